From an optimization exercise on the open Yosys and OpenROAD flow, aimed at small area, a short achievable clock period and few clock cycles per item; shortcuts taken in it are not production practice. Where RTL was checked, it was by simulation tests only, not by an equivalence proof against the original. Order is by start time. A run may have started before the one above it ended, and the first run may already hold edits. The series may have gaps, and a smaller design here may also do less where the tests do not look. For runs 8 to 10, 13, 17 to 21 and 24, only the layout was checked, not whether the RTL still works. Power is estimated from default activity; no workload was simulated.

--- flow/run.sh ---
#!/bin/bash
# The standard layout (standard.sh), except that the port buffers
# use the smallest plain buffer cell and the constant outputs share one tie
# cell.
export BUFFER_PORTS_ARGS="-buffer_cell sky130_fd_sc_hd__buf_1"
export SKIP_REPAIR_TIE_FANOUT=1
bash standard.sh > standard.log 2>&1
--- standard.sh ---
#!/bin/bash
# synth_recipe.tcl (not shown) runs the flow's synth.tcl, then flattens the netlist and writes it again
# the make line also repeats each setting of config.mk as NAME=value (left out here)
make -C /OpenROAD-flow-scripts/flow DESIGN_CONFIG=/design/flow/config.mk WORK_HOME=/design/flow/orfs CLKGATE_MAP_FILE= SYNTH_SCRIPT=/design/flow/synth_recipe.tcl "${@:-finish}"
--- config.mk ---
export PLATFORM = sky130hd
export DESIGN_NAME = lc4_top
export DESIGN_NICKNAME = lc4_top
export VERILOG_FILES = /design/flow/design.v
export SDC_FILE = /design/flow/constraint.sdc
export NUM_CORES = 4
export LEC_CHECK = 0
export CAP_MARGIN = 20
export CORE_MARGIN = 2
export CORE_UTILIZATION = 60
export CTS_CLUSTER_DIAMETER = 100
export CTS_CLUSTER_SIZE = 25
export PLACE_DENSITY = 0.7
export SETUP_SLACK_MARGIN = 5
export SLEW_MARGIN = 20
--- constraint.sdc ---
create_clock -name core_clock -period 8.0 [get_ports {clk}]
set_input_delay 1.6000 -clock core_clock [delete_from_list [all_inputs] [get_ports {clk}]]
set_output_delay 1.6000 -clock core_clock [all_outputs]
set_load 0.01 [all_outputs]
--- design.v ---
package lc4_pkg;
    localparam int WORD_W    = 16;
    localparam int REG_IDX_W = 3;
    localparam int NUM_REGS  = 8;
    localparam logic [WORD_W-1:0] RESET_PC = 16'h8200;
    localparam logic [3:0] OP_ARITH = 4'd1;
    localparam logic [3:0] OP_LOGIC = 4'd5;
    localparam logic [3:0] OP_LDR   = 4'd6;
    localparam logic [3:0] OP_STR   = 4'd7;
    localparam logic [3:0] OP_CONST = 4'd9;
    localparam logic [1:0] SUB_ADD = 2'b00;
    localparam logic [1:0] SUB_SUB = 2'b10;
    localparam logic [1:0] SUB_AND = 2'b00;
    localparam logic [1:0] SUB_OR  = 2'b10;
    localparam logic [1:0] SUB_XOR = 2'b11;
    localparam logic [2:0] ALU_ADD  = 3'd0;
    localparam logic [2:0] ALU_SUB  = 3'd1;
    localparam logic [2:0] ALU_AND  = 3'd2;
    localparam logic [2:0] ALU_OR   = 3'd3;
    localparam logic [2:0] ALU_XOR  = 3'd4;
    localparam logic [2:0] ALU_PASS = 3'd5;  
    typedef logic [WORD_W-1:0]    word_t;
    typedef logic [REG_IDX_W-1:0] reg_idx_t;
    typedef struct packed {
        logic [3:0] opcode;
        reg_idx_t   rd;
        reg_idx_t   rs;
        logic       imm_flag;
        logic [1:0] sub_op;
        reg_idx_t   rt;
    } insn_reg_t;
    typedef struct packed {
        logic [3:0] opcode;
        reg_idx_t   rd_rt;  
        reg_idx_t   rs;
        logic [5:0] offset6;
    } insn_off_t;
    typedef struct packed {
        logic [3:0] opcode;
        reg_idx_t   rd;
        logic [8:0] imm9;
    } insn_cst_t;
    typedef union packed {
        insn_reg_t rv;
        insn_off_t ov;
        insn_cst_t cv;
    } insn_u;
    typedef struct packed {
        reg_idx_t   r1;
        logic       r1_re;
        reg_idx_t   r2;
        logic       r2_re;
        reg_idx_t   rd;
        logic       rf_we;
        logic       is_load;
        logic       is_store;
        logic [2:0] alu_op;
        word_t      imm;
        logic       imm_sel;
    } ctrl_t;
    typedef struct packed {
        logic  valid;
        word_t pc;
        insn_u insn;
        ctrl_t ctrl;
        word_t r1_data;
        word_t r2_data;
        word_t result;  
    } slot_t;
    typedef struct packed {
        logic     valid;
        word_t    pc;
        word_t    insn;
        logic     rf_we;
        reg_idx_t wsel;
        word_t    wdata;
        logic     dmem_we;
        word_t    dmem_addr;
        word_t    dmem_data;
    } retire_t;
    typedef struct packed {
        logic     we;
        reg_idx_t rd;
        word_t    value;
    } fwd_t;
endpackage
`timescale 1ns/1ps
module lc4_top (
    input  logic        clk,
    input  logic        rst_n,
    output logic [15:0] o_pc,
    input  logic [15:0] i_insn_a,
    input  logic [15:0] i_insn_b,
    output logic [15:0] o_dmem_addr,
    output logic        o_dmem_we,
    output logic [15:0] o_dmem_wdata,
    input  logic [15:0] i_dmem_rdata,
    output logic        o_ret_a_valid,
    output logic [15:0] o_ret_a_pc,
    output logic [15:0] o_ret_a_insn,
    output logic        o_ret_a_rf_we,
    output logic [2:0]  o_ret_a_wsel,
    output logic [15:0] o_ret_a_wdata,
    output logic        o_ret_a_dmem_we,
    output logic [15:0] o_ret_a_dmem_addr,
    output logic [15:0] o_ret_a_dmem_data,
    output logic        o_ret_b_valid,
    output logic [15:0] o_ret_b_pc,
    output logic [15:0] o_ret_b_insn,
    output logic        o_ret_b_rf_we,
    output logic [2:0]  o_ret_b_wsel,
    output logic [15:0] o_ret_b_wdata,
    output logic        o_ret_b_dmem_we,
    output logic [15:0] o_ret_b_dmem_addr,
    output logic [15:0] o_ret_b_dmem_data
);
    function automatic logic writes_reg(input logic [15:0] w);
        case (w[15:12])
            4'd1:    writes_reg = w[5] | ~w[3];             
            4'd5:    writes_reg = ~w[5] & (w[4] | ~w[3]);   
            4'd6:    writes_reg = 1'b1;                     
            4'd9:    writes_reg = 1'b1;                     
            default: writes_reg = 1'b0;
        endcase
    endfunction
    logic [15:0] regs [8];
    logic [7:0]  rvalid;
    logic        x_valid;
    logic        x_ldw;               
    logic [15:0] ir;
    logic [15:0] op_a, op_b;          
    logic        xm_a, xm_b;          
    logic        xw_a, xw_b;          
    logic        xo_a, xo_b;          
    logic        fs_ld;               
    logic        m_valid, m_we, m_ld, m_st;
    logic [15:0] m_insn, m_result, m_sdata, m_val;
    logic        w_valid, w_we, w_st;
    logic [15:0] w_pc, w_insn, w_data, w_addr;
    logic [15:0] pc_q;
    logic        primed;              
    logic [2:0]  f_rs, f_rt;
    logic        p_rs_re, p_rt_alu, p_is_str, p_is_ldr;
    logic [3:0]  n_op;
    logic        x_we, x_ld;
    logic        xa, xb;              
    logic        stall;               
    logic [15:0] ra, rb;
    assign o_pc = pc_q;
    always_ff @(posedge clk or negedge rst_n) begin
        if (!rst_n) begin
            pc_q    <= 16'h81ff;
            primed  <= 1'b0;
            x_valid <= 1'b0;
            x_ldw   <= 1'b0;
        end else begin
            if (!stall) pc_q <= pc_q + 16'd1;
            primed  <= 1'b1;
            x_valid <= primed & ~stall;
            x_ldw   <= primed & ~stall & p_is_ldr;
        end
    end
    assign n_op = i_insn_b[15:12];
    always_ff @(posedge clk) begin
        if (!stall) begin
            p_is_str <= (n_op == 4'd7);
            p_is_ldr <= (n_op == 4'd6);
            p_rs_re  <= (n_op == 4'd1) | (n_op == 4'd5) | (n_op == 4'd6) | (n_op == 4'd7);
            p_rt_alu <= ((n_op == 4'd1) | (n_op == 4'd5)) & ~i_insn_b[5];
        end
    end
    assign f_rs     = i_insn_a[8:6];
    assign f_rt     = p_is_str ? i_insn_a[11:9] : i_insn_a[2:0];
    assign x_we  = x_valid & writes_reg(ir);
    assign x_ld  = (ir[15:12] == 4'd6);
    assign xa    = x_we & (ir[11:9] == f_rs);
    assign xb    = x_we & (ir[11:9] == f_rt);
    assign stall = x_ldw & ((p_rs_re & (ir[11:9] == f_rs))
                            | (p_rt_alu & (ir[11:9] == i_insn_a[2:0])));
    always_comb begin
        ra = '0;
        rb = '0;
        for (int i = 0; i < 8; i++) begin
            ra = ra | ({16{rvalid[i] & p_rs_re & (f_rs == 3'(i))}} & regs[i]);
            rb = rb | ({16{rvalid[i] & (f_rt == 3'(i))}} & regs[i]);
        end
    end
    always_ff @(posedge clk) begin
        ir    <= i_insn_a;
        op_a  <= ra;
        op_b  <= rb;
        xm_a  <= xa & p_rs_re & ~x_ld;
        xm_b  <= xb & ~x_ld;
        xw_a  <= m_we & (m_insn[11:9] == f_rs) & p_rs_re & ~xa;
        xw_b  <= m_we & (m_insn[11:9] == f_rt) & ~xb;
        xo_a  <= ~(xa & p_rs_re & ~x_ld) & ~(m_we & (m_insn[11:9] == f_rs) & p_rs_re & ~xa);
        xo_b  <= ~(xb & ~x_ld) & ~(m_we & (m_insn[11:9] == f_rt) & ~xb);
        fs_ld <= xb & x_ld;
    end
    logic [3:0]  op;
    logic        is_arith, is_logic, is_ldr, is_str, is_const, is_mem, reg_form;
    logic [15:0] va, vb, imm, opb, sum, logic_res, alu;
    logic        sub;
    assign op       = ir[15:12];
    assign is_arith = (op == 4'd1);
    assign is_logic = (op == 4'd5);
    assign is_ldr   = (op == 4'd6);
    assign is_str   = (op == 4'd7);
    assign is_const = (op == 4'd9);
    assign is_mem   = is_ldr | is_str;
    assign reg_form = (is_arith | is_logic) & ~ir[5];
    assign va = ({16{xm_a}} & m_result) | ({16{xw_a}} & w_data) | ({16{xo_a}} & op_a);
    assign vb = ({16{xm_b}} & m_result) | ({16{xw_b}} & w_data) | ({16{xo_b}} & op_b);
    always_comb begin
        if (is_mem)        imm = {{10{ir[5]}}, ir[5:0]};
        else if (is_const) imm = {{7{ir[8]}}, ir[8:0]};
        else               imm = {{11{ir[4]}}, ir[4:0]};
    end
    assign sub = is_arith & ~ir[5] & ir[4];
    assign opb = reg_form ? (vb ^ {16{sub}}) : imm;
    assign sum = va + opb + {15'd0, sub};    
    always_comb begin
        case (ir[4:3])
            2'b00:   logic_res = va & vb;
            2'b10:   logic_res = va | vb;
            default: logic_res = va ^ vb;
        endcase
    end
    assign alu = is_logic ? logic_res : sum;
    always_ff @(posedge clk or negedge rst_n) begin
        if (!rst_n) begin
            m_valid <= 1'b0;
            m_we    <= 1'b0;
            m_ld    <= 1'b0;
            m_st    <= 1'b0;
        end else begin
            m_valid <= x_valid;
            m_we    <= x_we;
            m_ld    <= x_valid & is_ldr;
            m_st    <= x_valid & is_str;
        end
    end
    always_ff @(posedge clk) begin
        m_insn   <= ir;
        m_result <= alu;
        m_sdata  <= fs_ld ? i_dmem_rdata : vb;
    end
    assign m_val        = m_ld ? i_dmem_rdata : m_result;
    assign o_dmem_addr  = m_result;
    assign o_dmem_wdata = m_sdata;
    assign o_dmem_we    = m_st;
    always_ff @(posedge clk or negedge rst_n) begin
        if (!rst_n) begin
            rvalid <= '0;
        end else if (m_we) begin
            rvalid[m_insn[11:9]] <= 1'b1;
        end
    end
    always_ff @(posedge clk) begin
        for (int i = 0; i < 8; i++) begin
            if (m_we && m_insn[11:9] == 3'(i)) regs[i] <= m_val;
        end
    end
    always_ff @(posedge clk or negedge rst_n) begin
        if (!rst_n) begin
            w_valid <= 1'b0;
            w_we    <= 1'b0;
            w_st    <= 1'b0;
            w_pc    <= 16'h81ff;
        end else begin
            w_valid <= m_valid;
            w_we    <= m_we;
            w_st    <= m_st;
            if (m_valid) w_pc <= w_pc + 16'd1;
        end
    end
    always_ff @(posedge clk) begin
        w_insn <= m_insn;
        w_data <= m_st ? m_sdata : m_val;
        w_addr <= m_result;
    end
    assign o_ret_a_valid     = w_valid;
    assign o_ret_a_pc        = w_pc;
    assign o_ret_a_insn      = w_insn;
    assign o_ret_a_rf_we     = w_we;
    assign o_ret_a_wsel      = w_insn[11:9];
    assign o_ret_a_wdata     = w_data;
    assign o_ret_a_dmem_we   = w_st;
    assign o_ret_a_dmem_addr = w_addr;
    assign o_ret_a_dmem_data = w_data;
    assign o_ret_b_valid     = 1'b0;
    assign o_ret_b_pc        = 16'h0;
    assign o_ret_b_insn      = 16'h0;
    assign o_ret_b_rf_we     = 1'b0;
    assign o_ret_b_wsel      = 3'h0;
    assign o_ret_b_wdata     = 16'h0;
    assign o_ret_b_dmem_we   = 1'b0;
    assign o_ret_b_dmem_addr = 16'h0;
    assign o_ret_b_dmem_data = 16'h0;
endmodule
==> results.toml, run 1 <==
[critical_path]
reg2reg_slack_ns = 5.04
critPathLaunchType = "input pin"
crit_arrival_ns = 3.33
cp.required_ns = 8.28
crit_type = "in -> reg"
end_kind = "flop"
path_max_fanout = 16

[cts]
cts.sinks = 333
clk_pin_slew_ns = 0.09
cts_tree = "done"
clkLatencyLatePin_ns = 0.52
clk_path_buf_depth = 3
numCtsBuffers = 17
htreeDepth = 1
clock_tree.root_cell = "clkbuf_16"

[sta]
hold_viol_final = 0
skew_ns = 0.02136
setup_violations = 0
grt_setup_unrepaired = "true"
tns_ns = 0
fmax_mhz = 326.9
relSlewSlack_pct = 21.10
finalWorstSetupSlack_ns = 4.941
worst_pin_slew_ns = 1.183
hold_ws_ns = 0.3336
fin_crit_ns = 3.059
slew_violations = 0
final.period_utilization_pct = 38.24

[yosys]
synth_edf_count = 132
syn-num-nets = 1403
syn_area_per_cell_um2 = 11.58
seq_area_frac_synth_pct = 55.07
synth_flop_cell = "dfxtp_1"
yosysUniqueCellTypes = 63
syn_area_um2 = 15000
yosysWarnings = 2
synth_async_sr_flop_share_pct = 15.02
synthCells = 1296
ys_seq_elements = 333

[grt]
grt_pass1_wl_um = 60400
grt_max_degree = 87
antenna_found_initial = 1
grt_usage_pct = 30.41
grt_pass1_vias = 10120
grt_overflow = 0

[route]
drc = 0
finalWirelength_um = 41230
num_vias = 10760
dr.first_iter.drc_count = 1412
drtAntennaViolNets = 0
dr.pass1.iters = 8
wl_per_cell_um = 24.21
via_per_inst = 6.317

[layout]
final_cell_count_no_fill = 1703
fill_cells = 1814
synthToLayoutAreaGrowth_pct = 9.290
fin_nets = 1475
final_util_pct = 67.03
drive_gt1_share_pct = 16.76

[outcome]
outcome = "finished clean"

[placement]
port_buffers = 173
place_ws_ns = 3.939
gp_congestion = 0.8656
post-place-cells = 1625
dp_hpwl_um = 26330

[floorplanning]
coreArea_um2 = 24460
die_h_um = 162.1
std_cell_rows = 57
dieArea_um2 = 26290
start_util_pct = 61.33
fp.dieW_um = 162.1
top_level_ports = 271

[power]
peakVddDrop_uv = 157.2
power.density_nw_per_um2 = 227.5
power.static_leakage_nw = 6.104

[hold_path]
hold_class = "reg -> reg"

[job]
cap_viol_max_count = 0
-- final timing paths --
path,startpoint,to,depth (start not counted)
min,m_insn[6],w_insn[6],0
min in group asynchronous,rst_n,rvalid[7],2
max,i_insn_a[1],op_b[15],4
max in group asynchronous,rst_n,m_st,2
max reg2reg,ir[4],m_result[11],13
min reg2reg,m_insn[6],w_insn[6],0
-- where the power goes --
part	internal (mW)	switching, mW	leakage, nW	total (mW)
sequential	1.95	0.152	3.07	2.10
clock	0.411	0.532	0.232	0.944
combinational	0.268	0.416	2.80	0.684
total	2.63	1.10	6.10	3.73
-- routing by layer --
metal | track usage, % | wire [um] | up-vias
met5 | 0 | 0 | -
met4 | 11.54 | 1568 | 0
met3 | 4.418 | 3788 | 113
met2 | 51.95 | 20050 | 622
met1 | 39.49 | 15830 | 5185
li1 | - | - | 4837
-- cells by family (layout without fill, tap and decap cells) --
kind of cell	Yosys count	in the layout	synth area share [%]
AO/OA/AOI/OAI	304	304	14.99
XOR/XNOR	67	67	3.911
adder cells (fa/ha/maj)	57	57	4.854
buffers and inverters	221	301	8.315
flip-flops	333	333	55.07
multiplexers	56	57	4.186
other	2	3	0.05006
AND/OR/NAND/NOR	256	257	8.615
-- layout by cell type (no fill, tap or decap), drive strengths merged, types with 6 or more instances in the layout --
cell    netlist  routed
xor2         18      18
o21ai        29      29
and4          8       8
clkbuf       61      30
a21o          7       7
a222oi       16      16
o21a          7       7
and2         14      14
a221oi       17      17
nor2         48      48
xnor2        49      49
a22o         12      12
nand2b        9       9
nand4        28      28
mux2         51      51
edfxtp      132     132
buf         116     225
a22oi       114     114
and3         18      18
dfstp        20      20
nor2b         6       6
nor3         13      13
a211oi       21      21
mux2i         5       6
nor3b         8       8
o221ai       17      17
dfrtp        30      30
inv          44      44
a21oi        32      32
nand2        73      73
dfxtp       151     151
nand3        25      26
ha           55      55
-- Yosys cell counts (all sizes together), types with 17 or more instances --
cell / number / area [um^2]
xor2: 18 / 157.7
inv: 44 / 165.2
a21oi: 32 / 160.2
a22oi: 114 / 855.8
dfrtp: 30 / 750.7
mux2: 51 / 574.3
nand4: 28 / 175.2
buf: 116 / 853.3
nor2: 48 / 180.2
edfxtp: 132 / 3964
xnor2: 49 / 429.2
dfstp: 20 / 525.5
o221ai: 17 / 148.9
ha: 55 / 688.2
clkbuf: 61 / 229.0
a211oi: 21 / 157.7
and3: 18 / 112.6
dfxtp: 151 / 3023
o21ai: 29 / 145.1
a221oi: 17 / 148.9
nand3: 25 / 125.1
nand2: 73 / 274.0
-- area by class of cell --
class                           count  area (um^2)  area share, %
Antenna cell                        1        2.502        0.01526
Clock buffer                       28        466.7          2.846
Clock inverter                      1        20.02         0.1221
Inverter                           44        168.9          1.030
Multi-Input combinational cell    744         5844          35.64
Sequential cell                   333         8314          50.71
Tap cell                          324        405.4          2.472
Timing Repair Buffer              228         1175          7.165
-- per-stage QoR --
| stage | total power, mW | area, um^2 |
|---|---|---|
| detailed placement | 2.754 | 15080 |
| global placement | 2.740 | 15080 |
| CTS | 3.700 | 15940 |
| finish | 3.731 | 16400 |
| global route | 3.879 | 16400 |
| floorplan | 2.546 | 15010 |
-- flip-flops by register name (all words and copies together) (netlist names), 8 cells and up --
signal and count:
ir 16, m_insn 16, m_result 16, m_sdata 16, op_a 16, op_b 16, pc_q 16, regs 128
rvalid 8, w_addr 16, w_data 16, w_insn 16, w_pc 16
-- repair_timing --
item / in CTS / in global routing
setup buffers: 17 / 27
setup endpoints to repair: 29 / 26
gates resized for setup: 56 / 46
hold buffers: 0 / 0
pin swaps: 11 / 23
cloned: 3 / 0
-- worst max-delay path, stage by stage --
cell and delay (ns):
buf_1 0.26, inv_1 0.12, a21oi_2 0.93, o221ai_1 0.41
Testbench counts, summed over its fixed seeds: cycles 10,235, insns 9,600.
==> run 2: changes to the inputs <==
--- a/config.mk
+++ b/config.mk
@@ -9,6 +9,5 @@
 export CORE_MARGIN = 2
-export CORE_UTILIZATION = 60
+export CORE_UTILIZATION = 40
 export CTS_CLUSTER_DIAMETER = 100
 export CTS_CLUSTER_SIZE = 25
-export PLACE_DENSITY = 0.7
 export SETUP_SLACK_MARGIN = 5
==> run 2 against run 1 <==
Count of clock-buffer cells in the layout shrank 1. Global-route usage shrank 8.8 points. Clock skew grew 0.018 ns. Routed wire length grew 5.1%. Non-clock buffer count grew 19. Synthesized cell count is the same. Sequential cell count is the same. First-iteration DRC count shrank 29%. Critical path depth grew 8.
==> results.toml, run 2 <==
[power]
power.static_leakage_nw = 6.192
p_int_mw = 2.641
p_clk_share_pct = 25.7
peakVddDrop_uv = 147.8
power.density_nw_per_um2 = 225.9
p_sw_mw = 1.115
seqPwrFrac_pct = 56.1
swShare_pct = 29.68
pwr-share-comb_pct = 18.3

[critical_path]
r2r_cells = 12
critPathLaunch = "xm_a"
critPathLaunchType = "flop"
r2r_start = "xm_a"
crit_arrival_ns = 3.43
end_kind = "flop"
path_max_fanout = 6
cp.required_ns = 8.43
crit_type = "reg -> reg"

[route]
dr.pass1.iters = 6
num_vias = 10710
via_per_inst = 5.738
finalWirelength_um = 43340
dr.first_iter.drc_count = 1003
drtAntennaViolNets = 0
wl_per_cell_um = 23.23
drc = 0

[cts]
htreeDepth = 1
clkLatencyLatePin_ns = 0.54
holdBufCountCts = 0
cts_tree = "done"
cts.sinks = 333
clk_path_buf_depth = 3
clk_pin_slew_ns = 0.11
numCtsBuffers = 17
clock_tree.root_cell = "clkbuf_16"

[layout]
final_util_pct = 45.19
regMostFlops = "regs"
fill_cells = 3393
fin_area_um2 = 16620
layout_commonest_cell = "buf_1"
drive_gt1_share_pct = 17.95
antennaDiodeCount = 0
final_cell_mix = "buf_1, dfxtp_1, edfxtp_1"
synthToLayoutAreaGrowth_pct = 10.79
fin_nets = 1494
largest_reg_flops = 128

[yosys]
synth_edf_count = 132
ys_seq_elements = 333
syn-num-nets = 1403
synth_top_area_cell = "edfxtp_1"
synth_flop_cell = "dfxtp_1"
yosysUniqueCellTypes = 63
synth_common_cells = "dfxtp_1, edfxtp_1, a22oi_1, buf_4, nand2_1"
synth_async_sr_flop_share_pct = 15.02
yosysTopAreaCellShare_pct = 26.42
seq_area_frac_synth_pct = 55.07
synthCells = 1296
syn_area_per_cell_um2 = 11.58
yosysWarnings = 2
syn_area_um2 = 15000
synth_area_leaders = "edfxtp_1, dfxtp_1, a22oi_1"
yosysMostFrequentCell = "dfxtp_1"

[sta]
final.period_utilization_pct = 37.49
hold_ws_ns = 0.3342
fmax_mhz = 333.5
worst_pin_slew_ns = 1.064
setup_violations = 0
tns_ns = 0
slew_violations = 0
hold_viol_final = 0
grt_setup_unrepaired = "true"
relSlewSlack_pct = 27.65
skew_ns = 0.03936
fin_crit_ns = 2.999

[grt]
grt_max_degree = 87
grt.met1_usage_pct = 27.00
grt_usage_pct = 21.57
antenna_found_initial = 1
grt_pass1_vias = 10630
grt_use_met3_pct = 4.217
grt.busiest_layer = "met2"
grt_pass1_wl_um = 64040
met2_usage_pct = 37.10
grt_overflow = 0

[floorplanning]
start_util_pct = 40.79
top_level_ports = 271
die_h_um = 197.7
std_cell_rows = 70
dieArea_um2 = 39070
fp.dieW_um = 197.7
coreArea_um2 = 36790

[outcome]
outcome = "finished clean"

[job]
cap_viol_max_count = 0

[placement]
gp_congestion = 0.8506
post_dp_cell_area_um2 = 15290
port_buffers = 173
dp_hpwl_um = 27800

[hold_path]
whs_path_depth = 0
min_from = "m_insn[14]"
hold_class = "reg -> reg"
[run 2: cells by family (layout without fill, tap and decap cells)]
logic type / Yosys count / in the layout / synth area share, %
fa+ha+maj: 57 / 57 / 4.854
other cells: 2 / 2 / 0.05006
compound gates: 304 / 304 / 14.99
buf+inv: 221 / 321 / 8.315
xor+xnor: 67 / 67 / 3.911
simple gates: 256 / 257 / 8.615
flops: 333 / 333 / 55.07
mux: 56 / 57 / 4.186
[run 2: worst max-delay path, cell delays in order, from the launching register on]
cell,delay (ns)
dfxtp_4,0.41
a222oi_1,0.44
inv_1,0.16
fa_2,0.44
inv_2,0.07
fa_2,0.20
nor2b_1,0.05
o21a_1,0.21
o211ai_1,0.19
buf_4,0.17
a21oi_2,0.06
o31a_1,0.26
o31ai_2,0.24
[run 2: cell type report]
| type | instances | area (um^2) | area share (%) |
|---|---|---|---|
| well taps | 468 | 585.6 | 3.523 |
| inverters | 44 | 168.9 | 1.016 |
| clock inverters | 3 | 31.28 | 0.1882 |
| clock buffers | 27 | 462.9 | 2.785 |
| flip-flops and latches | 333 | 8300 | 49.94 |
| multi-input cells | 744 | 5814 | 34.98 |
| repair buffers | 247 | 1259 | 7.572 |
[run 2: layer usage]
metal  part of all wire [%]  up-vias
met1                     40     5289
met3                    7.9       94
met5                      0        -
met4                    3.4        0
met2                     49      453
li1                       -     4871
[run 2: power groups by stage]
stage | logic [mW] | registers (mW) | clock network [mW]
floorplan | 0.418 | 2.13 | 0
global placement | 0.607 | 2.14 | 0
detailed placement | 0.615 | 2.14 | 0
CTS | 0.662 | 2.10 | 0.981
global route | 0.757 | 2.12 | 1.04
finish | 0.687 | 2.11 | 0.964
[run 2: path summary, 6_finish.rpt]
check	end	slack [ns]
max	m_result[14]	5.00
min	w_insn[14]	0.33
min reg2reg	w_insn[14]	0.33
max in group asynchronous	m_valid	6.38
max reg2reg	m_result[14]	5.00
min in group asynchronous	m_we	1.16
[run 2: repair_timing]
item                                    CTS  global route
gates resized for setup                  67            36
gates cloned                              2             0
setup buffers                            31            29
pin swaps                                19            17
endpoints found under the setup margin   29            30
[run 2: per-stage QoR]
stage	setup WS, ns	total power, mW	instances
5_1_grt	4.866	3.924	1866
3_5_place_dp	3.710	2.756	1774
4_1_cts	4.961	3.745	1837
6_report	5.001	3.756	1866
2_1_floorplan	5.005	2.546	1296
3_3_place_gp	3.738	2.745	1774
==> run 3: changes to the inputs <==
--- a/config.mk
+++ b/config.mk
@@ -7,3 +7,3 @@
 export LEC_CHECK = 0
-export CAP_MARGIN = 20
+export CAP_MARGIN = 0
 export CORE_MARGIN = 2
@@ -13,2 +13,2 @@
 export SETUP_SLACK_MARGIN = 5
-export SLEW_MARGIN = 20
+export SLEW_MARGIN = 0
==> run 3 against run 2 <==
Global-route usage unchanged. Combinational power about the same. Synthesized cell count unchanged. First-iteration DRC count increased by 2.6%. Clock skew increased by 0.0014 ns. Critical path depth increased by 9. Clock power about the same. Sequential share of layout area about the same. Non-clock buffer count unchanged. Worst hold slack about the same. Setup slack improved by 0.020 ns. Critical endpoint is now m_result[0]. Highest routed layer unchanged.
==> results.toml, run 3 <==
[layout]
final_cell_mix = "buf_1, dfxtp_1, edfxtp_1"
antennaDiodeCount = 0
layout_commonest_cell = "buf_1"
multi_input_area_um2 = 5804
fill_cells = 3394
largest_reg_flops = 128
fin_nets = 1494
ff_latch_area_um2 = 8300
regMostFlops = "regs"
synthToLayoutAreaGrowth_pct = 10.72
drive_gt1_share_pct = 17.88
fin_area_um2 = 16610

[yosys]
ys_seq_elements = 333
syn-num-nets = 1403
synth_edf_count = 132
yosysTopAreaCellShare_pct = 26.42
yosysUniqueCellTypes = 63
yosysMostFrequentCell = "dfxtp_1"
seq_area_frac_synth_pct = 55.07
syn_area_per_cell_um2 = 11.58
synthCells = 1296
syn_area_um2 = 15000
synth_common_cells = "dfxtp_1, edfxtp_1, a22oi_1, buf_4, nand2_1"
synth_flop_cell = "dfxtp_1"
synth_area_leaders = "edfxtp_1, dfxtp_1, a22oi_1"
yosysWarnings = 2
synth_async_sr_flop_share_pct = 15.02
synth_top_area_cell = "edfxtp_1"

[cts]
cts.sinks = 333
cts_tree = "done"
clk_pin_slew_ns = 0.10
clk_path_buf_depth = 3
htreeDepth = 1
numCtsBuffers = 17
clock_tree.root_cell = "clkbuf_16"
clkLatencyLatePin_ns = 0.54

[route]
dr.first_iter.drc_count = 1029
via_per_inst = 5.768
num_vias = 10760
dr.pass1.iters = 8
wl_per_cell_um = 23.22
finalWirelength_um = 43330
drc = 0
drtAntennaViolNets = 0

[placement]
dp_hpwl_um = 27800
port_buffers = 173
gp_congestion = 0.8506
post_dp_cell_area_um2 = 15290

[sta]
fmax_mhz = 335.7
final.period_utilization_pct = 37.24
fin_crit_ns = 2.979
skew_ns = 0.04075
grt_setup_unrepaired = "true"
setup_violations = 0
relSlewSlack_pct = 20.60
tns_ns = 0
slew_violations = 0
hold_viol_final = 0
worst_pin_slew_ns = 1.191

[hold_path]
hold_class = "reg -> reg"

[grt]
grt_pass1_vias = 10630
grt_pass1_wl_um = 64040
grt_overflow = 0
grt_max_degree = 87
grt_usage_pct = 21.57
antenna_found_initial = 1

[floorplanning]
start_util_pct = 40.79
coreArea_um2 = 36790
dieArea_um2 = 39070
std_cell_rows = 70
top_level_ports = 271
die_h_um = 197.7
fp.dieW_um = 197.7

[critical_path]
end_kind = "flop"
path_max_fanout = 14
crit_type = "reg -> reg"
critPathLaunchType = "flop"
crit_arrival_ns = 3.38
cp.required_ns = 8.40

[power]
power.density_nw_per_um2 = 226.0
power.static_leakage_nw = 6.188
peakVddDrop_uv = 147.3

[job]
cap_viol_max_count = 0

[outcome]
outcome = "finished clean"
run 3: path summary, 6_finish.rpt:
check	depth (start not counted)	startpoint	end	slack (ns)
max reg2reg	21	xw_b	m_result[0]	5.02
max in group asynchronous	2	rst_n	m_valid	6.39
min	0	m_insn[14]	w_insn[14]	0.33
max	21	xw_b	m_result[0]	5.02
min in group asynchronous	2	rst_n	m_we	1.16
min reg2reg	0	m_insn[14]	w_insn[14]	0.33
run 3: where the power goes:
group / leakage (nW) / internal [mW] / switching (mW)
registers: 3.07 / 1.95 / 0.151
clock network: 0.237 / 0.411 / 0.554
logic: 2.88 / 0.277 / 0.409
total: 6.19 / 2.64 / 1.11
run 3: critical path: stages, from the launching register on:
cell and delay, ns:
dfxtp_2 0.34, buf_12 0.15, a22oi_2 0.16, nand2_1 0.11
buf_4 0.14, buf_4 0.12, buf_4 0.12, buf_4 0.12
buf_4 0.12, buf_4 0.12, buf_4 0.12, buf_4 0.12
buf_4 0.12, buf_4 0.12, buf_4 0.12, buf_4 0.12
buf_4 0.13, ha_1 0.16, nor2_1 0.08, a211oi_1 0.05
a21oi_1 0.13, o21ai_1 0.08
run 3: logic make-up (layout without fill, tap and decap cells):
group	Yosys count	count (layout)	share of synthesized area, %
flops	333	333	55.07
compound gates	304	304	14.99
simple gates	256	257	8.615
buf+inv	221	321	8.315
xor+xnor	67	67	3.911
fa+ha+maj	57	57	4.854
mux	56	57	4.186
other cells	2	2	0.05006
run 3: layout make-up:
class                           instances  area share [%]
Sequential cell                       333           49.97
Tap cell                              468           3.525
Clock buffer                           27           2.787
Clock inverter                          3          0.1883
Multi-Input combinational cell        744           34.94
Inverter                               44           1.017
Timing Repair Buffer                  247           7.577
run 3: timing repair:
item,CTS,global route
gates resized for setup,67,35
setup endpoints to repair,29,34
pin swaps,19,17
hold buffers,0,0
cloned,2,0
setup buffers,31,29
run 3: per-stage QoR:
step | hold WS, ns | power, mW | util, % | worst slack, ns | instances
floorplan | 0.3096 | 2.546 | - | 5.005 | 1296
global placement | 0.3102 | 2.745 | 41.57 | 3.738 | 1774
detailed placement | 0.3121 | 2.756 | 41.57 | 3.710 | 1774
CTS | 0.3347 | 3.745 | 44.26 | 4.961 | 1837
global route | 0.3402 | 3.923 | 45.16 | 4.866 | 1866
finish | 0.3341 | 3.755 | 45.16 | 5.021 | 1866
run 3: metal layers:
metal / up-vias / track usage (%) / wire [um]
met4: 0 / 7.658 / 1513
met2: 461 / 37.10 / 21120
met5: - / 0 / 0
met3: 100 / 4.217 / 3396
li1: 4873 / - / -
met1: 5329 / 27.00 / 17290
==> run 4: changes to the inputs <==
--- a/config.mk
+++ b/config.mk
@@ -7,3 +7,3 @@
 export LEC_CHECK = 0
-export CAP_MARGIN = 0
+export CAP_MARGIN = 20
 export CORE_MARGIN = 2
@@ -12,3 +12,3 @@
 export CTS_CLUSTER_SIZE = 25
-export SETUP_SLACK_MARGIN = 5
-export SLEW_MARGIN = 0
+export SETUP_SLACK_MARGIN = 4.7
+export SLEW_MARGIN = 20
==> run 4 against run 3 <==
Synthesized cell count stayed put. Still clean. Combinational power shrank 6.3%. Count of clock-buffer cells in the layout rose by 1. First-iteration DRC count is 14% higher. Via count shrank 1.5%. Critical path depth down 9. Routed wire length down 0.90%. Clock skew down 0.0034 ns. Worst hold slack worse by 0.00063 ns. Cell count fell by 2.3%.
==> results.toml, run 4 <==
[grt]
grt_pass1_wl_um = 62800
grt_max_degree = 87
antenna_found_initial = 1
grt_usage_pct = 21.21
grt_pass1_vias = 10260
grt_overflow = 0

[yosys]
synth_area_leaders = "edfxtp_1, dfxtp_1, a22oi_1"
syn_area_um2 = 15000
synth_top_area_cell = "edfxtp_1"
seq_area_frac_synth_pct = 55.07
synth_common_cells = "dfxtp_1, edfxtp_1, a22oi_1, buf_4, nand2_1"
yosysWarnings = 2
yosysUniqueCellTypes = 63
synth_flop_cell = "dfxtp_1"
synth_async_sr_flop_share_pct = 15.02
synthCells = 1296
yosysMostFrequentCell = "dfxtp_1"
syn_area_per_cell_um2 = 11.58
yosysTopAreaCellShare_pct = 26.42
ys_seq_elements = 333
synth_edf_count = 132
syn-num-nets = 1403

[floorplanning]
start_util_pct = 40.79
coreArea_um2 = 36790
top_level_ports = 271
die_h_um = 197.7
fp.dieW_um = 197.7
std_cell_rows = 70
dieArea_um2 = 39070

[sta]
hold_viol_final = 0
finalWorstSetupSlack_ns = 4.848
skew_ns = 0.03739
setup_violations = 0
worst_pin_slew_ns = 1.124
relSlewSlack_pct = 23.59
fin_crit_ns = 3.152
tns_ns = 0
final.period_utilization_pct = 39.40
hold_ws_ns = 0.3335
grt_setup_unrepaired = "true"
slew_violations = 0
fmax_mhz = 317.3

[placement]
dp_hpwl_um = 27730
gp_congestion = 0.8506
place_ws_ns = 3.589
post-place-cells = 1772
port_buffers = 173

[cts]
numCtsBuffers = 17
htreeDepth = 1
holdBufCountCts = 0
clkLatencyLatePin_ns = 0.54
clk_pin_slew_ns = 0.10
clock_tree.root_cell = "clkbuf_16"
cts.sinks = 333
cts_tree = "done"
clk_path_buf_depth = 3

[layout]
regMostFlops = "regs"
layout_commonest_cell = "buf_1"
antennaDiodeCount = 0
synthToLayoutAreaGrowth_pct = 7.881
fill_cells = 3418
largest_reg_flops = 128
final_util_pct = 44.00
fin_nets = 1451
final_cell_mix = "buf_1, dfxtp_1, edfxtp_1"
drive_gt1_share_pct = 13.06
final_cell_count_no_fill = 1823

[outcome]
outcome = "finished clean"

[power]
swShare_pct = 29.39
p_clk_share_pct = 26.3
peakVddDrop_uv = 122.0
seqPwrFrac_pct = 56.5
power.density_nw_per_um2 = 229.9
p_int_mw = 2.628
pwr-share-comb_pct = 17.3
p_sw_mw = 1.094
power.static_leakage_nw = 5.948

[route]
drc = 0
finalWirelength_um = 42940
num_vias = 10600
via_per_inst = 5.816
dr.first_iter.drc_count = 1176
wl_per_cell_um = 23.55
dr.pass1.iters = 6
drtAntennaViolNets = 0

[critical_path]
critPathLaunchType = "flop"
reg2reg_slack_ns = 4.85
r2r_start = "xw_a"
max_stage_delay_ns = 0.48
crit_chain = "a222oi_1, inv_1, fa_2, inv_1, fa_1, nor2b_1, o21a_1, o211ai_1, buf_4, a21oi_2, o31a_1, o31ai_2"
cp_slowest_cell = "dfxtp_2"
r2r-end = "m_result[12]"
path_max_fanout = 16
path_buf_inv = 3
cp.required_ns = 8.42
crit_family = "compound AO/OA/AOI/OAI gates"
r2r_cells = 12
end_kind = "flop"
cpMostUsedCell = "inv_1"
crit_arrival_ns = 3.57
critPathLaunch = "xw_a"
crit_type = "reg -> reg"

[hold_path]
min_from = "m_insn[13]"
hold_class = "reg -> reg"
whs_path_depth = 0
hold_path_end = "w_insn[13]"

[job]
cap_viol_max_count = 0
==> run 4: cell types whose count changed in the layout (fill, tap and decap cells not counted), sizes merged <==
cell,delta
buf,-40
clkbuf,-2
inv,-1
==> run 4: cell type report <==
| class | count | area (um^2) | area share [%] |
|---|---|---|---|
| clock buffer | 28 | 488.0 | 3.015 |
| sequential | 333 | 8299 | 51.28 |
| clock inverter | 2 | 25.02 | 0.1546 |
| tap | 468 | 585.6 | 3.618 |
| multi-input combinational | 744 | 5709 | 35.27 |
| inverter | 44 | 168.9 | 1.044 |
| timing repair buffer | 204 | 909.6 | 5.620 |
==> run 4: worst max path at each step <==
| stage | slack, ns | depth (start not counted) | endpoint |
|---|---|---|---|
| detailed placement | 3.59 | 11 | m_result[12] |
| floorplan | 4.93 | 14 | m_result[12] |
| global placement | 3.70 | 11 | m_result[12] |
| CTS | 4.59 | 14 | m_result[12] |
| finish | 4.85 | 12 | m_result[12] |
| global route | 4.68 | 12 | m_result[12] |
==> run 4: metal layers <==
| metal | GRT usage, % | vias up | share of wire [%] |
|---|---|---|---|
| li1 | - | 4782 | - |
| met1 | 28.22 | 5249 | 41 |
| met2 | 36.07 | 486 | 48 |
| met3 | 2.800 | 85 | 7.9 |
| met4 | 6.321 | 0 | 3.0 |
| met5 | 0 | - | 0 |
==> run 4: cell families after synthesis <==
logic type / after synthesis / synth area share [%]
adder cells (fa/ha/maj): 57 / 4.854
AO/OA/AOI/OAI: 304 / 14.99
AND/OR/NAND/NOR: 256 / 8.615
multiplexers: 56 / 4.186
XOR/XNOR: 67 / 3.911
buffers and inverters: 221 / 8.315
other: 2 / 0.05006
flip-flops: 333 / 55.07
==> run 4: power by group through the flow <==
stage                     clock network, mW  logic [mW]  registers [mW]
after global placement                    0       0.605            2.14
after floorplan                           0       0.418            2.13
final                                 0.977       0.643            2.10
after global routing                   1.05       0.709            2.12
after CTS                             0.995       0.624            2.10
after detailed placement                  0       0.617            2.14
==> run 4: stage by stage <==
stage / power, mW / area [um^2]
floorplan: 2.545 / 15000
global placement: 2.742 / 15280
detailed placement: 2.758 / 15290
CTS: 3.723 / 15900
global route: 3.880 / 16190
finish: 3.721 / 16190
==> run 4: repair_timing <==
item	4_1_cts	5_1_grt
setup buffers	4	15
setup endpoints to repair	28	17
pin swaps	3	7
resized for setup	22	34
cloned	0	2
==> run 5: changes to the inputs <==
==> flow/run.sh (replaced) <==
#!/bin/bash
# The standard layout (standard.sh), except that the port buffers
# use the smallest plain buffer cell, the constant outputs share one tie
# cell, and timing repair only resizes, swaps pins, clones and removes
# buffers (no rebuffering moves).
export BUFFER_PORTS_ARGS="-buffer_cell sky130_fd_sc_hd__buf_1"
export SKIP_REPAIR_TIE_FANOUT=1
export SETUP_MOVE_SEQUENCE="unbuffer,sizeup,swap,clone"
bash standard.sh > standard.log 2>&1
--- a/config.mk
+++ b/config.mk
@@ -7,3 +7,3 @@
 export LEC_CHECK = 0
-export CAP_MARGIN = 20
+export CAP_MARGIN = 0
 export CORE_MARGIN = 2
@@ -12,3 +12,3 @@
 export CTS_CLUSTER_SIZE = 25
-export SETUP_SLACK_MARGIN = 4.7
-export SLEW_MARGIN = 20
+export SETUP_SLACK_MARGIN = 5
+export SLEW_MARGIN = 0
==> run 5 against run 4 <==
First-iteration DRC count shrank 9.1%. Core utilization shrank 0.15 points. Largest cell class unchanged. Via count shrank 0.52%. Critical path depth is the same. Sequential cell count is the same. Sequential power is essentially flat. Non-clock buffer count shrank 17. Clock skew grew 0.0051 ns. Worst hold slack is essentially flat. Setup slack lost 0.20 ns. Clock power shrank 1%. Highest routed layer unchanged.
==> results.toml, run 5 <==
[yosys]
synth_async_sr_flop_share_pct = 15.02
synth_area_leaders = "edfxtp_1, dfxtp_1, a22oi_1"
yosysUniqueCellTypes = 63
ys_seq_elements = 333
syn_area_per_cell_um2 = 11.58
synth_common_cells = "dfxtp_1, edfxtp_1, a22oi_1, buf_4, nand2_1"
syn_area_um2 = 15000
seq_area_frac_synth_pct = 55.07
syn-num-nets = 1403
yosysWarnings = 2
synth_edf_count = 132
yosysMostFrequentCell = "dfxtp_1"
synth_flop_cell = "dfxtp_1"
synthCells = 1296
yosysTopAreaCellShare_pct = 26.42
synth_top_area_cell = "edfxtp_1"

[route]
finalWirelength_um = 42380
dr.pass1.iters = 7
drc = 0
dr.first_iter.drc_count = 1069
wl_per_cell_um = 23.43
num_vias = 10550
via_per_inst = 5.830
drtAntennaViolNets = 0

[sta]
fin_crit_ns = 3.352
relSlewSlack_pct = 21.22
hold_viol_final = 0
grt_setup_unrepaired = "true"
finalWorstSetupSlack_ns = 4.648
setup_violations = 0
worst_pin_slew_ns = 1.182
skew_ns = 0.04247
hold_ws_ns = 0.3334
slew_violations = 0
final.period_utilization_pct = 41.90
tns_ns = 0
fmax_mhz = 298.4

[placement]
gp_congestion = 0.8506
dp_hpwl_um = 27800
port_buffers = 173
place_ws_ns = 3.710
post-place-cells = 1774

[power]
peakVddDrop_uv = 146.9
power.static_leakage_nw = 5.876
power.density_nw_per_um2 = 230.3

[layout]
fin_nets = 1436
final_cell_mix = "buf_1, dfxtp_1, edfxtp_1"
regMostFlops = "regs"
drive_gt1_share_pct = 13.58
largest_reg_flops = 128
synthToLayoutAreaGrowth_pct = 7.514
final_cell_count_no_fill = 1809
layout_commonest_cell = "buf_1"

[cts]
holdBufCountCts = 0
numCtsBuffers = 17
cts_tree = "done"
clk_path_buf_depth = 3
clkLatencyLatePin_ns = 0.54
cts.sinks = 333
clock_tree.root_cell = "clkbuf_16"
clk_pin_slew_ns = 0.09
htreeDepth = 1

[floorplanning]
die_h_um = 197.7
start_util_pct = 40.79
coreArea_um2 = 36790
top_level_ports = 271
dieArea_um2 = 39070
std_cell_rows = 70
fp.dieW_um = 197.7

[grt]
grt_max_degree = 87
antenna_found_initial = 1
grt_pass1_vias = 10450
grt_usage_pct = 21.29
grt_overflow = 0
grt_pass1_wl_um = 63200

[outcome]
outcome = "finished clean"

[critical_path]
crit_type = "reg -> reg"
r2r_start = "ir[4]"
critPathLaunchType = "flop"
path_max_fanout = 26
reg2reg_slack_ns = 4.65
r2r-end = "m_result[11]"
end_kind = "flop"
r2r_cells = 12
cp.required_ns = 8.38
crit_arrival_ns = 3.73

[job]
cap_viol_max_count = 0

[hold_path]
hold_path_end = "w_insn[14]"
min_from = "m_insn[14]"
whs_path_depth = 0
hold_class = "reg -> reg"
run 5: kinds of logic after synthesis:
| logic type | synth area share, % |
|---|---|
| adders and majority gates | 4.854 |
| xor gates and xnor gates | 3.911 |
| and+or+nand+nor | 8.615 |
| other | 0.05006 |
| buffers and inverters | 8.315 |
| muxes | 4.186 |
| AOI/OAI and AO/OA | 14.99 |
| DFF | 55.07 |
run 5: layout make-up:
cell class / instances / area (um^2)
Tap cell: 468 / 585.6
Timing Repair inverter: 1 / 5.005
Antenna cell: 1 / 2.502
Sequential cell: 333 / 8282
Fill cell: 3434 / 20650
Inverter: 44 / 168.9
Multi-Input combinational cell: 745 / 5822
Clock buffer: 27 / 462.9
Timing Repair Buffer: 187 / 770.7
Clock inverter: 3 / 31.28
run 5: worst max-delay path by stage:
stage,from,to
finish,ir[4],m_result[11]
global route,ir[4],m_result[14]
CTS,ir[4],m_result[11]
detailed placement,ir[4],m_result[12]
global placement,ir[4],m_result[14]
floorplan,ir[15],m_result[12]
run 5: critical path, cell delays in order, from the launching register on:
cell,delay [ns]
dfxtp_4,0.56
clkinvlp_4,0.37
mux2i_4,0.30
nor2_2,0.08
or3_4,0.35
o21ai_4,0.08
ha_4,0.23
a21o_1,0.23
a31o_1,0.23
a221o_1,0.32
a21oi_2,0.15
xor2_1,0.19
mux2i_1,0.10
run 5: per-stage QoR:
stage	power [mW]	area (um^2)	util, %
global route	3.883	16130	43.84
global placement	2.745	15290	41.57
detailed placement	2.756	15290	41.57
finish	3.714	16130	43.85
CTS	3.723	16050	43.64
floorplan	2.546	15010	-
run 5: power by group:
group,switching (mW),internal [mW]
combinational,0.398,0.247
clock,0.552,0.411
sequential,0.153,1.95
run 5: what timing repair did:
item / in CTS / in global routing
cloned: 4 / 0
setup buffers: 0 / 0
pin swaps: 26 / 10
endpoints found under the setup margin: 29 / 34
resized for setup: 58 / 19
run 5: routing by layer:
layer / vias to the layer above / share of wire (%) / GRT usage, %
met5: - / 0 / 0
met4: 0 / 3.0 / 7.324
met3: 84 / 7.8 / 4.285
met2: 475 / 49 / 36.42
met1: 5228 / 40 / 26.81
li1: 4760 / - / -
==> run 6: changes to the inputs <==
==> flow/run.sh (replaced) <==
#!/bin/bash
# The standard layout (standard.sh), except that the port buffers
# use the smallest plain buffer cell and the constant outputs share one tie
# cell.
export BUFFER_PORTS_ARGS="-buffer_cell sky130_fd_sc_hd__buf_1"
export SKIP_REPAIR_TIE_FANOUT=1
bash standard.sh > standard.log 2>&1
--- a/config.mk
+++ b/config.mk
@@ -12,2 +12,3 @@
 export CTS_CLUSTER_SIZE = 25
+export PLACE_DENSITY = 0.8
 export SETUP_SLACK_MARGIN = 5
==> run 6 against run 5 <==
Setup slack gained 0.34 ns. Still clean. Core utilization grew 0.98 points. Routed wire length grew 1.7%. Combinational power grew 5.7%. Count of clock-buffer cells in the layout grew 1. Sequential power is essentially flat. Largest cell class unchanged.
==> results.toml, run 6 <==
[hold_path]
hold_path_end = "w_insn[5]"
hold_class = "reg -> reg"
min_from = "m_insn[5]"
whs_path_depth = 0

[yosys]
seq_area_frac_synth_pct = 55.07
synthCells = 1296
yosysWarnings = 2
synth_common_cells = "dfxtp_1, edfxtp_1, a22oi_1, buf_4, nand2_1"
yosysTopAreaCellShare_pct = 26.42
synth_top_area_cell = "edfxtp_1"
syn-num-nets = 1403
synth_flop_cell = "dfxtp_1"
yosysUniqueCellTypes = 63
synth_async_sr_flop_share_pct = 15.02
syn_area_per_cell_um2 = 11.58
ys_seq_elements = 333
synth_area_leaders = "edfxtp_1, dfxtp_1, a22oi_1"
syn_area_um2 = 15000
yosysMostFrequentCell = "dfxtp_1"
synth_edf_count = 132

[power]
p_sw_mw = 1.113
p_clk_share_pct = 25.7
power.density_nw_per_um2 = 227.5
peakVddDrop_uv = 121.6
seqPwrFrac_pct = 56.1
power.static_leakage_nw = 6.036
p_int_mw = 2.638
swShare_pct = 29.67
pwr-share-comb_pct = 18.2

[layout]
final_cell_mix = "buf_1, dfxtp_1, edfxtp_1"
regMostFlops = "regs"
final_cell_count_no_fill = 1842
synthToLayoutAreaGrowth_pct = 9.908
layout_commonest_cell = "buf_1"
drive_gt1_share_pct = 17.33
fin_nets = 1469
largest_reg_flops = 128

[critical_path]
path_max_fanout = 16
cp.required_ns = 8.40
r2r_cells = 15
crit_arrival_ns = 3.41
reg2reg_slack_ns = 5.01
max_stage_delay_ns = 0.80
cp_slowest_cell = "and2_1"
critPathLaunchType = "input pin"
r2r-end = "m_result[14]"
crit_chain = "buf_1, inv_1, o2bb2ai_1, and2_1, a22oi_1, o221ai_1"
path_buf_inv = 2
r2r_start = "xw_b"
crit_type = "in -> reg"
crit_family = "simple AND/OR/NAND/NOR gates"
end_kind = "flop"

[sta]
slew_violations = 0
grt_setup_unrepaired = "true"
skew_ns = 0.03291
setup_violations = 0
fin_crit_ns = 3.017
tns_ns = 0
relSlewSlack_pct = 16.72
fmax_mhz = 331.5
worst_pin_slew_ns = 1.248
final.period_utilization_pct = 37.71
hold_viol_final = 0

[floorplanning]
die_h_um = 197.7
start_util_pct = 40.79
dieArea_um2 = 39070
coreArea_um2 = 36790
fp.dieW_um = 197.7
top_level_ports = 271
std_cell_rows = 70

[route]
drtAntennaViolNets = 0
drc = 0
dr.first_iter.drc_count = 1575
wl_per_cell_um = 23.39
via_per_inst = 6.094
finalWirelength_um = 43080
num_vias = 11230
dr.pass1.iters = 6

[grt]
grt_overflow = 0
grt_usage_pct = 21.11
grt_pass1_vias = 11000
antenna_found_initial = 1
grt_max_degree = 87
grt_pass1_wl_um = 63230

[cts]
htreeDepth = 1
clock_tree.root_cell = "clkbuf_16"
clk_pin_slew_ns = 0.09
numCtsBuffers = 17
cts_tree = "done"
holdBufCountCts = 0
clkLatencyLatePin_ns = 0.53
clk_path_buf_depth = 3
cts.sinks = 333

[placement]
gp_congestion = 0.8702
dp_hpwl_um = 27080
post-place-cells = 1766
port_buffers = 173

[outcome]
outcome = "finished clean"

[job]
cap_viol_max_count = 0
==> run 6: cell counts after synthesis <==
Identical to the previous run, type by type.
==> run 6: how the worst max path moves through the flow <==
stage	start	endpoint	cells after the start
CTS	xm_a	m_result[9]	10
floorplan	ir[15]	m_result[12]	15
finish	i_insn_a[1]	op_b[10]	6
detailed placement	ir[4]	m_result[9]	10
global placement	ir[4]	m_result[12]	12
global route	ir[12]	m_result[11]	12
==> run 6: logic make-up (layout without fill, tap and decap cells) <==
family,count (synthesis),after routing,synth area share (%)
buffers and inverters,221,296,8.315
adders and majority gates,57,57,4.854
DFF,333,333,55.07
AOI/OAI and AO/OA,304,304,14.99
muxes,56,57,4.186
xor gates and xnor gates,67,67,3.911
and+or+nand+nor,256,257,8.615
other,2,3,0.05006
==> run 6: cell type report <==
class / count / area [um^2]
multi-input cells: 744 / 5901
fillers: 3205 / 20300
well taps: 468 / 585.6
flip-flops and latches: 333 / 8308
diodes: 1 / 2.502
clock buffers: 28 / 476.7
clock inverters: 2 / 25.02
inverters: 44 / 168.9
repair buffers: 222 / 1022
==> run 6: routing by layer <==
layer / track usage (%) / wire (um) / share of wire [%]
met4: 12.75 / 2791 / 6.5
met1: 24.26 / 15300 / 36
met2: 36.29 / 20660 / 48
met3: 4.268 / 4328 / 10
met5: 0 / 0 / 0
==> run 6: per-stage QoR <==
stage / utilization, % / hold WS, ns / instance area, um^2 / power, mW / worst slack [ns]
CTS: 44.02 / 0.3360 / 16190 / 3.713 / 4.992
floorplan: - / 0.3096 / 15010 / 2.546 / 5.005
global placement: 41.44 / 0.3097 / 15240 / 2.724 / 3.647
global route: 44.82 / 0.3465 / 16490 / 3.883 / 4.864
finish: 44.83 / 0.3337 / 16490 / 3.751 / 4.983
detailed placement: 41.44 / 0.3132 / 15240 / 2.750 / 3.548
==> run 6: what timing repair did <==
| action | CTS | global route |
|---|---|---|
| gates cloned | 2 | 0 |
| pin swaps | 16 | 24 |
| resized for setup | 72 | 38 |
| setup endpoints to repair | 33 | 24 |
| setup buffers | 24 | 19 |
==> run 6: power groups by stage <==
| stage | logic, mW | clock network (mW) | registers, mW |
|---|---|---|---|
| 4_1_cts | 0.644 | 0.969 | 2.10 |
| 3_5_place_dp | 0.611 | 0 | 2.14 |
| 6_report | 0.682 | 0.965 | 2.10 |
| 3_3_place_gp | 0.590 | 0 | 2.13 |
| 5_1_grt | 0.736 | 1.03 | 2.12 |
| 2_1_floorplan | 0.418 | 0 | 2.13 |
==> run 7: changes to the inputs <==
--- a/config.mk
+++ b/config.mk
@@ -12,3 +12,3 @@
 export CTS_CLUSTER_SIZE = 25
-export PLACE_DENSITY = 0.8
+export GPL_ROUTABILITY_DRIVEN = 0
 export SETUP_SLACK_MARGIN = 5
==> run 7 against run 6 <==
Clock power hardly changed. Die area did not move. Largest cell class unchanged. Sequential cell count did not move. Setup slack improved by 0.038 ns. Clock skew grew 0.0078 ns. Largest power group unchanged.
==> results.toml, run 7 <==
[outcome]
outcome = "finished clean"

[grt]
grt_pass1_vias = 10630
grt_max_degree = 87
antenna_found_initial = 1
grt_usage_pct = 21.57
grt_overflow = 0
grt_pass1_wl_um = 64040

[cts]
clk_path_buf_depth = 3
numCtsBuffers = 17
htreeDepth = 1
clock_tree.root_cell = "clkbuf_16"
cts_tree = "done"
cts.sinks = 333
clk_pin_slew_ns = 0.10
clkLatencyLatePin_ns = 0.54
holdBufCountCts = 0

[yosys]
syn_area_um2 = 15000
synth_area_leaders = "edfxtp_1, dfxtp_1, a22oi_1"
synth_async_sr_flop_share_pct = 15.02
yosysWarnings = 2
synth_top_area_cell = "edfxtp_1"
ys_seq_elements = 333
syn-num-nets = 1403
synth_edf_count = 132
synth_flop_cell = "dfxtp_1"
yosysUniqueCellTypes = 63
syn_area_per_cell_um2 = 11.58
yosysMostFrequentCell = "dfxtp_1"
synth_common_cells = "dfxtp_1, edfxtp_1, a22oi_1, buf_4, nand2_1"
yosysTopAreaCellShare_pct = 26.42
seq_area_frac_synth_pct = 55.07
synthCells = 1296

[critical_path]
cp_slowest_cell = "dfxtp_2"
end_kind = "flop"
critPathLaunchType = "flop"
max_stage_delay_ns = 0.34
cp.required_ns = 8.40
crit_chain = "buf_12, a22oi_2, nand2_1, buf_4, buf_4, buf_4, buf_4, buf_4, buf_4, buf_4, buf_4, buf_4, buf_4, buf_4, buf_4, buf_4, ha_1, nor2_1, a211oi_1, a21oi_1, o21ai_1"
cpMostUsedCell = "buf_4"
crit_arrival_ns = 3.38
path_max_fanout = 14
crit_type = "reg -> reg"

[placement]
dp_hpwl_um = 27800
post_dp_cell_area_um2 = 15290
port_buffers = 173

[layout]
final_cell_mix = "buf_1, dfxtp_1, edfxtp_1"
fin_area_um2 = 16610
fin_nets = 1494
largest_reg_flops = 128
regMostFlops = "regs"
antennaDiodeCount = 0
final_util_pct = 45.16
layout_commonest_cell = "buf_1"
drive_gt1_share_pct = 17.88
synthToLayoutAreaGrowth_pct = 10.72

[sta]
slew_violations = 0
relSlewSlack_pct = 20.60
hold_viol_final = 0
skew_ns = 0.04075
fmax_mhz = 335.7
fin_crit_ns = 2.979
grt_setup_unrepaired = "true"
setup_violations = 0
worst_pin_slew_ns = 1.191
tns_ns = 0
final.period_utilization_pct = 37.24

[job]
cap_viol_max_count = 0

[route]
wl_met3_um = 3396
wl_met2_um = 21120
wl_met1_um = 17290
wl_per_cell_um = 23.22
via_per_inst = 5.768
dr.pass1.iters = 8
drc = 0
num_vias = 10760
dr.first_iter.drc_count = 1029
top_layer = "met4"
finalWirelength_um = 43330
drtAntennaViolNets = 0

[hold_path]
hold_class = "reg -> reg"

[floorplanning]
die_h_um = 197.7
start_util_pct = 40.79
coreArea_um2 = 36790
top_level_ports = 271
fp.dieW_um = 197.7
dieArea_um2 = 39070
std_cell_rows = 70

[power]
peakVddDrop_uv = 147.3
power.total_mw = 3.755
power.density_nw_per_um2 = 226.0
power.static_leakage_nw = 6.188
==> run 7: cell counts after synthesis <==
Identical to the previous run, type by type.
==> run 7: worst max-delay path, delay by kind of cell (launching register included) <==
kind            cells  cell delay [ns]
compound gates      4             0.42
flops               1             0.34
buf+inv            14             1.74
simple gates        2             0.19
fa+ha+maj           1             0.16
==> run 7: cells by family after synthesis <==
group | after synthesis | share of synthesized area (%)
AO/OA/AOI/OAI | 304 | 14.99
multiplexers | 56 | 4.186
buffers and inverters | 221 | 8.315
XOR/XNOR | 67 | 3.911
other | 2 | 0.05006
flip-flops | 333 | 55.07
adder cells (fa/ha/maj) | 57 | 4.854
AND/OR/NAND/NOR | 256 | 8.615
==> run 7: path summary, 6_finish.rpt <==
check	endpoint	depth (start not counted)	slack, ns	start
setup reg to reg	m_result[0]	21	5.02	xw_b
hold reg to reg	w_insn[14]	0	0.33	m_insn[14]
setup / recovery	m_result[0]	21	5.02	xw_b
hold / removal	w_insn[14]	0	0.33	m_insn[14]
max in group asynchronous	m_valid	2	6.39	rst_n
min in group asynchronous	m_we	2	1.16	rst_n
==> run 7: report_power, final <==
group | leakage [nW] | switching (mW) | internal (mW) | total (mW)
sequential | 3.07 | 0.151 | 1.95 | 2.10
clock | 0.237 | 0.554 | 0.411 | 0.965
combinational | 2.88 | 0.409 | 0.277 | 0.686
total | 6.19 | 1.11 | 2.64 | 3.76
==> run 7: stage by stage <==
stage | setup WS, ns | hold WS, ns | std cells
after floorplan | 5.005 | 0.3096 | 1296
after global placement | 3.738 | 0.3102 | 1774
after detailed placement | 3.710 | 0.3121 | 1774
after CTS | 4.961 | 0.3347 | 1837
after global routing | 4.866 | 0.3402 | 1866
final | 5.021 | 0.3341 | 1866
==> run 7: metal layers <==
layer	global-route usage (%)	up-vias
met5	0	-
met4	7.658	0
met3	4.217	100
met2	37.10	461
met1	27.00	5329
li1	-	4873
==> run 7: cell type report <==
class                   instances  area, um^2
fillers                      3394       20170
repair buffers                247        1259
inverters                      44       168.9
multi-input cells             744        5804
well taps                     468       585.6
clock inverters                 3       31.28
clock buffers                  27       462.9
flip-flops and latches        333        8300
==> run 7: timing repair <==
item,in CTS,in global routing
pin swaps,19,17
endpoints found under the setup margin,29,34
cloned,2,0
setup buffers,31,29
resized for setup,67,35
==> run 8: changes to the inputs <==
--- a/design.v
+++ b/design.v
@@ -133,3 +133,2 @@
     logic        xw_a, xw_b;          
-    logic        xo_a, xo_b;          
     logic        fs_ld;               
@@ -195,4 +194,2 @@
         xw_b  <= m_we & (m_insn[11:9] == f_rt) & ~xb;
-        xo_a  <= ~(xa & p_rs_re & ~x_ld) & ~(m_we & (m_insn[11:9] == f_rs) & p_rs_re & ~xa);
-        xo_b  <= ~(xb & ~x_ld) & ~(m_we & (m_insn[11:9] == f_rt) & ~xb);
         fs_ld <= xb & x_ld;
@@ -211,4 +208,4 @@
     assign reg_form = (is_arith | is_logic) & ~ir[5];
-    assign va = ({16{xm_a}} & m_result) | ({16{xw_a}} & w_data) | ({16{xo_a}} & op_a);
-    assign vb = ({16{xm_b}} & m_result) | ({16{xw_b}} & w_data) | ({16{xo_b}} & op_b);
+    assign va = xm_a ? m_result : (xw_a ? w_data : op_a);
+    assign vb = xm_b ? m_result : (xw_b ? w_data : op_b);
     always_comb begin
--- a/config.mk
+++ b/config.mk
@@ -12,3 +12,2 @@
 export CTS_CLUSTER_SIZE = 25
-export GPL_ROUTABILITY_DRIVEN = 0
 export SETUP_SLACK_MARGIN = 5
==> run 8 against run 7 <==
Critical endpoint is now m_result[11]. Clock power down 0.6%. Global-route usage about the same. Worst hold slack got worse by 0.00087 ns. Via count grew 1.2%.
==> results.toml, run 8 <==
[cts]
cts_tree = "done"
clkLatencyLatePin_ns = 0.53
numCtsBuffers = 17
clk_path_buf_depth = 3
holdBufCountCts = 0
clk_pin_slew_ns = 0.10
cts.sinks = 331
htreeDepth = 1
clock_tree.root_cell = "clkbuf_16"

[placement]
port_buffers = 173
post-place-cells = 1865
dp_hpwl_um = 28780
gp_congestion = 0.8744
post_dp_cell_area_um2 = 15390

[floorplanning]
dieArea_um2 = 39260
fp.dieW_um = 198.1
start_util_pct = 40.31
std_cell_rows = 71
coreArea_um2 = 37400
top_level_ports = 271
die_h_um = 198.1

[yosys]
syn_area_per_cell_um2 = 11.18
synth_flop_cell = "dfxtp_1"
seq_area_frac_synth_pct = 54.54
yosysWarnings = 2
synth_top_area_cell = "edfxtp_1"
yosysMostFrequentCell = "dfxtp_1"
yosysTopAreaCellShare_pct = 26.29
synth_area_leaders = "edfxtp_1, dfxtp_1, a22oi_1"
synth_xor_area_share_pct = 4.008
synth_async_sr_flop_share_pct = 15.11
syn_area_um2 = 15080
synth_common_cells = "dfxtp_1, edfxtp_1, a22oi_1, buf_4, nand2_1"
synthCells = 1349
synth_fa_ha_area_share_pct = 4.830
synth_comb_area_leader = "compound AO/OA/AOI/OAI gates"
synth_edf_count = 132
yosysUniqueCellTypes = 66
yosys.area_share.simple_pct = 10.09
synthMuxAreaShare_pct = 5.270
ys_seq_elements = 331
synth_compound_area_share_pct = 13.08
syn-num-nets = 1456

[critical_path]
r2r_start = "xw_b"
cp_slowest_cell = "or3b_4"
critPathLaunch = "xw_b"
cp.required_ns = 8.36
path_max_fanout = 6
critPathLaunchType = "flop"
path_buf_inv = 2
crit_chain = "buf_12, buf_16, mux2i_4, nor2_2, a21oi_4, xor2_1, nand2_1, o31ai_2, ha_1, o21ai_2, or3b_4, a31o_4, a311oi_2, xnor2_1, a21oi_1"
end_kind = "flop"
crit_arrival_ns = 3.48
crit_family = "compound AO/OA/AOI/OAI gates"
max_stage_delay_ns = 0.39
crit_type = "reg -> reg"

[grt]
grt_pass1_vias = 10460
grt_overflow = 0
antenna_found_initial = 0
grt_max_degree = 87
grt_pass1_wl_um = 64220
grt_usage_pct = 21.62

[power]
power.static_leakage_nw = 6.151
pwr-share-comb_pct = 18.2
peakVddDrop_uv = 105.9
p_clk_share_pct = 25.5
p_int_mw = 2.628
swShare_pct = 30.25
p_sw_mw = 1.140
power.density_nw_per_um2 = 225.9
seqPwrFrac_pct = 56.3

[route]
drc = 0
via_per_inst = 5.589
num_vias = 10890
dr.pass1.iters = 6
finalWirelength_um = 43520
dr.first_iter.drc_count = 1068
drtAntennaViolNets = 0
wl_per_cell_um = 22.34

[layout]
final_cell_count_no_fill = 1948
fin_area_um2 = 16680
synthToLayoutAreaGrowth_pct = 10.61
layout_commonest_cell = "buf_1"
regMostFlops = "regs"
drive_gt1_share_pct = 16.01
largest_reg_flops = 128
fill_cells = 3429
multi_input_area_um2 = 5976
fin_nets = 1534
final_cell_mix = "buf_1, dfxtp_1, edfxtp_1"
antennaDiodeCount = 0
ff_latch_area_um2 = 8253

[sta]
fmax_mhz = 319.7
grt_setup_unrepaired = "true"
tns_ns = 0
fin_crit_ns = 3.128
relSlewSlack_pct = 19.75
hold_viol_final = 0
worst_pin_slew_ns = 1.204
final.period_utilization_pct = 39.10
slew_violations = 0
setup_violations = 0
skew_ns = 0.01934

[outcome]
outcome = "finished clean"

[hold_path]
min_from = "m_insn[13]"
hold_class = "reg -> reg"

[job]
cap_viol_max_count = 0
==> run 8: cell count changes after synthesis, sizes merged, moves of 14 or more <==
| cell | delta |
|---|---|
| nand3 | +17 |
| a21oi | +30 |
| nor2 | +22 |
| mux2i | +32 |
| a222oi | -16 |
| o221ai | -17 |
| mux2 | -14 |
==> run 8: power groups by stage <==
stage	clock, mW	combinational, mW	sequential (mW)
4_1_cts	0.980	0.657	2.12
3_5_place_dp	0	0.613	2.15
2_1_floorplan	0	0.415	2.13
3_3_place_gp	0	0.599	2.15
6_report	0.959	0.685	2.12
5_1_grt	1.04	0.753	2.14
==> run 8: path summary, 6_finish.rpt <==
kind	to	slack, ns	cells after the start
setup / recovery	m_result[11]	4.87	15
hold / removal	w_insn[13]	0.33	0
setup reg to reg	m_result[11]	4.87	15
hold reg to reg	w_insn[13]	0.33	0
max in group asynchronous	m_st	6.34	2
min in group asynchronous	w_pc[9]	1.18	2
==> run 8: stage by stage <==
stage	setup WS, ns	power, mW	util [%]	hold slack [ns]
2_1_floorplan	4.989	2.542	-	0.3096
4_1_cts	4.930	3.755	43.88	0.3355
6_report	4.872	3.768	44.59	0.3332
3_5_place_dp	3.929	2.767	41.15	0.3121
3_3_place_gp	3.922	2.751	41.15	0.3099
5_1_grt	4.777	3.932	44.59	0.3442
==> run 8: cells by family (layout without fill, tap and decap cells) <==
kind of cell / Yosys count / count (layout)
buffers and inverters: 218 / 305
adders and majority gates: 57 / 57
xor gates and xnor gates: 69 / 69
muxes: 74 / 74
and+or+nand+nor: 304 / 305
DFF: 331 / 331
AOI/OAI and AO/OA: 294 / 294
other: 2 / 2
==> run 8: cell type report <==
| class | instances | share of cell area, % |
|---|---|---|
| well taps | 511 | 3.834 |
| clock buffers | 26 | 2.753 |
| flip-flops and latches | 331 | 49.49 |
| repair buffers | 233 | 6.962 |
| clock inverters | 3 | 0.1350 |
| inverters | 43 | 0.9978 |
| multi-input cells | 801 | 35.83 |
==> run 8: per-layer routing <==
layer | part of all wire (%) | vias up | track usage [%]
met1 | 42 | 5424 | 28.50
li1 | - | 4920 | -
met3 | 6.1 | 97 | 2.964
met4 | 3.2 | 0 | 8.020
met2 | 49 | 447 | 36.21
met5 | 0 | - | 0
==> run 8: repair_timing <==
| action | CTS | global route |
|---|---|---|
| gates cloned | 2 | 0 |
| gates resized for setup | 73 | 41 |
| hold endpoints to repair | 0 | 0 |
| endpoints found under the setup margin | 41 | 49 |
| setup buffers | 36 | 16 |
| pin swaps | 20 | 26 |
==> run 9: changes to the inputs <==
--- a/design.v
+++ b/design.v
@@ -137,4 +137,5 @@
     logic        w_valid, w_we, w_st;
-    logic [15:0] w_pc, w_insn, w_data, w_addr;
-    logic [15:0] pc_q;
+    logic [15:0] w_pe, w_pc, w_insn, w_data, w_addr;
+    localparam logic [15:0] PC0 = 16'h81ff;
+    logic [15:0] pc_e, pc_q;
     logic        primed;              
@@ -143,2 +144,5 @@
     logic [3:0]  n_op;
+    logic [2:0]  n_rt;
+    logic        n_rs_re;
+    logic [7:0]  p_sa, p_sb;          
     logic        x_we, x_ld;
@@ -147,2 +151,3 @@
     logic [15:0] ra, rb;
+    assign pc_q = pc_e ^ PC0;
     assign o_pc = pc_q;
@@ -150,3 +155,3 @@
         if (!rst_n) begin
-            pc_q    <= 16'h81ff;
+            pc_e    <= 16'h0;
             primed  <= 1'b0;
@@ -155,3 +160,3 @@
         end else begin
-            if (!stall) pc_q <= pc_q + 16'd1;
+            if (!stall) pc_e <= (pc_q + 16'd1) ^ PC0;
             primed  <= 1'b1;
@@ -161,3 +166,5 @@
     end
-    assign n_op = i_insn_b[15:12];
+    assign n_op    = i_insn_b[15:12];
+    assign n_rs_re = (n_op == 4'd1) | (n_op == 4'd5) | (n_op == 4'd6) | (n_op == 4'd7);
+    assign n_rt    = (n_op == 4'd7) ? i_insn_b[11:9] : i_insn_b[2:0];
     always_ff @(posedge clk) begin
@@ -166,3 +173,7 @@
             p_is_ldr <= (n_op == 4'd6);
-            p_rs_re  <= (n_op == 4'd1) | (n_op == 4'd5) | (n_op == 4'd6) | (n_op == 4'd7);
+            p_rs_re  <= n_rs_re;
+            for (int i = 0; i < 8; i++) begin
+                p_sa[i] <= n_rs_re & (i_insn_b[8:6] == 3'(i));
+                p_sb[i] <= (n_rt == 3'(i));
+            end
             p_rt_alu <= ((n_op == 4'd1) | (n_op == 4'd5)) & ~i_insn_b[5];
@@ -182,4 +193,4 @@
         for (int i = 0; i < 8; i++) begin
-            ra = ra | ({16{rvalid[i] & p_rs_re & (f_rs == 3'(i))}} & regs[i]);
-            rb = rb | ({16{rvalid[i] & (f_rt == 3'(i))}} & regs[i]);
+            ra = ra | ({16{rvalid[i] & p_sa[i]}} & regs[i]);
+            rb = rb | ({16{rvalid[i] & p_sb[i]}} & regs[i]);
         end
@@ -265,3 +276,3 @@
             w_st    <= 1'b0;
-            w_pc    <= 16'h81ff;
+            w_pe    <= 16'h0;
         end else begin
@@ -270,3 +281,3 @@
             w_st    <= m_st;
-            if (m_valid) w_pc <= w_pc + 16'd1;
+            if (m_valid) w_pe <= (w_pc + 16'd1) ^ PC0;
         end
@@ -278,2 +289,3 @@
     end
+    assign w_pc = w_pe ^ PC0;
     assign o_ret_a_valid     = w_valid;
==> run 9 against run 8 <==
Still clean on timing, DRC and antenna. Worst hold slack worse by 0.0028 ns. Core utilization is 0.11 points higher. Sequential power is 2% higher. Final area is 3.1% higher. Critical path depth stayed put. Count of clock-buffer cells in the layout is 3 higher. Via count is 3.6% lower. Die area is 2.8% higher. Sequential cell count is 16 higher. Largest cell class unchanged. Largest power group unchanged. Highest routed layer unchanged.
==> results.toml, run 9 <==
[placement]
post-place-cells = 1887
dp_hpwl_um = 26980
gp_congestion = 0.8498
port_buffers = 182
post_dp_cell_area_um2 = 15810

[yosys]
yosysTopAreaCellShare_pct = 28.66
yosys.area_share.simple_pct = 8.932
syn_area_um2 = 15510
synth_xor_area_share_pct = 4.067
syn_area_per_cell_um2 = 11.38
seq_area_frac_synth_pct = 55.97
synth_fa_ha_area_share_pct = 4.616
synth_area_leaders = "edfxtp_1, dfxtp_1, dfrtp_1"
ys_seq_elements = 347
yosysUniqueCellTypes = 54
synth_comb_area_leader = "compound AO/OA/AOI/OAI gates"
synth_common_cells = "dfxtp_1, edfxtp_1, a22oi_1, buf_4, nand2_1"
yosysWarnings = 2
syn-num-nets = 1469
synthCells = 1363
synth_top_area_cell = "edfxtp_1"
synthMuxAreaShare_pct = 4.850
synth_async_sr_flop_share_pct = 14.41
synth_compound_area_share_pct = 12.78
yosysMostFrequentCell = "dfxtp_1"
synth_edf_count = 148
synth_flop_cell = "dfxtp_1"

[cts]
cts.sinks = 347
clk_pin_slew_ns = 0.09
clkLatencyLatePin_ns = 0.53
numCtsBuffers = 18
clk_path_buf_depth = 3
cts_tree = "done"
htreeDepth = 1
holdBufCountCts = 0
clock_tree.root_cell = "clkbuf_16"

[floorplanning]
top_level_ports = 271
std_cell_rows = 72
fp.dieW_um = 200.9
die_h_um = 200.9
start_util_pct = 40.31
dieArea_um2 = 40360
coreArea_um2 = 38470

[critical_path]
crit_arrival_ns = 3.38
r2r-end = "m_result[14]"
path_max_fanout = 4
crit_family = "compound AO/OA/AOI/OAI gates"
cp_slowest_cell = "o32a_1"
reg2reg_slack_ns = 4.97
critPathLaunchType = "flop"
path_buf_inv = 3
end_kind = "flop"
crit_chain = "and2b_2, buf_6, nor2_4, o32a_1, nor2_4, buf_6, buf_6, a21oi_2, ha_1, a21o_1, a21o_1, a21oi_1, o21ai_2, xnor2_2, a21oi_1"
r2r_cells = 15
r2r_start = "ir[15]"
max_stage_delay_ns = 0.43
cp.required_ns = 8.36
crit_type = "reg -> reg"
cpMostUsedCell = "buf_6"

[power]
power.density_nw_per_um2 = 229.2
p_sw_mw = 1.166
swShare_pct = 29.57
power.static_leakage_nw = 6.457
pwr-share-comb_pct = 18.8
peakVddDrop_uv = 147.4
p_clk_share_pct = 26.1
p_int_mw = 2.776
seqPwrFrac_pct = 55.1

[outcome]
outcome = "finished clean"

[sta]
worst_pin_slew_ns = 1.121
slew_violations = 0
fmax_mhz = 330.5
hold_viol_final = 0
tns_ns = 0
grt_setup_unrepaired = "true"
relSlewSlack_pct = 25.27
final.period_utilization_pct = 37.82
setup_violations = 0
skew_ns = 0.03068
fin_crit_ns = 3.026

[layout]
layout_commonest_cell = "buf_1"
final_util_pct = 44.70
antennaDiodeCount = 0
final_cell_mix = "buf_1, edfxtp_1, dfxtp_1"
fin_area_um2 = 17200
synthToLayoutAreaGrowth_pct = 10.90
drive_gt1_share_pct = 13.56
fill_cells = 3512
final_cell_count_no_fill = 1971
fin_nets = 1547
regMostFlops = "regs"
largest_reg_flops = 128

[grt]
grt_usage_pct = 19.51
grt_max_degree = 87
antenna_found_initial = 0
grt_pass1_wl_um = 60910
grt_pass1_vias = 10100
grt_overflow = 0

[hold_path]
min_from = "m_insn[3]"
hold_class = "reg -> reg"
whs_path_depth = 0
hold_path_end = "w_insn[3]"

[route]
dr.pass1.iters = 5
dr.first_iter.drc_count = 927
drtAntennaViolNets = 0
drc = 0
finalWirelength_um = 41370
via_per_inst = 5.325
num_vias = 10500
wl_per_cell_um = 20.99

[job]
cap_viol_max_count = 0
run 9: changes by cell type in the layout (fill, tap and decap cells not counted), sizes merged, moves of 14 or more:
cell,delta
dfstp,-20
inv,+18
and2,+16
edfxtp,+16
nand3,-32
a22oi,+14
dfrtp,+20
run 9: kinds of logic after synthesis:
family | Yosys count
adders and majority gates | 56
and+or+nand+nor | 277
buffers and inverters | 244
AOI/OAI and AO/OA | 294
muxes | 71
other | 2
DFF | 347
xor gates and xnor gates | 72
run 9: what timing repair did:
item / 4_1_cts / 5_1_grt
setup buffers: 31 / 17
gates cloned: 2 / 2
resized for setup: 61 / 46
pin swaps: 20 / 20
setup endpoints to repair: 16 / 35
run 9: worst max path at each step:
stage,endpoint,start,slack (ns),cells after the start
floorplan,m_result[15],ir[15],4.99,13
global placement,m_result[15],xw_b,3.90,13
detailed placement,m_result[15],xw_b,3.89,13
CTS,m_result[14],xw_b,4.96,16
global route,m_result[14],ir[15],4.87,15
finish,m_result[14],ir[15],4.97,15
run 9: through the flow:
| step | power (mW) | hold slack [ns] | setup slack (ns) |
|---|---|---|---|
| after floorplan | 2.655 | 0.3096 | 4.995 |
| after global placement | 2.853 | 0.3098 | 3.902 |
| after detailed placement | 2.866 | 0.3121 | 3.893 |
| after CTS | 3.920 | 0.3333 | 4.957 |
| after global routing | 4.120 | 0.3446 | 4.873 |
| final | 3.942 | 0.3304 | 4.974 |
run 9: cell type report:
class	instances	area, um^2	share of cell area [%]
Tap cell	518	648.1	3.769
Inverter	63	244.0	1.419
Timing Repair inverter	1	7.507	0.04366
Timing Repair Buffer	237	1200	6.978
Multi-Input combinational cell	773	5842	33.97
Sequential cell	347	8708	50.64
Clock inverter	3	33.78	0.1964
Clock buffer	29	513.0	2.983
run 9: routing by layer:
| metal | vias up | global-route usage (%) | wire length, um |
|---|---|---|---|
| li1 | 4913 | - | - |
| met2 | 410 | 32.92 | 20060 |
| met3 | 94 | 2.695 | 2410 |
| met1 | 5079 | 25.40 | 17560 |
| met5 | - | 0 | 0 |
| met4 | 0 | 7.698 | 1340 |
run 9: power groups by stage:
stage | Sequential [mW] | Combinational (mW) | Clock (mW)
after floorplan | 2.18 | 0.474 | 0
after global placement | 2.20 | 0.650 | 0
after detailed placement | 2.20 | 0.662 | 0
after CTS | 2.17 | 0.703 | 1.05
after global routing | 2.19 | 0.815 | 1.12
final | 2.17 | 0.743 | 1.03
==> run 10: changes to the inputs <==
--- a/design.v
+++ b/design.v
@@ -133,2 +133,3 @@
     logic        xw_a, xw_b;          
+    logic        xo_a, xo_b;          
     logic        fs_ld;               
@@ -205,2 +206,4 @@
         xw_b  <= m_we & (m_insn[11:9] == f_rt) & ~xb;
+        xo_a  <= ~(xa & p_rs_re & ~x_ld) & ~(m_we & (m_insn[11:9] == f_rs) & p_rs_re & ~xa);
+        xo_b  <= ~(xb & ~x_ld) & ~(m_we & (m_insn[11:9] == f_rt) & ~xb);
         fs_ld <= xb & x_ld;
@@ -219,4 +222,4 @@
     assign reg_form = (is_arith | is_logic) & ~ir[5];
-    assign va = xm_a ? m_result : (xw_a ? w_data : op_a);
-    assign vb = xm_b ? m_result : (xw_b ? w_data : op_b);
+    assign va = ({16{xm_a}} & m_result) | ({16{xw_a}} & w_data) | ({16{xo_a}} & op_a);
+    assign vb = ({16{xm_b}} & m_result) | ({16{xw_b}} & w_data) | ({16{xo_b}} & op_b);
     always_comb begin
==> run 10 against run 9 <==
Routed wire length grew 2.6%. Critical path depth shrank 3. Highest routed layer unchanged. Global-route usage grew 0.64 points. Area after synthesis shrank 0.35%. Sequential power is essentially flat. Sequential cell count grew 2.
==> results.toml, run 10 <==
[sta]
tns_ns = 0
hold_viol_final = 0
fmax_mhz = 327.6
relSlewSlack_pct = 25.95
skew_ns = 0.03476
setup_violations = 0
slew_violations = 0
worst_pin_slew_ns = 1.111
final.period_utilization_pct = 38.15
grt_setup_unrepaired = "true"
fin_crit_ns = 3.052

[hold_path]
hold_class = "reg -> reg"
min_from = "m_insn[5]"
hold_path_end = "w_insn[5]"
whs_path_depth = 0

[critical_path]
path_max_fanout = 6
cp_slowest_cell = "dfxtp_4"
crit_family = "compound AO/OA/AOI/OAI gates"
end_kind = "flop"
crit_arrival_ns = 3.46
max_stage_delay_ns = 0.39
reg2reg_slack_ns = 4.95
critPathLaunchType = "flop"
crit_chain = "nor2b_4, or2b_4, o21ai_1, xnor2_1, ha_1, a21oi_2, o211ai_1, a221oi_2, o21ai_2, a31oi_1, xor2_1, a21oi_1"
r2r_start = "ir[14]"
r2r-end = "m_result[13]"
cp.required_ns = 8.41
crit_type = "reg -> reg"
path_buf_inv = 0
r2r_cells = 12

[grt]
grt_pass1_vias = 10360
grt_usage_pct = 20.15
grt_max_degree = 87
antenna_found_initial = 0
grt_overflow = 0
grt_pass1_wl_um = 62730

[job]
cap_viol_max_count = 0

[route]
dr.pass1.iters = 7
finalWirelength_um = 42430
drc = 0
via_per_inst = 5.441
num_vias = 10540
drtAntennaViolNets = 0
dr.first_iter.drc_count = 963
wl_per_cell_um = 21.89

[yosys]
syn-num-nets = 1438
ys_seq_elements = 349
syn_area_per_cell_um2 = 11.60
synth_area_leaders = "edfxtp_1, dfxtp_1, dfrtp_1"
seq_area_frac_synth_pct = 56.42
yosysUniqueCellTypes = 55
synth_edf_count = 148
synth_common_cells = "dfxtp_1, edfxtp_1, a22oi_1, buf_4, nand2_1"
synth_flop_cell = "dfxtp_1"
synthCells = 1332
yosysWarnings = 2
synth_async_sr_flop_share_pct = 14.33
syn_area_um2 = 15450
yosysMostFrequentCell = "dfxtp_1"
yosysTopAreaCellShare_pct = 28.76
synth_top_area_cell = "edfxtp_1"

[layout]
final_cell_mix = "buf_1, edfxtp_1, a22oi_1"
fill_cells = 3499
fin_area_um2 = 16980
drive_gt1_share_pct = 15.07
fin_nets = 1521
layout_commonest_cell = "buf_1"
largest_reg_flops = 128
final_cell_count_no_fill = 1938
regMostFlops = "regs"
synthToLayoutAreaGrowth_pct = 9.911
antennaDiodeCount = 0

[floorplanning]
top_level_ports = 271
std_cell_rows = 71
coreArea_um2 = 37840
start_util_pct = 40.83
fp.dieW_um = 200.5
die_h_um = 200.5
dieArea_um2 = 40220

[power]
peakVddDrop_uv = 120.2
seqPwrFrac_pct = 55.3
power.density_nw_per_um2 = 232.4
power.static_leakage_nw = 6.404
p_clk_share_pct = 25.9
swShare_pct = 29.79
p_sw_mw = 1.176
pwr-share-comb_pct = 18.8
p_int_mw = 2.771

[placement]
post-place-cells = 1846
post_dp_cell_area_um2 = 15670
dp_hpwl_um = 27620
port_buffers = 182
gp_congestion = 0.8269

[cts]
cts_tree = "done"
clkLatencyLatePin_ns = 0.55
holdBufCountCts = 0
htreeDepth = 1
clock_tree.root_cell = "clkbuf_16"
cts.sinks = 349
clk_path_buf_depth = 3
clk_pin_slew_ns = 0.11
numCtsBuffers = 18

[outcome]
outcome = "finished clean"
==> run 10: worst max path at each step <==
stage	from	end	slack [ns]	cells after the start
after floorplan	xw_b	m_result[8]	5.02	17
after global placement	ir[4]	m_result[15]	3.57	11
after global routing	xw_b	m_result[13]	4.77	15
after detailed placement	ir[4]	m_result[15]	3.54	11
final	ir[14]	m_result[13]	4.95	12
after CTS	m_result[0]	m_result[12]	5.00	12
==> run 10: layout make-up <==
class / instances / area [um^2] / share of cell area [%]
timing repair inverter: 1 / 7.507 / 0.04420
tap: 511 / 639.4 / 3.765
sequential: 349 / 8768 / 51.63
clock inverter: 3 / 55.05 / 0.3241
timing repair buffer: 242 / 1150 / 6.770
clock buffer: 29 / 491.7 / 2.895
inverter: 66 / 255.2 / 1.503
multi-input combinational: 737 / 5617 / 33.07
==> run 10: routing by layer <==
metal	wire [um]	vias up	track usage, %
met4	1518	0	8.360
met3	2934	97	2.792
met1	17500	5137	26.03
li1	-	4850	-
met2	20480	460	34.06
met5	0	-	0
==> run 10: metrics by stage <==
step / worst slack, ns / utilization [%] / power (mW) / hold slack, ns
after floorplan: 5.017 / - / 2.688 / 0.3096
after global placement: 3.573 / 41.41 / 2.890 / 0.3097
after detailed placement: 3.541 / 41.41 / 2.905 / 0.3143
after CTS: 4.996 / 44.01 / 3.937 / 0.3205
after global routing: 4.767 / 44.88 / 4.128 / 0.3384
final: 4.948 / 44.88 / 3.946 / 0.3208
==> run 10: what timing repair did <==
action                                  4_1_cts  5_1_grt
cloned                                        2        1
endpoints found under the setup margin       16       28
setup buffers                                37       20
gates resized for setup                      54       47
pin swaps                                    22       44
==> run 10: kinds of logic after synthesis <==
kind of cell,Yosys count,synth area share (%)
buffers and inverters,248,8.939
muxes,54,3.887
AOI/OAI and AO/OA,278,12.86
other,2,0.04860
and+or+nand+nor,272,9.077
adders and majority gates,56,4.632
xor gates and xnor gates,73,4.138
DFF,349,56.42
==> run 10: power groups by stage <==
stage / registers, mW / logic [mW] / clock network [mW]
6_report: 2.18 / 0.741 / 1.02
2_1_floorplan: 2.20 / 0.491 / 0
5_1_grt: 2.20 / 0.814 / 1.11
3_3_place_gp: 2.22 / 0.669 / 0
4_1_cts: 2.18 / 0.710 / 1.05
3_5_place_dp: 2.22 / 0.680 / 0
==> run 10: worst register-to-register path: stages (launching register included) <==
cell,delay (ns)
dfxtp_4,0.39
nor2b_4,0.22
or2b_4,0.30
o21ai_1,0.18
xnor2_1,0.11
ha_1,0.38
a21oi_2,0.21
o211ai_1,0.14
a221oi_2,0.35
o21ai_2,0.15
a31oi_1,0.21
xor2_1,0.20
a21oi_1,0.09
==> run 11: changes to the inputs <==
--- a/design.v
+++ b/design.v
@@ -138,5 +138,4 @@
     logic        w_valid, w_we, w_st;
-    logic [15:0] w_pe, w_pc, w_insn, w_data, w_addr;
-    localparam logic [15:0] PC0 = 16'h81ff;
-    logic [15:0] pc_e, pc_q;
+    logic [15:0] w_pc, w_insn, w_data, w_addr;
+    logic [15:0] pc_q;
     logic        primed;              
@@ -145,5 +144,2 @@
     logic [3:0]  n_op;
-    logic [2:0]  n_rt;
-    logic        n_rs_re;
-    logic [7:0]  p_sa, p_sb;          
     logic        x_we, x_ld;
@@ -152,3 +148,2 @@
     logic [15:0] ra, rb;
-    assign pc_q = pc_e ^ PC0;
     assign o_pc = pc_q;
@@ -156,3 +151,3 @@
         if (!rst_n) begin
-            pc_e    <= 16'h0;
+            pc_q    <= 16'h81ff;
             primed  <= 1'b0;
@@ -161,3 +156,3 @@
         end else begin
-            if (!stall) pc_e <= (pc_q + 16'd1) ^ PC0;
+            if (!stall) pc_q <= pc_q + 16'd1;
             primed  <= 1'b1;
@@ -167,5 +162,3 @@
     end
-    assign n_op    = i_insn_b[15:12];
-    assign n_rs_re = (n_op == 4'd1) | (n_op == 4'd5) | (n_op == 4'd6) | (n_op == 4'd7);
-    assign n_rt    = (n_op == 4'd7) ? i_insn_b[11:9] : i_insn_b[2:0];
+    assign n_op = i_insn_b[15:12];
     always_ff @(posedge clk) begin
@@ -174,7 +167,3 @@
             p_is_ldr <= (n_op == 4'd6);
-            p_rs_re  <= n_rs_re;
-            for (int i = 0; i < 8; i++) begin
-                p_sa[i] <= n_rs_re & (i_insn_b[8:6] == 3'(i));
-                p_sb[i] <= (n_rt == 3'(i));
-            end
+            p_rs_re  <= (n_op == 4'd1) | (n_op == 4'd5) | (n_op == 4'd6) | (n_op == 4'd7);
             p_rt_alu <= ((n_op == 4'd1) | (n_op == 4'd5)) & ~i_insn_b[5];
@@ -194,4 +183,4 @@
         for (int i = 0; i < 8; i++) begin
-            ra = ra | ({16{rvalid[i] & p_sa[i]}} & regs[i]);
-            rb = rb | ({16{rvalid[i] & p_sb[i]}} & regs[i]);
+            ra = ra | ({16{rvalid[i] & p_rs_re & (f_rs == 3'(i))}} & regs[i]);
+            rb = rb | ({16{rvalid[i] & (f_rt == 3'(i))}} & regs[i]);
         end
@@ -279,3 +268,3 @@
             w_st    <= 1'b0;
-            w_pe    <= 16'h0;
+            w_pc    <= 16'h81ff;
         end else begin
@@ -284,3 +273,3 @@
             w_st    <= m_st;
-            if (m_valid) w_pe <= (w_pc + 16'd1) ^ PC0;
+            if (m_valid) w_pc <= w_pc + 16'd1;
         end
@@ -292,3 +281,2 @@
     end
-    assign w_pc = w_pe ^ PC0;
     assign o_ret_a_valid     = w_valid;
==> flow/run.sh (replaced) <==
#!/bin/bash
# The standard layout (standard.sh), except that the port buffers
# use the smallest plain buffer cell, the constant outputs share one tie
# cell, and timing repair aims for a setup slack margin of 5.4 ns (the
# design is still constrained and measured at the design's clock period).
export BUFFER_PORTS_ARGS="-buffer_cell sky130_fd_sc_hd__buf_1"
export SKIP_REPAIR_TIE_FANOUT=1
export SETUP_SLACK_MARGIN=5.4
bash standard.sh > standard.log 2>&1
--- a/config.mk
+++ b/config.mk
@@ -12,3 +12,2 @@
 export CTS_CLUSTER_SIZE = 25
-export SETUP_SLACK_MARGIN = 5
 export SLEW_MARGIN = 0
==> run 11 against run 10 <==
Register-to-register slack better by 0.11 ns. Synthesized cell count is 2.7% lower. Die area is 2.8% lower. Final area is 9.7% higher. Sequential share of layout area is 6.4 points lower. Sequential power is 4% lower. Highest routed layer unchanged.
==> results.toml, run 11 <==
[cts]
clk_pin_slew_ns = 0.10
clkLatencyLatePin_ns = 0.52
numCtsBuffers = 17
cts.sinks = 333
clock_tree.root_cell = "clkbuf_16"
htreeDepth = 1
cts_tree = "done"
clk_path_buf_depth = 3

[sta]
finalWorstSetupSlack_ns = 5.059
skew_ns = 0.01461
fin_crit_ns = 2.941
setup_violations = 0
fmax_mhz = 340.0
tns_ns = 0
final.period_utilization_pct = 36.76
worst_pin_slew_ns = 1.247
hold_viol_final = 0
relSlewSlack_pct = 16.87
slew_violations = 0
grt_setup_unrepaired = "true"

[floorplanning]
dieArea_um2 = 39070
std_cell_rows = 70
fp.dieW_um = 197.7
start_util_pct = 40.79
top_level_ports = 271
die_h_um = 197.7
coreArea_um2 = 36790

[grt]
antenna_found_initial = 0
grt_pass1_vias = 11050
grt_pass1_wl_um = 67730
grt_overflow = 0
grt_max_degree = 87
grt_usage_pct = 22.87

[route]
wl_per_cell_um = 23.71
drc = 0
dr.first_iter.drc_count = 1132
finalWirelength_um = 46240
num_vias = 11340
via_per_inst = 5.816
drtAntennaViolNets = 0
dr.pass1.iters = 6

[layout]
regMostFlops = "regs"
antennaDiodeCount = 0
synthToLayoutAreaGrowth_pct = 24.23
largest_reg_flops = 128
fin_nets = 1578
fin_area_um2 = 18640
final_cell_mix = "buf_4, edfxtp_1, a22oi_1"
drive_gt1_share_pct = 39.68
layout_commonest_cell = "buf_4"

[placement]
place_ws_ns = 3.812
port_buffers = 173
gp_congestion = 0.8526
dp_hpwl_um = 28410
post_dp_cell_area_um2 = 15570

[yosys]
seq_area_frac_synth_pct = 55.07
synth_area_leaders = "edfxtp_1, dfxtp_1, a22oi_1"
syn_area_per_cell_um2 = 11.58
synth_async_sr_flop_share_pct = 15.02
ys_seq_elements = 333
yosysMostFrequentCell = "dfxtp_1"
synthCells = 1296
syn_area_um2 = 15000
yosysWarnings = 2
yosysUniqueCellTypes = 63
synth_top_area_cell = "edfxtp_1"
yosysTopAreaCellShare_pct = 26.42
synth_common_cells = "dfxtp_1, edfxtp_1, a22oi_1, buf_4, nand2_1"
syn-num-nets = 1403
synth_edf_count = 132
synth_flop_cell = "dfxtp_1"

[critical_path]
critPathLaunchType = "flop"
end_kind = "flop"
crit_type = "reg -> reg"
path_max_fanout = 9
cp.required_ns = 8.40
crit_arrival_ns = 3.34

[power]
power.total_mw = 4.044
power.static_leakage_nw = 7.291
peakVddDrop_uv = 112.2
power.density_nw_per_um2 = 217.0

[outcome]
outcome = "finished clean"

[hold_path]
hold_class = "reg -> reg"

[job]
cap_viol_max_count = 0
[run 11: cell families after synthesis]
| kind of cell | Yosys count | synth area share, % |
|---|---|---|
| and+or+nand+nor | 256 | 8.615 |
| xor gates and xnor gates | 67 | 3.911 |
| AOI/OAI and AO/OA | 304 | 14.99 |
| adders and majority gates | 57 | 4.854 |
| DFF | 333 | 55.07 |
| muxes | 56 | 4.186 |
| other | 2 | 0.05006 |
| buffers and inverters | 221 | 8.315 |
[run 11: layout make-up]
cell class | count | area [um^2]
Clock buffer | 27 | 462.9
Clock inverter | 3 | 30.03
Fill cell | 3160 | 18150
Inverter | 44 | 172.7
Multi-Input combinational cell | 744 | 6210
Sequential cell | 333 | 8437
Tap cell | 468 | 585.6
Timing Repair Buffer | 331 | 2741
[run 11: through the flow]
stage | cells | util, % | hold WS, ns
floorplan | 1296 | - | 0.3096
global placement | 1776 | 42.32 | 0.3099
detailed placement | 1776 | 42.32 | 0.3121
CTS | 1914 | 48.85 | 0.3307
global route | 1950 | 50.67 | 0.3335
finish | 1950 | 50.67 | 0.3260
[run 11: power by group]
| part | leakage, nW | switching, mW | internal (mW) |
|---|---|---|---|
| registers | 3.08 | 0.138 | 1.96 |
| clock network | 0.237 | 0.548 | 0.412 |
| logic | 3.97 | 0.491 | 0.492 |
[run 11: path summary, 6_finish.rpt]
path,depth (start not counted),from,slack [ns],endpoint
setup / recovery,10,xo_a,5.06,m_result[11]
hold / removal,0,m_insn[7],0.33,w_insn[7]
setup reg to reg,10,xo_a,5.06,m_result[11]
hold reg to reg,0,m_insn[7],0.33,w_insn[7]
max in group asynchronous,2,rst_n,6.35,pc_q[10]
min in group asynchronous,2,rst_n,1.17,rvalid[7]
[run 11: metal layers]
metal / wire [um] / vias to the layer above / track usage (%)
met3: 3281 / 117 / 2.903
met1: 18140 / 5638 / 28.50
met2: 23040 / 530 / 40.41
met5: 0 / - / 0
met4: 1778 / 0 / 8.688
li1: - / 5056 / -
[run 11: what timing repair did]
action                     4_1_cts  5_1_grt
hold buffers                     0        0
cloned                           3        0
pin swaps                       35       38
gates resized for setup        356      104
setup buffers                  105       36
setup endpoints to repair      194      155
[run 11: critical path: stages (launching register included)]
cell and delay [ns]:
dfxtp_4 0.37, buf_4 0.18, a222oi_1 0.53, inv_1 0.20, ha_4 0.32, a21o_1 0.20, a31o_1 0.23, a221o_1 0.37
a21oi_2 0.17, xor2_1 0.16, mux2i_1 0.09
Testbench counts for the RTL of run 11, summed over its fixed seeds: cycles 10,235, insns 9,600.
==> run 12: changes to the inputs <==
==> flow/run.sh (replaced) <==
#!/bin/bash
# The standard layout (standard.sh), except that the port buffers
# use the smallest plain buffer cell, the constant outputs share one tie
# cell, and timing repair aims for a setup slack margin of 5.8 ns (the
# design is still constrained and measured at the design's clock period).
export BUFFER_PORTS_ARGS="-buffer_cell sky130_fd_sc_hd__buf_1"
export SKIP_REPAIR_TIE_FANOUT=1
export SETUP_SLACK_MARGIN=5.8
bash standard.sh > standard.log 2>&1
==> run 12 against run 11 <==
Synthesized cell count stayed put. Area after synthesis is the same. Fmax decreased by 0.57%. Cell count grew 2.6%. Core utilization grew 3.5 points. Setup slack worse by 0.017 ns. Final area is 6.9% higher. Register-to-register slack got worse by 0.02 ns.
==> results.toml, run 12 <==
[route]
finalWirelength_um = 47710
num_vias = 11500
wl_per_cell_um = 23.86
drtAntennaViolNets = 0
dr.first_iter.drc_count = 957
via_per_inst = 5.749
dr.pass1.iters = 7
drc = 0

[yosys]
syn-num-nets = 1403
syn_area_um2 = 15000
synth_async_sr_flop_share_pct = 15.02
synthCells = 1296
synth_edf_count = 132
synth_common_cells = "dfxtp_1, edfxtp_1, a22oi_1, buf_4, nand2_1"
synth_flop_cell = "dfxtp_1"
syn_area_per_cell_um2 = 11.58
yosysTopAreaCellShare_pct = 26.42
ys_seq_elements = 333
synth_area_leaders = "edfxtp_1, dfxtp_1, a22oi_1"
yosysUniqueCellTypes = 63
yosysWarnings = 2
yosysMostFrequentCell = "dfxtp_1"
seq_area_frac_synth_pct = 55.07
synth_top_area_cell = "edfxtp_1"

[sta]
finalWorstSetupSlack_ns = 5.042
setup_violations = 0
final.period_utilization_pct = 36.97
skew_ns = 0.02063
tns_ns = 0
slew_violations = 0
fin_crit_ns = 2.958
worst_pin_slew_ns = 1.197
relSlewSlack_pct = 20.22
fmax_mhz = 338.1
grt_setup_unrepaired = "true"
hold_viol_final = 0

[layout]
fin_nets = 1629
regMostFlops = "regs"
drive_gt1_share_pct = 47.19
final_util_pct = 54.17
synthToLayoutAreaGrowth_pct = 32.82
antennaDiodeCount = 0
fill_cells = 2938
fin_area_um2 = 19930
largest_reg_flops = 128
final_cell_mix = "buf_4, buf_6, edfxtp_1"
layout_commonest_cell = "buf_4"

[critical_path]
cp_slowest_cell = "or3_4"
max_stage_delay_ns = 0.43
cpMostUsedCell = "a21o_1"
end_kind = "flop"
path_max_fanout = 6
crit_type = "reg -> reg"
crit_chain = "nand3b_1, a21oi_4, nor2_2, or3_4, o21ai_4, ha_4, a21o_1, a31o_1, a22oi_2, o221ai_4, a21o_1, a31oi_1"
critPathLaunchType = "flop"
crit_arrival_ns = 3.39
r2r_cells = 12
cp.required_ns = 8.43

[cts]
htreeDepth = 1
holdBufCountCts = 0
clkLatencyLatePin_ns = 0.52
clk_pin_slew_ns = 0.09
clk_path_buf_depth = 3
cts_tree = "done"
clock_tree.root_cell = "clkbuf_16"
numCtsBuffers = 17
cts.sinks = 333

[placement]
port_buffers = 173
post_dp_cell_area_um2 = 15790
place_ws_ns = 3.760
dp_hpwl_um = 28330
gp_congestion = 0.8787

[grt]
grt_pass1_wl_um = 70390
antenna_found_initial = 0
grt_overflow = 0
grt_usage_pct = 23.73
grt_max_degree = 87
grt_pass1_vias = 11600

[floorplanning]
dieArea_um2 = 39070
start_util_pct = 40.79
top_level_ports = 271
std_cell_rows = 70
fp.dieW_um = 197.7
die_h_um = 197.7
coreArea_um2 = 36790

[power]
power.static_leakage_nw = 7.844
peakVddDrop_uv = 118.6
power.density_nw_per_um2 = 207.5
power.total_mw = 4.134

[job]
cap_viol_max_count = 0

[outcome]
outcome = "finished clean"

[hold_path]
hold_class = "reg -> reg"
whs_path_depth = 0
==> run 12: cell types whose count changed in the layout (fill, tap and decap cells not counted), moves of 5 or more <==
cell / change
a22oi_1: -44
and3_4: +5
mux2_2: -17
mux2_4: +18
buf_2: -14
buf_6: +51
dfxtp_1: -6
a22oi_2: +44
buf_12: +6
buf_4: +6
dfxtp_4: +8
==> run 12: what timing repair did <==
item	4_1_cts	5_1_grt
endpoints found under the setup margin	212	241
gates resized for setup	474	139
setup buffers	145	42
pin swaps	71	77
gates cloned	9	0
==> run 12: path summary, 6_finish.rpt <==
kind	startpoint	to	slack, ns
max	ir[14]	m_result[15]	5.04
min	m_insn[12]	w_insn[12]	0.33
max reg2reg	ir[14]	m_result[15]	5.04
min reg2reg	m_insn[12]	w_insn[12]	0.33
max in group asynchronous	rst_n	m_st	6.29
min in group asynchronous	rst_n	rvalid[7]	1.20
==> run 12: cell families (layout without fill, tap and decap cells) <==
group           after synthesis  in the layout  synth area share (%)
fa+ha+maj                    57             57                 4.854
simple gates                256            260                 8.615
other cells                   2              2               0.05006
compound gates              304            304                 14.99
mux                          56             57                 4.186
buf+inv                     221            452                 8.315
flops                       333            333                 55.07
xor+xnor                     67             67                 3.911
==> run 12: area by class of cell <==
cell class	instances	area, um^2	share of cell area, %
inverters	44	171.4	0.8602
well taps	468	585.6	2.939
clock inverters	2	22.52	0.1130
multi-input cells	747	6738	33.81
flip-flops and latches	333	8468	42.50
repair buffers	379	3478	17.46
clock buffers	27	462.9	2.323
==> run 12: routing by layer <==
| metal | wire length, um | vias to the layer above | global-route usage (%) |
|---|---|---|---|
| met5 | 0 | - | 0 |
| met4 | 2047 | 0 | 10.41 |
| met3 | 3298 | 126 | 3.893 |
| met2 | 23720 | 502 | 40.86 |
| met1 | 18640 | 5711 | 29.37 |
| li1 | - | 5159 | - |
==> run 12: worst max-delay path, delay by kind of cell, from the launching register on <==
| kind | cells | cell delay [ns] |
|---|---|---|
| fa+ha+maj | 1 | 0.23 |
| compound gates | 8 | 1.58 |
| simple gates | 3 | 0.71 |
| flops | 1 | 0.37 |
==> run 12: stage by stage <==
step                instances  hold WS, ns
floorplan                1296       0.3096
global placement         1775       0.3103
detailed placement       1775       0.3121
CTS                      1958       0.3347
global route             2000       0.3422
finish                   2000       0.3310
==> run 12: report_power, final <==
part           total, mW  switching, mW  leakage, nW  internal [mW]
Clock              0.949          0.541        0.233          0.409
Sequential          2.12          0.149         3.08           1.97
Combinational       1.07          0.518         4.53          0.551
==> run 13: changes to the inputs <==
--- a/design.v
+++ b/design.v
@@ -201,3 +201,3 @@
     logic        is_arith, is_logic, is_ldr, is_str, is_const, is_mem, reg_form;
-    logic [15:0] va, vb, imm, opb, sum, logic_res, alu;
+    logic [15:0] va, vb, imm, opb, pp, gg, cy, half, logic_res, alu;
     logic        sub;
@@ -220,3 +220,21 @@
     assign opb = reg_form ? (vb ^ {16{sub}}) : imm;
-    assign sum = va + opb + {15'd0, sub};    
+    assign pp = va ^ opb;
+    assign gg = va & opb;
+    always_comb begin
+        logic [15:0] g, p, gn, pn;
+        g = gg;
+        p = pp;
+        g[0] = gg[0] | (pp[0] & sub);
+        for (int d = 1; d < 16; d = d * 2) begin
+            gn = g;
+            pn = p;
+            for (int i = d; i < 16; i++) begin
+                gn[i] = g[i] | (p[i] & g[i-d]);
+                pn[i] = p[i] & p[i-d];
+            end
+            g = gn;
+            p = pn;
+        end
+        cy = {g[14:0], sub};
+    end
     always_comb begin
@@ -228,3 +246,4 @@
     end
-    assign alu = is_logic ? logic_res : sum;
+    assign half = is_logic ? logic_res : pp;
+    assign alu  = half ^ (cy & {16{~is_logic}});
     always_ff @(posedge clk or negedge rst_n) begin
==> flow/run.sh (replaced) <==
#!/bin/bash
# The standard layout (standard.sh), except that the port buffers
# use the smallest plain buffer cell and the constant outputs share one tie
# cell.
export BUFFER_PORTS_ARGS="-buffer_cell sky130_fd_sc_hd__buf_1"
export SKIP_REPAIR_TIE_FANOUT=1
bash standard.sh > standard.log 2>&1
--- a/config.mk
+++ b/config.mk
@@ -12,2 +12,3 @@
 export CTS_CLUSTER_SIZE = 25
+export SETUP_SLACK_MARGIN = 5
 export SLEW_MARGIN = 0
==> run 13 against run 12 <==
Register-to-register slack lost 0.09 ns. Critical endpoint unchanged. Critical path depth shrank 2. Core utilization shrank 9.2 points. Clock skew shrank 0.0014 ns. Count of clock-buffer cells in the layout grew 1. Global-route usage shrank 1.8 points. First-iteration DRC count grew 53%. Routed wire length shrank 6.0%. Clock power grew 9.6%. Synthesized cell count grew 1.4%.
==> results.toml, run 13 <==
[outcome]
outcome = "finished clean"

[grt]
grt_max_degree = 87
grt_pass1_vias = 10450
grt.busiest_layer = "met2"
grt_use_met3_pct = 3.781
grt_overflow = 0
antenna_found_initial = 0
met2_usage_pct = 36.80
grt.met1_usage_pct = 28.11
grt_usage_pct = 21.98
grt_pass1_wl_um = 64310

[layout]
fin_nets = 1494
synthToLayoutAreaGrowth_pct = 11.51
largest_reg_flops = 128
final_util_pct = 44.99
drive_gt1_share_pct = 17.27
final_cell_mix = "buf_1, dfxtp_1, a22oi_1"
layout_commonest_cell = "buf_1"
final_cell_count_no_fill = 1912
antennaDiodeCount = 0
regMostFlops = "regs"

[critical_path]
r2r-end = "m_result[15]"
path_max_fanout = 8
max_stage_delay_ns = 0.57
cp.required_ns = 8.46
end_kind = "flop"
crit_family = "simple AND/OR/NAND/NOR gates"
crit_chain = "or4bb_4, o21ai_2, or2_4, o21ai_4, ha_4, a21o_1, o211ai_1, o311ai_4, or4_1, o211ai_1"
r2r_cells = 10
cpMostUsedCell = "o211ai_1"
crit_arrival_ns = 3.51
reg2reg_slack_ns = 4.95
critPathLaunchType = "flop"
cp_slowest_cell = "or4bb_4"
path_buf_inv = 0
crit_type = "reg -> reg"
r2r_start = "ir[15]"

[floorplanning]
fp.dieW_um = 198.2
std_cell_rows = 71
top_level_ports = 271
dieArea_um2 = 39300
coreArea_um2 = 37400
start_util_pct = 40.35
die_h_um = 198.2

[cts]
clk_path_buf_depth = 3
htreeDepth = 1
cts.sinks = 333
cts_tree = "done"
holdBufCountCts = 0
numCtsBuffers = 18
clk_pin_slew_ns = 0.10
clkLatencyLatePin_ns = 0.53
clock_tree.root_cell = "clkbuf_16"

[route]
num_vias = 10850
drtAntennaViolNets = 0
finalWirelength_um = 44830
drc = 0
dr.pass1.iters = 6
wl_per_cell_um = 23.45
via_per_inst = 5.672
dr.first_iter.drc_count = 1467

[power]
power.density_nw_per_um2 = 228.3
peakVddDrop_uv = 123.2
power.static_leakage_nw = 6.348

[yosys]
seq_area_frac_synth_pct = 54.75
synth_edf_count = 132
ys_seq_elements = 333
synth_common_cells = "dfxtp_1, a22oi_1, edfxtp_1, buf_4, nand2_1"
synth_async_sr_flop_share_pct = 15.02
synth_top_area_cell = "edfxtp_1"
syn-num-nets = 1419
synth_area_leaders = "edfxtp_1, dfxtp_1, a22oi_1"
yosysWarnings = 2
yosysTopAreaCellShare_pct = 26.27
synth_flop_cell = "dfxtp_1"
yosysUniqueCellTypes = 69
yosysMostFrequentCell = "dfxtp_1"
synthCells = 1314
syn_area_um2 = 15090
syn_area_per_cell_um2 = 11.48

[sta]
hold_viol_final = 0
hold_ws_ns = 0.3274
grt_setup_unrepaired = "true"
fin_crit_ns = 3.048
setup_violations = 0
slew_violations = 0
relSlewSlack_pct = 21.48
worst_pin_slew_ns = 1.178
final.period_utilization_pct = 38.10
tns_ns = 0
skew_ns = 0.01922
fmax_mhz = 328.1

[placement]
dp_hpwl_um = 28570
gp_congestion = 0.8630
post-place-cells = 1835
port_buffers = 173

[hold_path]
min_from = "m_insn[0]"
whs_path_depth = 0
hold_path_end = "w_insn[0]"
hold_class = "reg -> reg"

[job]
cap_viol_max_count = 0
-- run 13: cell count changes after synthesis, moves of 8 or more --
cell,previous run,this run
inv_2,8,0
o2111ai_1,0,11
nor2_1,48,40
inv_1,36,52
a22o_1,12,3
o221ai_1,17,1
a22oi_1,114,135
a221oi_1,17,2
o21ai_0,17,25
-- run 13: logic make-up after synthesis --
family / count (synthesis) / share of synthesized area [%]
compound gates: 288 / 14.10
xor+xnor: 72 / 4.179
fa+ha+maj: 55 / 4.560
buf+inv: 230 / 8.382
flops: 333 / 54.75
mux: 63 / 4.651
other cells: 2 / 0.04977
simple gates: 271 / 9.327
-- run 13: repair_timing --
action | 4_1_cts | 5_1_grt
resized for setup | 48 | 68
pin swaps | 14 | 42
setup endpoints to repair | 28 | 29
gates cloned | 2 | 1
setup buffers | 13 | 29
-- run 13: final cells by class --
| cell class | count | area (um^2) |
|---|---|---|
| inverters | 52 | 195.2 |
| clock buffers | 28 | 509.2 |
| multi-input cells | 753 | 5988 |
| flip-flops and latches | 333 | 8287 |
| repair buffers | 231 | 1151 |
| fillers | 3409 | 20570 |
| clock inverters | 4 | 57.56 |
| well taps | 511 | 639.4 |
-- run 13: how the worst max path moves through the flow --
stage	from	end	slack, ns	cells past startpoint
finish	ir[15]	m_result[15]	4.95	10
global placement	i_insn_a[2]	op_b[12]	3.72	6
floorplan	ir[13]	m_result[12]	5.01	13
detailed placement	i_insn_a[2]	op_b[3]	3.70	6
global route	ir[15]	m_result[15]	4.86	10
CTS	ir[5]	m_result[15]	4.96	10
-- run 13: through the flow --
stage	setup WS, ns	power, mW	instance area [um^2]
4_1_cts	4.961	3.802	16310
3_3_place_gp	3.723	2.748	15460
6_report	4.952	3.842	16830
3_5_place_dp	3.700	2.762	15460
2_1_floorplan	5.009	2.550	15120
5_1_grt	4.863	4.015	16830
-- run 13: power by group --
part / internal, mW / switching (mW) / total, mW
Sequential: 1.95 / 0.155 / 2.11
Clock: 0.459 / 0.578 / 1.04
Combinational: 0.276 / 0.419 / 0.696
Total: 2.69 / 1.15 / 3.84
-- run 13: per-layer routing --
metal,wire length [um],vias to the layer above
li1,-,4874
met1,18150,5341
met2,21470,507
met3,3525,123
met4,1681,0
met5,0,-
-- run 13: worst reg2reg max path, cell delays in order, from the launching register on --
cell and delay [ns]:
dfxtp_4 0.40, or4bb_4 0.58, o21ai_2 0.16, or2_4 0.24, o21ai_4 0.09, ha_4 0.29, a21o_1 0.19, o211ai_1 0.26
o311ai_4 0.17, or4_1 0.50, o211ai_1 0.10
==> run 14: changes to the inputs <==
--- a/design.v
+++ b/design.v
@@ -138,4 +138,5 @@
     logic        w_valid, w_we, w_st;
-    logic [15:0] w_pc, w_insn, w_data, w_addr;
-    logic [15:0] pc_q;
+    logic [15:0] w_pe, w_pc, w_insn, w_data, w_addr;
+    localparam logic [15:0] PC0 = 16'h81ff;
+    logic [15:0] pc_e, pc_q;          
     logic        primed;              
@@ -148,2 +149,3 @@
     logic [15:0] ra, rb;
+    assign pc_q = pc_e ^ PC0;
     assign o_pc = pc_q;
@@ -151,3 +153,3 @@
         if (!rst_n) begin
-            pc_q    <= 16'h81ff;
+            pc_e    <= 16'h0;
             primed  <= 1'b0;
@@ -156,3 +158,3 @@
         end else begin
-            if (!stall) pc_q <= pc_q + 16'd1;
+            if (!stall) pc_e <= (pc_q + 16'd1) ^ PC0;
             primed  <= 1'b1;
@@ -287,3 +289,3 @@
             w_st    <= 1'b0;
-            w_pc    <= 16'h81ff;
+            w_pe    <= 16'h0;
         end else begin
@@ -292,3 +294,3 @@
             w_st    <= m_st;
-            if (m_valid) w_pc <= w_pc + 16'd1;
+            if (m_valid) w_pe <= (w_pc + 16'd1) ^ PC0;
         end
@@ -300,2 +302,3 @@
     end
+    assign w_pc = w_pe ^ PC0;
     assign o_ret_a_valid     = w_valid;
==> run 14 against run 13 <==
Still clean. Clock power is 7% lower. Synthesized cell count down 0.46%. Worst hold slack better by 0.0041 ns. Fmax up 0.95%. Count of clock-buffer cells in the layout down 1. Via count is 3.5% lower. Global-route usage down 0.90 points. Register-to-register slack improved by 0.03 ns. Combinational power rose by 3.9%. Sequential power about the same. Critical path type unchanged. Critical endpoint is now m_result[14]. Largest power group unchanged.
==> results.toml, run 14 <==
[grt]
antenna_found_initial = 0
grt_usage_pct = 21.08
grt_max_degree = 87
grt_pass1_wl_um = 62380
grt_overflow = 0
grt_pass1_vias = 10110

[layout]
fill_cells = 3414
fin_nets = 1447
layout_commonest_cell = "buf_1"
largest_reg_flops = 128
synthToLayoutAreaGrowth_pct = 6.729
regMostFlops = "regs"
final_cell_mix = "buf_1, a22oi_1, dfxtp_1"
ff_latch_area_um2 = 8273
drive_gt1_share_pct = 11.97
multi_input_area_um2 = 5549
antennaDiodeCount = 0

[yosys]
yosysTopAreaCellShare_pct = 26.42
syn_area_um2 = 15010
synthCells = 1308
synth_common_cells = "dfxtp_1, a22oi_1, edfxtp_1, buf_4, clkbuf_1"
yosysMostFrequentCell = "dfxtp_1"
synth_async_sr_flop_share_pct = 15.02
synth_edf_count = 132
ys_seq_elements = 333
synth_area_leaders = "edfxtp_1, dfxtp_1, dfrtp_1"
yosysUniqueCellTypes = 66
seq_area_frac_synth_pct = 54.90
syn_area_per_cell_um2 = 11.47
synth_flop_cell = "dfxtp_1"
synth_top_area_cell = "edfxtp_1"
syn-num-nets = 1413
yosysWarnings = 2

[floorplanning]
start_util_pct = 40.79
top_level_ports = 271
fp.dieW_um = 197.7
dieArea_um2 = 39080
std_cell_rows = 70
die_h_um = 197.7
coreArea_um2 = 36790

[critical_path]
r2r_start = "ir[15]"
cp.required_ns = 8.38
end_kind = "flop"
cp_slowest_cell = "or4b_4"
path_buf_inv = 1
reg2reg_slack_ns = 4.98
critPathLaunchType = "flop"
path_max_fanout = 13
r2r_cells = 11
crit_type = "reg -> reg"
crit_chain = "or4b_4, buf_8, o211ai_1, o21ai_1, ha_2, and4_4, and3_1, nand4_1, a31oi_2, o211a_1, nor3_1"
crit_family = "simple AND/OR/NAND/NOR gates"
r2r-end = "m_result[14]"
crit_arrival_ns = 3.40
max_stage_delay_ns = 0.55

[cts]
holdBufCountCts = 0
cts_tree = "done"
clk_path_buf_depth = 3
clkLatencyLatePin_ns = 0.54
cts.sinks = 333
clk_pin_slew_ns = 0.09
htreeDepth = 1
numCtsBuffers = 17
clock_tree.root_cell = "clkbuf_16"

[hold_path]
hold_class = "reg -> reg"
whs_path_depth = 0
min_from = "m_insn[14]"
hold_path_end = "w_insn[14]"

[placement]
gp_congestion = 0.8521
dp_hpwl_um = 28220
port_buffers = 173

[sta]
hold_ws_ns = 0.3315
skew_ns = 0.04222
grt_setup_unrepaired = "true"
final.period_utilization_pct = 37.74
relSlewSlack_pct = 21.65
hold_viol_final = 0
fin_crit_ns = 3.019
setup_violations = 0
slew_violations = 0
tns_ns = 0
fmax_mhz = 331.2
worst_pin_slew_ns = 1.175

[route]
dr.pass1.iters = 6
num_vias = 10460
finalWirelength_um = 42500
wl_per_cell_um = 23.34
drc = 0
via_per_inst = 5.745
dr.first_iter.drc_count = 947
drtAntennaViolNets = 0

[power]
power.static_leakage_nw = 6.070
peakVddDrop_uv = 109.2
power.density_nw_per_um2 = 236.2

[outcome]
outcome = "finished clean"

[job]
cap_viol_max_count = 0
[run 14: cell count changes after synthesis, moves of 8 or more]
cell,before,now
o2111ai_1,11,1
dfrtp_1,30,50
o21ai_1,8,0
buf_4,105,117
nand2_1,79,62
nand4_1,30,41
dfstp_2,20,0
a21oi_1,27,35
nand3_1,28,16
inv_1,52,62
nor2_1,40,48
xnor2_1,55,63
[run 14: worst max-delay path by stage]
stage	startpoint	end	slack, ns	cells past startpoint
3_5_place_dp	ir[4]	m_result[15]	3.95	11
4_1_cts	ir[15]	m_result[13]	4.98	11
3_3_place_gp	ir[12]	m_result[15]	3.98	11
6_report	ir[15]	m_result[14]	4.98	11
2_1_floorplan	i_insn_a[7]	pc_e[7]	4.94	8
5_1_grt	ir[15]	m_result[14]	4.83	11
[run 14: final cells by class]
class | count | share of cell area, %
inverter | 63 | 1.531
sequential | 333 | 51.66
clock buffer | 27 | 2.891
multi-input combinational | 728 | 34.65
timing repair buffer | 198 | 5.320
timing repair inverter | 1 | 0.03125
clock inverter | 3 | 0.2656
tap | 468 | 3.656
[run 14: through the flow]
step | util (%) | instances | setup WS, ns | total power, mW | instance area [um^2]
after CTS | 43.31 | 1817 | 4.977 | 3.806 | 15930
after floorplan | - | 1308 | 4.942 | 2.592 | 15040
after global routing | 43.54 | 1821 | 4.826 | 3.965 | 16020
final | 43.54 | 1821 | 4.981 | 3.783 | 16020
after detailed placement | 41.29 | 1770 | 3.953 | 2.826 | 15190
after global placement | 41.29 | 1770 | 3.979 | 2.809 | 15190
[run 14: power by group]
| part | internal, mW | switching, mW | total (mW) | leakage [nW] |
|---|---|---|---|---|
| Clock | 0.427 | 0.543 | 0.970 | 0.246 |
| Combinational | 0.270 | 0.454 | 0.723 | 2.74 |
| Sequential | 1.94 | 0.146 | 2.09 | 3.08 |
| Total | 2.64 | 1.14 | 3.78 | 6.07 |
[run 14: repair_timing]
action / in CTS / in global routing
setup buffers: 15 / 4
setup endpoints to repair: 32 / 29
cloned: 2 / 0
hold endpoints to repair: 0 / 0
resized for setup: 45 / 23
pin swaps: 12 / 8
[run 14: kinds of logic (layout without fill, tap and decap cells)]
kind of cell	Yosys count	after routing	synth area share, %
compound gates	291	291	14.28
xor+xnor	73	73	4.261
flops	333	333	54.90
other cells	2	2	0.05005
mux	52	52	3.869
buf+inv	248	292	9.180
simple gates	254	255	8.880
fa+ha+maj	55	55	4.586
[run 14: metal layers]
metal  up-vias  global-route usage, %  wire length [um]
met5         -                      0                 0
met2       489                  35.86             20490
met3        83                  3.466              3269
met4         0                  6.990              1123
met1      5147                  27.32             17620
li1       4742                      -                 -
Testbench counts for the RTL of run 14, summed over its fixed seeds: cycles 10,235, insns 9,600.
==> run 15: changes to the inputs <==
--- a/config.mk
+++ b/config.mk
@@ -11,3 +11,3 @@
 export CTS_CLUSTER_DIAMETER = 100
-export CTS_CLUSTER_SIZE = 25
+export CTS_CLUSTER_SIZE = 30
 export SETUP_SLACK_MARGIN = 5
==> run 15 against run 14 <==
Sequential power is essentially flat. Global-route usage shrank 0.067 points. Cell count grew 0.16%. Sequential share of layout area shrank 0.11 points. Largest cell class unchanged. Register-to-register slack lost 0.02 ns. First-iteration DRC count grew 9.8%. Die area is the same. Via count grew 0.53%. Final area grew 0.23%. Routed wire length grew 0.41%. Area after synthesis is the same.
==> results.toml, run 15 <==
[outcome]
outcome = "finished clean"

[sta]
setup_violations = 0
grt_setup_unrepaired = "true"
worst_pin_slew_ns = 1.218
fmax_mhz = 329.5
fin_crit_ns = 3.034
slew_violations = 0
hold_ws_ns = 0.3365
hold_viol_final = 0
relSlewSlack_pct = 18.81
final.period_utilization_pct = 37.93
skew_ns = 0.03394
tns_ns = 0

[yosys]
seq_area_frac_synth_pct = 54.90
yosysTopAreaCellShare_pct = 26.42
synth_compound_area_share_pct = 14.27
synth_fa_ha_area_share_pct = 4.586
synth_common_cells = "dfxtp_1, a22oi_1, edfxtp_1, buf_4, clkbuf_1"
synth_xor_area_share_pct = 4.261
yosysUniqueCellTypes = 66
yosysWarnings = 2
ys_seq_elements = 333
synth_async_sr_flop_share_pct = 15.02
synth_comb_area_leader = "compound AO/OA/AOI/OAI gates"
synthCells = 1308
synth_area_leaders = "edfxtp_1, dfxtp_1, dfrtp_1"
yosysMostFrequentCell = "dfxtp_1"
synth_edf_count = 132
synthMuxAreaShare_pct = 3.869
synth_top_area_cell = "edfxtp_1"
syn-num-nets = 1413
yosys.area_share.simple_pct = 8.880
syn_area_per_cell_um2 = 11.47
synth_flop_cell = "dfxtp_1"
syn_area_um2 = 15010

[layout]
fin_area_um2 = 16050
synthToLayoutAreaGrowth_pct = 6.970
fin_nets = 1453
final_cell_mix = "buf_1, a22oi_1, dfxtp_1"
drive_gt1_share_pct = 12.24
regMostFlops = "regs"
largest_reg_flops = 128
layout_commonest_cell = "buf_1"
antennaDiodeCount = 0
final_cell_count_no_fill = 1824
fill_cells = 3410

[grt]
grt_overflow = 0
antenna_found_initial = 0
grt_max_degree = 87
grt_pass1_vias = 10060
grt_pass1_wl_um = 62240
grt_usage_pct = 21.01

[placement]
dp_hpwl_um = 28220
port_buffers = 173
post-place-cells = 1770
gp_congestion = 0.8521
post_dp_cell_area_um2 = 15190

[route]
wl_per_cell_um = 23.40
dr.pass1.iters = 7
finalWirelength_um = 42670
dr.first_iter.drc_count = 1040
via_per_inst = 5.765
drc = 0
drtAntennaViolNets = 0
num_vias = 10520

[critical_path]
path_max_fanout = 13
critPathLaunchType = "flop"
end_kind = "flop"
crit_arrival_ns = 3.41
cp.required_ns = 8.37
crit_type = "reg -> reg"

[floorplanning]
fp.dieW_um = 197.7
std_cell_rows = 70
dieArea_um2 = 39080
die_h_um = 197.7
top_level_ports = 271
start_util_pct = 40.79
coreArea_um2 = 36790

[cts]
clock_tree.root_cell = "clkbuf_16"
htreeDepth = 1
clk_pin_slew_ns = 0.11
cts_tree = "done"
clkLatencyLatePin_ns = 0.52
clk_path_buf_depth = 3
cts.sinks = 333
numCtsBuffers = 15

[power]
power.static_leakage_nw = 6.082
peakVddDrop_uv = 131.9
power.density_nw_per_um2 = 231.8
power.total_mw = 3.721

[job]
cap_viol_max_count = 0

[hold_path]
hold_class = "reg -> reg"
-- run 15: cell count changes in the layout (fill, tap and decap cells not counted), moves of 2 or more --
cell,before,now
clkbuf_16,17,15
clkbuf_1,10,8
buf_12,0,3
buf_4,23,29
dfxtp_2,7,5
-- run 15: report_power, final --
| group | switching (mW) | total [mW] | internal, mW |
|---|---|---|---|
| sequential | 0.146 | 2.09 | 1.94 |
| clock | 0.537 | 0.903 | 0.365 |
| combinational | 0.458 | 0.731 | 0.273 |
| total | 1.14 | 3.72 | 2.58 |
-- run 15: path summary, 6_finish.rpt --
check / startpoint / endpoint / slack [ns] / depth (start not counted)
hold reg to reg: m_insn[14] / w_insn[14] / 0.34 / 0
hold / removal: m_insn[14] / w_insn[14] / 0.34 / 0
max in group asynchronous: rst_n / w_pe[3] / 6.38 / 2
setup / recovery: ir[5] / m_result[14] / 4.97 / 11
min in group asynchronous: rst_n / pc_e[8] / 1.17 / 2
setup reg to reg: ir[5] / m_result[14] / 4.97 / 11
-- run 15: worst max-delay path, stage by stage (launching register included) --
cell	delay [ns]
dfxtp_4	0.36
or4b_4	0.57
buf_12	0.17
o211ai_1	0.19
o21ai_1	0.13
ha_2	0.40
and4_4	0.23
and3_1	0.17
nand4_1	0.21
a31oi_2	0.25
o211a_1	0.15
nor3_1	0.04
-- run 15: final cells by class --
class	count	area, um^2	area share (%)
flip-flops and latches	333	8274	51.55
clock buffers	23	405.4	2.526
clock inverters	2	35.03	0.2183
repair buffers	206	942.2	5.870
inverters	63	245.2	1.528
well taps	468	585.6	3.648
repair inverters	1	5.005	0.03118
multi-input cells	728	5559	34.63
-- run 15: metal layers --
layer,up-vias,GRT usage [%],wire [um]
met4,0,6.238,1076
met3,69,3.483,2856
met5,-,0,0
met2,433,35.82,20740
li1,4739,-,-
met1,5275,27.44,18000
-- run 15: through the flow --
stage	utilization (%)	setup WS, ns
3_5_place_dp	41.29	3.953
3_3_place_gp	41.29	3.979
4_1_cts	43.12	4.992
6_report	43.64	4.966
5_1_grt	43.64	4.839
2_1_floorplan	-	4.942
-- run 15: kinds of logic (layout without fill, tap and decap cells) --
group	Yosys count	count (layout)
flip-flops	333	333
AO/OA/AOI/OAI	291	291
AND/OR/NAND/NOR	254	255
buffers and inverters	248	295
XOR/XNOR	73	73
adder cells (fa/ha/maj)	55	55
multiplexers	52	52
other	2	2
-- run 15: repair_timing --
action | 4_1_cts | 5_1_grt
cloned | 2 | 0
hold buffers | 0 | 0
gates resized for setup | 41 | 30
setup endpoints to repair | 31 | 35
setup buffers | 14 | 13
hold endpoints to repair | 0 | 0
pin swaps | 12 | 12
==> run 16: changes to the inputs <==
==> flow/run.sh (replaced) <==
#!/bin/bash
# The standard layout (standard.sh), except that the port buffers
# use the smallest plain buffer cell, the constant outputs share one tie
# cell, and timing repair aims for a setup slack margin of 5.1 ns (the
# design is still constrained and measured at the design's clock period).
export BUFFER_PORTS_ARGS="-buffer_cell sky130_fd_sc_hd__buf_1"
export SKIP_REPAIR_TIE_FANOUT=1
export SETUP_SLACK_MARGIN=5.1
bash standard.sh > standard.log 2>&1
--- a/config.mk
+++ b/config.mk
@@ -11,4 +11,3 @@
 export CTS_CLUSTER_DIAMETER = 100
-export CTS_CLUSTER_SIZE = 30
-export SETUP_SLACK_MARGIN = 5
+export CTS_CLUSTER_SIZE = 25
 export SLEW_MARGIN = 0
==> run 16 against run 15 <==
Count of clock-buffer cells in the layout is 4 higher. Critical endpoint is now m_result[15]. Non-clock buffer count up 10. Sequential power barely moved. Sequential share of layout area down 0.61 points. Total power rose by 2.2%. Worst hold slack worse by 0.0030 ns. Routed wire length barely moved. Clock power increased by 6.0%. Register-to-register slack gained 0.02 ns. Global-route usage is 0.35 points higher. Sequential cell count unchanged. Still clean.
==> results.toml, run 16 <==
[sta]
setup_violations = 0
fmax_mhz = 331.8
slew_violations = 0
relSlewSlack_pct = 20.73
worst_pin_slew_ns = 1.189
fin_crit_ns = 3.014
grt_setup_unrepaired = "true"
tns_ns = 0
finalWorstSetupSlack_ns = 4.986
skew_ns = 0.02559
hold_ws_ns = 0.3335
final.period_utilization_pct = 37.67
hold_viol_final = 0

[power]
swShare_pct = 30.58
power.density_nw_per_um2 = 234.0
power.total_mw = 3.803
power.static_leakage_nw = 6.191
p_int_mw = 2.640
p_clk_share_pct = 25.2
seqPwrFrac_pct = 54.9
p_sw_mw = 1.163
pwr-share-comb_pct = 20.0
peakVddDrop_uv = 112.5

[yosys]
yosysWarnings = 2
synth_top_area_cell = "edfxtp_1"
synth_common_cells = "dfxtp_1, a22oi_1, edfxtp_1, buf_4, clkbuf_1"
yosysTopAreaCellShare_pct = 26.42
seq_area_frac_synth_pct = 54.90
synthCells = 1308
synth_async_sr_flop_share_pct = 15.02
synth_edf_count = 132
syn-num-nets = 1413
syn_area_um2 = 15010
yosysMostFrequentCell = "dfxtp_1"
synth_area_leaders = "edfxtp_1, dfxtp_1, dfrtp_1"
syn_area_per_cell_um2 = 11.47
ys_seq_elements = 333
synth_flop_cell = "dfxtp_1"
yosysUniqueCellTypes = 66

[floorplanning]
coreArea_um2 = 36790
fp.dieW_um = 197.7
dieArea_um2 = 39080
start_util_pct = 40.79
std_cell_rows = 70
top_level_ports = 271
die_h_um = 197.7

[critical_path]
r2r_start = "ir[15]"
crit_type = "reg -> reg"
cp_slowest_cell = "or4b_4"
critPathLaunch = "ir[15]"
crit_chain = "or4b_4, buf_6, o211ai_1, o21ai_1, ha_1, buf_6, a21o_1, a21oi_2, o21ai_1, a41oi_2, xnor2_1, a21oi_1"
r2r_cells = 12
cp.required_ns = 8.41
crit_arrival_ns = 3.42
reg2reg_slack_ns = 4.99
r2r-end = "m_result[15]"
worstSetupEndpoint = "m_result[15]"
path_max_fanout = 8
max_stage_delay_ns = 0.57
end_kind = "flop"
critPathLaunchType = "flop"

[route]
via_per_inst = 5.722
dr.pass1.iters = 8
drc = 0
dr.first_iter.drc_count = 993
finalWirelength_um = 42680
wl_per_cell_um = 23.20
drtAntennaViolNets = 0
num_vias = 10530

[layout]
layout_commonest_cell = "buf_1"
fin_area_um2 = 16250
regMostFlops = "regs"
largest_reg_flops = 128
fin_nets = 1465
multi_input_area_um2 = 5629
final_util_pct = 44.19
ff_latch_area_um2 = 8279
fill_cells = 3429
final_cell_mix = "buf_1, a22oi_1, dfxtp_1"
drive_gt1_share_pct = 14.15
synthToLayoutAreaGrowth_pct = 8.321
final_cell_count_no_fill = 1840

[placement]
gp_congestion = 0.8526
post-place-cells = 1770
dp_hpwl_um = 27760
port_buffers = 173
post_dp_cell_area_um2 = 15260
place_ws_ns = 4.026

[grt]
grt_pass1_vias = 10440
grt_usage_pct = 21.36
grt_overflow = 0
grt_pass1_wl_um = 63100
antenna_found_initial = 1
grt_max_degree = 87

[hold_path]
min_from = "m_insn[14]"
hold_class = "reg -> reg"

[cts]
cts.sinks = 333
htreeDepth = 1
numCtsBuffers = 17
clk_pin_slew_ns = 0.10
clk_path_buf_depth = 3
clock_tree.root_cell = "clkbuf_16"
cts_tree = "done"
clkLatencyLatePin_ns = 0.53

[job]
cap_viol_max_count = 0

[outcome]
outcome = "finished clean"
run 16: changes by cell type in the layout (fill, tap and decap cells not counted), moves of 3 or more:
cell / change
buf_1: -3
and3_1: -4
dfxtp_1: -3
and3_2: +3
nor4_4: +3
buf_4: +9
dfxtp_2: +3
o21ai_0: -4
clkbuf_2: +3
o21ai_1: +4
run 16: worst min-delay path by stage:
stage | to | cells past startpoint
after floorplan | w_insn[0] | 0
after global placement | w_insn[12] | 0
after CTS | w_insn[7] | 0
after global routing | w_insn[3] | 0
final | w_insn[14] | 0
after detailed placement | w_insn[5] | 0
run 16: critical path: cells and delay by family (launching register included):
family                   cells  cell delay (ns)
AO/OA/AOI/OAI                7             1.13
AND/OR/NAND/NOR              1             0.57
buffers and inverters        2             0.30
flip-flops                   1             0.36
XOR/XNOR                     1             0.18
adder cells (fa/ha/maj)      1             0.34
run 16: area by class of cell:
cell class | instances | area share (%)
antenna | 1 | 0.01540
clock buffer | 27 | 2.848
clock inverter | 3 | 0.1770
inverter | 63 | 1.509
multi-input combinational | 728 | 34.63
sequential | 333 | 50.94
tap | 468 | 3.603
timing repair buffer | 216 | 6.250
timing repair inverter | 1 | 0.03079
run 16: cell families (layout without fill, tap and decap cells):
logic type / after synthesis / count (layout) / share of synthesized area, %
muxes: 52 / 52 / 3.869
other: 2 / 3 / 0.05005
and+or+nand+nor: 254 / 255 / 8.880
adders and majority gates: 55 / 55 / 4.586
buffers and inverters: 248 / 310 / 9.180
AOI/OAI and AO/OA: 291 / 291 / 14.28
xor gates and xnor gates: 73 / 73 / 4.261
DFF: 333 / 333 / 54.90
run 16: power groups by stage:
stage	logic (mW)	registers [mW]	clock network, mW
after global routing	0.837	2.10	1.04
after floorplan	0.513	2.10	0
after detailed placement	0.708	2.13	0
after CTS	0.747	2.08	0.975
final	0.760	2.09	0.957
after global placement	0.698	2.13	0
run 16: per-layer routing:
layer  vias to the layer above  global-route usage (%)  wire, um  part of all wire [%]
met5                         -                       0         0                     0
met4                         0                   7.964      1251                   2.9
met3                        89                   3.329      3556                   8.3
met2                       500                   35.32     20090                    47
met1                      5155                   28.34     17780                    42
li1                       4784                       -         -                     -
run 16: what timing repair did:
item	in CTS	in global routing
resized for setup	60	23
setup buffers	28	9
pin swaps	17	17
setup endpoints to repair	50	41
cloned	2	0
hold buffers	0	0
==> run 17: changes to the inputs <==
--- a/design.v
+++ b/design.v
@@ -130,2 +130,3 @@
     logic [15:0] ir;
+    logic        c_reg_form, c_sub, c_logic, c_mem, c_const;   
     logic [15:0] op_a, op_b;          
@@ -190,3 +191,8 @@
     always_ff @(posedge clk) begin
-        ir    <= i_insn_a;
+        ir         <= i_insn_a;
+        c_reg_form <= ((i_insn_a[15:12] == 4'd1) | (i_insn_a[15:12] == 4'd5)) & ~i_insn_a[5];
+        c_sub      <= (i_insn_a[15:12] == 4'd1) & ~i_insn_a[5] & i_insn_a[4];
+        c_logic    <= (i_insn_a[15:12] == 4'd5);
+        c_mem      <= (i_insn_a[15:12] == 4'd6) | (i_insn_a[15:12] == 4'd7);
+        c_const    <= (i_insn_a[15:12] == 4'd9);
         op_a  <= ra;
@@ -201,14 +207,7 @@
     end
-    logic [3:0]  op;
-    logic        is_arith, is_logic, is_ldr, is_str, is_const, is_mem, reg_form;
+    logic        is_ldr, is_str;
     logic [15:0] va, vb, imm, opb, pp, gg, cy, half, logic_res, alu;
     logic        sub;
-    assign op       = ir[15:12];
-    assign is_arith = (op == 4'd1);
-    assign is_logic = (op == 4'd5);
-    assign is_ldr   = (op == 4'd6);
-    assign is_str   = (op == 4'd7);
-    assign is_const = (op == 4'd9);
-    assign is_mem   = is_ldr | is_str;
-    assign reg_form = (is_arith | is_logic) & ~ir[5];
+    assign is_ldr   = (ir[15:12] == 4'd6);
+    assign is_str   = (ir[15:12] == 4'd7);
     assign va = ({16{xm_a}} & m_result) | ({16{xw_a}} & w_data) | ({16{xo_a}} & op_a);
@@ -216,8 +215,8 @@
     always_comb begin
-        if (is_mem)        imm = {{10{ir[5]}}, ir[5:0]};
-        else if (is_const) imm = {{7{ir[8]}}, ir[8:0]};
+        if (c_mem)         imm = {{10{ir[5]}}, ir[5:0]};
+        else if (c_const)  imm = {{7{ir[8]}}, ir[8:0]};
         else               imm = {{11{ir[4]}}, ir[4:0]};
     end
-    assign sub = is_arith & ~ir[5] & ir[4];
-    assign opb = reg_form ? (vb ^ {16{sub}}) : imm;
+    assign sub = c_sub;
+    assign opb = c_reg_form ? (vb ^ {16{sub}}) : imm;
     assign pp = va ^ opb;
@@ -248,4 +247,4 @@
     end
-    assign half = is_logic ? logic_res : pp;
-    assign alu  = half ^ (cy & {16{~is_logic}});
+    assign half = c_logic ? logic_res : pp;
+    assign alu  = half ^ (cy & {16{~c_logic}});
     always_ff @(posedge clk or negedge rst_n) begin
==> flow/run.sh (replaced) <==
#!/bin/bash
# The standard layout (standard.sh), except that the port buffers
# use the smallest plain buffer cell and the constant outputs share one tie
# cell.
export BUFFER_PORTS_ARGS="-buffer_cell sky130_fd_sc_hd__buf_1"
export SKIP_REPAIR_TIE_FANOUT=1
bash standard.sh > standard.log 2>&1
--- a/config.mk
+++ b/config.mk
@@ -12,2 +12,3 @@
 export CTS_CLUSTER_SIZE = 25
+export SETUP_SLACK_MARGIN = 5
 export SLEW_MARGIN = 0
==> run 17 against run 16 <==
Synthesized cell count increased by 2.7%. Critical endpoint is now m_result[12]. Highest routed layer unchanged. Area after synthesis is 1.4% higher. Core utilization shrank 0.14 points. Count of clock-buffer cells in the layout unchanged. Cell count grew 4.3%. Sequential power grew 2%. Global-route usage up 0.18 points. Total power up 0.75%. Sequential cell count grew 5. Final area grew 1.8%.
==> results.toml, run 17 <==
[outcome]
outcome = "finished clean"

[critical_path]
path_max_fanout = 16
critPathLaunch = "xm_a"
cp_slowest_cell = "a222oi_1"
cp.depth = 10
r2r-end = "m_result[12]"
path_buf_inv = 1
max_stage_delay_ns = 0.58
crit_family = "compound AO/OA/AOI/OAI gates"
r2r_cells = 10
crit_type = "reg -> reg"
crit_arrival_ns = 3.38
worstSetupEndpoint = "m_result[12]"
r2r_start = "xm_a"
cpMostUsedCell = "o21a_1"
reg2reg_slack_ns = 5.05
crit_chain = "a222oi_1, inv_1, ha_4, and3_2, a22o_1, nor3_4, nand2_2, o21a_1, a2bb2oi_1, o21a_1"
end_kind = "flop"
critPathLaunchType = "flop"
cp.required_ns = 8.43

[route]
dr.first_iter.drc_count = 1089
wl_per_cell_um = 22.83
drc = 0
wl_met1_um = 18030
wl_met2_um = 21280
dr.pass1.iters = 8
top_layer = "met4"
finalWirelength_um = 43830
wl_met3_um = 3201
drtAntennaViolNets = 0
num_vias = 10660
via_per_inst = 5.553

[yosys]
ys_seq_elements = 338
syn-num-nets = 1449
yosysTopAreaCellShare_pct = 26.04
yosysWarnings = 2
synth_top_area_cell = "edfxtp_1"
yosysMostFrequentCell = "dfxtp_1"
synth_common_cells = "dfxtp_1, edfxtp_1, buf_4, a22oi_1, nand2_1"
seq_area_frac_synth_pct = 54.78
yosysUniqueCellTypes = 66
syn_area_um2 = 15220
syn_area_per_cell_um2 = 11.33
synth_edf_count = 132
synth_area_leaders = "edfxtp_1, dfxtp_1, dfrtp_1"
synthCells = 1343
synth_async_sr_flop_share_pct = 14.79
synth_flop_cell = "dfxtp_1"

[layout]
layout_commonest_cell = "buf_1"
drive_gt1_share_pct = 14.41
largest_reg_flops = 128
final_cell_mix = "buf_1, dfxtp_1, edfxtp_1"
synthToLayoutAreaGrowth_pct = 8.747
antennaDiodeCount = 0
regMostFlops = "regs"
fin_nets = 1505
final_util_pct = 44.04
final_cell_count_no_fill = 1920

[hold_path]
min_from = "m_insn[4]"
hold_class = "reg -> reg"

[floorplanning]
top_level_ports = 271
std_cell_rows = 71
start_util_pct = 40.50
die_h_um = 199.1
coreArea_um2 = 37580
dieArea_um2 = 39620
fp.dieW_um = 199.1

[power]
peakVddDrop_uv = 126.8
power.density_nw_per_um2 = 231.5
power.static_leakage_nw = 6.379
power.total_mw = 3.832

[sta]
hold_viol_final = 0
setup_violations = 0
fin_crit_ns = 2.951
relSlewSlack_pct = 20.70
worst_pin_slew_ns = 1.188
skew_ns = 0.01964
final.period_utilization_pct = 36.89
finalWorstSetupSlack_ns = 5.049
fmax_mhz = 338.9
slew_violations = 0
grt_setup_unrepaired = "true"
tns_ns = 0

[cts]
cts_tree = "done"
clk_path_buf_depth = 3
cts.sinks = 338
clkLatencyLatePin_ns = 0.52
numCtsBuffers = 17
htreeDepth = 1
clk_pin_slew_ns = 0.10
clock_tree.root_cell = "clkbuf_16"

[grt]
grt_pass1_vias = 10380
grt_overflow = 0
grt_max_degree = 87
grt_usage_pct = 21.55
antenna_found_initial = 0
grt_pass1_wl_um = 63900

[placement]
port_buffers = 173
dp_hpwl_um = 28860
place_ws_ns = 4.061
post-place-cells = 1862
gp_congestion = 0.8414

[job]
cap_viol_max_count = 0
==> run 17: cell count changes after synthesis, sizes merged, moves of 8 or more <==
cell | previous run | this run
nand2 | 62 | 109
a211oi | 20 | 8
nor2 | 48 | 40
a221oi | 0 | 9
xnor2 | 63 | 54
nand3 | 16 | 56
a21oi | 35 | 24
nand4 | 41 | 17
mux2i | 4 | 12
inv | 62 | 70
xor2 | 10 | 19
a22oi | 142 | 117
clkbuf | 65 | 53
==> run 17: per-stage QoR <==
stage	instance area [um^2]	hold slack [ns]
final	16550	0.3357
after global routing	16550	0.3410
after CTS	16360	0.3370
after detailed placement	15490	0.3121
after global placement	15490	0.3121
after floorplan	15220	0.3096
==> run 17: cell families (layout without fill, tap and decap cells) <==
family | count (synthesis) | after routing | synth area share (%)
xor+xnor | 73 | 73 | 4.201
fa+ha+maj | 56 | 56 | 4.604
compound gates | 259 | 259 | 12.35
simple gates | 301 | 301 | 10.04
buf+inv | 248 | 313 | 9.109
other cells | 2 | 2 | 0.04934
mux | 66 | 67 | 4.867
flops | 338 | 338 | 54.78
==> run 17: how the worst min path moves through the flow <==
stage / end / slack, ns / cells past startpoint
after global routing: w_insn[7] / 0.34 / 0
after CTS: w_insn[2] / 0.34 / 0
after floorplan: w_insn[0] / 0.31 / 0
after detailed placement: w_insn[2] / 0.31 / 0
final: w_insn[4] / 0.34 / 0
after global placement: w_insn[3] / 0.31 / 0
==> run 17: area by class of cell <==
cell class	instances	area, um^2
repair buffers	214	1003
inverters	70	262.8
multi-input cells	758	5774
clock buffers	27	494.2
clock inverters	2	10.01
well taps	511	639.4
fillers	3459	21030
flip-flops and latches	338	8367
==> run 17: per-layer routing <==
| metal | global-route usage, % | vias up |
|---|---|---|
| li1 | - | 4829 |
| met1 | 28.21 | 5247 |
| met2 | 36.82 | 487 |
| met3 | 2.886 | 99 |
| met4 | 7.131 | 0 |
| met5 | 0 | - |
==> run 17: timing repair <==
item	4_1_cts	5_1_grt
cloned	1	0
setup endpoints to repair	44	33
setup buffers	19	9
resized for setup	49	32
pin swaps	11	12
hold buffers	0	0
endpoints found under the hold margin	0	0
==> run 17: where the power goes <==
| part | switching [mW] | internal [mW] | leakage, nW | total (mW) |
|---|---|---|---|---|
| sequential | 0.172 | 1.96 | 3.13 | 2.14 |
| clock | 0.550 | 0.432 | 0.246 | 0.982 |
| combinational | 0.439 | 0.275 | 3.01 | 0.714 |
| total | 1.16 | 2.67 | 6.38 | 3.83 |
==> run 18: changes to the inputs <==
--- a/design.v
+++ b/design.v
@@ -146,2 +146,5 @@
     logic [3:0]  n_op;
+    logic [2:0]  n_rt;
+    logic        n_rs_re;
+    logic [7:0]  p_sa, p_sb;          
     logic        x_we, x_ld;
@@ -165,3 +168,5 @@
     end
-    assign n_op = i_insn_b[15:12];
+    assign n_op    = i_insn_b[15:12];
+    assign n_rs_re = (n_op == 4'd1) | (n_op == 4'd5) | (n_op == 4'd6) | (n_op == 4'd7);
+    assign n_rt    = (n_op == 4'd7) ? i_insn_b[11:9] : i_insn_b[2:0];
     always_ff @(posedge clk) begin
@@ -170,3 +175,7 @@
             p_is_ldr <= (n_op == 4'd6);
-            p_rs_re  <= (n_op == 4'd1) | (n_op == 4'd5) | (n_op == 4'd6) | (n_op == 4'd7);
+            p_rs_re  <= n_rs_re;
+            for (int i = 0; i < 8; i++) begin
+                p_sa[i] <= n_rs_re & (i_insn_b[8:6] == 3'(i));
+                p_sb[i] <= (n_rt == 3'(i));
+            end
             p_rt_alu <= ((n_op == 4'd1) | (n_op == 4'd5)) & ~i_insn_b[5];
@@ -186,4 +195,4 @@
         for (int i = 0; i < 8; i++) begin
-            ra = ra | ({16{rvalid[i] & p_rs_re & (f_rs == 3'(i))}} & regs[i]);
-            rb = rb | ({16{rvalid[i] & (f_rt == 3'(i))}} & regs[i]);
+            ra = ra | ({16{rvalid[i] & p_sa[i]}} & regs[i]);
+            rb = rb | ({16{rvalid[i] & p_sb[i]}} & regs[i]);
         end
==> run 18 against run 17 <==
Fmax shrank 0.50%. Sequential power grew 4%. Non-clock buffer count shrank 2. Sequential cell count grew 16. Area after synthesis grew 3.7%. Via count shrank 2.8%. Critical path type is now reg -> out. Highest routed layer unchanged.
==> results.toml, run 18 <==
[critical_path]
critPathLaunch = "m_result[15]"
worstSetupEndpoint = "o_dmem_addr[15]"
critPathLaunchType = "flop"
crit_type = "reg -> out"
r2r-end = "m_result[15]"
reg2reg_slack_ns = 5.04
max_stage_delay_ns = 0.61
crit_family = "flip-flops"
end_kind = "output pin"
crit_chain = "buf_1"
r2r_start = "xw_b"
path_buf_inv = 1
crit_arrival_ns = 1.37
path_max_fanout = 5
cp_slowest_cell = "dfxtp_1"
cp.required_ns = 6.40
r2r_cells = 14
cp.depth = 1

[power]
p_sw_mw = 1.179
power.static_leakage_nw = 6.366
power.total_mw = 3.960
peakVddDrop_uv = 123.3
p_clk_share_pct = 25.8
seqPwrFrac_pct = 56.1
swShare_pct = 29.78
p_int_mw = 2.781
power.density_nw_per_um2 = 233.6
pwr-share-comb_pct = 18.2

[layout]
final_cell_mix = "buf_1, edfxtp_1, dfxtp_1"
layout_commonest_cell = "buf_1"
largest_reg_flops = 128
regMostFlops = "regs"
drive_gt1_share_pct = 12.70
fin_nets = 1503
final_util_pct = 43.66
synthToLayoutAreaGrowth_pct = 7.447

[floorplanning]
dieArea_um2 = 41040
coreArea_um2 = 38830
die_h_um = 202.6
std_cell_rows = 72
top_level_ports = 271
start_util_pct = 40.63
fp.dieW_um = 202.6

[yosys]
synth_common_cells = "dfxtp_1, edfxtp_1, a22oi_1, buf_4, nand2_1"
synth_area_leaders = "edfxtp_1, dfxtp_1, dfrtp_1"
syn-num-nets = 1451
syn_area_per_cell_um2 = 11.73
syn_area_um2 = 15780
synth_flop_cell = "dfxtp_1"
synthCells = 1345
ys_seq_elements = 354
synth_edf_count = 148
synth_async_sr_flop_share_pct = 14.12
yosysTopAreaCellShare_pct = 28.17
seq_area_frac_synth_pct = 55.90
synth_top_area_cell = "edfxtp_1"
yosysMostFrequentCell = "dfxtp_1"
yosysWarnings = 2
yosysUniqueCellTypes = 74

[placement]
port_buffers = 182
dp_hpwl_um = 28280
place_ws_ns = 4.484
gp_congestion = 0.8287

[cts]
htreeDepth = 1
clkLatencyLatePin_ns = 0.55
holdBufCountCts = 0
clock_tree.root_cell = "clkbuf_16"
clk_pin_slew_ns = 0.11
cts.sinks = 354
numCtsBuffers = 18
clk_path_buf_depth = 3
cts_tree = "done"

[sta]
relSlewSlack_pct = 19.77
hold_viol_final = 0
final.period_utilization_pct = 37.07
fin_crit_ns = 2.966
skew_ns = 0.04120
fmax_mhz = 337.2
tns_ns = 0
hold_ws_ns = 0.3339
setup_violations = 0
worst_pin_slew_ns = 1.202
slew_violations = 0
finalWorstSetupSlack_ns = 5.034
grt_setup_unrepaired = "true"

[grt]
grt_overflow = 0
grt_pass1_vias = 10020
grt_usage_pct = 19.59
antenna_found_initial = 1
grt_max_degree = 87
grt_pass1_wl_um = 61650

[route]
drtAntennaViolNets = 0
via_per_inst = 5.376
finalWirelength_um = 42040
dr.pass1.iters = 7
dr.first_iter.drc_count = 1099
drc = 0
num_vias = 10370
wl_per_cell_um = 21.80

[job]
cap_viol_max_count = 0

[hold_path]
hold_class = "reg -> reg"

[outcome]
outcome = "finished clean"
-- run 18: cell types whose count changed in the layout (fill, tap and decap cells not counted), moves of 15 or more --
cell      before  now
o21ai_0       29   14
a22oi_1      113  143
nand4_1       17   40
edfxtp_1     132  148
nand2_1      102   78
nand3_1       54   11
and2_1         7   24
-- run 18: worst min path at each step --
stage                    start          to  slack, ns  cells past startpoint
global placement    m_insn[15]  w_insn[15]       0.31                      0
floorplan            m_insn[0]   w_insn[0]       0.31                      0
finish               m_insn[6]   w_insn[6]       0.33                      0
CTS                  m_insn[2]   w_insn[2]       0.33                      0
detailed placement   m_insn[4]   w_insn[4]       0.31                      0
global route        m_insn[13]  w_insn[13]       0.34                      0
-- run 18: timing repair --
action                     4_1_cts  5_1_grt
gates cloned                     0        1
gates resized for setup          9       43
setup endpoints to repair       12       31
pin swaps                        3       17
setup buffers                    4       21
-- run 18: final cells by class --
class | instances | area [um^2]
multi-input combinational | 737 | 5713
tap | 518 | 648.1
antenna | 1 | 2.502
sequential | 354 | 8845
clock inverter | 3 | 41.29
timing repair buffer | 212 | 919.6
fill | 3589 | 21880
timing repair inverter | 1 | 7.507
clock buffer | 29 | 491.7
inverter | 73 | 282.8
-- run 18: power by group through the flow --
stage / clock, mW / sequential (mW) / combinational, mW
global placement: 0 / 2.26 / 0.677
global route: 1.12 / 2.24 / 0.790
detailed placement: 0 / 2.26 / 0.691
floorplan: 0 / 2.23 / 0.493
finish: 1.02 / 2.22 / 0.719
CTS: 1.05 / 2.22 / 0.699
-- run 18: cell families after synthesis --
family                     count (synthesis)  synth area share (%)
AOI/OAI and AO/OA                        272                 12.93
xor gates and xnor gates                  69                 3.831
adders and majority gates                 56                 4.441
buffers and inverters                    254                 9.017
DFF                                      354                 55.90
muxes                                     67                 4.679
other                                      2               0.04760
and+or+nand+nor                          271                 9.160
-- run 18: per-stage QoR --
step                instances  area, um^2
detailed placement       1869       16050
finish                   1928       16950
floorplan                1345       15810
global route             1928       16950
global placement         1869       16050
CTS                      1905       16640
-- run 18: routing by layer --
layer	part of all wire [%]	wire length, um	GRT usage [%]	vias to the layer above
met4	2.9	1230	5.709	0
met1	42	17740	26.15	5072
met2	48	20260	32.97	380
met5	0	0	0	-
li1	-	-	-	4826
met3	6.7	2801	3.050	87
==> run 19: changes to the inputs <==
--- a/design.v
+++ b/design.v
@@ -146,5 +146,2 @@
     logic [3:0]  n_op;
-    logic [2:0]  n_rt;
-    logic        n_rs_re;
-    logic [7:0]  p_sa, p_sb;          
     logic        x_we, x_ld;
@@ -168,5 +165,3 @@
     end
-    assign n_op    = i_insn_b[15:12];
-    assign n_rs_re = (n_op == 4'd1) | (n_op == 4'd5) | (n_op == 4'd6) | (n_op == 4'd7);
-    assign n_rt    = (n_op == 4'd7) ? i_insn_b[11:9] : i_insn_b[2:0];
+    assign n_op = i_insn_b[15:12];
     always_ff @(posedge clk) begin
@@ -175,7 +170,3 @@
             p_is_ldr <= (n_op == 4'd6);
-            p_rs_re  <= n_rs_re;
-            for (int i = 0; i < 8; i++) begin
-                p_sa[i] <= n_rs_re & (i_insn_b[8:6] == 3'(i));
-                p_sb[i] <= (n_rt == 3'(i));
-            end
+            p_rs_re  <= (n_op == 4'd1) | (n_op == 4'd5) | (n_op == 4'd6) | (n_op == 4'd7);
             p_rt_alu <= ((n_op == 4'd1) | (n_op == 4'd5)) & ~i_insn_b[5];
@@ -195,4 +186,4 @@
         for (int i = 0; i < 8; i++) begin
-            ra = ra | ({16{rvalid[i] & p_sa[i]}} & regs[i]);
-            rb = rb | ({16{rvalid[i] & p_sb[i]}} & regs[i]);
+            ra = ra | ({16{rvalid[i] & p_rs_re & (f_rs == 3'(i))}} & regs[i]);
+            rb = rb | ({16{rvalid[i] & (f_rt == 3'(i))}} & regs[i]);
         end
==> flow/run.sh (replaced) <==
#!/bin/bash
# The standard layout (standard.sh), except that the port buffers
# use the smallest plain buffer cell, the constant outputs share one tie
# cell, and timing repair aims for a setup slack margin of 5.2 ns (the
# design is still constrained and measured at the design's clock period).
export BUFFER_PORTS_ARGS="-buffer_cell sky130_fd_sc_hd__buf_1"
export SKIP_REPAIR_TIE_FANOUT=1
export SETUP_SLACK_MARGIN=5.2
bash standard.sh > standard.log 2>&1
--- a/config.mk
+++ b/config.mk
@@ -12,3 +12,2 @@
 export CTS_CLUSTER_SIZE = 25
-export SETUP_SLACK_MARGIN = 5
 export SLEW_MARGIN = 0
==> run 19 against run 18 <==
Sequential cell count is 16 lower. Via count is 6.9% higher. Routed wire length is 7.3% higher. Clock skew is 0.031 ns lower. Count of clock-buffer cells in the layout is 1 lower. Cell count is 3.7% higher. Clock power is 6% lower. Critical path depth is 9 higher. Global-route usage is 2.5 points higher. Critical endpoint is now m_result[8].
==> results.toml, run 19 <==
[floorplanning]
fp.dieW_um = 199.1
start_util_pct = 40.50
top_level_ports = 271
std_cell_rows = 71
dieArea_um2 = 39620
die_h_um = 199.1
coreArea_um2 = 37580

[critical_path]
end_kind = "flop"
crit_family = "compound AO/OA/AOI/OAI gates"
path_max_fanout = 6
crit_chain = "a222oi_1, inv_1, ha_4, and2_4, a221oi_4, a21boi_2, or2_4, a211oi_2, xor2_1, o21ai_1"
cp_slowest_cell = "a222oi_1"
crit_type = "reg -> reg"
critPathLaunchType = "flop"
max_stage_delay_ns = 0.50
path_buf_inv = 1
cp.required_ns = 8.40
crit_arrival_ns = 3.33

[route]
drc = 0
dr.pass1.iters = 6
dr.first_iter.drc_count = 1064
finalWirelength_um = 45110
wl_per_cell_um = 22.56
via_per_inst = 5.540
drtAntennaViolNets = 0
num_vias = 11080

[yosys]
synth_edf_count = 132
yosysWarnings = 2
yosysTopAreaCellShare_pct = 26.04
ys_seq_elements = 338
yosysMostFrequentCell = "dfxtp_1"
syn-num-nets = 1449
synth_flop_cell = "dfxtp_1"
seq_area_frac_synth_pct = 54.78
synth_async_sr_flop_share_pct = 14.79
synth_common_cells = "dfxtp_1, edfxtp_1, buf_4, a22oi_1, nand2_1"
yosysUniqueCellTypes = 66
synth_top_area_cell = "edfxtp_1"
syn_area_um2 = 15220
synth_area_leaders = "edfxtp_1, dfxtp_1, dfrtp_1"
synthCells = 1343
syn_area_per_cell_um2 = 11.33

[cts]
clk_path_buf_depth = 3
cts_tree = "done"
holdBufCountCts = 0
clk_pin_slew_ns = 0.10
cts.sinks = 338
clock_tree.root_cell = "clkbuf_16"
htreeDepth = 1
clkLatencyLatePin_ns = 0.52
numCtsBuffers = 17

[layout]
final_cell_mix = "buf_1, edfxtp_1, dfxtp_1"
fin_area_um2 = 17670
largest_reg_flops = 128
synthToLayoutAreaGrowth_pct = 16.10
fin_nets = 1585
final_cell_count_no_fill = 2000
final_util_pct = 47.02
layout_commonest_cell = "buf_1"
antennaDiodeCount = 0
drive_gt1_share_pct = 26.26
regMostFlops = "regs"

[placement]
post-place-cells = 1862
gp_congestion = 0.8666
port_buffers = 173
dp_hpwl_um = 28720
post_dp_cell_area_um2 = 15550

[grt]
grt_pass1_wl_um = 65410
grt_pass1_vias = 10850
grt_overflow = 0
grt_max_degree = 87
antenna_found_initial = 1
grt_usage_pct = 22.07

[power]
power.static_leakage_nw = 6.899
peakVddDrop_uv = 123.3
power.total_mw = 3.988
power.density_nw_per_um2 = 225.7

[sta]
fmax_mhz = 340.6
fin_crit_ns = 2.936
grt_setup_unrepaired = "true"
slew_violations = 0
relSlewSlack_pct = 23.26
setup_violations = 0
tns_ns = 0
skew_ns = 0.01045
hold_viol_final = 0
worst_pin_slew_ns = 1.151
final.period_utilization_pct = 36.70

[outcome]
outcome = "finished clean"

[job]
cap_viol_max_count = 0

[hold_path]
hold_class = "reg -> reg"
-- run 19: cell count changes after synthesis, sizes merged, moves of 6 or more --
cell    previous run  this run
a221oi             1         9
edfxtp           148       132
and3               6        18
nand3             11        56
nor2              49        40
nand4             40        17
nor3b             13         4
o21ai             23        34
nand2             85       109
a31oi              7         1
xor2               7        19
a22oi            145       117
xnor2             62        54
and2              25         8
-- run 19: report_power, final --
group | switching, mW | internal, mW
combinational | 0.506 | 0.395
sequential | 0.161 | 1.97
clock | 0.544 | 0.417
-- run 19: area by class of cell --
type	instances	area (um^2)
Clock buffer	28	476.7
Inverter	70	265.3
Timing Repair Buffer	294	1755
Multi-Input combinational cell	758	6128
Fill cell	3388	19910
Clock inverter	1	11.26
Tap cell	511	639.4
Sequential cell	338	8393
-- run 19: worst paths after layout --
kind | to | startpoint | cells after the start | slack [ns]
max | m_result[8] | xm_a | 10 | 5.06
max reg2reg | m_result[8] | xm_a | 10 | 5.06
min reg2reg | w_insn[3] | m_insn[3] | 0 | 0.33
min in group asynchronous | pc_e[13] | rst_n | 2 | 1.19
min | w_insn[3] | m_insn[3] | 0 | 0.33
max in group asynchronous | w_pe[6] | rst_n | 2 | 6.35
-- run 19: cells by family (layout without fill, tap and decap cells) --
group                      count (synthesis)  after routing  synth area share [%]
muxes                                     66             67                 4.867
DFF                                      338            338                 54.78
other                                      2              2               0.04934
adders and majority gates                 56             56                 4.604
xor gates and xnor gates                  73             73                 4.201
and+or+nand+nor                          301            301                 10.04
AOI/OAI and AO/OA                        259            259                 12.35
buffers and inverters                    248            393                 9.109
-- run 19: repair_timing --
| item | 4_1_cts | 5_1_grt |
|---|---|---|
| pin swaps | 39 | 81 |
| setup buffers | 65 | 43 |
| resized for setup | 104 | 115 |
| cloned | 1 | 0 |
| setup endpoints to repair | 83 | 57 |
-- run 19: stage by stage --
step / hold slack, ns / setup slack, ns
floorplan: 0.3096 / 5.103
global placement: 0.3119 / 4.084
detailed placement: 0.3121 / 4.055
CTS: 0.3360 / 5.126
global route: 0.3447 / 4.956
finish: 0.3335 / 5.064
-- run 19: worst reg2reg max path: stages (launching register included) --
cell and delay (ns):
dfxtp_4 0.39, a222oi_1 0.50, inv_1 0.20, ha_4 0.29
and2_4 0.17, a221oi_4 0.33, a21boi_2 0.12, or2_4 0.30
a211oi_2 0.24, xor2_1 0.18, o21ai_1 0.09
-- run 19: routing by layer --
layer  GRT usage [%]  share of wire [%]  wire length, um  up-vias
li1                -                  -                -     4982
met3           3.156                8.1             3654       99
met2           38.02                 50            22460      570
met1           27.89                 39            17560     5427
met5               0              0.029               13        -
met4           8.845                3.2             1432        2
==> run 20: changes to the inputs <==
--- a/design.v
+++ b/design.v
@@ -146,2 +146,5 @@
     logic [3:0]  n_op;
+    logic [2:0]  n_rt;
+    logic        n_rs_re;
+    logic [7:0]  p_sa, p_sb;          
     logic        x_we, x_ld;
@@ -165,3 +168,5 @@
     end
-    assign n_op = i_insn_b[15:12];
+    assign n_op    = i_insn_b[15:12];
+    assign n_rs_re = (n_op == 4'd1) | (n_op == 4'd5) | (n_op == 4'd6) | (n_op == 4'd7);
+    assign n_rt    = (n_op == 4'd7) ? i_insn_b[11:9] : i_insn_b[2:0];
     always_ff @(posedge clk) begin
@@ -170,3 +175,7 @@
             p_is_ldr <= (n_op == 4'd6);
-            p_rs_re  <= (n_op == 4'd1) | (n_op == 4'd5) | (n_op == 4'd6) | (n_op == 4'd7);
+            p_rs_re  <= n_rs_re;
+            for (int i = 0; i < 8; i++) begin
+                p_sa[i] <= n_rs_re & (i_insn_b[8:6] == 3'(i));
+                p_sb[i] <= (n_rt == 3'(i));
+            end
             p_rt_alu <= ((n_op == 4'd1) | (n_op == 4'd5)) & ~i_insn_b[5];
@@ -186,4 +195,4 @@
         for (int i = 0; i < 8; i++) begin
-            ra = ra | ({16{rvalid[i] & p_rs_re & (f_rs == 3'(i))}} & regs[i]);
-            rb = rb | ({16{rvalid[i] & (f_rt == 3'(i))}} & regs[i]);
+            ra = ra | ({16{rvalid[i] & p_sa[i]}} & regs[i]);
+            rb = rb | ({16{rvalid[i] & p_sb[i]}} & regs[i]);
         end
==> run 20 against run 19 <==
Still clean. Core utilization is 0.62 points lower. Total power is 4.0% higher. Sequential cell count is 16 higher. Largest power group unchanged.
==> results.toml, run 20 <==
[yosys]
synthCells = 1345
synth_flop_cell = "dfxtp_1"
yosysMostFrequentCell = "dfxtp_1"
yosysWarnings = 2
yosysUniqueCellTypes = 74
synth_common_cells = "dfxtp_1, edfxtp_1, a22oi_1, buf_4, nand2_1"
yosys.area_share.simple_pct = 9.160
syn-num-nets = 1451
ys_seq_elements = 354
synth_async_sr_flop_share_pct = 14.12
synthMuxAreaShare_pct = 4.679
syn_area_um2 = 15780
synth_fa_ha_area_share_pct = 4.441
syn_area_per_cell_um2 = 11.73
yosysTopAreaCellShare_pct = 28.17
synth_edf_count = 148
synth_comb_area_leader = "compound AO/OA/AOI/OAI gates"
seq_area_frac_synth_pct = 55.90
synth_xor_area_share_pct = 3.831
synth_compound_area_share_pct = 12.93
synth_top_area_cell = "edfxtp_1"
synth_area_leaders = "edfxtp_1, dfxtp_1, dfrtp_1"

[layout]
fin_area_um2 = 18020
final_cell_mix = "buf_1, edfxtp_1, a22oi_1"
drive_gt1_share_pct = 23.40
synthToLayoutAreaGrowth_pct = 14.20
fill_cells = 3540
largest_reg_flops = 128
regMostFlops = "regs"
fin_nets = 1577
antennaDiodeCount = 0
final_cell_count_no_fill = 2001
layout_commonest_cell = "buf_1"

[floorplanning]
die_h_um = 202.6
top_level_ports = 271
coreArea_um2 = 38830
fp.dieW_um = 202.6
dieArea_um2 = 41040
std_cell_rows = 72
start_util_pct = 40.63

[grt]
grt_pass1_vias = 10800
grt_max_degree = 87
grt_usage_pct = 21.22
antenna_found_initial = 0
grt_overflow = 0
grt_pass1_wl_um = 66160

[sta]
final.period_utilization_pct = 34.80
setup_violations = 0
grt_setup_unrepaired = "true"
worst_pin_slew_ns = 1.249
fin_crit_ns = 2.784
fmax_mhz = 359.2
hold_viol_final = 0
skew_ns = 0.02564
tns_ns = 0
relSlewSlack_pct = 16.71
slew_violations = 0

[power]
power.static_leakage_nw = 6.883
peakVddDrop_uv = 139.2
power.density_nw_per_um2 = 230.2

[route]
drtAntennaViolNets = 0
wl_per_cell_um = 22.46
dr.pass1.iters = 8
dr.first_iter.drc_count = 1552
num_vias = 10990
drc = 0
via_per_inst = 5.490
finalWirelength_um = 44940

[cts]
cts_tree = "done"
cts.sinks = 354
clk_path_buf_depth = 3
clkLatencyLatePin_ns = 0.54
numCtsBuffers = 18
holdBufCountCts = 0
clock_tree.root_cell = "clkbuf_16"
clk_pin_slew_ns = 0.10
htreeDepth = 1

[critical_path]
crit_arrival_ns = 1.18
crit_family = "flip-flops"
cp.depth = 1
critPathLaunchType = "flop"
r2r_start = "xw_b"
crit_type = "reg -> out"
reg2reg_slack_ns = 5.22
cp_slowest_cell = "dfxtp_1"
cp.required_ns = 6.40
r2r-end = "m_result[13]"
path_max_fanout = 4
path_buf_inv = 1
worstSetupEndpoint = "o_ret_a_dmem_data[7]"
r2r_cells = 13
end_kind = "output pin"
max_stage_delay_ns = 0.47
critPathLaunch = "w_data[7]"
crit_chain = "buf_1"

[placement]
dp_hpwl_um = 28020
post_dp_cell_area_um2 = 16120
gp_congestion = 0.8661
port_buffers = 182
post-place-cells = 1876

[outcome]
outcome = "finished clean"

[hold_path]
hold_class = "reg -> reg"

[job]
cap_viol_max_count = 0
## run 20: cell type report
type | instances | area, um^2 | area share [%]
Inverter | 73 | 282.8 | 1.570
Sequential cell | 354 | 8877 | 49.27
Timing Repair inverter | 1 | 7.507 | 0.04167
Timing Repair Buffer | 286 | 1657 | 9.195
Tap cell | 518 | 648.1 | 3.597
Clock buffer | 31 | 520.5 | 2.889
Clock inverter | 1 | 30.03 | 0.1667
Multi-Input combinational cell | 737 | 5993 | 33.27
## run 20: cells by family after synthesis
group | count (synthesis)
other cells | 2
flops | 354
buf+inv | 254
mux | 67
fa+ha+maj | 56
compound gates | 272
simple gates | 271
xor+xnor | 69
## run 20: metrics by stage
stage	setup WS [ns]	hold slack, ns	power (mW)	util (%)
finish	5.216	0.3334	4.147	46.40
global route	5.064	0.3396	4.332	46.40
CTS	5.184	0.3348	4.082	45.37
detailed placement	4.449	0.3121	2.941	41.51
global placement	4.465	0.3106	2.928	41.51
floorplan	5.020	0.3096	2.721	-
## run 20: power by group
group	switching (mW)	leakage [nW]	internal (mW)	total (mW)
Clock	0.584	0.260	0.457	1.04
Combinational	0.497	3.30	0.399	0.897
Sequential	0.141	3.32	2.07	2.21
## run 20: metal layers
metal  up-vias  share of wire, %  GRT usage [%]
met2       497                47          35.45
met1      5384                42          27.90
met5         -                 0              0
met3       120               7.0          2.921
met4         0               4.1          8.498
li1       4984                 -              -
## run 20: timing repair
action / 4_1_cts / 5_1_grt
pin swaps: 40 / 41
endpoints found under the setup margin: 67 / 50
hold endpoints to repair: 0 / 0
resized for setup: 93 / 73
cloned: 2 / 1
setup buffers: 69 / 21
## run 20: how the worst min path moves through the flow
stage,from,end,cells past startpoint
after floorplan,m_insn[0],w_insn[0],0
after global placement,m_insn[3],w_insn[3],0
after detailed placement,m_insn[14],w_insn[14],0
after CTS,m_insn[12],w_insn[12],0
after global routing,m_insn[12],w_insn[12],0
final,m_insn[15],w_insn[15],0
==> run 21: changes to the inputs <==
--- a/design.v
+++ b/design.v
@@ -130,3 +130,2 @@
     logic [15:0] ir;
-    logic        c_reg_form, c_sub, c_logic, c_mem, c_const;   
     logic [15:0] op_a, op_b;          
@@ -140,11 +139,8 @@
     logic [15:0] w_pe, w_pc, w_insn, w_data, w_addr;
-    localparam logic [15:0] PC0 = 16'h81ff;
+    localparam logic [15:0] PC0 = 16'h8200;
+    localparam logic [15:0] WPC0 = 16'h81ff;
     logic [15:0] pc_e, pc_q;          
-    logic        primed;              
     logic [2:0]  f_rs, f_rt;
-    logic        p_rs_re, p_rt_alu, p_is_str, p_is_ldr;
+    logic        p_rs_re, p_rt_alu, p_is_str;
     logic [3:0]  n_op;
-    logic [2:0]  n_rt;
-    logic        n_rs_re;
-    logic [7:0]  p_sa, p_sb;          
     logic        x_we, x_ld;
@@ -158,3 +154,2 @@
             pc_e    <= 16'h0;
-            primed  <= 1'b0;
             x_valid <= 1'b0;
@@ -163,10 +158,7 @@
             if (!stall) pc_e <= (pc_q + 16'd1) ^ PC0;
-            primed  <= 1'b1;
-            x_valid <= primed & ~stall;
-            x_ldw   <= primed & ~stall & p_is_ldr;
+            x_valid <= ~stall;
+            x_ldw   <= ~stall & (i_insn_a[15:12] == 4'd6);
         end
     end
-    assign n_op    = i_insn_b[15:12];
-    assign n_rs_re = (n_op == 4'd1) | (n_op == 4'd5) | (n_op == 4'd6) | (n_op == 4'd7);
-    assign n_rt    = (n_op == 4'd7) ? i_insn_b[11:9] : i_insn_b[2:0];
+    assign n_op = i_insn_b[15:12];
     always_ff @(posedge clk) begin
@@ -174,8 +166,3 @@
             p_is_str <= (n_op == 4'd7);
-            p_is_ldr <= (n_op == 4'd6);
-            p_rs_re  <= n_rs_re;
-            for (int i = 0; i < 8; i++) begin
-                p_sa[i] <= n_rs_re & (i_insn_b[8:6] == 3'(i));
-                p_sb[i] <= (n_rt == 3'(i));
-            end
+            p_rs_re  <= (n_op == 4'd1) | (n_op == 4'd5) | (n_op == 4'd6) | (n_op == 4'd7);
             p_rt_alu <= ((n_op == 4'd1) | (n_op == 4'd5)) & ~i_insn_b[5];
@@ -195,4 +182,4 @@
         for (int i = 0; i < 8; i++) begin
-            ra = ra | ({16{rvalid[i] & p_sa[i]}} & regs[i]);
-            rb = rb | ({16{rvalid[i] & p_sb[i]}} & regs[i]);
+            ra = ra | ({16{rvalid[i] & p_rs_re & (f_rs == 3'(i))}} & regs[i]);
+            rb = rb | ({16{rvalid[i] & (f_rt == 3'(i))}} & regs[i]);
         end
@@ -200,8 +187,3 @@
     always_ff @(posedge clk) begin
-        ir         <= i_insn_a;
-        c_reg_form <= ((i_insn_a[15:12] == 4'd1) | (i_insn_a[15:12] == 4'd5)) & ~i_insn_a[5];
-        c_sub      <= (i_insn_a[15:12] == 4'd1) & ~i_insn_a[5] & i_insn_a[4];
-        c_logic    <= (i_insn_a[15:12] == 4'd5);
-        c_mem      <= (i_insn_a[15:12] == 4'd6) | (i_insn_a[15:12] == 4'd7);
-        c_const    <= (i_insn_a[15:12] == 4'd9);
+        ir    <= i_insn_a;
         op_a  <= ra;
@@ -216,7 +198,14 @@
     end
-    logic        is_ldr, is_str;
+    logic [3:0]  op;
+    logic        is_arith, is_logic, is_ldr, is_str, is_const, is_mem, reg_form;
     logic [15:0] va, vb, imm, opb, pp, gg, cy, half, logic_res, alu;
     logic        sub;
-    assign is_ldr   = (ir[15:12] == 4'd6);
-    assign is_str   = (ir[15:12] == 4'd7);
+    assign op       = ir[15:12];
+    assign is_arith = (op == 4'd1);
+    assign is_logic = (op == 4'd5);
+    assign is_ldr   = (op == 4'd6);
+    assign is_str   = (op == 4'd7);
+    assign is_const = (op == 4'd9);
+    assign is_mem   = is_ldr | is_str;
+    assign reg_form = (is_arith | is_logic) & ~ir[5];
     assign va = ({16{xm_a}} & m_result) | ({16{xw_a}} & w_data) | ({16{xo_a}} & op_a);
@@ -224,8 +213,8 @@
     always_comb begin
-        if (c_mem)         imm = {{10{ir[5]}}, ir[5:0]};
-        else if (c_const)  imm = {{7{ir[8]}}, ir[8:0]};
+        if (is_mem)        imm = {{10{ir[5]}}, ir[5:0]};
+        else if (is_const) imm = {{7{ir[8]}}, ir[8:0]};
         else               imm = {{11{ir[4]}}, ir[4:0]};
     end
-    assign sub = c_sub;
-    assign opb = c_reg_form ? (vb ^ {16{sub}}) : imm;
+    assign sub = is_arith & ~ir[5] & ir[4];
+    assign opb = reg_form ? (vb ^ {16{sub}}) : imm;
     assign pp = va ^ opb;
@@ -256,4 +245,4 @@
     end
-    assign half = c_logic ? logic_res : pp;
-    assign alu  = half ^ (cy & {16{~c_logic}});
+    assign half = is_logic ? logic_res : pp;
+    assign alu  = half ^ (cy & {16{~is_logic}});
     always_ff @(posedge clk or negedge rst_n) begin
@@ -302,3 +291,3 @@
             w_st    <= m_st;
-            if (m_valid) w_pe <= (w_pc + 16'd1) ^ PC0;
+            if (m_valid) w_pe <= (w_pc + 16'd1) ^ WPC0;
         end
@@ -310,3 +299,3 @@
     end
-    assign w_pc = w_pe ^ PC0;
+    assign w_pc = w_pe ^ WPC0;
     assign o_ret_a_valid     = w_valid;
==> flow/run.sh (replaced) <==
#!/bin/bash
# The standard layout (standard.sh), except that the port buffers
# use the smallest plain buffer cell and the constant outputs share one tie
# cell.
export BUFFER_PORTS_ARGS="-buffer_cell sky130_fd_sc_hd__buf_1"
export SKIP_REPAIR_TIE_FANOUT=1
bash standard.sh > standard.log 2>&1
--- a/config.mk
+++ b/config.mk
@@ -12,2 +12,3 @@
 export CTS_CLUSTER_SIZE = 25
+export SETUP_SLACK_MARGIN = 5
 export SLEW_MARGIN = 0
==> run 21 against run 20 <==
Highest routed layer unchanged. Fmax is 8.0% lower. Largest power group unchanged. Global-route usage up 0.81 points. Still clean. Largest cell class unchanged. Critical path type is now reg -> reg. Total power shrank 3.5%. Sequential share of layout area fell by 0.43 points. Worst hold slack better by 0.0025 ns.
==> results.toml, run 21 <==
[route]
finalWirelength_um = 44980
dr.first_iter.drc_count = 1308
via_per_inst = 5.673
dr.pass1.iters = 7
num_vias = 10900
drc = 0
wl_per_cell_um = 23.40
drtAntennaViolNets = 0

[cts]
clk_pin_slew_ns = 0.10
clk_path_buf_depth = 3
clock_tree.root_cell = "clkbuf_16"
holdBufCountCts = 0
cts.sinks = 331
numCtsBuffers = 18
cts_tree = "done"
clkLatencyLatePin_ns = 0.54
htreeDepth = 1

[power]
power.total_mw = 4.003
power.static_leakage_nw = 6.409
power.density_nw_per_um2 = 237.8
peakVddDrop_uv = 136.9

[sta]
fin_crit_ns = 3.027
grt_setup_unrepaired = "true"
hold_ws_ns = 0.3359
final.period_utilization_pct = 37.83
slew_violations = 0
worst_pin_slew_ns = 1.219
fmax_mhz = 330.4
hold_viol_final = 0
relSlewSlack_pct = 18.42
tns_ns = 0
setup_violations = 0
skew_ns = 0.02172

[yosys]
yosysUniqueCellTypes = 72
yosysWarnings = 2
synth_edf_count = 131
synth_flop_cell = "dfxtp_1"
ys_seq_elements = 331
syn_area_per_cell_um2 = 11.42
synth_area_leaders = "edfxtp_1, dfxtp_1, dfrtp_1"
synth_common_cells = "dfxtp_1, a22oi_1, edfxtp_1, buf_4, nand2_1"
synth_top_area_cell = "edfxtp_1"
yosysMostFrequentCell = "dfxtp_1"
syn_area_um2 = 15160
syn-num-nets = 1432
synthCells = 1327
synth_async_sr_flop_share_pct = 14.80
yosysTopAreaCellShare_pct = 25.95
seq_area_frac_synth_pct = 53.98

[layout]
final_cell_count_no_fill = 1922
synthToLayoutAreaGrowth_pct = 11.05
fin_nets = 1504
largest_reg_flops = 128
layout_commonest_cell = "buf_1"
antennaDiodeCount = 0
fill_cells = 3419
fin_area_um2 = 16830
regMostFlops = "regs"
final_cell_mix = "buf_1, a22oi_1, dfxtp_1"
drive_gt1_share_pct = 17.01

[floorplanning]
start_util_pct = 40.44
fp.dieW_um = 198.7
dieArea_um2 = 39470
die_h_um = 198.7
top_level_ports = 271
std_cell_rows = 71
coreArea_um2 = 37490

[grt]
grt_usage_pct = 22.04
grt_pass1_wl_um = 65030
grt_pass1_vias = 10450
antenna_found_initial = 0
grt_overflow = 0
grt_max_degree = 87

[hold_path]
hold_class = "reg -> reg"
min_from = "m_insn[4]"
whs_path_depth = 0
hold_path_end = "w_insn[4]"

[critical_path]
cp.required_ns = 8.41
max_stage_delay_ns = 0.58
r2r_cells = 12
r2r-end = "m_result[14]"
critPathLaunchType = "flop"
crit_chain = "buf_6, or4b_4, o21ai_2, or2_4, o21ai_1, ha_2, a21o_1, a31oi_2, o22ai_2, or4_1, mux2i_1, nor2_1"
end_kind = "flop"
crit_type = "reg -> reg"
path_max_fanout = 6
cp_slowest_cell = "or4b_4"
crit_arrival_ns = 3.44
r2r_start = "ir[15]"
reg2reg_slack_ns = 4.97

[placement]
post_dp_cell_area_um2 = 15290
port_buffers = 173
post-place-cells = 1823
dp_hpwl_um = 28750
gp_congestion = 0.8594

[job]
cap_viol_max_count = 0

[outcome]
outcome = "finished clean"
run 21: cell types whose count changed in the layout (fill, tap and decap cells not counted), sizes merged, moves of 8 or more:
cell / before / now
nand3: 11 / 19
and4: 1 / 10
edfxtp: 148 / 131
and2: 25 / 10
nor3b: 13 / 3
buf: 276 / 239
o21ai: 23 / 38
nor2: 49 / 33
and3: 6 / 20
clkbuf: 40 / 32
run 21: worst max path at each step:
| stage | from | endpoint | slack [ns] | cells after the start |
|---|---|---|---|---|
| floorplan | ir[13] | m_result[14] | 5.02 | 12 |
| global placement | i_insn_a[8] | pc_e[15] | 4.28 | 7 |
| detailed placement | ir[4] | m_result[13] | 4.20 | 11 |
| CTS | ir[5] | m_result[12] | 4.96 | 11 |
| global route | ir[13] | m_result[14] | 4.85 | 13 |
| finish | ir[15] | m_result[14] | 4.97 | 12 |
run 21: repair_timing:
item | in CTS | in global routing
endpoints found under the setup margin | 37 | 37
resized for setup | 55 | 71
pin swaps | 20 | 40
gates cloned | 2 | 0
setup buffers | 21 | 44
run 21: per-stage QoR:
| stage | setup WS (ns) | utilization [%] |
|---|---|---|
| finish | 4.973 | 44.91 |
| global route | 4.851 | 44.91 |
| CTS | 4.961 | 43.30 |
| detailed placement | 4.203 | 40.78 |
| global placement | 4.277 | 40.78 |
| floorplan | 5.019 | - |
run 21: cell families (layout without fill, tap and decap cells):
| logic type | count (synthesis) | in the layout | share of synthesized area (%) |
|---|---|---|---|
| flops | 331 | 331 | 53.98 |
| other cells | 1 | 1 | 0.02474 |
| compound gates | 280 | 280 | 13.31 |
| fa+ha+maj | 55 | 55 | 4.539 |
| buf+inv | 258 | 341 | 9.541 |
| xor+xnor | 73 | 73 | 4.218 |
| simple gates | 268 | 269 | 9.954 |
| mux | 61 | 61 | 4.432 |
run 21: worst max-delay path, delay by kind of cell, from the launching register on:
| kind | cells | cell delay (ns) |
|---|---|---|
| fa+ha+maj | 1 | 0.33 |
| flops | 1 | 0.38 |
| mux | 1 | 0.15 |
| simple gates | 4 | 1.25 |
| compound gates | 5 | 0.68 |
| buf+inv | 1 | 0.12 |
run 21: report_power, final:
group          internal (mW)  switching [mW]  leakage (nW)
logic                  0.332           0.506          3.09
registers               1.95           0.174          3.05
clock network          0.460           0.577         0.270
run 21: area by class of cell:
cell class	count	area, um^2	area share, %
inverter	64	240.2	1.427
sequential	331	8223	48.84
clock inverter	4	53.80	0.3196
multi-input combinational	739	5908	35.09
timing repair buffer	245	1261	7.492
clock buffer	28	509.2	3.025
tap	511	639.4	3.798
run 21: routing by layer:
| metal | track usage [%] | vias up | wire length, um |
|---|---|---|---|
| met1 | 28.46 | 5370 | 18190 |
| met4 | 8.181 | 0 | 1594 |
| met3 | 4.323 | 108 | 3692 |
| met2 | 36.66 | 549 | 21510 |
| li1 | - | 4876 | - |
| met5 | 0 | - | 0 |
==> run 22: changes to the inputs <==
--- a/design.v
+++ b/design.v
@@ -139,7 +139,7 @@
     logic [15:0] w_pe, w_pc, w_insn, w_data, w_addr;
-    localparam logic [15:0] PC0 = 16'h8200;
-    localparam logic [15:0] WPC0 = 16'h81ff;
+    localparam logic [15:0] PC0 = 16'h81ff;
     logic [15:0] pc_e, pc_q;          
+    logic        primed;              
     logic [2:0]  f_rs, f_rt;
-    logic        p_rs_re, p_rt_alu, p_is_str;
+    logic        p_rs_re, p_rt_alu, p_is_str, p_is_ldr;
     logic [3:0]  n_op;
@@ -154,2 +154,3 @@
             pc_e    <= 16'h0;
+            primed  <= 1'b0;
             x_valid <= 1'b0;
@@ -158,4 +159,5 @@
             if (!stall) pc_e <= (pc_q + 16'd1) ^ PC0;
-            x_valid <= ~stall;
-            x_ldw   <= ~stall & (i_insn_a[15:12] == 4'd6);
+            primed  <= 1'b1;
+            x_valid <= primed & ~stall;
+            x_ldw   <= primed & ~stall & p_is_ldr;
         end
@@ -166,2 +168,3 @@
             p_is_str <= (n_op == 4'd7);
+            p_is_ldr <= (n_op == 4'd6);
             p_rs_re  <= (n_op == 4'd1) | (n_op == 4'd5) | (n_op == 4'd6) | (n_op == 4'd7);
@@ -291,3 +294,3 @@
             w_st    <= m_st;
-            if (m_valid) w_pe <= (w_pc + 16'd1) ^ WPC0;
+            if (m_valid) w_pe <= (w_pc + 16'd1) ^ PC0;
         end
@@ -299,3 +302,3 @@
     end
-    assign w_pc = w_pe ^ WPC0;
+    assign w_pc = w_pe ^ PC0;
     assign o_ret_a_valid     = w_valid;
--- a/config.mk
+++ b/config.mk
@@ -9,3 +9,3 @@
 export CORE_MARGIN = 2
-export CORE_UTILIZATION = 40
+export CORE_UTILIZATION = 45
 export CTS_CLUSTER_DIAMETER = 100
==> run 22 against run 21 <==
Setup slack improved by 0.036 ns. Register-to-register slack improved by 0.04 ns. Count of clock-buffer cells in the layout is 1 lower. Critical endpoint is now m_result[15]. Total power shrank 5.9%. Clock skew up 0.0019 ns. Sequential share of layout area rose by 2.7 points. Worst hold slack worse by 0.0035 ns. Final area down 4.7%. Via count is 4.6% lower. Sequential power decreased by 2%. Highest routed layer unchanged. Critical path depth decreased by 1. Combinational power down 14%.
==> results.toml, run 22 <==
[critical_path]
cp.required_ns = 8.41
critPathLaunchType = "flop"
cpMostUsedCell = "o21ai_0"
crit_chain = "buf_4, or4b_4, clkbuf_4, o21ai_0, ha_1, and4_1, o21ai_0, o21ai_1, a41oi_2, xnor2_1, a21oi_1"
end_kind = "flop"
max_stage_delay_ns = 0.61
cp_slowest_cell = "or4b_4"
crit_arrival_ns = 3.40
crit_type = "reg -> reg"
path_max_fanout = 7
reg2reg_slack_ns = 5.01

[route]
drtAntennaViolNets = 0
dr.first_iter.drc_count = 912
drc = 0
finalWirelength_um = 40810
num_vias = 10400
wl_per_cell_um = 22.66
dr.pass1.iters = 6
via_per_inst = 5.773

[sta]
finalWorstSetupSlack_ns = 5.009
final.period_utilization_pct = 37.39
tns_ns = 0
skew_ns = 0.02361
slew_violations = 0
hold_viol_final = 0
fin_crit_ns = 2.991
worst_pin_slew_ns = 1.134
grt_setup_unrepaired = "true"
fmax_mhz = 334.3
setup_violations = 0
relSlewSlack_pct = 24.41

[cts]
numCtsBuffers = 17
clkLatencyLatePin_ns = 0.53
clk_path_buf_depth = 3
cts_tree = "done"
clock_tree.root_cell = "clkbuf_16"
htreeDepth = 1
clk_pin_slew_ns = 0.11
holdBufCountCts = 0
cts.sinks = 333

[floorplanning]
start_util_pct = 45.89
dieArea_um2 = 34820
coreArea_um2 = 32700
top_level_ports = 271
std_cell_rows = 66
die_h_um = 186.6
fp.dieW_um = 186.6

[placement]
gp_congestion = 0.8613
place_ws_ns = 3.924
dp_hpwl_um = 26940
port_buffers = 173

[power]
power.static_leakage_nw = 6.116
power.density_nw_per_um2 = 234.7
peakVddDrop_uv = 157.0

[grt]
grt_max_degree = 87
grt_overflow = 0
grt_pass1_vias = 10050
grt_usage_pct = 22.49
antenna_found_initial = 0
grt_pass1_wl_um = 60880

[yosys]
synth_edf_count = 132
yosysTopAreaCellShare_pct = 26.42
synth_common_cells = "dfxtp_1, a22oi_1, edfxtp_1, buf_4, clkbuf_1"
yosysUniqueCellTypes = 66
synth_flop_cell = "dfxtp_1"
synth_top_area_cell = "edfxtp_1"
syn-num-nets = 1413
syn_area_per_cell_um2 = 11.47
ys_seq_elements = 333
yosysWarnings = 2
seq_area_frac_synth_pct = 54.90
syn_area_um2 = 15010
synthCells = 1308
synth_area_leaders = "edfxtp_1, dfxtp_1, dfrtp_1"
synth_async_sr_flop_share_pct = 15.02
yosysMostFrequentCell = "dfxtp_1"

[layout]
final_cell_mix = "buf_1, a22oi_1, dfxtp_1"
regMostFlops = "regs"
synthToLayoutAreaGrowth_pct = 6.954
drive_gt1_share_pct = 11.77
multi_input_area_um2 = 5564
fill_cells = 2940
fin_nets = 1453
ff_latch_area_um2 = 8265
antennaDiodeCount = 0
largest_reg_flops = 128
layout_commonest_cell = "buf_1"

[outcome]
outcome = "finished clean"

[job]
cap_viol_max_count = 0

[hold_path]
hold_class = "reg -> reg"
[run 22: changes by cell type in the layout (fill, tap and decap cells not counted), moves of 5 or more]
cell	before	now
nor2_1	32	47
ha_4	5	0
o21ai_2	6	1
mux2i_1	12	3
nand2_1	71	61
a211oi_1	15	20
o21ai_1	14	7
buf_4	63	27
a21oi_1	22	33
or3_4	5	0
[run 22: area by class of cell]
type | count | share of cell area, %
clock inverters | 3 | 0.1793
well taps | 442 | 3.446
repair buffers | 204 | 5.761
multi-input cells | 728 | 34.67
repair inverters | 1 | 0.03118
inverters | 63 | 1.528
flip-flops and latches | 333 | 51.50
clock buffers | 27 | 2.885
[run 22: final timing paths]
kind / start / cells after the start / to
worst max-delay path: ir[13] / 11 / m_result[15]
worst max register to register: ir[13] / 11 / m_result[15]
min in group asynchronous: rst_n / 2 / pc_e[6]
max in group asynchronous: rst_n / 2 / w_pe[0]
worst min register to register: m_insn[12] / 0 / w_insn[12]
worst min-delay path: m_insn[12] / 0 / w_insn[12]
[run 22: metrics by stage]
step / hold slack, ns / cell area [um^2] / util [%] / instances / power, mW
6_report: 0.3324 / 16050 / 49.08 / 1801 / 3.766
5_1_grt: 0.3400 / 16050 / 49.08 / 1801 / 3.945
4_1_cts: 0.3323 / 15880 / 48.57 / 1787 / 3.775
3_5_place_dp: 0.3121 / 15150 / 46.34 / 1743 / 2.813
3_3_place_gp: 0.3099 / 15150 / 46.34 / 1743 / 2.798
2_1_floorplan: 0.3096 / 15040 / - / 1308 / 2.592
[run 22: routing by layer]
| metal | share of wire (%) | GRT usage, % |
|---|---|---|
| met1 | 42 | 30.18 |
| met4 | 2.5 | 6.716 |
| met2 | 48 | 38.18 |
| met3 | 7.0 | 2.784 |
| met5 | 0 | 0 |
[run 22: critical path, delay by kind of cell (launching register included)]
family | cells | cell delay [ns]
buf+inv | 2 | 0.37
compound gates | 5 | 0.82
fa+ha+maj | 1 | 0.34
xor+xnor | 1 | 0.17
flops | 1 | 0.37
simple gates | 2 | 0.81
[run 22: where the power goes]
group	internal [mW]	switching (mW)	leakage (nW)	total (mW)
Clock	0.411	0.547	0.236	0.958
Combinational	0.274	0.447	2.80	0.721
Sequential	1.94	0.144	3.08	2.09
Total	2.63	1.14	6.12	3.77
[run 22: what timing repair did]
item | CTS | global route
endpoints found under the setup margin | 30 | 26
gates resized for setup | 40 | 22
pin swaps | 10 | 14
gates cloned | 2 | 0
endpoints found under the hold margin | 0 | 0
setup buffers | 12 | 14
[run 22: logic make-up (layout without fill, tap and decap cells)]
kind of cell               count (synthesis)  in the layout  share of synthesized area (%)
adders and majority gates                 55             55                          4.586
other                                      2              2                        0.05005
muxes                                     52             52                          3.869
xor gates and xnor gates                  73             73                          4.261
buffers and inverters                    248            298                          9.180
and+or+nand+nor                          254            255                          8.880
AOI/OAI and AO/OA                        291            291                          14.28
DFF                                      333            333                          54.90
Testbench counts for the RTL of run 22, summed over its fixed seeds: cycles 10,235, insns 9,600.
==> run 23: changes to the inputs <==
--- a/config.mk
+++ b/config.mk
@@ -9,4 +9,4 @@
 export CORE_MARGIN = 2
-export CORE_UTILIZATION = 45
-export CTS_CLUSTER_DIAMETER = 100
+export CORE_UTILIZATION = 40
+export CTS_CLUSTER_DIAMETER = 150
 export CTS_CLUSTER_SIZE = 25
==> run 23 against run 22 <==
Still clean on timing, DRC and antenna. Setup slack worse by 0.027 ns. Register-to-register slack better by 0.02 ns. Core utilization decreased by 5.4 points. Cell count up 1.2%. Combinational power up 1%. Sequential cell count stayed put. Non-clock buffer count down 2. Final area about the same. Fmax shrank 0.88%. Critical endpoint is now op_a[8]. Highest routed layer unchanged.
==> results.toml, run 23 <==
[layout]
ff_latch_area_um2 = 8275
fill_cells = 3409
multi_input_area_um2 = 5552
antennaDiodeCount = 0
final_cell_mix = "buf_1, a22oi_1, dfxtp_1"
fin_nets = 1451
regMostFlops = "regs"
layout_commonest_cell = "buf_1"
synthToLayoutAreaGrowth_pct = 7.012
largest_reg_flops = 128
drive_gt1_share_pct = 12.10
final_util_pct = 43.65

[floorplanning]
dieArea_um2 = 39080
std_cell_rows = 70
fp.dieW_um = 197.7
coreArea_um2 = 36790
die_h_um = 197.7
start_util_pct = 40.79
top_level_ports = 271

[route]
dr.first_iter.drc_count = 934
num_vias = 10440
wl_per_cell_um = 23.38
dr.pass1.iters = 5
drc = 0
via_per_inst = 5.725
drtAntennaViolNets = 0
finalWirelength_um = 42610

[grt]
antenna_found_initial = 0
grt_max_degree = 87
grt_usage_pct = 21.13
grt_pass1_wl_um = 62420
grt_overflow = 0
grt_pass1_vias = 10090

[cts]
clk_pin_slew_ns = 0.10
clock_tree.root_cell = "clkbuf_16"
htreeDepth = 1
cts_tree = "done"
numCtsBuffers = 17
cts.sinks = 333
clkLatencyLatePin_ns = 0.53
clk_path_buf_depth = 3

[critical_path]
crit_arrival_ns = 3.46
crit_type = "in -> reg"
path_max_fanout = 16
r2r_cells = 11
worstSetupEndpoint = "op_a[8]"
max_stage_delay_ns = 0.84
critPathLaunch = "i_insn_a[6]"
r2r_start = "ir[15]"
end_kind = "flop"
cp_slowest_cell = "and3_1"
crit_chain = "buf_1, nor2b_1, and3_1, a22oi_1, nand4_1"
reg2reg_slack_ns = 5.03
cp.required_ns = 8.44
critPathLaunchType = "input pin"
r2r-end = "m_result[14]"

[sta]
fin_crit_ns = 3.018
relSlewSlack_pct = 18.51
hold_ws_ns = 0.3323
worst_pin_slew_ns = 1.222
grt_setup_unrepaired = "true"
setup_violations = 0
skew_ns = 0.02694
tns_ns = 0
hold_viol_final = 0
final.period_utilization_pct = 37.72
fmax_mhz = 331.4
slew_violations = 0

[yosys]
synth_area_leaders = "edfxtp_1, dfxtp_1, dfrtp_1"
yosysUniqueCellTypes = 66
yosysWarnings = 2
synth_common_cells = "dfxtp_1, a22oi_1, edfxtp_1, buf_4, clkbuf_1"
seq_area_frac_synth_pct = 54.90
syn-num-nets = 1413
synthCells = 1308
ys_seq_elements = 333
syn_area_um2 = 15010
syn_area_per_cell_um2 = 11.47
synth_flop_cell = "dfxtp_1"
synth_top_area_cell = "edfxtp_1"
synth_async_sr_flop_share_pct = 15.02
yosysTopAreaCellShare_pct = 26.42
yosysMostFrequentCell = "dfxtp_1"
synth_edf_count = 132

[placement]
port_buffers = 173
dp_hpwl_um = 28220
gp_congestion = 0.8521

[power]
power.density_nw_per_um2 = 235.0
peakVddDrop_uv = 105.0
power.static_leakage_nw = 6.081

[job]
cap_viol_max_count = 0

[hold_path]
min_from = "m_insn[15]"
hold_class = "reg -> reg"

[outcome]
outcome = "finished clean"
-- run 23: cell counts after synthesis --
Identical to the previous run, type by type.
-- run 23: cell families after synthesis --
kind of cell    share of synthesized area (%)
compound gates                          14.28
xor+xnor                                4.261
fa+ha+maj                               4.586
buf+inv                                 9.180
flops                                   54.90
mux                                     3.869
other cells                           0.05005
simple gates                            8.880
-- run 23: where the power goes --
part	total [mW]	internal (mW)	leakage [nW]	switching (mW)
sequential	2.09	1.94	3.08	0.146
clock	0.958	0.410	0.231	0.548
combinational	0.728	0.271	2.77	0.457
total	3.77	2.62	6.08	1.15
-- run 23: worst min path at each step --
| stage | endpoint | cells after the start |
|---|---|---|
| finish | w_insn[15] | 0 |
| global route | w_insn[8] | 0 |
| CTS | w_insn[8] | 0 |
| detailed placement | w_insn[3] | 0 |
| global placement | w_insn[5] | 0 |
| floorplan | w_insn[0] | 0 |
-- run 23: cell type report --
type,instances,share of cell area (%)
repair inverters,1,0.03117
well taps,468,3.647
inverters,63,1.527
clock inverters,1,0.1247
multi-input cells,728,34.57
repair buffers,202,5.680
clock buffers,27,2.883
flip-flops and latches,333,51.54
-- run 23: metal layers --
layer	vias up	track usage [%]	wire length [um]
met1	5088	27.79	17340
met3	84	3.483	3516
met4	0	6.349	1339
li1	4743	-	-
met2	521	35.76	20410
met5	-	0	0
-- run 23: critical path, delay by kind of cell --
family | cells | cell delay, ns
buffers and inverters | 1 | 0.17
and+or+nand+nor | 3 | 1.44
AOI/OAI and AO/OA | 1 | 0.22
-- run 23: stage by stage --
step                power (mW)  instance area, um^2  setup WS, ns  cells
floorplan                2.592                15040         4.942   1308
global placement         2.809                15190         3.979   1770
detailed placement       2.826                15190         3.953   1770
CTS                      3.783                15860         4.955   1810
global route             3.949                16060         4.912   1823
finish                   3.774                16060         4.982   1823
-- run 23: timing repair --
item,CTS,global route
endpoints found under the setup margin,32,26
setup buffers,10,13
cloned,2,0
resized for setup,40,33
hold buffers,0,0
pin swaps,13,10
==> run 24: changes to the inputs <==
--- a/design.v
+++ b/design.v
@@ -130,2 +130,3 @@
     logic [15:0] ir;
+    logic        c_reg_form, c_sub, c_logic, c_mem, c_const;   
     logic [15:0] op_a, op_b;          
@@ -139,7 +140,7 @@
     logic [15:0] w_pe, w_pc, w_insn, w_data, w_addr;
-    localparam logic [15:0] PC0 = 16'h81ff;
+    localparam logic [15:0] PC0 = 16'h8200;
+    localparam logic [15:0] WPC0 = 16'h81ff;
     logic [15:0] pc_e, pc_q;          
-    logic        primed;              
     logic [2:0]  f_rs, f_rt;
-    logic        p_rs_re, p_rt_alu, p_is_str, p_is_ldr;
+    logic        p_rs_re, p_rt_alu, p_is_str;
     logic [3:0]  n_op;
@@ -154,3 +155,2 @@
             pc_e    <= 16'h0;
-            primed  <= 1'b0;
             x_valid <= 1'b0;
@@ -159,5 +159,4 @@
             if (!stall) pc_e <= (pc_q + 16'd1) ^ PC0;
-            primed  <= 1'b1;
-            x_valid <= primed & ~stall;
-            x_ldw   <= primed & ~stall & p_is_ldr;
+            x_valid <= ~stall;
+            x_ldw   <= ~stall & (i_insn_a[15:12] == 4'd6);
         end
@@ -168,3 +167,2 @@
             p_is_str <= (n_op == 4'd7);
-            p_is_ldr <= (n_op == 4'd6);
             p_rs_re  <= (n_op == 4'd1) | (n_op == 4'd5) | (n_op == 4'd6) | (n_op == 4'd7);
@@ -190,3 +188,8 @@
     always_ff @(posedge clk) begin
-        ir    <= i_insn_a;
+        ir         <= i_insn_a;
+        c_reg_form <= ((i_insn_a[15:12] == 4'd1) | (i_insn_a[15:12] == 4'd5)) & ~i_insn_a[5];
+        c_sub      <= (i_insn_a[15:12] == 4'd1) & ~i_insn_a[5] & i_insn_a[4];
+        c_logic    <= (i_insn_a[15:12] == 4'd5);
+        c_mem      <= (i_insn_a[15:12] == 4'd6) | (i_insn_a[15:12] == 4'd7);
+        c_const    <= (i_insn_a[15:12] == 4'd9);
         op_a  <= ra;
@@ -201,14 +204,7 @@
     end
-    logic [3:0]  op;
-    logic        is_arith, is_logic, is_ldr, is_str, is_const, is_mem, reg_form;
+    logic        is_ldr, is_str;
     logic [15:0] va, vb, imm, opb, pp, gg, cy, half, logic_res, alu;
     logic        sub;
-    assign op       = ir[15:12];
-    assign is_arith = (op == 4'd1);
-    assign is_logic = (op == 4'd5);
-    assign is_ldr   = (op == 4'd6);
-    assign is_str   = (op == 4'd7);
-    assign is_const = (op == 4'd9);
-    assign is_mem   = is_ldr | is_str;
-    assign reg_form = (is_arith | is_logic) & ~ir[5];
+    assign is_ldr   = (ir[15:12] == 4'd6);
+    assign is_str   = (ir[15:12] == 4'd7);
     assign va = ({16{xm_a}} & m_result) | ({16{xw_a}} & w_data) | ({16{xo_a}} & op_a);
@@ -216,8 +212,8 @@
     always_comb begin
-        if (is_mem)        imm = {{10{ir[5]}}, ir[5:0]};
-        else if (is_const) imm = {{7{ir[8]}}, ir[8:0]};
+        if (c_mem)         imm = {{10{ir[5]}}, ir[5:0]};
+        else if (c_const)  imm = {{7{ir[8]}}, ir[8:0]};
         else               imm = {{11{ir[4]}}, ir[4:0]};
     end
-    assign sub = is_arith & ~ir[5] & ir[4];
-    assign opb = reg_form ? (vb ^ {16{sub}}) : imm;
+    assign sub = c_sub;
+    assign opb = c_reg_form ? (vb ^ {16{sub}}) : imm;
     assign pp = va ^ opb;
@@ -248,4 +244,4 @@
     end
-    assign half = is_logic ? logic_res : pp;
-    assign alu  = half ^ (cy & {16{~is_logic}});
+    assign half = c_logic ? logic_res : pp;
+    assign alu  = half ^ (cy & {16{~c_logic}});
     always_ff @(posedge clk or negedge rst_n) begin
@@ -294,3 +290,3 @@
             w_st    <= m_st;
-            if (m_valid) w_pe <= (w_pc + 16'd1) ^ PC0;
+            if (m_valid) w_pe <= (w_pc + 16'd1) ^ WPC0;
         end
@@ -302,3 +298,3 @@
     end
-    assign w_pc = w_pe ^ PC0;
+    assign w_pc = w_pe ^ WPC0;
     assign o_ret_a_valid     = w_valid;
--- a/config.mk
+++ b/config.mk
@@ -10,3 +10,3 @@
 export CORE_UTILIZATION = 40
-export CTS_CLUSTER_DIAMETER = 150
+export CTS_CLUSTER_DIAMETER = 100
 export CTS_CLUSTER_SIZE = 25
==> run 24 against run 23 <==
Routed wire length increased by 2.8%. Die area up 1.1%. Sequential power is 4% higher. Worst hold slack improved by 0.0028 ns. Critical endpoint is now op_a[6]. Clock power is 1% lower. Count of clock-buffer cells in the layout unchanged. Critical path depth stayed put. Still clean on timing, DRC and antenna. First-iteration DRC count grew 3.5%. Cell count is 5.1% higher. Non-clock buffer count increased by 19. Combinational power up 6.0%. Total power increased by 3.0%.
==> results.toml, run 24 <==
[floorplanning]
std_cell_rows = 71
coreArea_um2 = 37490
start_util_pct = 40.49
die_h_um = 198.8
top_level_ports = 271
dieArea_um2 = 39520
fp.dieW_um = 198.8

[cts]
holdBufCountCts = 0
clk_path_buf_depth = 3
clock_tree.root_cell = "clkbuf_16"
cts.sinks = 336
numCtsBuffers = 17
clkLatencyLatePin_ns = 0.51
cts_tree = "done"
clk_pin_slew_ns = 0.10
htreeDepth = 1

[yosys]
yosysUniqueCellTypes = 56
synth_flop_cell = "dfxtp_1"
yosysTopAreaCellShare_pct = 25.92
synth_common_cells = "dfxtp_1, edfxtp_1, buf_4, a22oi_1, nand2_1"
synthCells = 1347
synth_async_sr_flop_share_pct = 14.58
syn-num-nets = 1453
synth_area_leaders = "edfxtp_1, dfxtp_1, dfrtp_1"
ys_seq_elements = 336
syn_area_um2 = 15180
seq_area_frac_synth_pct = 54.57
yosysMostFrequentCell = "dfxtp_1"
syn_area_per_cell_um2 = 11.27
synth_top_area_cell = "edfxtp_1"
synth_edf_count = 131
yosysWarnings = 2

[critical_path]
cp.required_ns = 8.42
crit_arrival_ns = 3.41
critPathLaunchType = "input pin"
end_kind = "flop"
crit_type = "in -> reg"
path_max_fanout = 16

[sta]
setup_violations = 0
tns_ns = 0
finalWorstSetupSlack_ns = 5.016
final.period_utilization_pct = 37.30
hold_ws_ns = 0.3351
relSlewSlack_pct = 29.29
worst_pin_slew_ns = 1.061
fin_crit_ns = 2.984
skew_ns = 0.01851
slew_violations = 0
hold_viol_final = 0
fmax_mhz = 335.1
grt_setup_unrepaired = "true"

[grt]
grt_usage_pct = 21.50
met2_usage_pct = 36.79
grt_use_met3_pct = 2.679
grt_overflow = 0
grt_pass1_wl_um = 63510
antenna_found_initial = 0
grt.met1_usage_pct = 28.11
grt.busiest_layer = "met2"
grt_max_degree = 87
grt_pass1_vias = 10260

[layout]
layout_commonest_cell = "buf_1"
final_util_pct = 44.26
drive_gt1_share_pct = 15.66
regMostFlops = "regs"
final_cell_count_no_fill = 1916
fill_cells = 3511
largest_reg_flops = 128
fin_nets = 1501
final_cell_mix = "buf_1, dfxtp_1, edfxtp_1"
antennaDiodeCount = 0
synthToLayoutAreaGrowth_pct = 9.307
fin_area_um2 = 16590

[hold_path]
hold_class = "reg -> reg"

[route]
drc = 0
num_vias = 10670
dr.pass1.iters = 7
via_per_inst = 5.570
finalWirelength_um = 43810
dr.first_iter.drc_count = 967
drtAntennaViolNets = 0
wl_per_cell_um = 22.87

[placement]
place_ws_ns = 3.910
post_dp_cell_area_um2 = 15380
dp_hpwl_um = 28850
gp_congestion = 0.8497
post-place-cells = 1853
port_buffers = 173

[power]
peakVddDrop_uv = 103.6
power.static_leakage_nw = 6.286
power.density_nw_per_um2 = 234.2
power.total_mw = 3.885

[outcome]
outcome = "finished clean"

[job]
cap_viol_max_count = 0
-- run 24: cell types whose count changed after synthesis, sizes merged, moves of 8 or more --
cell	previous run	this run
nand2	62	97
nand3	16	41
xor2	10	18
clkbuf	65	56
a22oi	142	116
a211oi	20	9
nand4	41	30
a221oi	0	16
buf	120	136
-- run 24: where the power goes --
group	internal (mW)	leakage (nW)	total, mW	switching (mW)
combinational	0.310	2.97	0.772	0.462
sequential	1.97	3.09	2.17	0.194
clock	0.408	0.232	0.948	0.540
-- run 24: worst paths after layout --
path	startpoint	endpoint	slack (ns)	cells after the start
worst max register to register	xw_b	m_result[15]	5.07	12
worst max-delay path	i_insn_a[6]	op_a[6]	5.02	5
worst min register to register	m_insn[3]	w_insn[3]	0.34	0
max in group asynchronous	rst_n	m_st	6.33	2
worst min-delay path	m_insn[3]	w_insn[3]	0.34	0
min in group asynchronous	rst_n	pc_e[9]	1.19	2
-- run 24: metal layers --
layer	vias up	wire [um]
li1	4836	-
met1	5236	17520
met2	495	21540
met3	105	3403
met4	0	1351
met5	-	0
-- run 24: layout make-up --
class | count | area, um^2 | share of cell area, %
multi-input combinational | 755 | 5871 | 35.38
clock inverter | 2 | 21.27 | 0.1282
clock buffer | 27 | 462.9 | 2.790
tap | 511 | 639.4 | 3.854
inverter | 64 | 240.2 | 1.448
timing repair buffer | 221 | 1037 | 6.252
sequential | 336 | 8319 | 50.14
-- run 24: kinds of logic after synthesis --
| logic type | count (synthesis) | synth area share [%] |
|---|---|---|
| AO/OA/AOI/OAI | 275 | 12.93 |
| XOR/XNOR | 75 | 4.328 |
| adder cells (fa/ha/maj) | 56 | 4.616 |
| buffers and inverters | 256 | 9.488 |
| flip-flops | 336 | 54.57 |
| multiplexers | 65 | 4.740 |
| other | 1 | 0.02471 |
| AND/OR/NAND/NOR | 283 | 9.307 |
-- run 24: worst max-delay path, cell delays in order --
cell and delay (ns):
buf_1 0.31, and2_1 0.25, and4_1 0.87, a22oi_1 0.13, nand4_1 0.23
-- run 24: what timing repair did --
item,in CTS,in global routing
cloned,0,0
pin swaps,9,27
setup endpoints to repair,32,39
gates resized for setup,40,81
setup buffers,13,21
==> run 25: changes to the inputs <==
==> design.v: back to that of run 14 <==
--- a/config.mk
+++ b/config.mk
@@ -10,2 +10,3 @@
 export CORE_UTILIZATION = 40
+export CTS_BUF_LIST = sky130_fd_sc_hd__clkbuf_8 sky130_fd_sc_hd__clkbuf_16
 export CTS_CLUSTER_DIAMETER = 100
==> run 25 against run 24 <==
Die area fell by 1.1%. Clock power grew 1%. Sequential cell count decreased by 3. Routed wire length decreased by 3.0%. Sequential share of layout area is 1.5 points higher. Sequential power fell by 4%.
==> results.toml, run 25 <==
[outcome]
outcome = "finished clean"

[yosys]
synth_edf_count = 132
seq_area_frac_synth_pct = 54.90
yosysMostFrequentCell = "dfxtp_1"
syn_area_per_cell_um2 = 11.47
synth_async_sr_flop_share_pct = 15.02
yosysUniqueCellTypes = 66
synth_top_area_cell = "edfxtp_1"
synth_area_leaders = "edfxtp_1, dfxtp_1, dfrtp_1"
yosysTopAreaCellShare_pct = 26.42
ys_seq_elements = 333
yosysWarnings = 2
syn_area_um2 = 15010
synthCells = 1308
syn-num-nets = 1413
synth_flop_cell = "dfxtp_1"
synth_common_cells = "dfxtp_1, a22oi_1, edfxtp_1, buf_4, clkbuf_1"

[sta]
tns_ns = 0
hold_viol_final = 0
fmax_mhz = 330.5
setup_violations = 0
fin_crit_ns = 3.025
skew_ns = 0.04684
finalWorstSetupSlack_ns = 4.975
relSlewSlack_pct = 20.19
hold_ws_ns = 0.3315
grt_setup_unrepaired = "true"
slew_violations = 0
final.period_utilization_pct = 37.82
worst_pin_slew_ns = 1.197

[cts]
clk_path_buf_depth = 3
cts.sinks = 333
clk_pin_slew_ns = 0.09
numCtsBuffers = 17
cts_tree = "done"
htreeDepth = 1
clkLatencyLatePin_ns = 0.55
clock_tree.root_cell = "clkbuf_16"
holdBufCountCts = 0

[floorplanning]
top_level_ports = 271
coreArea_um2 = 36790
die_h_um = 197.7
fp.dieW_um = 197.7
std_cell_rows = 70
dieArea_um2 = 39080
start_util_pct = 40.79

[critical_path]
crit_family = "simple AND/OR/NAND/NOR gates"
cp_slowest_cell = "or4b_4"
reg2reg_slack_ns = 4.97
crit_arrival_ns = 3.40
path_max_fanout = 13
crit_chain = "or4b_4, buf_8, o211ai_1, o21ai_1, ha_2, and4_4, and3_1, nand4_1, a31oi_2, o211a_1, nor3_1"
max_stage_delay_ns = 0.55
cp.required_ns = 8.38
end_kind = "flop"
crit_type = "reg -> reg"
critPathLaunchType = "flop"
path_buf_inv = 1

[layout]
layout_commonest_cell = "buf_1"
antennaDiodeCount = 0
fin_nets = 1447
drive_gt1_share_pct = 11.97
regMostFlops = "regs"
largest_reg_flops = 128
synthToLayoutAreaGrowth_pct = 6.729
final_cell_mix = "buf_1, a22oi_1, dfxtp_1"
final_cell_count_no_fill = 1821

[route]
wl_met2_um = 20540
via_per_inst = 5.742
top_layer = "met4"
drc = 0
dr.pass1.iters = 5
wl_per_cell_um = 23.33
dr.first_iter.drc_count = 1011
num_vias = 10460
wl_met1_um = 17710
finalWirelength_um = 42490
drtAntennaViolNets = 0
wl_met3_um = 3204

[placement]
place_ws_ns = 3.953
gp_congestion = 0.8521
post-place-cells = 1770
dp_hpwl_um = 28220
port_buffers = 173

[power]
power.density_nw_per_um2 = 235.7
power.static_leakage_nw = 6.112
peakVddDrop_uv = 110.2

[grt]
grt_max_degree = 87
grt_overflow = 0
grt_usage_pct = 21.08
grt_pass1_wl_um = 62380
grt_pass1_vias = 10110
antenna_found_initial = 0

[hold_path]
hold_class = "reg -> reg"

[job]
cap_viol_max_count = 0
-- run 25: cell count changes in the layout (fill, tap and decap cells not counted), moves of 10 or more --
cell / before / now
clkbuf_1: 10 / 0
a22oi_1: 108 / 142
ha_4: 11 / 0
a211oi_1: 7 / 20
nand2_1: 88 / 61
a221oi_1: 13 / 0
nand3_1: 41 / 14
buf_4: 45 / 23
inv_1: 58 / 71
nand4_1: 30 / 41
-- run 25: where the power goes --
group	internal, mW	switching [mW]	total [mW]
combinational	0.270	0.454	0.724
clock	0.415	0.547	0.961
sequential	1.94	0.146	2.09
-- run 25: logic make-up after synthesis --
| group | count (synthesis) | share of synthesized area (%) |
|---|---|---|
| buffers and inverters | 248 | 9.180 |
| other | 2 | 0.05005 |
| DFF | 333 | 54.90 |
| muxes | 52 | 3.869 |
| AOI/OAI and AO/OA | 291 | 14.28 |
| and+or+nand+nor | 254 | 8.880 |
| adders and majority gates | 55 | 4.586 |
| xor gates and xnor gates | 73 | 4.261 |
-- run 25: final cells by class --
cell class | instances | area, um^2
fill | 3414 | 20770
sequential | 333 | 8273
multi-input combinational | 728 | 5549
timing repair buffer | 198 | 852.1
tap | 468 | 585.6
clock buffer | 17 | 425.4
inverter | 63 | 245.2
clock inverter | 13 | 80.08
timing repair inverter | 1 | 5.005
-- run 25: repair_timing --
action | CTS | global route
endpoints found under the hold margin | 0 | 0
gates resized for setup | 45 | 23
setup endpoints to repair | 32 | 29
setup buffers | 15 | 4
gates cloned | 2 | 0
pin swaps | 12 | 8
-- run 25: metrics by stage --
stage               power, mW  util [%]  instance area [um^2]
finish                  3.774     43.54                 16020
global route            3.954     43.54                 16020
CTS                     3.794     43.31                 15930
detailed placement      2.826     41.29                 15190
global placement        2.809     41.29                 15190
floorplan               2.592         -                 15040
-- run 25: layer usage --
metal / track usage [%] / up-vias
li1: - / 4738
met2: 35.86 / 477
met3: 3.466 / 76
met5: 0 / -
met4: 6.990 / 0
met1: 27.32 / 5166
-- run 25: path summary, 6_finish.rpt --
| kind | cells past startpoint | start | end |
|---|---|---|---|
| worst max-delay path | 11 | ir[15] | m_result[14] |
| worst min-delay path | 0 | m_insn[14] | w_insn[14] |
| worst max register to register | 11 | ir[15] | m_result[14] |
| worst min register to register | 0 | m_insn[14] | w_insn[14] |
| max in group asynchronous | 2 | rst_n | m_st |
| min in group asynchronous | 2 | rst_n | pc_e[7] |
-- run 25: worst reg2reg max path: cells and delay by family (launching register included) --
family	cells	cell delay (ns)
flops	1	0.37
simple gates	5	1.20
compound gates	4	0.74
buf+inv	1	0.17
fa+ha+maj	1	0.39
Testbench counts for the RTL of run 25, summed over its fixed seeds: cycles 10,235, insns 9,600.

## static timing again, ports no longer ideal
In the flow no input, the clock included, has a driving cell. The finished layouts below were timed again as built, in two steps.
Step 1 assumes that a clkbuf_16 drives the clock port and a buf_2 every other input.
Step 2 adds t to the input delays and takes it off the output delays; t is the mean of the earliest and latest rising clock arrival at the registers after step 1. Input paths then give back, and output paths get back, about the clock's delay inside the block.
a / b / c = ideal ports / drivers / drivers and shift; a / b = the first two.
run | shift t [ns] | setup WS [ns] | hold WS [ns] | worst setup path after step 2 | pins driven straight from the clock port
run 1 | 0.551 | 4.941 / 4.964 / 4.413 | 0.334 / 0.334 / 0.334 | input to register | 1
run 2 | 0.573 | 5.001 / 4.964 / 4.564 | 0.334 / 0.334 / 0.334 | input to register | 1
run 3 | 0.575 | 5.021 / 4.991 / 4.554 | 0.334 / 0.334 / 0.334 | input to register | 1
run 4 | 0.571 | 4.848 / 4.848 / 4.343 | 0.333 / 0.333 / 0.333 | input to register | 1
run 5 | 0.573 | 4.648 / 4.648 / 4.525 | 0.333 / 0.333 / 0.333 | input to register | 1
run 6 | 0.573 | 4.983 / 4.985 / 4.446 | 0.334 / 0.334 / 0.334 | input to register | 1
run 7 | 0.575 | 5.021 / 4.991 / 4.554 | 0.334 / 0.334 / 0.334 | input to register | 1
run 8 | 0.572 | 4.872 / 4.872 / 4.453 | 0.333 / 0.333 / 0.333 | input to register | 1
run 9 | 0.572 | 4.974 / 4.974 / 4.634 | 0.330 / 0.330 / 0.330 | input to register | 1
run 10 | 0.585 | 4.948 / 4.948 / 4.595 | 0.321 / 0.321 / 0.321 | input to register | 1
run 11 | 0.573 | 5.059 / 5.059 / 4.843 | 0.326 / 0.326 / 0.326 | input to register | 1
run 12 | 0.559 | 5.042 / 5.042 / 4.801 | 0.331 / 0.331 / 0.331 | input to register | 1
run 13 | 0.575 | 4.952 / 4.952 / 4.413 | 0.327 / 0.327 / 0.327 | input to register | 1
run 14 | 0.578 | 4.981 / 4.981 / 4.465 | 0.332 / 0.332 / 0.332 | input to register | 1
run 15 | 0.561 | 4.966 / 4.966 / 4.480 | 0.336 / 0.336 / 0.336 | input to register | 1
run 16 | 0.575 | 4.986 / 4.986 / 4.678 | 0.333 / 0.333 / 0.333 | input to register | 1
run 17 | 0.566 | 5.049 / 5.007 / 4.506 | 0.336 / 0.336 / 0.336 | input to register | 1
run 18 | 0.587 | 5.034 / 4.979 / 4.542 | 0.334 / 0.334 / 0.334 | input to register | 1
run 19 | 0.562 | 5.064 / 5.064 / 4.662 | 0.333 / 0.333 / 0.333 | input to register | 1
run 20 | 0.581 | 5.216 / 5.160 / 4.748 | 0.333 / 0.333 / 0.333 | input to register | 1
run 21 | 0.578 | 4.973 / 4.973 / 4.488 | 0.336 / 0.336 / 0.336 | input to register | 1
run 22 | 0.575 | 5.009 / 5.009 / 4.475 | 0.332 / 0.332 / 0.332 | input to register | 1
run 23 | 0.568 | 4.982 / 5.004 / 4.436 | 0.332 / 0.332 / 0.332 | input to register | 1
run 24 | 0.555 | 5.016 / 4.993 / 4.476 | 0.335 / 0.335 / 0.335 | input to register | 1
run 25 | 0.580 | 4.975 / 4.975 / 4.454 | 0.332 / 0.332 / 0.332 | input to register | 1
After both steps every run listed still meets setup and hold. For run 23, which loses most, drivers alone change the setup slack by +0.022 ns; drivers and shift together by -0.546 ns.
